This is an optimization exercise on Yosys and OpenROAD, whose aim is small area and a short achievable clock period, not a production implementation. The RTL was checked by simulation tests, not by an equivalence proof against the original design. Order is by start time. A run may have started before the one above it ended, and the first run may already hold edits. Not every run is shown, and edits may drop behaviour that the tests do not exercise. Power and IR drop assume default switching activity.

## flow/constraint.sdc

```tcl
create_clock -name core_clock -period 5.5 [get_ports {clk}]
set_input_delay 1.1000 -clock core_clock [delete_from_list [all_inputs] [get_ports {clk}]]
set_output_delay 1.1000 -clock core_clock [all_outputs]
set_load 0.01 [all_outputs]
```

## flow/config.mk

```make
export PLATFORM = sky130hd
export DESIGN_NAME = simple_bus_mem_slave
export DESIGN_NICKNAME = simple_bus_mem_slave
export VERILOG_FILES = /design/flow/design.v
export SDC_FILE = /design/flow/constraint.sdc
export NUM_CORES = 4
export LEC_CHECK = 0
export CAP_MARGIN = 20
export CORE_MARGIN = 2
export CORE_UTILIZATION = 35
export SLEW_MARGIN = 20
```

## flow/run.sh

```bash
#!/bin/bash
# synth_recipe.tcl (not shown) runs the flow's synth.tcl, then flattens the netlist and writes it again
# the make line also repeats each setting of config.mk as NAME=value (left out here)
make -C /OpenROAD-flow-scripts/flow DESIGN_CONFIG=/design/flow/config.mk WORK_HOME=/design/flow/orfs CLKGATE_MAP_FILE= SYNTH_SCRIPT=/design/flow/synth_recipe.tcl finish
```

## flow/design.v

```verilog
package simple_bus_pkg;
  typedef enum logic [1:0] {
    MODE_READ     = 2'b00,
    MODE_WRITE    = 2'b01,
    MODE_RD_BURST = 2'b10,
    MODE_WR_BURST = 2'b11
  } bus_mode_e;
  typedef enum logic [1:0] {
    IDLE,
    GRANT,
    WAIT,
    BEAT
  } slave_state_e;
  function automatic logic is_burst(input logic [1:0] mode);
    is_burst = mode[1];
  endfunction
  function automatic logic is_write(input logic [1:0] mode);
    is_write = mode[0];
  endfunction
endpackage
module simple_bus_mem_array #(
  parameter int AW    = 8,
  parameter int DW    = 8,
  parameter int DEPTH = 256
) (
  input  logic          clk,
  input  logic          we,
  input  logic [AW-1:0] waddr,
  input  logic [DW-1:0] wdata,
  input  logic          re,
  input  logic [AW-1:0] raddr,
  output logic [DW-1:0] rdata
);
  localparam int IW = (DEPTH > 1) ? $clog2(DEPTH) : 1;
  logic [DW-1:0] mem [DEPTH];
  always_ff @(posedge clk) begin
    if (we) mem[waddr[IW-1:0]] <= wdata;
    if (re) rdata <= mem[raddr[IW-1:0]];
  end
endmodule
module simple_bus_mem_slave #(
  parameter int AW          = 8,
  parameter int DW          = 16,
  parameter int DEPTH       = 192,
  parameter int WAIT_STATES = 1,
  parameter int BURST_LEN   = 4
) (
  input  logic          clk,
  input  logic          rst,
  input  logic          req,
  input  logic          start,
  input  logic [1:0]    mode,
  input  logic [AW-1:0] addr,
  input  logic [DW-1:0] wdata,
  output logic          gnt,
  output logic [DW-1:0] rdata,
  output logic          rdy,
  output logic          err
);
  localparam logic [AW:0] DEPTH_W = (AW+1)'(DEPTH);
  localparam logic [3:0]  WS_W    = 4'(WAIT_STATES);
  localparam logic [4:0]  BL_W    = 5'(BURST_LEN);
  localparam bit          NO_WAIT = (WAIT_STATES == 0);
  simple_bus_pkg::slave_state_e  state_q, state_d;
  simple_bus_pkg::bus_mode_e     mode_q, mode_d;
  logic [AW-1:0] addr_q, addr_d;
  logic [4:0]    beats_q, beats_d;
  logic [3:0]    wait_q, wait_d;
  logic          rd_ok_q;
  logic          mem_we, mem_re;
  logic [DW-1:0] mem_rdata;
  function automatic logic in_range(input logic [AW-1:0] a);
    in_range = ({1'b0, a} < DEPTH_W);
  endfunction
  always_ff @(posedge clk or posedge rst) begin
    if (rst) begin
      state_q <= simple_bus_pkg::IDLE;
      mode_q  <= simple_bus_pkg::MODE_READ;
      addr_q  <= '0;
      beats_q <= '0;
      wait_q  <= '0;
    end else begin
      state_q <= state_d;
      mode_q  <= mode_d;
      addr_q  <= addr_d;
      beats_q <= beats_d;
      wait_q  <= wait_d;
    end
  end
  always_comb begin
    state_d = state_q;
    mode_d  = mode_q;
    addr_d  = addr_q;
    beats_d = beats_q;
    wait_d  = wait_q;
    unique case (state_q)
      simple_bus_pkg::IDLE: begin
        if (req) state_d = simple_bus_pkg::GRANT;
      end
      simple_bus_pkg::GRANT: begin
        if (start) begin
          mode_d  = simple_bus_pkg::bus_mode_e'(mode);
          addr_d  = addr;
          beats_d = simple_bus_pkg::is_burst(mode_d) ? BL_W : 5'd1;
          wait_d  = WS_W;
          state_d = NO_WAIT ? simple_bus_pkg::BEAT : simple_bus_pkg::WAIT;
        end else if (!req) begin
          state_d = simple_bus_pkg::IDLE;
        end
      end
      simple_bus_pkg::WAIT: begin
        wait_d = wait_q - 4'd1;
        if (wait_q == 4'd1) state_d = simple_bus_pkg::BEAT;
      end
      simple_bus_pkg::BEAT: begin
        if (beats_q != 5'd1) begin
          beats_d = beats_q - 5'd1;
          addr_d  = addr_q + AW'(1);
          wait_d  = WS_W;
          state_d = NO_WAIT ? simple_bus_pkg::BEAT : simple_bus_pkg::WAIT;
        end else begin
          beats_d = '0;
          state_d = req ? simple_bus_pkg::GRANT : simple_bus_pkg::IDLE;
        end
      end
      default: state_d = simple_bus_pkg::IDLE;
    endcase
  end
  assign mem_we = (state_q == simple_bus_pkg::BEAT) && simple_bus_pkg::is_write(mode_q) && in_range(addr_q);
  assign mem_re = (state_d == simple_bus_pkg::BEAT) && !simple_bus_pkg::is_write(mode_d) && in_range(addr_d);
  always_ff @(posedge clk or posedge rst) begin
    if (rst) begin
      rd_ok_q <= 1'b0;
    end else if ((state_d == simple_bus_pkg::BEAT) && !simple_bus_pkg::is_write(mode_d)) begin
      rd_ok_q <= in_range(addr_d);
    end
  end
  simple_bus_mem_array #(
    .AW    (AW),
    .DW    (DW),
    .DEPTH (DEPTH)
  ) u_mem (
    .clk   (clk),
    .we    (mem_we),
    .waddr (addr_q),
    .wdata (wdata),
    .re    (mem_re),
    .raddr (addr_d),
    .rdata (mem_rdata)
  );
  assign gnt   = (state_q != simple_bus_pkg::IDLE);
  assign rdy   = (state_q == simple_bus_pkg::BEAT);
  assign rdata = rd_ok_q ? mem_rdata : '0;
  assign err   = (state_q == simple_bus_pkg::BEAT) && !in_range(addr_q);
endmodule
```

==> results of run 1 <==
-- state kept, by name (all words and copies together), names as in the netlist --
| register | cells |
|---|---|
| u_mem.rdata | 16 |
| rd_ok_q | 1 |
| addr_q | 8 |
| u_mem.mem | 3072 |
| wait_q | 4 |
| state_q | 2 |
| beats_q | 5 |
| mode_q | 1 |
-- layer usage --
layer / vias to the layer above / GRT usage [%]
li1: 33464 / -
met4: 12 / 7.53
met5: - / 0
met2: 3914 / 31.4
met3: 655 / 3.74
met1: 39498 / 27.2
-- logic make-up after synthesis --
family | after synthesis | synth area share (%)
AOI/OAI and AO/OA | 1059 | 6.41
xor gates and xnor gates | 4 | 0.0285
adders and majority gates | 8 | 0.0814
buffers and inverters | 634 | 2.31
DFF | 3109 | 75.8
muxes | 139 | 2.38
and+or+nand+nor | 3725 | 13.0
-- area by class of cell --
class	instances	area share [%]
Antenna cell	13	0.0229
Clock buffer	395	5.82
Clock inverter	152	1.10
Inverter	16	0.0626
Multi-Input combinational cell	4935	19.0
Sequential cell	3109	65.7
Tap cell	4599	4.06
Timing Repair Buffer	636	4.19
-- final timing paths --
check | cells past startpoint | to | startpoint
setup / recovery | 15 | u_mem.rdata[3]$_DFFE_PP_ | beats_q[1]$_DFFE_PP0P_
hold / removal | 2 | mode_q[0]$_DFF_PP0_ | mode_q[0]$_DFF_PP0_
setup reg to reg | 15 | u_mem.rdata[3]$_DFFE_PP_ | beats_q[1]$_DFFE_PP0P_
hold reg to reg | 2 | mode_q[0]$_DFF_PP0_ | mode_q[0]$_DFF_PP0_
max in group asynchronous | 2 | addr_q[4]$_DFF_PP0_ | rst
min in group asynchronous | 2 | wait_q[1]$_DFFE_PP0P_ | rst
-- power groups by stage --
stage | Clock (µW) | Sequential (µW) | Combinational [µW]
floorplan | 0 | 26800 | 20700
global placement | 0 | 27000 | 35200
detailed placement | 0 | 27000 | 35500
CTS | 21100 | 26500 | 35700
global route | 22000 | 26500 | 38200
finish | 20900 | 26500 | 36000
-- synthesized netlist by cell type, types with 18 or more instances --
library cell | n | area, µm²
dfrtp_1 | 21 | 526
buf_1 | 28 | 105
a211oi_1 | 152 | 1140
buf_4 | 20 | 150
a221oi_1 | 30 | 263
a21oi_1 | 91 | 455
buf_2 | 251 | 1260
and2_1 | 21 | 131
nor2_1 | 229 | 860
o21ai_0 | 25 | 125
a311oi_1 | 226 | 1980
a31oi_1 | 271 | 1700
nor3_1 | 18 | 90.1
a22oi_1 | 46 | 345
nand2_1 | 2367 | 8880
clkbuf_1 | 310 | 1160
a22o_1 | 46 | 403
a32oi_1 | 90 | 788
and3_1 | 329 | 2060
edfxtp_1 | 3088 | 92700
nand3_1 | 716 | 3580
mux4_2 | 123 | 2770
-- worst register-to-register path: cells and delay by family, from the launching register on --
| kind | cells | cell delay, ps |
|---|---|---|
| compound gates | 6 | 1880 |
| simple gates | 4 | 1750 |
| buf+inv | 4 | 720 |
| flops | 1 | 390 |
| fa+ha+maj | 1 | 160 |
-- cells in the final DEF, fill, tap and decap left out, drive strengths merged, types with 100 or more instances in the layout --
| cell type | n |
|---|---|
| edfxtp | 3088 |
| nand2 | 2368 |
| nand3 | 716 |
| buf | 589 |
| clkbuf | 410 |
| and3 | 329 |
| a31oi | 271 |
| nor2 | 229 |
| a311oi | 226 |
| a211oi | 160 |
| mux4 | 123 |
| clkinv | 100 |
-- through the flow --
step           std cells  hold slack, ps
2_1_floorplan       8678             450
5_1_grt            13847             544
6_report           13855             506
4_1_cts            13841             513
3_5_place_dp       13294             499
3_3_place_gp       13294             477
==> results by group, run 1 <==
Outcome
  • Status: complete, no violations

Synthesis
  • Distinct cell type count of the synthesized netlist: 58
  • Post-Synthesis Cell Area: 0.123 mm²
  • Share of the yosys chip area belonging to registers: 75.8%
  • Number of synthesized register bits: 3,109
  • Number of enable-type register cells in the synthesized netlist: 3,088
  • Async set or reset register ratio after synthesis: 0.675%
  • Post-Syn Area per Cell: 14.2 µm²
  • Post-Synthesis Net Count: 8,716
  • Most frequently used flop master after synthesis: edfxtp_1
  • Warning count from the yosys run: 2
  • Gate Count Post-Synth: 8,678

Power
  • Clock network fraction of total power: 25.0%
  • Power Dens Cells: 587 mW/mm²
  • Flop pwr share: 31.8%
  • Design internal power: 50,100 µW
  • Comb power frac: 43.2%
  • Switching power share of the total: 39.9%
  • Worst vdd ir: 0.900 mV
  • Leakage: 0.0475 µW
  • Switching pwr: 33,300 µW
  • Total chip power: 83,300 µW

Finish
  • Final Core Density: 40.6%
  • Final nets: 9,046
  • Post-layout instance area: 0.142 mm²
  • Area delta synth->final: 15.4%
  • Count of fill cells added during filler insertion: 31,363
  • FF+latch area: 0.0933 mm²
  • Area used by multi-input combinational logic: 0.0270 mm²
  • Proportion of layout cells with a drive suffix above 1: 12.9%

Clock tree
  • Clock root buffer master: clkbuf_16
  • Clock Sink Count: 3,109
  • H-Tree Depth: 5
  • Post_cts resized: 0
  • Clock latency on the worst-skew pair: 890 ps
  • Max clock buf depth: 4
  • Number of buffers inserted during clock tree synthesis: 310
  • Total of hold buffers inserted after clock tree synthesis: 0
  • Clock transition at path regs: 60 ps
  • CTS tree: built
  • Setup Buffers After CTS: 0

STA
  • Number of max-slew violations in the final report: 0
  • Setup TNS after final layout: 0 ps
  • Setup violation total in the final timing report: 0
  • Clock skew after layout: 62.7 ps
  • Worst slew margin relative to its limit: 19.2%
  • Period utilisation layout: 92.8%
  • RSZ-0062 raised after global routing: false
  • Max Fclk: 196 MHz
  • Time the final worst path needs with I/O delays and setup: 5100 ps
  • Worst slew pin tran: 1210 ps
  • Final Hold Vio Count: 0
  • Setup ws final: 398 ps

Run
  • Number of violations of the max-capacitance limit: 0

Setup path
  • Worst stage delay on the critical path: 640 ps
  • Critical path capture point type: flip-flop
  • Cell chain of the critical path: inv_1 -> ha_1 -> or4b_1 -> a211o_4 -> buf_12 -> and3_1 -> a211oi_1 -> a31oi_1 -> a22o_1 -> a221oi_1 -> a22oi_1 -> buf_4 -> nand3_1 -> buf_4 -> nand4_1
  • Max stage delay cell, worst path: or4b_1
  • Cell type group with the largest total delay on the critical path: compound AO/OA/AOI/OAI gates
  • Worst reg2reg setup slack: 400 ps
  • Critical Path Start Type: flip-flop
  • Crit path top cell by count: buf_4
  • Required time of the worst setup path: 6130 ps
  • Data arrival time at the worst-slack endpoint: 5730 ps
  • Number of buffers and inverters on the critical path: 4
  • Largest fanout on the critical path: 125
  • Setup Crit Path Kind: flip-flop to flip-flop

Detailed routing
  • Drt total wl: 365,000 µm
  • Number of remaining DRC errors: 0
  • Max Used Layer: met5
  • First DRT Iteration DRCs: 10,913
  • Vias post-DR: 77,543
  • Met1 routed wirelength after detailed routing: 146,000 µm
  • Via-to-Cell Ratio: 5.60
  • ANT nets after route: 0
  • Detailed-routing iteration count for the pre-antenna-repair pass: 6
  • Routed wirelength normalized by instance count: 26.3 µm
  • Met3 Wirelength: 35,200 µm
  • Met2 Routed Length: 169,000 µm

Die
  • Core Area: 0.349 mm²
  • Width of the die: 597 µm
  • Area of the die: 0.356 mm²
  • Number of I/O pins: 49
  • Number of rows in the core area: 217
  • Initial Utilization: 35.2%
  • Die Span Y: 597 µm

GRT
  • Number of antenna violations at the first check in global routing: 14
  • Wire length of the first global-routing pass: 523,000 µm
  • Overflow left after global routing: 0
  • Global-route usage over all layers: 19.9%
  • Vias in the first global route: 73,930
  • Pin count of the biggest net entering global routing: 193

Placed design
  • IO buf count: 48
  • Standard cell area after detailed placement: 0.132 mm²
  • Placer's final routability congestion estimate: 0.894
  • Placed wire-length estimate: 211,000 µm
  • Place WS: 43.5 ps

Hold path
  • Classification of the worst-slack hold path: flip-flop to flip-flop
==> run 2: changes to the inputs <==
==> flow/design.v (replaced) <==
package simple_bus_pkg;
  typedef enum logic [1:0] {
    MODE_READ     = 2'b00,
    MODE_WRITE    = 2'b01,
    MODE_RD_BURST = 2'b10,
    MODE_WR_BURST = 2'b11
  } bus_mode_e;
  typedef enum logic [1:0] {
    IDLE,
    GRANT,
    WAIT,
    BEAT
  } slave_state_e;
  function automatic logic is_burst(input logic [1:0] mode);
    is_burst = mode[1];
  endfunction
  function automatic logic is_write(input logic [1:0] mode);
    is_write = mode[0];
  endfunction
endpackage
module simple_bus_mem_rd3 (
  input  logic [2:0] d,
  input  logic [2:0] s,
  output logic       y_n
);
  assign y_n = !((d[0] && s[0]) || (d[1] && s[1]) || (d[2] && s[2]));
endmodule
module simple_bus_mem_nand2 (
  input  logic [1:0] a,
  output logic       y
);
  assign y = !(&a);
endmodule
module simple_bus_mem_nor2 (
  input  logic [1:0] a,
  output logic       y
);
  assign y = !(|a);
endmodule
module simple_bus_mem_nand4 (
  input  logic [3:0] a,
  output logic       y
);
  assign y = !(&a);
endmodule
module simple_bus_mem_oai21 (
  input  logic a1,
  input  logic a2,
  input  logic b1,
  output logic y
);
  assign y = !((a1 || a2) && b1);
endmodule
module simple_bus_mem_nand3 (
  input  logic [2:0] a,
  output logic       y
);
  assign y = !(&a);
endmodule
module simple_bus_mem_wmux (
  input  logic sel_n,
  input  logic d_n,
  input  logic hold,
  output logic y
);
  logic nh;
  simple_bus_mem_nand2 u_n (.a({sel_n, hold}), .y(nh));
  simple_bus_mem_oai21 u_o (.a1(sel_n), .a2(d_n), .b1(nh), .y(y));
endmodule
module simple_bus_mem_array #(
  parameter int N = 192
) (
  input  logic [N-1:0] d,
  input  logic [N-1:0] sel,
  output logic [1:0]   y_n
);
  localparam int N1 = N / 3;    
  localparam int N2 = N1 / 4;   
  localparam int N3 = N2 / 2;   
  localparam int N4 = N3 / 2;   
  logic [N1-1:0] l1_n;
  logic [N2-1:0] l2;
  logic [N3-1:0] l3_n;
  logic [N4-1:0] l4;
  for (genvar i = 0; i < N1; i++) begin : g_l1
    simple_bus_mem_rd3 u (.d(d[3*i +: 3]), .s(sel[3*i +: 3]), .y_n(l1_n[i]));
  end
  for (genvar i = 0; i < N2; i++) begin : g_l2
    simple_bus_mem_nand4 u (.a(l1_n[4*i +: 4]), .y(l2[i]));
  end
  for (genvar i = 0; i < N3; i++) begin : g_l3
    simple_bus_mem_nor2 u (.a(l2[2*i +: 2]), .y(l3_n[i]));
  end
  for (genvar i = 0; i < N4; i++) begin : g_l4
    simple_bus_mem_nand2 u (.a(l3_n[2*i +: 2]), .y(l4[i]));
  end
  for (genvar i = 0; i < 2; i++) begin : g_l5
    simple_bus_mem_nor2 u (.a(l4[2*i +: 2]), .y(y_n[i]));
  end
endmodule
module simple_bus_mem_slave #(
  parameter int AW          = 8,
  parameter int DW          = 16,
  parameter int DEPTH       = 192,
  parameter int WAIT_STATES = 1,
  parameter int BURST_LEN   = 4
) (
  input  logic          clk,
  input  logic          rst,
  input  logic          req,
  input  logic          start,
  input  logic [1:0]    mode,
  input  logic [AW-1:0] addr,
  input  logic [DW-1:0] wdata,
  output logic          gnt,
  output logic [DW-1:0] rdata,
  output logic          rdy,
  output logic          err
);
  localparam int RINGS = DEPTH / 3;
  localparam int NS    = 3 * RINGS;
  logic [1:0]    st_q, st_d;
  logic          gnt_q, rdy_q, err_q;
  logic          wait_d;
  logic          in_grant, in_wait, in_beat, last, load;
  logic          write_q;
  logic [1:0]    left_q;
  logic [AW-1:0] addr_q;
  logic          oor_q;
  logic [7:0]    rh_q, rl_q;
  logic [2:0]    rs_q;
  logic [23:0]   hs_q, nhs;
  logic [7:0]    rr_q;
  logic          boor, nrd;
  logic [7:0]    brh, brl, nrh;
  logic [2:0]    bslot, nslot;
  logic          hit_d, hit_q;
  logic          goor;
  logic [7:0]    grh, grl;
  logic [2:0]    gcls, phn, gslot;
  logic          at_top, at_end;
  logic [1:0]    ph_q;
  logic [NS-1:0][DW-1:0] slot;
  logic [NS-1:0] rsel;
  logic [DW-1:0] mem_rdata;
  logic [DW-1:0] rd_q;
  logic          dv, de, park;
  logic          pv_q, pe_q;
  logic [AW-1:0] paddr_q;
  logic [7:0]    prh_q, prl_q;
  logic [DW-1:0] pdata_q;
  logic          tv;
  logic [7:0]    th, tl;
  logic [DW-1:0] bus_n;
  logic [RINGS-1:0] ins_n;
  function automatic logic [2:0] add3(input logic [2:0] x, input logic [2:0] y);
    add3[0] = (x[0] && y[0]) || (x[1] && y[2]) || (x[2] && y[1]);
    add3[1] = (x[0] && y[1]) || (x[1] && y[0]) || (x[2] && y[2]);
    add3[2] = (x[0] && y[2]) || (x[1] && y[1]) || (x[2] && y[0]);
  endfunction
  function automatic logic [2:0] digit3(input logic [1:0] d);
    digit3[0] = (d == 2'd0) || (d == 2'd3);
    digit3[1] = (d == 2'd1);
    digit3[2] = (d == 2'd2);
  endfunction
  function automatic logic [2:0] addr_class(input logic [7:0] a);
    addr_class = add3(add3(digit3(a[7:6]), digit3(a[5:4])),
                      add3(digit3(a[3:2]), digit3(a[1:0])));
  endfunction
  localparam logic [1:0] S_IDLE = 2'd0, S_GRANT = 2'd1, S_WAIT = 2'd2, S_BEAT = 2'd3;
  assign in_grant = (st_q == S_GRANT);
  assign in_wait  = (st_q == S_WAIT);
  assign in_beat  = (st_q == S_BEAT);
  assign last     = (left_q == 2'd0);
  always_comb begin
    st_d = st_q;
    unique case (st_q)
      S_IDLE:  if (req) st_d = S_GRANT;
      S_GRANT: if (start) st_d = S_WAIT; else if (!req) st_d = S_IDLE;
      S_WAIT:  st_d = S_BEAT;
      S_BEAT:  st_d = !last ? S_WAIT : req ? S_GRANT : S_IDLE;
      default: st_d = S_IDLE;
    endcase
  end
  assign wait_d = (st_d == S_WAIT);
  always_ff @(posedge clk or posedge rst) begin
    if (rst) begin
      st_q   <= S_IDLE;
      gnt_q  <= 1'b0;
      rdy_q  <= 1'b0;
      err_q  <= 1'b0;
    end else begin
      st_q   <= st_d;
      gnt_q  <= (st_d != S_IDLE);
      rdy_q  <= in_wait;
      err_q  <= in_wait && oor_q;
    end
  end
  assign load = wait_d;
  assign goor = (addr[7:6] == 2'b11);
  assign gcls = addr_class(addr);
  for (genvar i = 0; i < 8; i++) begin : g_gdec
    assign grh[i] = !goor && (addr[5:3] == 3'(i));
    assign grl[i] = !goor && (addr[2:0] == 3'(i));
  end
  assign phn[0] = (ph_q == 2'd2);
  assign phn[1] = (ph_q == 2'd0) || (ph_q == 2'd3);
  assign phn[2] = (ph_q == 2'd1);
  assign gslot = add3(gcls, phn);
  assign hit_d = !mode[0] && pv_q && !pe_q && (paddr_q == addr);
  assign at_top = (addr_q == 8'd191);
  assign at_end = (addr_q == 8'd255);
  always_comb begin
    if (at_end) begin
      boor = 1'b0;
      brh  = 8'd1;
      brl  = 8'd1;
      bslot = {rs_q[0], rs_q[2:1]};
    end else if (at_top) begin
      boor = 1'b1;
      brh  = '0;
      brl  = '0;
      bslot = rs_q;
    end else begin
      boor = oor_q;
      brh  = rl_q[7] ? {rh_q[6:0], rh_q[7]} : rh_q;
      brl  = {rl_q[6:0], rl_q[7]};
      bslot = rs_q;
    end
  end
  assign nrh   = in_grant ? grh : brh;
  assign nslot = in_grant ? gslot : bslot;
  assign nrd   = in_grant && hit_d;
  for (genvar h = 0; h < 8; h++) begin : g_nhs
    for (genvar s = 0; s < 3; s++) begin : g_s
      assign nhs[3*h+s] = nrh[h] && nslot[s] && !nrd;
    end
  end
  always_ff @(posedge clk) begin
    if (in_grant && start) begin
      write_q <= mode[0];
      left_q  <= mode[1] ? 2'd3 : 2'd0;
    end else if (in_beat) begin
      left_q  <= left_q - 2'd1;
    end
    if (load) begin
      addr_q <= in_grant ? addr : addr_q + AW'(1);
      oor_q  <= in_grant ? goor : boor;
      rh_q   <= nrh;
      rl_q   <= in_grant ? grl : brl;
      rs_q   <= nslot;
    end
  end
  always_ff @(posedge clk) begin
    hs_q  <= load ? nhs : '0;
    rr_q  <= load ? (in_grant ? grl : brl) : '0;
    hit_q <= load && nrd;
  end
  always_ff @(posedge clk) ph_q <= (ph_q == 2'd2) ? 2'd0 : ph_q + 2'd1;
  for (genvar r = 0; r < RINGS; r++) begin : g_ring
    logic [DW-1:0] nxt;
    for (genvar b = 0; b < DW; b++) begin : g_b
      simple_bus_mem_wmux u_w (.sel_n(ins_n[r]), .d_n(bus_n[b]), .hold(slot[3*r+2][b]), .y(nxt[b]));
    end
    always_ff @(posedge clk) begin
      slot[3*r]   <= nxt;
      slot[3*r+1] <= slot[3*r];
      slot[3*r+2] <= slot[3*r+1];
    end
  end
  for (genvar r = 0; r < RINGS; r++) begin : g_rsel
    for (genvar s = 0; s < 3; s++) begin : g_s
      assign rsel[3*r+s] = hs_q[3*(r/8)+s] && rr_q[r%8];
    end
  end
  for (genvar b = 0; b < DW; b++) begin : g_rd
    logic [NS-1:0] col;
    for (genvar i = 0; i < NS; i++) begin : g_col
      assign col[i] = slot[i][b];
    end
    logic [1:0] half_n;
    logic       byp_n;
    simple_bus_mem_array #(.N(NS)) u_rd (.d(col), .sel(rsel), .y_n(half_n));
    simple_bus_mem_nand2 u_byp (.a({hit_q, pdata_q[b]}), .y(byp_n));
    simple_bus_mem_nand3 u_out (.a({half_n, byp_n}), .y(mem_rdata[b]));
  end
  always_ff @(posedge clk) rd_q <= mem_rdata;
  assign dv   = in_beat && write_q && !oor_q;
  assign de   = dv && rs_q[1];
  assign park = dv && !de;
  always_ff @(posedge clk) begin
    if (park) begin
      pv_q    <= 1'b1;
      pe_q    <= rs_q[0];
      paddr_q <= addr_q;
      prh_q   <= rh_q;
      prl_q   <= rl_q;
      pdata_q <= wdata;
    end else begin
      pv_q    <= pv_q && !pe_q;
      pe_q    <= pv_q && !pe_q;
    end
  end
  assign tv    = pe_q || de;
  assign th    = pe_q ? prh_q : rh_q;
  assign tl    = pe_q ? prl_q : rl_q;
  assign bus_n = ~(pe_q ? pdata_q : wdata);
  for (genvar r = 0; r < RINGS; r++) begin : g_ins
    assign ins_n[r] = !(tv && th[r/8] && tl[r%8]);
  end
  assign gnt   = gnt_q;
  assign rdy   = rdy_q;
  assign err   = err_q;
  assign rdata = rd_q;
endmodule
--- a/flow/config.mk
+++ b/flow/config.mk
@@ -6,6 +6,12 @@
 export NUM_CORES = 4
 export LEC_CHECK = 0
 export CAP_MARGIN = 20
+export CELL_PAD_IN_SITES_DETAIL_PLACEMENT = 1
 export CORE_MARGIN = 2
-export CORE_UTILIZATION = 35
+export CORE_UTILIZATION = 40
+export CTS_CLUSTER_DIAMETER = 80
+export CTS_CLUSTER_SIZE = 30
+export PLACE_DENSITY = 0.45
+export SETUP_SLACK_MARGIN = 3.0
 export SLEW_MARGIN = 20
+export SYNTH_HIERARCHICAL = 1
==> run 2 against run 1 <==
  * Still clean
  * Count of clock-buffer cells in the layout down 230
  * Sequential power up 52%
  * Die area down 36%
  * Sequential cell count up 92
  * Global-route usage up 6.7 points
  * Largest power group is now registers
  * Sequential share of layout area down 2.6 points
  * Critical path type unchanged
  * Register-to-register slack better by 2500 ps
  * Clock power down 37%
  * First-iteration DRC count down 20%
  * Maximum frequency up 95%
  * Final cell count down 22%
==> results by group, run 2 <==
Finish
  • Proportion of layout cells with a drive suffix above 1: 11.4% (was 12.9%)
  • Count of fill cells added during filler insertion: 23,145 (was 31,363)
  • Post-layout instance area: 0.103 mm² (was 0.142 mm²)
  • Final nets: 7,810 (was 9,046)
  • Flip-flop count of the largest register, all copies and words added: 3,072 (unchanged)
  • Most used cells in the layout excluding fill and tap cells: 3,090 x dfxtp_1, 1,139 x nand2_1, 1,027 x a222oi_1 (was 3,088 x edfxtp_1, 2,355 x nand2_1, 716 x nand3_1)
  • Post-route non-filler standard cell count: 10,852 (was 13,855)
  • Area delta synth->final: 14.1% (was 15.4%)
  • Most common cell after layout, fill and taps aside: dfxtp_1 (was edfxtp_1)

Synthesis
  • Top post-synthesis cells by count: 3,125 x dfxtp_1, 1,195 x nand2_1, 1,027 x a222oi_1, 1,026 x o21ai_1, 259 x nand4_1 (was 3,088 x edfxtp_1, 2,367 x nand2_1, 716 x nand3_1, 329 x and3_1, 310 x clkbuf_1)
  • Most instantiated library cell after synthesis: dfxtp_1 (was edfxtp_1)
  • Compound-gate portion of the synthesized area: 17.6% (was 6.41%)
  • Number of synthesized register bits: 3,201 (was 3,109)
  • Number of enable-type register cells in the synthesized netlist: 71 (was 3,088)
  • Most frequently used flop master after synthesis: dfxtp_1 (was edfxtp_1)
  • Cell types occupying the most area after synthesis: dfxtp_1 69%, a222oi_1 11%, o21ai_1 5.7% (was edfxtp_1 75%, nand2_1 7.2%, nand3_1 2.9%)
  • Async set or reset register ratio after synthesis: 0.156% (was 0.675%)
  • Dominant cell type by area after synthesis: dfxtp_1 (was edfxtp_1)
  • Area share of the largest cell type after synthesis: 69.4% (was 75.4%)
  • Simple-gate area share of the yosys netlist: 9.41% (was 13.0%)
  • Main combinational cell family by area after synthesis: compound AO/OA/AOI/OAI gates (was simple AND/OR/NAND/NOR gates)
  • Distinct cell type count of the synthesized netlist: 44 (was 58)
  • Post-Synthesis Cell Area: 0.0901 mm² (was 0.123 mm²)
  • Warning count from the yosys run: 7 (was 2)
  • Post-Syn Area per Cell: 12.3 µm² (was 14.2 µm²)
  • Gate Count Post-Synth: 7,341 (was 8,678)
  • XOR/XNOR Fraction of Synth Area: 0.136% (was 0.0285%)
  • Share of the yosys chip area belonging to registers: 72.0% (was 75.8%)
  • Adder-cell share of the synthesized area: 0.236% (was 0.0814%)
  • Post-Synthesis Net Count: 7,388 (was 8,716)
  • Proportion of synthesized area in mux cells: 0.400% (was 2.38%)

Power
  • Leakage: 0.0397 µW (was 0.0475 µW)
  • Design internal power: 43,800 µW (was 50,100 µW)
  • Switching power share of the total: 33.9% (was 39.9%)
  • Worst vdd ir: 0.333 mV (was 0.900 mV)
  • Clock network fraction of total power: 19.8% (was 25.0%)
  • Flop pwr share: 60.8% (was 31.8%)
  • Switching pwr: 22,400 µW (was 33,300 µW)
  • Power Dens Cells: 644 mW/mm² (was 587 mW/mm²)
  • Comb power frac: 19.4% (was 43.2%)

STA
  • Final Hold Vio Count: 0 (unchanged)
  • Worst slew margin relative to its limit: 26.4% (was 19.2%)
  • Time the final worst path needs with I/O delays and setup: 2610 ps (was 5100 ps)
  • Period utilisation layout: 47.5% (was 92.8%)
  • Setup violation total in the final timing report: 0 (unchanged)
  • Worst slew pin tran: 1100 ps (was 1210 ps)
  • Number of max-slew violations in the final report: 0 (unchanged)
  • Clock skew after layout: 29.5 ps (was 62.7 ps)
  • Max Fclk: 383 MHz (was 196 MHz)
  • RSZ-0062 raised after global routing: true (was false)
  • Setup TNS after final layout: 0 ps (unchanged)

Setup path
  • Cell type group with the largest total delay on the critical path: simple AND/OR/NAND/NOR gates (was compound AO/OA/AOI/OAI gates)
  • Worst stage delay on the critical path: 620 ps (was 640 ps)
  • Reg-to-reg critical path endpoint: rd_q[2]$_DFF_P_ (was u_mem.rdata[3]$_DFFE_PP_)
  • Max stage delay cell, worst path: a222oi_1 (was or4b_1)
  • Critical Path Start Type: flip-flop (unchanged)
  • Largest fanout on the critical path: 5 (was 125)
  • Worst reg2reg setup slack: 2890 ps (was 400 ps)
  • Crit path top cell by count: nor2_4 (was buf_4)
  • Number of buffers and inverters on the critical path: 1 (was 4)
  • Critical register-to-register path startpoint: rr_q[5]$_SDFF_PN0_ (was beats_q[1]$_DFFE_PP0P_)
  • Setup Crit Path Kind: flip-flop to flip-flop (unchanged)
  • Required time of the worst setup path: 6220 ps (was 6130 ps)
  • Critical path capture point type: flip-flop (unchanged)
  • Cell chain of the critical path: buf_16 -> and2_4 -> a222oi_1 -> nand4_1 -> nor2_4 -> nand2_2 -> nor2_4 -> nand3_2 (was inv_1 -> ha_1 -> or4b_1 -> a211o_4 -> buf_12 -> and3_1 -> a211oi_1 -> a31oi_1 -> a22o_1 -> a221oi_1 -> a22oi_1 -> buf_4 -> nand3_1 -> buf_4 -> nand4_1)
  • Worst reg-to-reg path cell count: 8 (was 15)
  • Data arrival time at the worst-slack endpoint: 3330 ps (was 5730 ps)

GRT
  • Number of antenna violations at the first check in global routing: 22 (was 14)
  • Wire length of the first global-routing pass: 455,000 µm (was 523,000 µm)
  • Pin count of the biggest net entering global routing: 65 (was 193)
  • Overflow left after global routing: 0 (unchanged)
  • Vias in the first global route: 65,464 (was 73,930)
  • Global-route usage over all layers: 26.6% (was 19.9%)

Clock tree
  • Clock root buffer master: clkbuf_16 (unchanged)
  • Number of buffers inserted during clock tree synthesis: 142 (was 310)
  • Max clock buf depth: 3 (was 4)
  • H-Tree Depth: 4 (was 5)
  • Clock transition at path regs: 110 ps (was 60 ps)
  • Clock latency on the worst-skew pair: 840 ps (was 890 ps)
  • CTS tree: built (unchanged)
  • Clock Sink Count: 3,201 (was 3,109)

Detailed routing
  • Routed wirelength normalized by instance count: 29.0 µm (was 26.3 µm)
  • Detailed-routing iteration count for the pre-antenna-repair pass: 13 (was 6)
  • First DRT Iteration DRCs: 8,700 (was 10,913)
  • Vias post-DR: 64,212 (was 77,543)
  • Drt total wl: 314,000 µm (was 365,000 µm)
  • Via-to-Cell Ratio: 5.92 (was 5.60)
  • Number of remaining DRC errors: 0 (unchanged)
  • ANT nets after route: 0 (unchanged)

Outcome
  • Status: complete, no violations (unchanged)

Placed design
  • Placed wire-length estimate: 189,000 µm (was 211,000 µm)
  • Placer's final routability congestion estimate: 0.832 (was 0.894)
  • Total placed cells including tap cells: 10,508 (was 13,294)
  • IO buf count: 48 (unchanged)
  • Standard cell area after detailed placement: 0.0957 mm² (was 0.132 mm²)

Die
  • Area of the die: 0.229 mm² (was 0.356 mm²)
  • Number of rows in the core area: 174 (was 217)
  • Initial Utilization: 40.2% (was 35.2%)
  • Die Span Y: 479 µm (was 597 µm)
  • Number of I/O pins: 49 (unchanged)
  • Width of the die: 479 µm (was 597 µm)
  • Core Area: 0.224 mm² (was 0.349 mm²)

Run
  • Number of violations of the max-capacitance limit: 0 (unchanged)

Hold path
  • Hold Path Origin: slot[1412]$_DFF_P_ (was mode_q[0]$_DFF_PP0_)
  • Capture endpoint of the worst hold path: slot[1428]$_DFF_P_ (was mode_q[0]$_DFF_PP0_)
  • Classification of the worst-slack hold path: flip-flop to flip-flop (unchanged)
  • Number of cells traversed by the worst hold path: 0 (was 2)
run 2: changes by cell type in the layout (fill, tap and decap cells not counted), moves of 320 or more:
cell,before,now
o21ai_1,1,1026
edfxtp_1,3088,71
and3_1,329,1
nand2_1,2355,1139
nand3_1,716,20
a222oi_1,0,1027
buf_4,509,189
dfxtp_1,0,3090
run 2: worst reg2reg max path: cells and delay by family (launching register included):
kind | cells | cell delay, ps
AOI/OAI and AO/OA | 1 | 630
and+or+nand+nor | 6 | 1290
buffers and inverters | 1 | 180
DFF | 1 | 410
run 2: how the worst max path moves through the flow:
stage,endpoint,depth (start not counted),from
after floorplan,rs_q[1]$_DFFE_PP_,8,addr[5]
after global placement,rs_q[1]$_DFFE_PP_,8,addr[4]
after detailed placement,rs_q[1]$_DFFE_PP_,7,addr[5]
after CTS,rdata[4],1,rd_q[4]$_DFF_P_
after global routing,rd_q[0]$_DFF_P_,10,rr_q[5]$_SDFF_PN0_
final,rd_q[2]$_DFF_P_,8,rr_q[5]$_SDFF_PN0_
run 2: logic make-up after synthesis:
group                    count (synthesis)
XOR/XNOR                                14
buffers and inverters                   53
multiplexers                            35
AO/OA/AOI/OAI                         2118
flip-flops                            3201
adder cells (fa/ha/maj)                 17
AND/OR/NAND/NOR                       1903
run 2: area by class of cell:
class / count / area, µm² / area share, %
flip-flops and latches: 3201 / 64900 / 63.1
multi-input cells: 4093 / 26500 / 25.7
clock buffers: 165 / 3780 / 3.68
well taps: 2992 / 3740 / 3.64
repair buffers: 302 / 2990 / 2.91
clock inverters: 68 / 807 / 0.785
inverters: 23 / 88.8 / 0.0864
diodes: 8 / 20.0 / 0.0195
run 2: through the flow:
| step | setup slack [ps] | utilization, % | total power [µW] | hold slack, ps |
|---|---|---|---|---|
| final | 2890 | 45.9 | 66200 | 339 |
| after global routing | 2830 | 45.8 | 69700 | 342 |
| after CTS | 2690 | 45.5 | 66100 | 344 |
| after detailed placement | 1500 | 42.7 | 52000 | 336 |
| after global placement | 1510 | 42.7 | 51000 | 332 |
| after floorplan | 2650 | - | 44400 | 330 |
run 2: what timing repair did:
| item | in CTS | in global routing |
|---|---|---|
| gates cloned | 5 | 6 |
| pin swaps | 103 | 136 |
| setup buffers | 52 | 40 |
| setup endpoints to repair | 926 | 415 |
| resized for setup | 537 | 146 |
| hold buffers | 0 | 0 |
run 2: metal layers:
metal | global-route usage, % | part of all wire, % | up-vias | routed length (µm)
met4 | 9.77 | 3.9 | 4 | 12200
met3 | 3.13 | 5.6 | 385 | 17600
met2 | 43.2 | 46 | 1893 | 145000
met1 | 36.5 | 45 | 32688 | 140000
li1 | - | - | 29242 | -
met5 | 0 | 0.0083 | - | 26
run 2: power groups by stage:
stage	registers (µW)	clock network, µW	logic [µW]
after CTS	40200	13500	12500
final	40300	13100	12800
after floorplan	38300	0	6170
after detailed placement	40500	0	11500
after global routing	41500	14300	13900
after global placement	39800	0	11200
run 2: per-module statistics from Yosys (local to each module, per instance), a selection:
| module | cells inside | cell area, µm² | times used | flops+latches |
|---|---|---|---|---|
| simple_bus_mem_nor2 | 1 | 3.75 | 160 | 0 |
| simple_bus_mem_nand3 | 1 | 5.00 | 16 | 0 |
| simple_bus_mem_nand4 | 1 | 6.26 | 256 | 0 |
| simple_bus_mem_oai21 | 1 | 5.00 | 1024 | 0 |
| simple_bus_mem_rd3 | 1 | 10.0 | 1024 | 0 |
| simple_bus_mem_nand2 | 1 | 3.75 | 1104 | 0 |
| simple_bus_mem_slave | 3757 | 68300 | 1 | 3201 |
==> run 3: changes to the inputs <==
==> flow/design.v (replaced) <==
package simple_bus_pkg;
  typedef enum logic [1:0] {
    MODE_READ     = 2'b00,
    MODE_WRITE    = 2'b01,
    MODE_RD_BURST = 2'b10,
    MODE_WR_BURST = 2'b11
  } bus_mode_e;
  typedef enum logic [1:0] {
    IDLE,
    GRANT,
    WAIT,
    BEAT
  } slave_state_e;
  function automatic logic is_burst(input logic [1:0] mode);
    is_burst = mode[1];
  endfunction
  function automatic logic is_write(input logic [1:0] mode);
    is_write = mode[0];
  endfunction
endpackage
module simple_bus_mem_rd3 (
  input  logic [2:0] d,
  input  logic [2:0] s,
  output logic       y_n
);
  assign y_n = !((d[0] && s[0]) || (d[1] && s[1]) || (d[2] && s[2]));
endmodule
module simple_bus_mem_nand2 (
  input  logic [1:0] a,
  output logic       y
);
  assign y = !(&a);
endmodule
module simple_bus_mem_nor2 (
  input  logic [1:0] a,
  output logic       y
);
  assign y = !(|a);
endmodule
module simple_bus_mem_nand4 (
  input  logic [3:0] a,
  output logic       y
);
  assign y = !(&a);
endmodule
module simple_bus_mem_array #(
  parameter int N = 192
) (
  input  logic [N-1:0] d,
  input  logic [N-1:0] sel,
  output logic [1:0]   y_n
);
  localparam int N1 = N / 3;    
  localparam int N2 = N1 / 4;   
  localparam int N3 = N2 / 2;   
  localparam int N4 = N3 / 2;   
  logic [N1-1:0] l1_n;
  logic [N2-1:0] l2;
  logic [N3-1:0] l3_n;
  logic [N4-1:0] l4;
  for (genvar i = 0; i < N1; i++) begin : g_l1
    simple_bus_mem_rd3 u (.d(d[3*i +: 3]), .s(sel[3*i +: 3]), .y_n(l1_n[i]));
  end
  for (genvar i = 0; i < N2; i++) begin : g_l2
    simple_bus_mem_nand4 u (.a(l1_n[4*i +: 4]), .y(l2[i]));
  end
  for (genvar i = 0; i < N3; i++) begin : g_l3
    simple_bus_mem_nor2 u (.a(l2[2*i +: 2]), .y(l3_n[i]));
  end
  for (genvar i = 0; i < N4; i++) begin : g_l4
    simple_bus_mem_nand2 u (.a(l3_n[2*i +: 2]), .y(l4[i]));
  end
  for (genvar i = 0; i < 2; i++) begin : g_l5
    simple_bus_mem_nor2 u (.a(l4[2*i +: 2]), .y(y_n[i]));
  end
endmodule
module simple_bus_mem_slave #(
  parameter int AW          = 8,
  parameter int DW          = 16,
  parameter int DEPTH       = 192,
  parameter int WAIT_STATES = 1,
  parameter int BURST_LEN   = 4
) (
  input  logic          clk,
  input  logic          rst,
  input  logic          req,
  input  logic          start,
  input  logic [1:0]    mode,
  input  logic [AW-1:0] addr,
  input  logic [DW-1:0] wdata,
  output logic          gnt,
  output logic [DW-1:0] rdata,
  output logic          rdy,
  output logic          err
);
  localparam int NH = DEPTH / 8;
  logic [1:0]    st_q, st_d;
  logic          gnt_q, rdy_q, err_q;
  logic          wait_d;
  logic          in_grant, in_wait, in_beat, last, load;
  logic          write_q;
  logic [1:0]    left_q;
  logic [AW-1:0] addr_q;
  logic          oor_q, goor, boor;
  logic [NH-1:0] hi_q, ghi, bhi;
  logic [7:0]    lo_q, glo, blo;
  logic          at_top, at_end;
  logic [DEPTH-1:0][DW-1:0] mem;
  logic [DEPTH-1:0] sel;
  logic          wen;
  logic [DW-1:0] mem_rdata;
  logic [DW-1:0] rd_q;
  localparam logic [1:0] S_IDLE = 2'd0, S_GRANT = 2'd1, S_WAIT = 2'd2, S_BEAT = 2'd3;
  assign in_grant = (st_q == S_GRANT);
  assign in_wait  = (st_q == S_WAIT);
  assign in_beat  = (st_q == S_BEAT);
  assign last     = (left_q == 2'd0);
  always_comb begin
    st_d = st_q;
    unique case (st_q)
      S_IDLE:  if (req) st_d = S_GRANT;
      S_GRANT: if (start) st_d = S_WAIT; else if (!req) st_d = S_IDLE;
      S_WAIT:  st_d = S_BEAT;
      S_BEAT:  st_d = !last ? S_WAIT : req ? S_GRANT : S_IDLE;
      default: st_d = S_IDLE;
    endcase
  end
  assign wait_d = (st_d == S_WAIT);
  always_ff @(posedge clk or posedge rst) begin
    if (rst) begin
      st_q   <= S_IDLE;
      gnt_q  <= 1'b0;
      rdy_q  <= 1'b0;
      err_q  <= 1'b0;
    end else begin
      st_q   <= st_d;
      gnt_q  <= (st_d != S_IDLE);
      rdy_q  <= in_wait;
      err_q  <= in_wait && oor_q;
    end
  end
  assign load = wait_d;
  assign goor = (addr[7:6] == 2'b11);
  for (genvar i = 0; i < NH; i++) begin : g_ghi
    assign ghi[i] = (addr[7:3] == 5'(i));
  end
  for (genvar i = 0; i < 8; i++) begin : g_glo
    assign glo[i] = (addr[2:0] == 3'(i));
  end
  assign at_top = (addr_q == 8'd191);
  assign at_end = (addr_q == 8'd255);
  always_comb begin
    if (at_end) begin
      boor = 1'b0;
      bhi  = NH'(1);
      blo  = 8'd1;
    end else begin
      boor = oor_q || at_top;
      bhi  = lo_q[7] ? {hi_q[NH-2:0], 1'b0} : hi_q;
      blo  = {lo_q[6:0], lo_q[7]};
    end
  end
  always_ff @(posedge clk) begin
    if (in_grant && start) begin
      write_q <= mode[0];
      left_q  <= mode[1] ? 2'd3 : 2'd0;
    end else if (in_beat) begin
      left_q  <= left_q - 2'd1;
    end
    if (load) begin
      addr_q <= in_grant ? addr : addr_q + AW'(1);
      oor_q  <= in_grant ? goor : boor;
      hi_q   <= in_grant ? ghi : bhi;
      lo_q   <= in_grant ? glo : blo;
    end
  end
  for (genvar i = 0; i < DEPTH; i++) begin : g_sel
    assign sel[i] = hi_q[i/8] && lo_q[i%8];
  end
  assign wen = in_beat && write_q;
  for (genvar i = 0; i < DEPTH; i++) begin : g_word
    always_ff @(posedge clk) begin
      if (wen && sel[i]) mem[i] <= wdata;
    end
  end
  for (genvar b = 0; b < DW; b++) begin : g_rd
    logic [DEPTH-1:0] col;
    for (genvar i = 0; i < DEPTH; i++) begin : g_col
      assign col[i] = mem[i][b];
    end
    logic [1:0] half_n;
    simple_bus_mem_array #(.N(DEPTH)) u_rd (.d(col), .sel(sel), .y_n(half_n));
    simple_bus_mem_nand2 u_out (.a(half_n), .y(mem_rdata[b]));
  end
  always_ff @(posedge clk) rd_q <= mem_rdata;
  assign gnt   = gnt_q;
  assign rdy   = rdy_q;
  assign err   = err_q;
  assign rdata = rd_q;
endmodule
==> run 3 against run 2 <==
  * Area after synthesis increased by 23%
  * Cell area up 21%
  * Sequential share of layout area rose by 12 points
  * Combinational power rose by 56%
  * Setup slack got worse by 500 ps
  * Still clean on timing, DRC and antenna
  * Core utilization fell by 0.40 points
  * Critical path type unchanged
  * First-iteration DRC count is 19% higher
  * Clock power increased by 5%
  * Largest power group unchanged
==> results by group, run 3 <==
Setup path
  • Crit path top cell by count: buf_6 (was nor2_4)
  • Required time of the worst setup path: 6270 ps (was 6220 ps)
  • Largest fanout on the critical path: 5 (unchanged)
  • Cell chain of the critical path: buf_6 -> buf_6 -> buf_12 -> and2_4 -> buf_6 -> a222oi_1 -> nand4_1 -> nor2_1 -> nand2_2 -> nor2_4 -> nand2_1 (was buf_16 -> and2_4 -> a222oi_1 -> nand4_1 -> nor2_4 -> nand2_2 -> nor2_4 -> nand3_2)
  • Critical Path Start Type: flip-flop (unchanged)
  • Worst stage delay on the critical path: 740 ps (was 620 ps)
  • Data arrival time at the worst-slack endpoint: 3890 ps (was 3330 ps)
  • Max stage delay cell, worst path: a222oi_1 (unchanged)
  • Setup Crit Path Kind: flip-flop to flip-flop (unchanged)
  • Critical path capture point type: flip-flop (unchanged)

Clock tree
  • H-Tree Depth: 4 (unchanged)
  • Clock root buffer master: clkbuf_16 (unchanged)
  • Max clock buf depth: 4 (was 3)
  • Clock latency on the worst-skew pair: 880 ps (was 840 ps)
  • CTS tree: built (unchanged)
  • Number of buffers inserted during clock tree synthesis: 154 (was 142)
  • Clock Sink Count: 3,137 (was 3,201)
  • Clock transition at path regs: 110 ps (about the same)
  • Total of hold buffers inserted after clock tree synthesis: 0 (unchanged)

STA
  • Worst slew pin tran: 1200 ps (was 1100 ps)
  • Number of max-slew violations in the final report: 0 (unchanged)
  • RSZ-0062 raised after global routing: true (unchanged)
  • Worst hold margin: 422 ps (was 339 ps)
  • Period utilisation layout: 56.6% (was 47.5%)
  • Max Fclk: 321 MHz (was 383 MHz)
  • Final Hold Vio Count: 0 (unchanged)
  • Setup TNS after final layout: 0 ps (unchanged)
  • Clock skew after layout: 66.1 ps (was 29.5 ps)
  • Worst slew margin relative to its limit: 20.2% (was 26.4%)
  • Setup violation total in the final timing report: 0 (unchanged)
  • Time the final worst path needs with I/O delays and setup: 3110 ps (was 2610 ps)

Die
  • Number of rows in the core area: 192 (was 174)
  • Number of I/O pins: 49 (unchanged)
  • Core Area: 0.274 mm² (was 0.224 mm²)
  • Width of the die: 529 µm (was 479 µm)
  • Die Span Y: 529 µm (was 479 µm)
  • Initial Utilization: 40.3% (was 40.2%)
  • Area of the die: 0.280 mm² (was 0.229 mm²)

Synthesis
  • Post-Syn Area per Cell: 21.0 µm² (was 12.3 µm²)
  • Post-Synthesis Net Count: 5,293 (was 7,388)
  • Distinct cell type count of the synthesized netlist: 42 (was 44)
  • Cell types occupying the most area after synthesis: edfxtp_1 85%, a222oi_1 9.3%, nand4_1 1.5% (was dfxtp_1 69%, a222oi_1 11%, o21ai_1 5.7%)
  • Gate Count Post-Synth: 5,261 (was 7,341)
  • Number of enable-type register cells in the synthesized netlist: 3,116 (was 71)
  • Warning count from the yosys run: 7 (unchanged)
  • Post-Synthesis Cell Area: 0.110 mm² (was 0.0901 mm²)
  • Share of the yosys chip area belonging to registers: 85.1% (was 72.0%)
  • Most frequently used flop master after synthesis: edfxtp_1 (was dfxtp_1)
  • Area share of the largest cell type after synthesis: 84.7% (was 69.4%)
  • Number of synthesized register bits: 3,137 (was 3,201)
  • Dominant cell type by area after synthesis: edfxtp_1 (was dfxtp_1)
  • Top post-synthesis cells by count: 3,116 x edfxtp_1, 1,024 x a222oi_1, 257 x nand4_1, 195 x and3_1, 194 x and2_1 (was 3,125 x dfxtp_1, 1,195 x nand2_1, 1,027 x a222oi_1, 1,026 x o21ai_1, 259 x nand4_1)
  • Async set or reset register ratio after synthesis: 0.159% (was 0.156%)
  • Most instantiated library cell after synthesis: edfxtp_1 (was dfxtp_1)

Detailed routing
  • Routed wirelength normalized by instance count: 37.1 µm (was 29.0 µm)
  • Vias post-DR: 59,905 (was 64,212)
  • Drt total wl: 350,000 µm (was 314,000 µm)
  • Detailed-routing iteration count for the pre-antenna-repair pass: 14 (was 13)
  • First DRT Iteration DRCs: 10,351 (was 8,700)
  • Via-to-Cell Ratio: 6.34 (was 5.92)
  • ANT nets after route: 0 (unchanged)
  • Number of remaining DRC errors: 0 (unchanged)

GRT
  • Global-route usage over all layers: 24.5% (was 26.6%)
  • Overflow left after global routing: 0 (unchanged)
  • Pin count of the biggest net entering global routing: 110 (was 65)
  • Number of antenna violations at the first check in global routing: 30 (was 22)
  • Wire length of the first global-routing pass: 486,000 µm (was 455,000 µm)
  • Vias in the first global route: 59,973 (was 65,464)

Power
  • Total chip power: 64,100 µW (was 66,200 µW)
  • Power Dens Cells: 514 mW/mm² (was 644 mW/mm²)
  • Worst vdd ir: 0.306 mV (was 0.333 mV)
  • Leakage: 0.0380 µW (was 0.0397 µW)

Finish
  • Final Core Density: 45.4% (was 45.9%)
  • Post-route non-filler standard cell count: 9,450 (was 10,852)
  • Count of fill cells added during filler insertion: 24,857 (was 23,145)
  • Proportion of layout cells with a drive suffix above 1: 18.0% (was 11.4%)
  • Area delta synth->final: 12.8% (was 14.1%)
  • Most common cell after layout, fill and taps aside: edfxtp_1 (was dfxtp_1)
  • Most used cells in the layout excluding fill and tap cells: 3,116 x edfxtp_1, 1,024 x a222oi_1, 257 x nand4_1 (was 3,090 x dfxtp_1, 1,139 x nand2_1, 1,027 x a222oi_1)
  • Final nets: 5,679 (was 7,810)
  • Flip-flop count of the largest register, all copies and words added: 3,072 (unchanged)

Hold path
  • Classification of the worst-slack hold path: input pin to asynchronous set/reset pin (was flip-flop to flip-flop)

Run
  • Number of violations of the max-capacitance limit: 0 (unchanged)

Placed design
  • Total placed cells including tap cells: 8,984 (was 10,508)
  • Placer's final routability congestion estimate: 0.797 (was 0.832)
  • IO buf count: 48 (unchanged)
  • Placed wire-length estimate: 203,000 µm (was 189,000 µm)

Outcome
  • Status: complete, no violations (unchanged)
==> run 3: final cells by class <==
type | count | area, µm² | share of cell area [%]
Sequential cell | 3137 | 94100 | 75.5
Inverter | 8 | 30.0 | 0.0241
Tap cell | 3686 | 4610 | 3.70
Clock inverter | 88 | 1070 | 0.862
Multi-Input combinational cell | 2033 | 17300 | 13.9
Antenna cell | 16 | 40.0 | 0.0321
Clock buffer | 169 | 3950 | 3.17
Timing Repair Buffer | 313 | 3480 | 2.80
==> run 3: routing by layer <==
layer | share of wire (%) | GRT usage (%) | wire (µm)
met1 | 42 | 35.0 | 149000
met2 | 49 | 40.8 | 172000
met3 | 5.9 | 2.45 | 20800
met4 | 2.4 | 5.39 | 8390
met5 | 0 | 0 | 0
==> run 3: through the flow <==
stage | cell area [µm²] | setup slack (ps)
floorplan | 110000 | 3010
global placement | 116000 | 1420
detailed placement | 116000 | 1420
CTS | 124000 | 2350
global route | 125000 | 2360
finish | 125000 | 2390
==> run 3: worst paths after layout <==
kind                                      from             endpoint  slack (ps)  cells after the start
hold / removal                             rst      gnt_q$_DFF_PP0_         420                      2
min in group core_clock    left_q[0]$_DFFE_PP_  left_q[0]$_DFFE_PP_         610                      1
max in group asynchronous                  rst    st_q[1]$_DFF_PP0_        4900                      2
hold reg to reg            left_q[0]$_DFFE_PP_  left_q[0]$_DFFE_PP_         610                      1
setup reg to reg             lo_q[5]$_DFFE_PN_      rd_q[0]$_DFF_P_        2390                     11
setup / recovery             lo_q[5]$_DFFE_PN_      rd_q[0]$_DFF_P_        2390                     11
==> run 3: logic make-up after synthesis <==
group           after synthesis  synth area share, %
fa+ha+maj                     2               0.0227
buf+inv                     103                0.460
xor+xnor                      3               0.0238
compound gates             1078                 9.65
flops                      3137                 85.1
simple gates                938                 4.73
==> run 3: worst max-delay path, delay by kind of cell (launching register included) <==
kind | cells | cell delay [ps]
AND/OR/NAND/NOR | 6 | 1260
AO/OA/AOI/OAI | 1 | 740
buffers and inverters | 4 | 550
flip-flops | 1 | 420
==> run 3: power breakdown <==
part | switching (µW) | leakage [µW] | internal, µW
Combinational | 14100 | 0.00714 | 5920
Sequential | 789 | 0.0284 | 29400
Clock | 8030 | 0.00242 | 5810
==> run 3: timing repair <==
item,4_1_cts,5_1_grt
setup buffers,137,33
pin swaps,258,129
setup endpoints to repair,3134,251
gates resized for setup,694,92
gates cloned,20,3
==> run 3: per-module statistics from Yosys (local to each module, per instance), a selection <==
module | flip-flops and latches | cells | copies in the design
simple_bus_mem_rd3 | 0 | 1 | 1024
simple_bus_mem_slave | 3137 | 3741 | 1
simple_bus_mem_nor2 | 0 | 1 | 160
simple_bus_mem_nand2 | 0 | 1 | 80
simple_bus_mem_nand4 | 0 | 1 | 256
==> run 4: changes to the inputs <==
--- a/flow/design.v
+++ b/flow/design.v
@@ -42,6 +42,30 @@
   output logic       y
 );
   assign y = !(&a);
+endmodule
+module simple_bus_mem_oai21 (
+  input  logic a1,
+  input  logic a2,
+  input  logic b1,
+  output logic y
+);
+  assign y = !((a1 || a2) && b1);
+endmodule
+module simple_bus_mem_nand3 (
+  input  logic [2:0] a,
+  output logic       y
+);
+  assign y = !(&a);
+endmodule
+module simple_bus_mem_wmux (
+  input  logic sel_n,
+  input  logic d_n,
+  input  logic hold,
+  output logic y
+);
+  logic nh;
+  simple_bus_mem_nand2 u_n (.a({sel_n, hold}), .y(nh));
+  simple_bus_mem_oai21 u_o (.a1(sel_n), .a2(d_n), .b1(nh), .y(y));
 endmodule
 module simple_bus_mem_array #(
   parameter int N = 192
@@ -93,7 +117,8 @@
   output logic          rdy,
   output logic          err
 );
-  localparam int NH = DEPTH / 8;
+  localparam int RINGS = DEPTH / 3;
+  localparam int NS    = 3 * RINGS;
   logic [1:0]    st_q, st_d;
   logic          gnt_q, rdy_q, err_q;
   logic          wait_d;
@@ -101,15 +126,47 @@
   logic          write_q;
   logic [1:0]    left_q;
   logic [AW-1:0] addr_q;
-  logic          oor_q, goor, boor;
-  logic [NH-1:0] hi_q, ghi, bhi;
-  logic [7:0]    lo_q, glo, blo;
+  logic          oor_q;
+  logic [7:0]    rh_q, rl_q;
+  logic [2:0]    rs_q;
+  logic [23:0]   hs_q, nhs;
+  logic [7:0]    rr_q;
+  logic          boor, nrd;
+  logic [7:0]    brh, brl, nrh;
+  logic [2:0]    bslot, nslot;
+  logic          hit_d, hit_q;
+  logic          goor;
+  logic [7:0]    grh, grl;
+  logic [2:0]    gcls, phn, gslot;
   logic          at_top, at_end;
-  logic [DEPTH-1:0][DW-1:0] mem;
-  logic [DEPTH-1:0] sel;
-  logic          wen;
+  logic [1:0]    ph_q;
+  logic [NS-1:0][DW-1:0] slot;
+  logic [NS-1:0] rsel;
   logic [DW-1:0] mem_rdata;
   logic [DW-1:0] rd_q;
+  logic          dv, de, park;
+  logic          pv_q, pe_q;
+  logic [AW-1:0] paddr_q;
+  logic [7:0]    prh, prl;
+  logic [DW-1:0] pdata_q;
+  logic          tv;
+  logic [7:0]    th, tl;
+  logic [DW-1:0] bus_n;
+  logic [RINGS-1:0] ins_n;
+  function automatic logic [2:0] add3(input logic [2:0] x, input logic [2:0] y);
+    add3[0] = (x[0] && y[0]) || (x[1] && y[2]) || (x[2] && y[1]);
+    add3[1] = (x[0] && y[1]) || (x[1] && y[0]) || (x[2] && y[2]);
+    add3[2] = (x[0] && y[2]) || (x[1] && y[1]) || (x[2] && y[0]);
+  endfunction
+  function automatic logic [2:0] digit3(input logic [1:0] d);
+    digit3[0] = (d == 2'd0) || (d == 2'd3);
+    digit3[1] = (d == 2'd1);
+    digit3[2] = (d == 2'd2);
+  endfunction
+  function automatic logic [2:0] addr_class(input logic [7:0] a);
+    addr_class = add3(add3(digit3(a[7:6]), digit3(a[5:4])),
+                      add3(digit3(a[3:2]), digit3(a[1:0])));
+  endfunction
   localparam logic [1:0] S_IDLE = 2'd0, S_GRANT = 2'd1, S_WAIT = 2'd2, S_BEAT = 2'd3;
   assign in_grant = (st_q == S_GRANT);
   assign in_wait  = (st_q == S_WAIT);
@@ -141,23 +198,42 @@
   end
   assign load = wait_d;
   assign goor = (addr[7:6] == 2'b11);
-  for (genvar i = 0; i < NH; i++) begin : g_ghi
-    assign ghi[i] = (addr[7:3] == 5'(i));
-  end
-  for (genvar i = 0; i < 8; i++) begin : g_glo
-    assign glo[i] = (addr[2:0] == 3'(i));
-  end
+  assign gcls = addr_class(addr);
+  for (genvar i = 0; i < 8; i++) begin : g_gdec
+    assign grh[i] = !goor && (addr[5:3] == 3'(i));
+    assign grl[i] = !goor && (addr[2:0] == 3'(i));
+  end
+  assign phn[0] = (ph_q == 2'd2);
+  assign phn[1] = (ph_q == 2'd0) || (ph_q == 2'd3);
+  assign phn[2] = (ph_q == 2'd1);
+  assign gslot = add3(gcls, phn);
+  assign hit_d = !mode[0] && pv_q && !pe_q && (paddr_q == addr);
   assign at_top = (addr_q == 8'd191);
   assign at_end = (addr_q == 8'd255);
   always_comb begin
     if (at_end) begin
       boor = 1'b0;
-      bhi  = NH'(1);
-      blo  = 8'd1;
+      brh  = 8'd1;
+      brl  = 8'd1;
+      bslot = {rs_q[0], rs_q[2:1]};
+    end else if (at_top) begin
+      boor = 1'b1;
+      brh  = '0;
+      brl  = '0;
+      bslot = rs_q;
     end else begin
-      boor = oor_q || at_top;
-      bhi  = lo_q[7] ? {hi_q[NH-2:0], 1'b0} : hi_q;
-      blo  = {lo_q[6:0], lo_q[7]};
+      boor = oor_q;
+      brh  = rl_q[7] ? {rh_q[6:0], rh_q[7]} : rh_q;
+      brl  = {rl_q[6:0], rl_q[7]};
+      bslot = rs_q;
+    end
+  end
+  assign nrh   = in_grant ? grh : brh;
+  assign nslot = in_grant ? gslot : bslot;
+  assign nrd   = in_grant && hit_d;
+  for (genvar h = 0; h < 8; h++) begin : g_nhs
+    for (genvar s = 0; s < 3; s++) begin : g_s
+      assign nhs[3*h+s] = nrh[h] && nslot[s] && !nrd;
     end
   end
   always_ff @(posedge clk) begin
@@ -170,29 +246,70 @@
     if (load) begin
       addr_q <= in_grant ? addr : addr_q + AW'(1);
       oor_q  <= in_grant ? goor : boor;
-      hi_q   <= in_grant ? ghi : bhi;
-      lo_q   <= in_grant ? glo : blo;
-    end
-  end
-  for (genvar i = 0; i < DEPTH; i++) begin : g_sel
-    assign sel[i] = hi_q[i/8] && lo_q[i%8];
-  end
-  assign wen = in_beat && write_q;
-  for (genvar i = 0; i < DEPTH; i++) begin : g_word
+      rh_q   <= nrh;
+      rl_q   <= in_grant ? grl : brl;
+      rs_q   <= nslot;
+    end
+  end
+  always_ff @(posedge clk) begin
+    hs_q  <= load ? nhs : '0;
+    rr_q  <= load ? (in_grant ? grl : brl) : '0;
+    hit_q <= load && nrd;
+  end
+  always_ff @(posedge clk) ph_q <= (ph_q == 2'd2) ? 2'd0 : ph_q + 2'd1;
+  for (genvar r = 0; r < RINGS; r++) begin : g_ring
+    logic [DW-1:0] nxt;
+    for (genvar b = 0; b < DW; b++) begin : g_b
+      simple_bus_mem_wmux u_w (.sel_n(ins_n[r]), .d_n(bus_n[b]), .hold(slot[3*r+2][b]), .y(nxt[b]));
+    end
     always_ff @(posedge clk) begin
-      if (wen && sel[i]) mem[i] <= wdata;
+      slot[3*r]   <= nxt;
+      slot[3*r+1] <= slot[3*r];
+      slot[3*r+2] <= slot[3*r+1];
+    end
+  end
+  for (genvar r = 0; r < RINGS; r++) begin : g_rsel
+    for (genvar s = 0; s < 3; s++) begin : g_s
+      assign rsel[3*r+s] = hs_q[3*(r/8)+s] && rr_q[r%8];
     end
   end
   for (genvar b = 0; b < DW; b++) begin : g_rd
-    logic [DEPTH-1:0] col;
-    for (genvar i = 0; i < DEPTH; i++) begin : g_col
-      assign col[i] = mem[i][b];
+    logic [NS-1:0] col;
+    for (genvar i = 0; i < NS; i++) begin : g_col
+      assign col[i] = slot[i][b];
     end
     logic [1:0] half_n;
-    simple_bus_mem_array #(.N(DEPTH)) u_rd (.d(col), .sel(sel), .y_n(half_n));
-    simple_bus_mem_nand2 u_out (.a(half_n), .y(mem_rdata[b]));
+    logic       byp_n;
+    simple_bus_mem_array #(.N(NS)) u_rd (.d(col), .sel(rsel), .y_n(half_n));
+    simple_bus_mem_nand2 u_byp (.a({hit_q, pdata_q[b]}), .y(byp_n));
+    simple_bus_mem_nand3 u_out (.a({half_n, byp_n}), .y(mem_rdata[b]));
   end
   always_ff @(posedge clk) rd_q <= mem_rdata;
+  assign dv   = in_beat && write_q && !oor_q;
+  assign de   = dv && rs_q[1];
+  assign park = dv && !de;
+  always_ff @(posedge clk) begin
+    if (park) begin
+      pv_q    <= 1'b1;
+      pe_q    <= rs_q[0];
+      paddr_q <= addr_q;
+      pdata_q <= wdata;
+    end else begin
+      pv_q    <= pv_q && !pe_q;
+      pe_q    <= pv_q && !pe_q;
+    end
+  end
+  assign tv    = pe_q || de;
+  for (genvar i = 0; i < 8; i++) begin : g_pdec
+    assign prh[i] = (paddr_q[5:3] == 3'(i));
+    assign prl[i] = (paddr_q[2:0] == 3'(i));
+  end
+  assign th    = pe_q ? prh : rh_q;
+  assign tl    = pe_q ? prl : rl_q;
+  assign bus_n = ~(pe_q ? pdata_q : wdata);
+  for (genvar r = 0; r < RINGS; r++) begin : g_ins
+    assign ins_n[r] = !(tv && th[r/8] && tl[r%8]);
+  end
   assign gnt   = gnt_q;
   assign rdy   = rdy_q;
   assign err   = err_q;
==> run 4 against run 3 <==
  * Maximum frequency increased by 18%
  * Clock power fell by 6%
  * Highest routed layer is now met5
  * Sequential cell count grew 48
  * Critical endpoint is now rd_q[12]$_DFF_P_
  * Via count rose by 7.5%
  * Largest cell class unchanged
==> results by group, run 4 <==
Synthesis
  • Post-Syn Area per Cell: 12.2 µm² (was 21.0 µm²)
  • Top post-synthesis cells by count: 3,125 x dfxtp_1, 1,195 x nand2_1, 1,033 x o21ai_1, 1,027 x a222oi_1, 259 x nand4_1 (was 3,116 x edfxtp_1, 1,024 x a222oi_1, 257 x nand4_1, 195 x and3_1, 194 x and2_1)
  • Most instantiated library cell after synthesis: dfxtp_1 (was edfxtp_1)
  • Gate Count Post-Synth: 7,361 (was 5,261)
  • Async set or reset register ratio after synthesis: 0.157% (was 0.159%)
  • Dominant cell type by area after synthesis: dfxtp_1 (was edfxtp_1)
  • Area share of the largest cell type after synthesis: 69.7% (was 84.7%)
  • Most frequently used flop master after synthesis: dfxtp_1 (was edfxtp_1)
  • Cell types occupying the most area after synthesis: dfxtp_1 70%, a222oi_1 11%, o21ai_1 5.8% (was edfxtp_1 85%, a222oi_1 9.3%, nand4_1 1.5%)
  • Number of enable-type register cells in the synthesized netlist: 55 (was 3,116)
  • Number of synthesized register bits: 3,185 (was 3,137)
  • Distinct cell type count of the synthesized netlist: 44 (was 42)
  • Warning count from the yosys run: 7 (unchanged)
  • Post-Synthesis Net Count: 7,408 (was 5,293)
  • Post-Synthesis Cell Area: 0.0897 mm² (was 0.110 mm²)
  • Share of the yosys chip area belonging to registers: 71.7% (was 85.1%)

Finish
  • Area used by multi-input combinational logic: 0.0266 mm² (was 0.0173 mm²)
  • Flip-flop count of the largest register, all copies and words added: 3,072 (unchanged)
  • FF+latch area: 0.0644 mm² (was 0.0941 mm²)
  • Most used cells in the layout excluding fill and tap cells: 3,088 x dfxtp_1, 1,141 x nand2_1, 1,032 x o21ai_1 (was 3,116 x edfxtp_1, 1,024 x a222oi_1, 257 x nand4_1)
  • Post-route non-filler standard cell count: 10,878 (was 9,450)
  • Proportion of layout cells with a drive suffix above 1: 11.8% (was 18.0%)
  • Count of fill cells added during filler insertion: 23,030 (was 24,857)
  • Area delta synth->final: 15.1% (was 12.8%)
  • Post-layout instance area: 0.103 mm² (was 0.125 mm²)
  • Final nets: 7,847 (was 5,679)
  • Most common cell after layout, fill and taps aside: dfxtp_1 (was edfxtp_1)

Die
  • Area of the die: 0.228 mm² (was 0.280 mm²)
  • Core Area: 0.223 mm² (was 0.274 mm²)
  • Die Span Y: 478 µm (was 529 µm)
  • Initial Utilization: 40.3% (about the same)
  • Number of I/O pins: 49 (unchanged)
  • Width of the die: 478 µm (was 529 µm)
  • Number of rows in the core area: 173 (was 192)

Clock tree
  • CTS tree: built (unchanged)
  • Total of hold buffers inserted after clock tree synthesis: 0 (unchanged)
  • Clock latency on the worst-skew pair: 840 ps (was 880 ps)
  • Number of buffers inserted during clock tree synthesis: 142 (was 154)
  • Clock Sink Count: 3,185 (was 3,137)
  • Clock root buffer master: clkbuf_16 (unchanged)
  • H-Tree Depth: 4 (unchanged)
  • Clock transition at path regs: 120 ps (was 110 ps)
  • Max clock buf depth: 3 (was 4)

Setup path
  • Critical register-to-register path startpoint: rr_q[4]$_SDFF_PN0_ (was lo_q[5]$_DFFE_PN_)
  • Worst stage delay on the critical path: 430 ps (was 740 ps)
  • Setup Crit Path Kind: flip-flop to flip-flop (unchanged)
  • Critical path capture point type: flip-flop (unchanged)
  • Data arrival time at the worst-slack endpoint: 3360 ps (was 3890 ps)
  • Endpoint of the worst setup timing path: rd_q[12]$_DFF_P_ (was rd_q[0]$_DFF_P_)
  • Reg-to-reg critical path endpoint: rd_q[12]$_DFF_P_ (was rd_q[0]$_DFF_P_)
  • Critical Path Start Type: flip-flop (unchanged)
  • Required time of the worst setup path: 6220 ps (was 6270 ps)
  • Worst setup path startpoint: rr_q[4]$_SDFF_PN0_ (was lo_q[5]$_DFFE_PN_)
  • Worst reg2reg setup slack: 2860 ps (was 2390 ps)
  • Worst reg-to-reg path cell count: 11 (unchanged)
  • Largest fanout on the critical path: 6 (was 5)
  • Max stage delay cell, worst path: dfxtp_4 (was a222oi_1)
  • Cell chain of the critical path: buf_6 -> buf_16 -> and2_4 -> buf_12 -> buf_4 -> a222oi_1 -> nand4_1 -> nor2_2 -> nand2_4 -> nor2_4 -> nand3_1 (was buf_6 -> buf_6 -> buf_12 -> and2_4 -> buf_6 -> a222oi_1 -> nand4_1 -> nor2_1 -> nand2_2 -> nor2_4 -> nand2_1)

STA
  • Setup violation total in the final timing report: 0 (unchanged)
  • Max Fclk: 379 MHz (was 321 MHz)
  • Number of max-slew violations in the final report: 0 (unchanged)
  • Worst slew pin tran: 1040 ps (was 1200 ps)
  • RSZ-0062 raised after global routing: true (unchanged)
  • Time the final worst path needs with I/O delays and setup: 2640 ps (was 3110 ps)
  • Worst hold margin: 336 ps (was 422 ps)
  • Final Hold Vio Count: 0 (unchanged)
  • Setup ws final: 2860 ps (was 2390 ps)
  • Setup TNS after final layout: 0 ps (unchanged)
  • Period utilisation layout: 48.0% (was 56.6%)
  • Worst slew margin relative to its limit: 30.7% (was 20.2%)
  • Clock skew after layout: 39.9 ps (was 66.1 ps)

Placed design
  • IO buf count: 48 (unchanged)
  • Placer's final routability congestion estimate: 0.820 (was 0.797)
  • Place WS: 1120 ps (was 1420 ps)
  • Total placed cells including tap cells: 10,506 (was 8,984)
  • Standard cell area after detailed placement: 0.0955 mm² (was 0.116 mm²)
  • Placed wire-length estimate: 189,000 µm (was 203,000 µm)

Power
  • Switching power share of the total: 32.7% (was 35.8%)
  • Leakage: 0.0394 µW (was 0.0380 µW)
  • Clock network fraction of total power: 21.2% (was 21.6%)
  • Worst vdd ir: 0.349 mV (was 0.306 mV)
  • Flop pwr share: 60.7% (was 47.1%)
  • Power Dens Cells: 597 mW/mm² (was 514 mW/mm²)
  • Design internal power: 41,500 µW (was 41,200 µW)
  • Switching pwr: 20,200 µW (was 22,900 µW)
  • Comb power frac: 18.2% (was 31.2%)

GRT
  • Met3 Use GR: 2.87% (was 2.45%)
  • Number of antenna violations at the first check in global routing: 18 (was 30)
  • Pin count of the biggest net entering global routing: 65 (was 110)
  • Global-route track usage on met1: 38.1% (was 35.0%)
  • Overflow left after global routing: 0 (unchanged)
  • Met2 Resource Use GR: 42.4% (was 40.8%)
  • Vias in the first global route: 65,389 (was 59,973)
  • Global-route usage over all layers: 26.7% (was 24.5%)
  • Wire length of the first global-routing pass: 457,000 µm (was 486,000 µm)
  • GR peak layer: met2 (unchanged)

Detailed routing
  • Routed wirelength normalized by instance count: 28.8 µm (was 37.1 µm)
  • Detailed-routing iteration count for the pre-antenna-repair pass: 11 (was 14)
  • Vias post-DR: 64,370 (was 59,905)
  • Number of remaining DRC errors: 0 (unchanged)
  • Via-to-Cell Ratio: 5.92 (was 6.34)
  • ANT nets after route: 0 (unchanged)
  • Drt total wl: 314,000 µm (was 350,000 µm)
  • First DRT Iteration DRCs: 9,933 (was 10,351)

Hold path
  • Classification of the worst-slack hold path: flip-flop to flip-flop (was input pin to asynchronous set/reset pin)
  • Number of cells traversed by the worst hold path: 0

Outcome
  • Status: complete, no violations (unchanged)

Run
  • Number of violations of the max-capacitance limit: 0 (unchanged)
-- run 4: changes by cell type after synthesis, sizes merged, moves of 15 or more --
cell	change
buf	-22
nor2	+15
inv	+20
ha	+15
and3	-193
nand3	+16
mux2i	+30
dfxtp	+3109
o2bb2ai	-17
clkbuf	-41
edfxtp	-3061
nand2	+1101
o21ai	+1031
nor3	+27
-- run 4: area by class of cell --
class                           instances  area share, %
Inverter                               31          0.120
Clock buffer                          163           3.62
Antenna cell                            9         0.0218
Multi-Input combinational cell       4113           25.8
Clock inverter                         75          0.818
Sequential cell                      3185           62.4
Tap cell                             2975           3.61
Timing Repair Buffer                  327           3.58
-- run 4: layer usage --
layer / vias to the layer above / share of wire, %
li1: 29301 / -
met4: 4 / 3.3
met2: 1851 / 45
met3: 358 / 5.1
met5: - / 0.0099
met1: 32856 / 46
-- run 4: stage by stage --
step | total power [µW] | utilization (%)
global route | 64600 | 46.4
floorplan | 40700 | -
CTS | 61700 | 46.1
detailed placement | 47000 | 42.9
finish | 61600 | 46.4
global placement | 46200 | 42.9
-- run 4: worst max-delay path, delay by kind of cell (launching register included) --
family | cells | cell delay (ps)
AOI/OAI and AO/OA | 1 | 330
buffers and inverters | 4 | 570
DFF | 1 | 430
and+or+nand+nor | 6 | 1160
-- run 4: kinds of logic after synthesis --
logic type                 Yosys count  synth area share [%]
xor gates and xnor gates            13                 0.127
AOI/OAI and AO/OA                 2123                  17.7
buffers and inverters               63                 0.275
muxes                               31                 0.347
DFF                               3185                  71.7
and+or+nand+nor                   1929                  9.56
adders and majority gates           17                 0.237
-- run 4: per-module statistics from Yosys, one instance, submodules excluded, excerpt --
| module | area, µm² | flip-flops and latches | times used | cells |
|---|---|---|---|---|
| simple_bus_mem_nand3 | 5.00 | 0 | 16 | 1 |
| simple_bus_mem_nand4 | 6.26 | 0 | 256 | 1 |
| simple_bus_mem_rd3 | 10.0 | 0 | 1024 | 1 |
| simple_bus_mem_slave | 67900 | 3185 | 1 | 3777 |
| simple_bus_mem_oai21 | 5.00 | 0 | 1024 | 1 |
| simple_bus_mem_nand2 | 3.75 | 0 | 1104 | 1 |
-- run 4: timing repair --
item,4_1_cts,5_1_grt
resized for setup,627,114
setup endpoints to repair,1086,205
gates cloned,3,1
pin swaps,194,108
setup buffers,100,21
-- run 4: power by group through the flow --
stage	combinational (µW)	clock [µW]	sequential (µW)
finish	11200	13000	37400
global route	12000	14200	38400
CTS	11000	13400	37300
detailed placement	9190	0	37800
global placement	8930	0	37200
floorplan	4950	0	35800
-- run 4: worst min path at each step --
| stage | from | endpoint | slack, ps |
|---|---|---|---|
| 2_1_floorplan | slot[1008]$_DFF_P_ | slot[1024]$_DFF_P_ | 330 |
| 3_3_place_gp | slot[1827]$_DFF_P_ | slot[1843]$_DFF_P_ | 330 |
| 3_5_place_dp | slot[1023]$_DFF_P_ | slot[1039]$_DFF_P_ | 340 |
| 4_1_cts | slot[2031]$_DFF_P_ | slot[2047]$_DFF_P_ | 340 |
| 5_1_grt | slot[629]$_DFF_P_ | slot[645]$_DFF_P_ | 340 |
| 6_report | slot[197]$_DFF_P_ | slot[213]$_DFF_P_ | 340 |
==> run 5: changes to the inputs <==
--- a/flow/config.mk
+++ b/flow/config.mk
@@ -6,12 +6,11 @@
 export NUM_CORES = 4
 export LEC_CHECK = 0
 export CAP_MARGIN = 20
-export CELL_PAD_IN_SITES_DETAIL_PLACEMENT = 1
 export CORE_MARGIN = 2
-export CORE_UTILIZATION = 40
+export CORE_UTILIZATION = 45
 export CTS_CLUSTER_DIAMETER = 80
 export CTS_CLUSTER_SIZE = 30
-export PLACE_DENSITY = 0.45
+export PLACE_DENSITY = 0.5
 export SETUP_SLACK_MARGIN = 3.0
 export SLEW_MARGIN = 20
 export SYNTH_HIERARCHICAL = 1
==> run 5 against run 4 <==
  * Still clean
  * Setup slack got worse by 36 ps
  * Routed wire length is 7.2% lower
  * Die area decreased by 11%
  * Area after synthesis did not move
  * Count of clock-buffer cells in the layout is 9 higher
  * Total power is 1.3% lower
  * Synthesized cell count is the same
  * Final cell count is 3.3% lower
  * Clock power is essentially flat
  * Combinational power down 6%
  * Via count fell by 0.93%
  * Sequential cell count unchanged
  * Largest cell class unchanged
==> results by group, run 5 <==
Outcome
  • Status: complete, no violations (unchanged)

Placed design
  • IO buf count: 48 (unchanged)
  • Placer's final routability congestion estimate: 0.840 (was 0.820)
  • Placed wire-length estimate: 176,000 µm (was 189,000 µm)

STA
  • RSZ-0062 raised after global routing: true (unchanged)
  • Number of max-slew violations in the final report: 0 (unchanged)
  • Setup violation total in the final timing report: 0 (unchanged)
  • Worst slew pin tran: 1140 ps (was 1040 ps)
  • Final Hold Vio Count: 0 (unchanged)
  • Clock skew after layout: 24.4 ps (was 39.9 ps)
  • Setup TNS after final layout: 0 ps (unchanged)
  • Period utilisation layout: 48.6% (was 48.0%)
  • Worst slew margin relative to its limit: 24.1% (was 30.7%)
  • Time the final worst path needs with I/O delays and setup: 2670 ps (was 2640 ps)
  • Max Fclk: 374 MHz (was 379 MHz)

Clock tree
  • Clock transition at path regs: 110 ps (was 120 ps)
  • H-Tree Depth: 4 (unchanged)
  • Max clock buf depth: 3 (unchanged)
  • Clock Sink Count: 3,185 (unchanged)
  • Clock root buffer master: clkbuf_16 (unchanged)
  • Clock latency on the worst-skew pair: 830 ps (was 840 ps)
  • Number of buffers inserted during clock tree synthesis: 141 (was 142)
  • CTS tree: built (unchanged)

Finish
  • Flip-flop count of the largest register, all copies and words added: 3,072 (unchanged)
  • Area delta synth->final: 13.8% (was 15.1%)
  • Proportion of layout cells with a drive suffix above 1: 11.5% (was 11.8%)
  • Final Core Density: 51.7% (was 46.4%)
  • Most common cell after layout, fill and taps aside: dfxtp_1 (unchanged)
  • FF+latch area: 0.0644 mm² (about the same)
  • Count of fill cells added during filler insertion: 17,244 (was 23,030)
  • Final nets: 7,822 (was 7,847)
  • Area used by multi-input combinational logic: 0.0267 mm² (was 0.0266 mm²)
  • Most used cells in the layout excluding fill and tap cells: 3,094 x dfxtp_1, 1,146 x nand2_1, 1,032 x o21ai_1 (was 3,088 x dfxtp_1, 1,141 x nand2_1, 1,032 x o21ai_1)

Setup path
  • Required time of the worst setup path: 6210 ps (was 6220 ps)
  • Endpoint of the worst setup timing path: rd_q[4]$_DFF_P_ (was rd_q[12]$_DFF_P_)
  • Data arrival time at the worst-slack endpoint: 3380 ps (was 3360 ps)
  • Worst reg-to-reg path cell count: 9 (was 11)
  • Worst reg2reg setup slack: 2830 ps (was 2860 ps)
  • Worst setup path startpoint: rr_q[4]$_SDFF_PN0_ (unchanged)
  • Critical path capture point type: flip-flop (unchanged)
  • Critical Path Start Type: flip-flop (unchanged)
  • Largest fanout on the critical path: 6 (unchanged)
  • Setup Crit Path Kind: flip-flop to flip-flop (unchanged)
  • Critical register-to-register path startpoint: rr_q[4]$_SDFF_PN0_ (unchanged)
  • Reg-to-reg critical path endpoint: rd_q[4]$_DFF_P_ (was rd_q[12]$_DFF_P_)

Die
  • Number of I/O pins: 49 (unchanged)
  • Core Area: 0.198 mm² (was 0.223 mm²)
  • Die Span Y: 450 µm (was 478 µm)
  • Width of the die: 450 µm (was 478 µm)
  • Number of rows in the core area: 163 (was 173)
  • Initial Utilization: 45.4% (was 40.3%)
  • Area of the die: 0.203 mm² (was 0.228 mm²)

Synthesis
  • Gate Count Post-Synth: 7,361 (unchanged)
  • Number of synthesized register bits: 3,185 (unchanged)
  • Async set or reset register ratio after synthesis: 0.157% (unchanged)
  • Top post-synthesis cells by count: 3,125 x dfxtp_1, 1,195 x nand2_1, 1,033 x o21ai_1, 1,027 x a222oi_1, 259 x nand4_1 (unchanged)
  • Post-Synthesis Net Count: 7,408 (unchanged)
  • Post-Syn Area per Cell: 12.2 µm² (unchanged)
  • Warning count from the yosys run: 7 (unchanged)
  • Distinct cell type count of the synthesized netlist: 44 (unchanged)
  • Dominant cell type by area after synthesis: dfxtp_1 (unchanged)
  • Area share of the largest cell type after synthesis: 69.7% (unchanged)
  • Number of enable-type register cells in the synthesized netlist: 55 (unchanged)
  • Share of the yosys chip area belonging to registers: 71.7% (unchanged)
  • Post-Synthesis Cell Area: 0.0897 mm² (unchanged)
  • Most frequently used flop master after synthesis: dfxtp_1 (unchanged)
  • Most instantiated library cell after synthesis: dfxtp_1 (unchanged)
  • Cell types occupying the most area after synthesis: dfxtp_1 70%, a222oi_1 11%, o21ai_1 5.8% (unchanged)

Detailed routing
  • Via-to-Cell Ratio: 6.06 (was 5.92)
  • Detailed-routing iteration count for the pre-antenna-repair pass: 11 (unchanged)
  • Routed wirelength normalized by instance count: 27.7 µm (was 28.8 µm)
  • Drt total wl: 291,000 µm (was 314,000 µm)
  • Vias post-DR: 63,772 (was 64,370)
  • ANT nets after route: 0 (unchanged)
  • Number of remaining DRC errors: 0 (unchanged)
  • First DRT Iteration DRCs: 10,535 (was 9,933)

Hold path
  • Classification of the worst-slack hold path: flip-flop to flip-flop (unchanged)
  • Hold Path Origin: slot[1206]$_DFF_P_ (was slot[197]$_DFF_P_)

GRT
  • Wire length of the first global-routing pass: 423,000 µm (was 457,000 µm)
  • Pin count of the biggest net entering global routing: 61 (was 65)
  • Vias in the first global route: 61,310 (was 65,389)
  • Global-route usage over all layers: 27.7% (was 26.7%)
  • Number of antenna violations at the first check in global routing: 8 (was 18)
  • Overflow left after global routing: 0 (unchanged)

Power
  • Switching pwr: 19,300 µW (was 20,200 µW)
  • Clock network fraction of total power: 21.6% (was 21.2%)
  • Design internal power: 41,500 µW (about the same)
  • Leakage: 0.0393 µW (was 0.0394 µW)
  • Worst vdd ir: 0.350 mV (was 0.349 mV)
  • Power Dens Cells: 596 mW/mm² (was 597 mW/mm²)
  • Comb power frac: 17.3% (was 18.2%)
  • Switching power share of the total: 31.8% (was 32.7%)
  • Flop pwr share: 61.0% (was 60.7%)

Run
  • Number of violations of the max-capacitance limit: 0 (unchanged)
run 5: critical path, cell delays in order, from the launching register on:
cell,delay (ps)
dfxtp_4,430
buf_12,160
and2_4,200
buf_6,140
a222oi_1,350
nand4_1,550
nor2_4,350
nand2_4,120
nor2_4,180
nand3_2,70
run 5: timing repair:
action / 4_1_cts / 5_1_grt
pin swaps: 142 / 105
hold buffers: 0 / 0
gates cloned: 2 / 4
gates resized for setup: 600 / 130
setup endpoints to repair: 1082 / 501
setup buffers: 63 / 30
run 5: kinds of logic after synthesis:
logic type / after synthesis / share of synthesized area, %
compound gates: 2123 / 17.7
mux: 31 / 0.347
xor+xnor: 13 / 0.127
fa+ha+maj: 17 / 0.237
flops: 3185 / 71.7
buf+inv: 63 / 0.275
simple gates: 1929 / 9.56
run 5: layer usage:
layer	vias up	wire [µm]	global-route usage [%]
met2	2342	132000	43.9
met4	0	9580	8.90
met5	-	0	0
met3	366	18900	3.23
li1	29275	-	-
met1	31789	131000	39.4
run 5: cell type report:
class	instances	area share (%)
Sequential cell	3185	63.1
Multi-Input combinational cell	4117	26.2
Clock buffer	172	3.78
Tap cell	2640	3.24
Timing Repair Buffer	299	2.78
Clock inverter	67	0.822
Inverter	31	0.121
Antenna cell	7	0.0172
run 5: power groups by stage:
stage          combinational [µW]  sequential (µW)  clock, µW
6_report                    10500            37100      13100
5_1_grt                     11300            38100      14300
4_1_cts                     10200            37000      13400
3_5_place_dp                 9210            37400          0
3_3_place_gp                 9060            36900          0
2_1_floorplan                4950            35800          0
run 5: worst min path at each step:
stage / endpoint / depth (start not counted)
after floorplan: slot[1024]$_DFF_P_ / 0
after global placement: slot[647]$_DFF_P_ / 0
after detailed placement: slot[649]$_DFF_P_ / 0
after CTS: slot[1576]$_DFF_P_ / 0
after global routing: slot[1430]$_DFF_P_ / 0
final: slot[1222]$_DFF_P_ / 0
run 5: per-stage QoR:
stage	cells	setup slack (ps)	total power (µW)	hold WS (ps)	instance area [µm²]
2_1_floorplan	7361	2380	40700	330	89900
3_3_place_gp	10172	1120	46000	332	95000
3_5_place_dp	10173	1200	46600	334	95000
4_1_cts	10477	2660	60600	345	101000
5_1_grt	10515	2810	63700	352	102000
6_report	10518	2830	60800	343	102000
run 5: Yosys stat by module (local to each module, per instance), a selection:
module | cells | cell area (µm²) | flops+latches | times used
simple_bus_mem_oai21 | 1 | 5.00 | 0 | 1024
simple_bus_mem_nor2 | 1 | 3.75 | 0 | 160
simple_bus_mem_nand3 | 1 | 5.00 | 0 | 16
simple_bus_mem_rd3 | 1 | 10.0 | 0 | 1024
simple_bus_mem_nand4 | 1 | 6.26 | 0 | 256
simple_bus_mem_slave | 3777 | 67900 | 3185 | 1
simple_bus_mem_nand2 | 1 | 3.75 | 0 | 1104
==> run 6: changes to the inputs <==
--- a/flow/config.mk
+++ b/flow/config.mk
@@ -6,11 +6,13 @@
 export NUM_CORES = 4
 export LEC_CHECK = 0
 export CAP_MARGIN = 20
+export CELL_PAD_IN_SITES_DETAIL_PLACEMENT = 1
 export CORE_MARGIN = 2
-export CORE_UTILIZATION = 45
+export CORE_UTILIZATION = 40
 export CTS_CLUSTER_DIAMETER = 80
 export CTS_CLUSTER_SIZE = 30
-export PLACE_DENSITY = 0.5
+export PLACE_DENSITY = 0.45
 export SETUP_SLACK_MARGIN = 3.0
 export SLEW_MARGIN = 20
 export SYNTH_HIERARCHICAL = 1
+export TNS_END_PERCENT = 5
==> run 6 against run 5 <==
  * Total power is 0.81% higher
  * Sequential power hardly changed
  * Die area is 12% higher
  * Cell area is 0.40% higher
==> results by group, run 6 <==
Outcome
  • Status: complete, no violations (unchanged)

Placed design
  • Standard cell area after detailed placement: 0.0957 mm² (was 0.0950 mm²)
  • IO buf count: 48 (unchanged)
  • Placer's final routability congestion estimate: 0.793 (was 0.840)
  • Placed wire-length estimate: 188,000 µm (was 176,000 µm)
  • Total placed cells including tap cells: 10,556 (was 10,173)

Setup path
  • Worst stage delay on the critical path: 550 ps (about the same)
  • Setup Crit Path Kind: flip-flop to flip-flop (unchanged)
  • Required time of the worst setup path: 6210 ps (about the same)
  • Largest fanout on the critical path: 16 (was 6)
  • Critical path capture point type: flip-flop (unchanged)
  • Data arrival time at the worst-slack endpoint: 3530 ps (was 3380 ps)
  • Critical Path Start Type: flip-flop (unchanged)
  • Cell chain of the critical path: buf_6 -> and2_1 -> a222oi_1 -> nand4_1 -> nor2_1 -> nand2_1 -> nor2_2 -> nand3_1 (was buf_12 -> and2_4 -> buf_6 -> a222oi_1 -> nand4_1 -> nor2_4 -> nand2_4 -> nor2_4 -> nand3_2)
  • Max stage delay cell, worst path: a222oi_1 (was nand4_1)

STA
  • Setup TNS after final layout: 0 ps (unchanged)
  • Worst slew margin relative to its limit: 31.0% (was 24.1%)
  • Final Hold Vio Count: 0 (unchanged)
  • RSZ-0062 raised after global routing: true (unchanged)
  • Max Fclk: 354 MHz (was 374 MHz)
  • Clock skew after layout: 26.6 ps (was 24.4 ps)
  • Number of max-slew violations in the final report: 0 (unchanged)
  • Worst slew pin tran: 1030 ps (was 1140 ps)
  • Time the final worst path needs with I/O delays and setup: 2820 ps (was 2670 ps)
  • Setup violation total in the final timing report: 0 (unchanged)
  • Period utilisation layout: 51.3% (was 48.6%)

GRT
  • Wire length of the first global-routing pass: 453,000 µm (was 423,000 µm)
  • Number of antenna violations at the first check in global routing: 21 (was 8)
  • Pin count of the biggest net entering global routing: 65 (was 61)
  • Overflow left after global routing: 0 (unchanged)
  • Vias in the first global route: 65,650 (was 61,310)
  • Global-route usage over all layers: 26.4% (was 27.7%)

Die
  • Initial Utilization: 40.3% (was 45.4%)
  • Number of I/O pins: 49 (unchanged)
  • Number of rows in the core area: 173 (was 163)
  • Core Area: 0.223 mm² (was 0.198 mm²)
  • Die Span Y: 478 µm (was 450 µm)
  • Width of the die: 478 µm (was 450 µm)
  • Area of the die: 0.228 mm² (was 0.203 mm²)

Finish
  • Final nets: 7,861 (was 7,822)
  • Count of fill cells added during filler insertion: 23,157 (was 17,244)
  • Post-layout instance area: 0.103 mm² (was 0.102 mm²)
  • Post-route non-filler standard cell count: 10,882 (was 10,518)
  • FF+latch area: 0.0644 mm² (about the same)
  • Most common cell after layout, fill and taps aside: dfxtp_1 (unchanged)
  • Most used cells in the layout excluding fill and tap cells: 3,102 x dfxtp_1, 1,169 x nand2_1, 1,032 x o21ai_1 (was 3,094 x dfxtp_1, 1,146 x nand2_1, 1,032 x o21ai_1)
  • Final Core Density: 46.1% (was 51.7%)
  • Area delta synth->final: 14.3% (was 13.8%)
  • Flip-flop count of the largest register, all copies and words added: 3,072 (unchanged)
  • Proportion of layout cells with a drive suffix above 1: 10.2% (was 11.5%)
  • Area used by multi-input combinational logic: 0.0262 mm² (was 0.0267 mm²)

Synthesis
  • Number of enable-type register cells in the synthesized netlist: 55 (unchanged)
  • Share of the yosys chip area belonging to registers: 71.7% (unchanged)
  • Most instantiated library cell after synthesis: dfxtp_1 (unchanged)
  • Most frequently used flop master after synthesis: dfxtp_1 (unchanged)
  • Async set or reset register ratio after synthesis: 0.157% (unchanged)
  • Gate Count Post-Synth: 7,361 (unchanged)
  • Dominant cell type by area after synthesis: dfxtp_1 (unchanged)
  • Number of synthesized register bits: 3,185 (unchanged)
  • Distinct cell type count of the synthesized netlist: 44 (unchanged)
  • Post-Syn Area per Cell: 12.2 µm² (unchanged)
  • Top post-synthesis cells by count: 3,125 x dfxtp_1, 1,195 x nand2_1, 1,033 x o21ai_1, 1,027 x a222oi_1, 259 x nand4_1 (unchanged)
  • Post-Synthesis Cell Area: 0.0897 mm² (unchanged)
  • Post-Synthesis Net Count: 7,408 (unchanged)
  • Cell types occupying the most area after synthesis: dfxtp_1 70%, a222oi_1 11%, o21ai_1 5.8% (unchanged)
  • Area share of the largest cell type after synthesis: 69.7% (unchanged)
  • Warning count from the yosys run: 7 (unchanged)

Detailed routing
  • ANT nets after route: 0 (unchanged)
  • Number of remaining DRC errors: 0 (unchanged)
  • Detailed-routing iteration count for the pre-antenna-repair pass: 10 (was 11)
  • Drt total wl: 309,000 µm (was 291,000 µm)
  • First DRT Iteration DRCs: 9,024 (was 10,535)
  • Via-to-Cell Ratio: 5.90 (was 6.06)
  • Routed wirelength normalized by instance count: 28.4 µm (was 27.7 µm)
  • Vias post-DR: 64,222 (was 63,772)

Power
  • Flop pwr share: 60.7% (was 61.0%)
  • Comb power frac: 17.7% (was 17.3%)
  • Power Dens Cells: 598 mW/mm² (was 596 mW/mm²)
  • Design internal power: 41,300 µW (was 41,500 µW)
  • Leakage: 0.0393 µW (about the same)
  • Total chip power: 61,300 µW (was 60,800 µW)
  • Clock network fraction of total power: 21.6% (about the same)
  • Switching power share of the total: 32.6% (was 31.8%)
  • Worst vdd ir: 0.343 mV (was 0.350 mV)
  • Switching pwr: 20,000 µW (was 19,300 µW)

Clock tree
  • Total of hold buffers inserted after clock tree synthesis: 0 (unchanged)
  • Clock latency on the worst-skew pair: 820 ps (was 830 ps)
  • Clock Sink Count: 3,185 (unchanged)
  • Clock root buffer master: clkbuf_16 (unchanged)
  • Max clock buf depth: 3 (unchanged)
  • H-Tree Depth: 4 (unchanged)
  • Clock transition at path regs: 110 ps (about the same)
  • CTS tree: built (unchanged)
  • Number of buffers inserted during clock tree synthesis: 143 (was 141)

Run
  • Number of violations of the max-capacitance limit: 0 (unchanged)

Hold path
  • Classification of the worst-slack hold path: flip-flop to flip-flop (unchanged)
-- run 6: cell counts after synthesis --
Identical to the previous run, type by type.
-- run 6: path summary, 6_finish.rpt --
path	from	to	slack [ps]	depth (start not counted)
max	rr_q[3]$_SDFF_PN0_	rd_q[9]$_DFF_P_	2680	8
min	slot[2574]$_DFF_P_	slot[2590]$_DFF_P_	340	0
max reg2reg	rr_q[3]$_SDFF_PN0_	rd_q[9]$_DFF_P_	2680	8
min reg2reg	slot[2574]$_DFF_P_	slot[2590]$_DFF_P_	340	0
max in group asynchronous	rst	st_q[1]$_DFF_PP0_	4860	2
min in group asynchronous	rst	st_q[0]$_DFF_PP0_	460	2
-- run 6: what timing repair did --
action	CTS	global route
pin swaps	119	2
resized for setup	442	16
cloned	4	0
setup buffers	80	4
setup endpoints to repair	1088	1021
-- run 6: logic make-up (layout without fill, tap and decap cells) --
| group | Yosys count | after routing | share of synthesized area (%) |
|---|---|---|---|
| AO/OA/AOI/OAI | 2123 | 2123 | 17.7 |
| XOR/XNOR | 13 | 13 | 0.127 |
| adder cells (fa/ha/maj) | 17 | 17 | 0.237 |
| buffers and inverters | 63 | 602 | 0.275 |
| flip-flops | 3185 | 3185 | 71.7 |
| multiplexers | 31 | 31 | 0.347 |
| other | 0 | 7 | 0 |
| AND/OR/NAND/NOR | 1929 | 1929 | 9.56 |
-- run 6: routing by layer --
layer	vias to the layer above	track usage, %	wire (µm)
li1	29298	-	-
met1	32704	37.4	142000
met2	1852	42.1	140000
met3	358	3.14	17300
met4	10	8.02	9580
met5	-	0	63
-- run 6: power by group through the flow --
stage | combinational (µW) | sequential (µW) | clock (µW)
final | 10800 | 37200 | 13300
after global routing | 11700 | 38200 | 14500
after CTS | 10800 | 37100 | 13600
after detailed placement | 9370 | 37700 | 0
after floorplan | 4930 | 35800 | 0
after global placement | 9140 | 37100 | 0
-- run 6: worst max-delay path: cells and delay by family, from the launching register on --
kind	cells	cell delay, ps
buf+inv	1	170
flops	1	380
compound gates	1	550
simple gates	6	1600
-- run 6: Yosys stat by module (local to each module, per instance), a selection --
module | times used | cell area, µm²
simple_bus_mem_oai21 | 1024 | 5.00
simple_bus_mem_nand3 | 16 | 5.00
simple_bus_mem_rd3 | 1024 | 10.0
simple_bus_mem_nor2 | 160 | 3.75
simple_bus_mem_slave | 1 | 67900
simple_bus_mem_nand4 | 256 | 6.26
simple_bus_mem_nand2 | 1104 | 3.75
-- run 6: cell type report --
type / instances / share of cell area, %
sequential: 3185 / 62.8
multi-input combinational: 4113 / 25.6
clock buffer: 164 / 3.72
tap: 2975 / 3.63
timing repair buffer: 340 / 3.27
clock inverter: 67 / 0.853
inverter: 31 / 0.121
antenna: 7 / 0.0171
-- run 6: through the flow --
stage                     hold WS, ps  setup WS, ps
after global placement            331          1080
after detailed placement          336          1080
after global routing              341          2610
after floorplan                   330          2380
after CTS                         337          2610
final                             337          2680
==> run 7: changes to the inputs <==
==> flow/design.v (replaced) <==
package simple_bus_pkg;
  typedef enum logic [1:0] {
    MODE_READ     = 2'b00,
    MODE_WRITE    = 2'b01,
    MODE_RD_BURST = 2'b10,
    MODE_WR_BURST = 2'b11
  } bus_mode_e;
  typedef enum logic [1:0] {
    IDLE,
    GRANT,
    WAIT,
    BEAT
  } slave_state_e;
  function automatic logic is_burst(input logic [1:0] mode);
    is_burst = mode[1];
  endfunction
  function automatic logic is_write(input logic [1:0] mode);
    is_write = mode[0];
  endfunction
endpackage
module simple_bus_mem_rd3 (
  input  logic [2:0] d,
  input  logic [2:0] s,
  output logic       y_n
);
  assign y_n = !((d[0] && s[0]) || (d[1] && s[1]) || (d[2] && s[2]));
endmodule
module simple_bus_mem_nand2 (
  input  logic [1:0] a,
  output logic       y
);
  assign y = !(&a);
endmodule
module simple_bus_mem_nor2 (
  input  logic [1:0] a,
  output logic       y
);
  assign y = !(|a);
endmodule
module simple_bus_mem_nand4 (
  input  logic [3:0] a,
  output logic       y
);
  assign y = !(&a);
endmodule
module simple_bus_mem_array #(
  parameter int N = 192
) (
  input  logic [N-1:0] d,
  input  logic [N-1:0] sel,
  output logic [1:0]   y_n
);
  localparam int N1 = N / 3;    
  localparam int N2 = N1 / 4;   
  localparam int N3 = N2 / 2;   
  localparam int N4 = N3 / 2;   
  logic [N1-1:0] l1_n;
  logic [N2-1:0] l2;
  logic [N3-1:0] l3_n;
  logic [N4-1:0] l4;
  for (genvar i = 0; i < N1; i++) begin : g_l1
    simple_bus_mem_rd3 u (.d(d[3*i +: 3]), .s(sel[3*i +: 3]), .y_n(l1_n[i]));
  end
  for (genvar i = 0; i < N2; i++) begin : g_l2
    simple_bus_mem_nand4 u (.a(l1_n[4*i +: 4]), .y(l2[i]));
  end
  for (genvar i = 0; i < N3; i++) begin : g_l3
    simple_bus_mem_nor2 u (.a(l2[2*i +: 2]), .y(l3_n[i]));
  end
  for (genvar i = 0; i < N4; i++) begin : g_l4
    simple_bus_mem_nand2 u (.a(l3_n[2*i +: 2]), .y(l4[i]));
  end
  for (genvar i = 0; i < 2; i++) begin : g_l5
    simple_bus_mem_nor2 u (.a(l4[2*i +: 2]), .y(y_n[i]));
  end
endmodule
module simple_bus_mem_slave #(
  parameter int AW          = 8,
  parameter int DW          = 16,
  parameter int DEPTH       = 192,
  parameter int WAIT_STATES = 1,
  parameter int BURST_LEN   = 4
) (
  input  logic          clk,
  input  logic          rst,
  input  logic          req,
  input  logic          start,
  input  logic [1:0]    mode,
  input  logic [AW-1:0] addr,
  input  logic [DW-1:0] wdata,
  output logic          gnt,
  output logic [DW-1:0] rdata,
  output logic          rdy,
  output logic          err
);
  localparam int NH = DEPTH / 8;
  logic [1:0]    st_q, st_d;
  logic          gnt_q, rdy_q, err_q;
  logic          wait_d;
  logic          in_grant, in_wait, in_beat, last, load;
  logic          write_q;
  logic [1:0]    left_q;
  logic [AW-1:0] addr_q;
  logic          oor_q, goor, boor;
  logic [NH-1:0] hi_q, ghi, bhi;
  logic [7:0]    lo_q, glo, blo;
  logic [NH-1:0] hr_q;
  logic [7:0]    lr_q;
  logic [DEPTH-1:0] rsel;
  logic          at_top, at_end;
  logic [DEPTH-1:0][DW-1:0] mem;
  logic [DEPTH-1:0] sel;
  logic          wen;
  logic [DW-1:0] mem_rdata;
  logic [DW-1:0] rd_q;
  localparam logic [1:0] S_IDLE = 2'd0, S_GRANT = 2'd1, S_WAIT = 2'd2, S_BEAT = 2'd3;
  assign in_grant = (st_q == S_GRANT);
  assign in_wait  = (st_q == S_WAIT);
  assign in_beat  = (st_q == S_BEAT);
  assign last     = (left_q == 2'd0);
  always_comb begin
    st_d = st_q;
    unique case (st_q)
      S_IDLE:  if (req) st_d = S_GRANT;
      S_GRANT: if (start) st_d = S_WAIT; else if (!req) st_d = S_IDLE;
      S_WAIT:  st_d = S_BEAT;
      S_BEAT:  st_d = !last ? S_WAIT : req ? S_GRANT : S_IDLE;
      default: st_d = S_IDLE;
    endcase
  end
  assign wait_d = (st_d == S_WAIT);
  always_ff @(posedge clk or posedge rst) begin
    if (rst) begin
      st_q   <= S_IDLE;
      gnt_q  <= 1'b0;
      rdy_q  <= 1'b0;
      err_q  <= 1'b0;
    end else begin
      st_q   <= st_d;
      gnt_q  <= (st_d != S_IDLE);
      rdy_q  <= in_wait;
      err_q  <= in_wait && oor_q;
    end
  end
  assign load = wait_d;
  assign goor = (addr[7:6] == 2'b11);
  for (genvar i = 0; i < NH; i++) begin : g_ghi
    assign ghi[i] = (addr[7:3] == 5'(i));
  end
  for (genvar i = 0; i < 8; i++) begin : g_glo
    assign glo[i] = (addr[2:0] == 3'(i));
  end
  assign at_top = (addr_q == 8'd191);
  assign at_end = (addr_q == 8'd255);
  always_comb begin
    if (at_end) begin
      boor = 1'b0;
      bhi  = NH'(1);
      blo  = 8'd1;
    end else begin
      boor = oor_q || at_top;
      bhi  = lo_q[7] ? {hi_q[NH-2:0], 1'b0} : hi_q;
      blo  = {lo_q[6:0], lo_q[7]};
    end
  end
  always_ff @(posedge clk) begin
    if (in_grant && start) begin
      write_q <= mode[0];
      left_q  <= mode[1] ? 2'd3 : 2'd0;
    end else if (in_beat) begin
      left_q  <= left_q - 2'd1;
    end
    if (load) begin
      addr_q <= in_grant ? addr : addr_q + AW'(1);
      oor_q  <= in_grant ? goor : boor;
      hi_q   <= in_grant ? ghi : bhi;
      lo_q   <= in_grant ? glo : blo;
    end
  end
  always_ff @(posedge clk) begin
    hr_q <= load ? (in_grant ? ghi : bhi) : '0;
    lr_q <= load ? (in_grant ? glo : blo) : '0;
  end
  for (genvar i = 0; i < DEPTH; i++) begin : g_sel
    assign sel[i]  = hi_q[i/8] && lo_q[i%8];
    assign rsel[i] = hr_q[i/8] && lr_q[i%8];
  end
  assign wen = in_beat && write_q;
  for (genvar i = 0; i < DEPTH; i++) begin : g_word
    always_ff @(posedge clk) begin
      if (wen && sel[i]) mem[i] <= wdata;
    end
  end
  for (genvar b = 0; b < DW; b++) begin : g_rd
    logic [DEPTH-1:0] col;
    for (genvar i = 0; i < DEPTH; i++) begin : g_col
      assign col[i] = mem[i][b];
    end
    logic [1:0] half_n;
    simple_bus_mem_array #(.N(DEPTH)) u_rd (.d(col), .sel(rsel), .y_n(half_n));
    simple_bus_mem_nand2 u_out (.a(half_n), .y(mem_rdata[b]));
  end
  always_ff @(posedge clk) rd_q <= mem_rdata;
  assign gnt   = gnt_q;
  assign rdy   = rdy_q;
  assign err   = err_q;
  assign rdata = rd_q;
endmodule
==> run 7 against run 6 <==
  * Critical path depth stayed put
  * Cell area is 22% higher
  * Sequential share of layout area is 13 points higher
  * Register-to-register slack worse by 160 ps
  * Critical endpoint unchanged
  * Count of clock-buffer cells in the layout is 9 higher
  * Maximum frequency is 5.5% lower
  * Final cell count is 12% lower
  * Area after synthesis is 25% higher
  * Global-route usage is 1.7 points lower
  * Worst hold slack better by 80 ps
  * Critical path type unchanged
  * Sequential cell count is 16 lower
==> results by group, run 7 <==
Setup path
  • Critical path capture point type: flip-flop (unchanged)
  • Worst reg-to-reg path cell count: 8 (unchanged)
  • Largest fanout on the critical path: 16 (unchanged)
  • Setup Crit Path Kind: flip-flop to flip-flop (unchanged)
  • Data arrival time at the worst-slack endpoint: 3760 ps (was 3530 ps)
  • Required time of the worst setup path: 6270 ps (was 6210 ps)
  • Critical Path Start Type: flip-flop (unchanged)

Synthesis
  • Post-Synthesis Cell Area: 0.112 mm² (was 0.0897 mm²)
  • Adder-cell share of the synthesized area: 0.0224% (was 0.237%)
  • Number of enable-type register cells in the synthesized netlist: 3,116 (was 55)
  • XOR/XNOR Fraction of Synth Area: 0.0235% (was 0.127%)
  • Proportion of synthesized area in mux cells: 0.242% (was 0.347%)
  • Number of synthesized register bits: 3,169 (was 3,185)
  • Most instantiated library cell after synthesis: edfxtp_1 (was dfxtp_1)
  • Post-Syn Area per Cell: 20.8 µm² (was 12.2 µm²)
  • Main combinational cell family by area after synthesis: compound AO/OA/AOI/OAI gates (unchanged)
  • Gate Count Post-Synth: 5,382 (was 7,361)
  • Distinct cell type count of the synthesized netlist: 45 (was 44)
  • Area share of the largest cell type after synthesis: 83.6% (was 69.7%)
  • Top post-synthesis cells by count: 3,116 x edfxtp_1, 1,024 x a222oi_1, 259 x nand4_1, 193 x and2_1, 193 x and3_1 (was 3,125 x dfxtp_1, 1,195 x nand2_1, 1,033 x o21ai_1, 1,027 x a222oi_1, 259 x nand4_1)
  • Post-Synthesis Net Count: 5,414 (was 7,408)
  • Share of the yosys chip area belonging to registers: 84.6% (was 71.7%)
  • Warning count from the yosys run: 7 (unchanged)
  • Async set or reset register ratio after synthesis: 0.158% (was 0.157%)
  • Simple-gate area share of the yosys netlist: 4.90% (was 9.56%)
  • Dominant cell type by area after synthesis: edfxtp_1 (was dfxtp_1)
  • Cell types occupying the most area after synthesis: edfxtp_1 84%, a222oi_1 9.2%, nand4_1 1.4% (was dfxtp_1 70%, a222oi_1 11%, o21ai_1 5.8%)
  • Compound-gate portion of the synthesized area: 9.82% (was 17.7%)
  • Most frequently used flop master after synthesis: edfxtp_1 (was dfxtp_1)

Clock tree
  • Clock Sink Count: 3,169 (was 3,185)
  • Number of buffers inserted during clock tree synthesis: 156 (was 143)
  • Clock transition at path regs: 110 ps (about the same)
  • CTS tree: built (unchanged)
  • Clock latency on the worst-skew pair: 890 ps (was 820 ps)
  • H-Tree Depth: 4 (unchanged)
  • Max clock buf depth: 4 (was 3)
  • Clock root buffer master: clkbuf_16 (unchanged)
  • Total of hold buffers inserted after clock tree synthesis: 0 (unchanged)

Run
  • Number of violations of the max-capacitance limit: 0 (unchanged)

STA
  • Worst hold margin: 417 ps (was 337 ps)
  • Number of max-slew violations in the final report: 0 (unchanged)
  • Worst slew pin tran: 1100 ps (was 1030 ps)
  • Setup TNS after final layout: 0 ps (unchanged)
  • Max Fclk: 335 MHz (was 354 MHz)
  • RSZ-0062 raised after global routing: true (unchanged)
  • Final Hold Vio Count: 0 (unchanged)
  • Clock skew after layout: 90.5 ps (was 26.6 ps)
  • Setup violation total in the final timing report: 0 (unchanged)
  • Time the final worst path needs with I/O delays and setup: 2990 ps (was 2820 ps)
  • Worst slew margin relative to its limit: 26.5% (was 31.0%)
  • Period utilisation layout: 54.3% (was 51.3%)

Placed design
  • Total placed cells including tap cells: 9,167 (was 10,556)
  • Placer's final routability congestion estimate: 0.807 (was 0.793)
  • Placed wire-length estimate: 215,000 µm (was 188,000 µm)
  • IO buf count: 48 (unchanged)

GRT
  • Global-route usage over all layers: 24.7% (was 26.4%)
  • Wire length of the first global-routing pass: 494,000 µm (was 453,000 µm)
  • Vias in the first global route: 60,651 (was 65,650)
  • Number of antenna violations at the first check in global routing: 26 (was 21)
  • Pin count of the biggest net entering global routing: 127 (was 65)
  • Overflow left after global routing: 0 (unchanged)

Finish
  • Final nets: 5,742 (was 7,861)
  • Final Core Density: 45.0% (was 46.1%)
  • Flip-flop count of the largest register, all copies and words added: 3,072 (unchanged)
  • Post-route non-filler standard cell count: 9,553 (was 10,882)
  • Proportion of layout cells with a drive suffix above 1: 15.7% (was 10.2%)
  • Area delta synth->final: 12.1% (was 14.3%)
  • Most used cells in the layout excluding fill and tap cells: 3,116 x edfxtp_1, 1,024 x a222oi_1, 259 x nand4_1 (was 3,102 x dfxtp_1, 1,169 x nand2_1, 1,032 x o21ai_1)
  • Most common cell after layout, fill and taps aside: edfxtp_1 (was dfxtp_1)

Die
  • Die Span Y: 533 µm (was 478 µm)
  • Area of the die: 0.284 mm² (was 0.228 mm²)
  • Width of the die: 533 µm (was 478 µm)
  • Number of I/O pins: 49 (unchanged)
  • Initial Utilization: 40.1% (was 40.3%)
  • Number of rows in the core area: 194 (was 173)
  • Core Area: 0.279 mm² (was 0.223 mm²)

Power
  • Worst vdd ir: 0.321 mV (was 0.343 mV)
  • Comb power frac: 23.5% (was 17.7%)
  • Flop pwr share: 52.5% (was 60.7%)
  • Clock network fraction of total power: 24.0% (was 21.6%)
  • Design internal power: 38,800 µW (was 41,300 µW)
  • Switching power share of the total: 34.2% (was 32.6%)
  • Power Dens Cells: 471 mW/mm² (was 598 mW/mm²)
  • Leakage: 0.0388 µW (was 0.0393 µW)
  • Switching pwr: 20,200 µW (was 20,000 µW)
  • Total chip power: 59,000 µW (was 61,300 µW)

Detailed routing
  • Via-to-Cell Ratio: 6.36 (was 5.90)
  • Detailed-routing iteration count for the pre-antenna-repair pass: 14 (was 10)
  • First DRT Iteration DRCs: 9,943 (was 9,024)
  • Drt total wl: 359,000 µm (was 309,000 µm)
  • ANT nets after route: 0 (unchanged)
  • Number of remaining DRC errors: 0 (unchanged)
  • Routed wirelength normalized by instance count: 37.6 µm (was 28.4 µm)
  • Vias post-DR: 60,735 (was 64,222)

Hold path
  • Classification of the worst-slack hold path: input pin to asynchronous set/reset pin (was flip-flop to flip-flop)

Outcome
  • Status: complete, no violations (unchanged)
run 7: power by group through the flow:
stage,clock network [µW],registers (µW),logic (µW)
finish,14200,31000,13900
global route,15200,31200,14300
CTS,14500,31000,13300
detailed placement,0,31500,11800
global placement,0,31400,11700
floorplan,0,30500,4750
run 7: cells by family after synthesis:
group,Yosys count
flip-flops,3169
AO/OA/AOI/OAI,1106
AND/OR/NAND/NOR,986
buffers and inverters,92
multiplexers,24
XOR/XNOR,3
adder cells (fa/ha/maj),2
run 7: critical path, cell delays in order, from the launching register on:
cell and delay (ps):
dfxtp_4 450, buf_6 210, and2_4 230, a222oi_1 640, nand4_1 310, nor2_4 440, nand2_4 200, nor2_4 250
nand2_1 70
run 7: path summary, 6_finish.rpt:
check | from | endpoint | slack, ps
max | lr_q[0]$_SDFF_PP0_ | rd_q[9]$_DFF_P_ | 2510
min | rst | err_q$_DFF_PP0_ | 420
max reg2reg | lr_q[0]$_SDFF_PP0_ | rd_q[9]$_DFF_P_ | 2510
min reg2reg | left_q[0]$_DFFE_PP_ | left_q[0]$_DFFE_PP_ | 600
max in group asynchronous | rst | st_q[1]$_DFF_PP0_ | 4860
min in group core_clock | left_q[0]$_DFFE_PP_ | left_q[0]$_DFFE_PP_ | 600
run 7: per-module statistics from Yosys, one instance, submodules excluded, a selection:
module | cell area (µm²) | flip-flops and latches | cells
simple_bus_mem_nand2 | 3.75 | 0 | 1
simple_bus_mem_nand4 | 6.26 | 0 | 1
simple_bus_mem_nor2 | 3.75 | 0 | 1
simple_bus_mem_rd3 | 10.0 | 0 | 1
simple_bus_mem_slave | 99100 | 3169 | 3862
run 7: per-layer routing:
metal | GRT usage [%] | vias up | wire length (µm)
met1 | 34.4 | 32838 | 148000
li1 | - | 25157 | -
met4 | 7.18 | 0 | 11600
met5 | 0 | - | 0
met2 | 40.1 | 2382 | 173000
met3 | 3.75 | 358 | 26400
run 7: cell type report:
| cell class | count | area (µm²) |
|---|---|---|
| Inverter | 10 | 37.5 |
| Fill cell | 25421 | 154000 |
| Tap cell | 3724 | 4660 |
| Sequential cell | 3169 | 94700 |
| Clock buffer | 173 | 4070 |
| Timing Repair Buffer | 245 | 2620 |
| Clock inverter | 94 | 1140 |
| Antenna cell | 10 | 25.0 |
| Multi-Input combinational cell | 2128 | 18100 |
run 7: repair_timing:
item                                     CTS  global route
endpoints found under the hold margin      0             0
pin swaps                                186           130
setup buffers                             66            32
endpoints found under the setup margin  3112          2656
gates resized for setup                  521           184
gates cloned                               8             3
run 7: stage by stage:
stage	area (µm²)	worst slack (ps)
5_1_grt	125000	2560
2_1_floorplan	112000	2970
4_1_cts	125000	2490
3_3_place_gp	118000	1020
6_report	125000	2510
3_5_place_dp	118000	1060
==> run 8: changes to the inputs <==
--- a/flow/design.v
+++ b/flow/design.v
@@ -37,32 +37,48 @@
 );
   assign y = !(|a);
 endmodule
-module simple_bus_mem_nand4 (
-  input  logic [3:0] a,
-  output logic       y
-);
-  assign y = !(&a);
+module simple_bus_mem_oai21 (
+  input  logic a1,
+  input  logic a2,
+  input  logic b1,
+  output logic y
+);
+  assign y = !((a1 || a2) && b1);
+endmodule
+module simple_bus_mem_wmux (
+  input  logic sel_n,
+  input  logic d_n,
+  input  logic hold,
+  output logic y
+);
+  logic nh;
+  simple_bus_mem_nand2 u_n (.a({sel_n, hold}), .y(nh));
+  simple_bus_mem_oai21 u_o (.a1(sel_n), .a2(d_n), .b1(nh), .y(y));
 endmodule
 module simple_bus_mem_array #(
   parameter int N = 192
 ) (
   input  logic [N-1:0] d,
   input  logic [N-1:0] sel,
-  output logic [1:0]   y_n
+  output logic         y_n
 );
   localparam int N1 = N / 3;    
-  localparam int N2 = N1 / 4;   
+  localparam int N2 = N1 / 2;   
   localparam int N3 = N2 / 2;   
   localparam int N4 = N3 / 2;   
+  localparam int N5 = N4 / 2;   
+  localparam int N6 = N5 / 2;   
   logic [N1-1:0] l1_n;
   logic [N2-1:0] l2;
   logic [N3-1:0] l3_n;
   logic [N4-1:0] l4;
+  logic [N5-1:0] l5_n;
+  logic [N6-1:0] l6;
   for (genvar i = 0; i < N1; i++) begin : g_l1
     simple_bus_mem_rd3 u (.d(d[3*i +: 3]), .s(sel[3*i +: 3]), .y_n(l1_n[i]));
   end
   for (genvar i = 0; i < N2; i++) begin : g_l2
-    simple_bus_mem_nand4 u (.a(l1_n[4*i +: 4]), .y(l2[i]));
+    simple_bus_mem_nand2 u (.a(l1_n[2*i +: 2]), .y(l2[i]));
   end
   for (genvar i = 0; i < N3; i++) begin : g_l3
     simple_bus_mem_nor2 u (.a(l2[2*i +: 2]), .y(l3_n[i]));
@@ -70,9 +86,13 @@
   for (genvar i = 0; i < N4; i++) begin : g_l4
     simple_bus_mem_nand2 u (.a(l3_n[2*i +: 2]), .y(l4[i]));
   end
-  for (genvar i = 0; i < 2; i++) begin : g_l5
-    simple_bus_mem_nor2 u (.a(l4[2*i +: 2]), .y(y_n[i]));
-  end
+  for (genvar i = 0; i < N5; i++) begin : g_l5
+    simple_bus_mem_nor2 u (.a(l4[2*i +: 2]), .y(l5_n[i]));
+  end
+  for (genvar i = 0; i < N6; i++) begin : g_l6
+    simple_bus_mem_nand2 u (.a(l5_n[2*i +: 2]), .y(l6[i]));
+  end
+  simple_bus_mem_nor2 u_l7 (.a(l6), .y(y_n));
 endmodule
 module simple_bus_mem_slave #(
   parameter int AW          = 8,
@@ -93,7 +113,8 @@
   output logic          rdy,
   output logic          err
 );
-  localparam int NH = DEPTH / 8;
+  localparam int RINGS = DEPTH / 3;
+  localparam int NS    = 3 * RINGS;
   logic [1:0]    st_q, st_d;
   logic          gnt_q, rdy_q, err_q;
   logic          wait_d;
@@ -101,18 +122,47 @@
   logic          write_q;
   logic [1:0]    left_q;
   logic [AW-1:0] addr_q;
-  logic          oor_q, goor, boor;
-  logic [NH-1:0] hi_q, ghi, bhi;
-  logic [7:0]    lo_q, glo, blo;
-  logic [NH-1:0] hr_q;
-  logic [7:0]    lr_q;
-  logic [DEPTH-1:0] rsel;
+  logic          oor_q;
+  logic [7:0]    rh_q, rl_q;
+  logic [2:0]    rs_q;
+  logic [23:0]   hs_q, nhs;
+  logic [7:0]    rr_q;
+  logic          boor, nrd;
+  logic [7:0]    brh, brl, nrh;
+  logic [2:0]    bslot, nslot;
+  logic          hit_d, hit_q;
+  logic          goor;
+  logic [7:0]    grh, grl;
+  logic [2:0]    gcls, phn, gslot;
   logic          at_top, at_end;
-  logic [DEPTH-1:0][DW-1:0] mem;
-  logic [DEPTH-1:0] sel;
-  logic          wen;
+  logic [1:0]    ph_q;
+  logic [NS-1:0][DW-1:0] slot;
+  logic [NS-1:0] rsel;
   logic [DW-1:0] mem_rdata;
   logic [DW-1:0] rd_q;
+  logic          dv, de, park;
+  logic          pv_q, pe_q;
+  logic [AW-1:0] paddr_q;
+  logic [7:0]    prh_q, prl_q;
+  logic [DW-1:0] pdata_q;
+  logic          tv;
+  logic [7:0]    th, tl;
+  logic [DW-1:0] bus_n;
+  logic [RINGS-1:0] ins_n;
+  function automatic logic [2:0] add3(input logic [2:0] x, input logic [2:0] y);
+    add3[0] = (x[0] && y[0]) || (x[1] && y[2]) || (x[2] && y[1]);
+    add3[1] = (x[0] && y[1]) || (x[1] && y[0]) || (x[2] && y[2]);
+    add3[2] = (x[0] && y[2]) || (x[1] && y[1]) || (x[2] && y[0]);
+  endfunction
+  function automatic logic [2:0] digit3(input logic [1:0] d);
+    digit3[0] = (d == 2'd0) || (d == 2'd3);
+    digit3[1] = (d == 2'd1);
+    digit3[2] = (d == 2'd2);
+  endfunction
+  function automatic logic [2:0] addr_class(input logic [7:0] a);
+    addr_class = add3(add3(digit3(a[7:6]), digit3(a[5:4])),
+                      add3(digit3(a[3:2]), digit3(a[1:0])));
+  endfunction
   localparam logic [1:0] S_IDLE = 2'd0, S_GRANT = 2'd1, S_WAIT = 2'd2, S_BEAT = 2'd3;
   assign in_grant = (st_q == S_GRANT);
   assign in_wait  = (st_q == S_WAIT);
@@ -144,23 +194,42 @@
   end
   assign load = wait_d;
   assign goor = (addr[7:6] == 2'b11);
-  for (genvar i = 0; i < NH; i++) begin : g_ghi
-    assign ghi[i] = (addr[7:3] == 5'(i));
-  end
-  for (genvar i = 0; i < 8; i++) begin : g_glo
-    assign glo[i] = (addr[2:0] == 3'(i));
-  end
+  assign gcls = addr_class(addr);
+  for (genvar i = 0; i < 8; i++) begin : g_gdec
+    assign grh[i] = !goor && (addr[5:3] == 3'(i));
+    assign grl[i] = !goor && (addr[2:0] == 3'(i));
+  end
+  assign phn[0] = (ph_q == 2'd2);
+  assign phn[1] = (ph_q == 2'd0) || (ph_q == 2'd3);
+  assign phn[2] = (ph_q == 2'd1);
+  assign gslot = add3(gcls, phn);
+  assign hit_d = !mode[0] && pv_q && !pe_q && (paddr_q == addr);
   assign at_top = (addr_q == 8'd191);
   assign at_end = (addr_q == 8'd255);
   always_comb begin
     if (at_end) begin
       boor = 1'b0;
-      bhi  = NH'(1);
-      blo  = 8'd1;
+      brh  = 8'd1;
+      brl  = 8'd1;
+      bslot = {rs_q[0], rs_q[2:1]};
+    end else if (at_top) begin
+      boor = 1'b1;
+      brh  = '0;
+      brl  = '0;
+      bslot = rs_q;
     end else begin
-      boor = oor_q || at_top;
-      bhi  = lo_q[7] ? {hi_q[NH-2:0], 1'b0} : hi_q;
-      blo  = {lo_q[6:0], lo_q[7]};
+      boor = oor_q;
+      brh  = rl_q[7] ? {rh_q[6:0], rh_q[7]} : rh_q;
+      brl  = {rl_q[6:0], rl_q[7]};
+      bslot = rs_q;
+    end
+  end
+  assign nrh   = in_grant ? grh : brh;
+  assign nslot = in_grant ? gslot : bslot;
+  assign nrd   = in_grant && hit_d;
+  for (genvar h = 0; h < 8; h++) begin : g_nhs
+    for (genvar s = 0; s < 3; s++) begin : g_s
+      assign nhs[3*h+s] = nrh[h] && nslot[s] && !nrd;
     end
   end
   always_ff @(posedge clk) begin
@@ -173,34 +242,67 @@
     if (load) begin
       addr_q <= in_grant ? addr : addr_q + AW'(1);
       oor_q  <= in_grant ? goor : boor;
-      hi_q   <= in_grant ? ghi : bhi;
-      lo_q   <= in_grant ? glo : blo;
+      rh_q   <= nrh;
+      rl_q   <= in_grant ? grl : brl;
+      rs_q   <= nslot;
     end
   end
   always_ff @(posedge clk) begin
-    hr_q <= load ? (in_grant ? ghi : bhi) : '0;
-    lr_q <= load ? (in_grant ? glo : blo) : '0;
-  end
-  for (genvar i = 0; i < DEPTH; i++) begin : g_sel
-    assign sel[i]  = hi_q[i/8] && lo_q[i%8];
-    assign rsel[i] = hr_q[i/8] && lr_q[i%8];
-  end
-  assign wen = in_beat && write_q;
-  for (genvar i = 0; i < DEPTH; i++) begin : g_word
+    hs_q  <= load ? nhs : '0;
+    rr_q  <= load ? (in_grant ? grl : brl) : '0;
+    hit_q <= load && nrd;
+  end
+  always_ff @(posedge clk) ph_q <= (ph_q == 2'd2) ? 2'd0 : ph_q + 2'd1;
+  for (genvar r = 0; r < RINGS; r++) begin : g_ring
+    logic [DW-1:0] nxt;
+    for (genvar b = 0; b < DW; b++) begin : g_b
+      simple_bus_mem_wmux u_w (.sel_n(ins_n[r]), .d_n(bus_n[b]), .hold(slot[3*r+2][b]), .y(nxt[b]));
+    end
     always_ff @(posedge clk) begin
-      if (wen && sel[i]) mem[i] <= wdata;
+      slot[3*r]   <= nxt;
+      slot[3*r+1] <= slot[3*r];
+      slot[3*r+2] <= slot[3*r+1];
+    end
+  end
+  for (genvar r = 0; r < RINGS; r++) begin : g_rsel
+    for (genvar s = 0; s < 3; s++) begin : g_s
+      assign rsel[3*r+s] = hs_q[3*(r/8)+s] && rr_q[r%8];
     end
   end
   for (genvar b = 0; b < DW; b++) begin : g_rd
-    logic [DEPTH-1:0] col;
-    for (genvar i = 0; i < DEPTH; i++) begin : g_col
-      assign col[i] = mem[i][b];
-    end
-    logic [1:0] half_n;
-    simple_bus_mem_array #(.N(DEPTH)) u_rd (.d(col), .sel(rsel), .y_n(half_n));
-    simple_bus_mem_nand2 u_out (.a(half_n), .y(mem_rdata[b]));
+    logic [NS-1:0] col;
+    for (genvar i = 0; i < NS; i++) begin : g_col
+      assign col[i] = slot[i][b];
+    end
+    logic       ring_n, byp_n;
+    simple_bus_mem_array #(.N(NS)) u_rd (.d(col), .sel(rsel), .y_n(ring_n));
+    simple_bus_mem_nand2 u_byp (.a({hit_q, pdata_q[b]}), .y(byp_n));
+    simple_bus_mem_nand2 u_out (.a({ring_n, byp_n}), .y(mem_rdata[b]));
   end
   always_ff @(posedge clk) rd_q <= mem_rdata;
+  assign dv   = in_beat && write_q && !oor_q;
+  assign de   = dv && rs_q[1];
+  assign park = dv && !de;
+  always_ff @(posedge clk) begin
+    if (park) begin
+      pv_q    <= 1'b1;
+      pe_q    <= rs_q[0];
+      paddr_q <= addr_q;
+      prh_q   <= rh_q;
+      prl_q   <= rl_q;
+      pdata_q <= wdata;
+    end else begin
+      pv_q    <= pv_q && !pe_q;
+      pe_q    <= pv_q && !pe_q;
+    end
+  end
+  assign tv    = pe_q || de;
+  assign th    = pe_q ? prh_q : rh_q;
+  assign tl    = pe_q ? prl_q : rl_q;
+  assign bus_n = ~(pe_q ? pdata_q : wdata);
+  for (genvar r = 0; r < RINGS; r++) begin : g_ins
+    assign ins_n[r] = !(tv && th[r/8] && tl[r%8]);
+  end
   assign gnt   = gnt_q;
   assign rdy   = rdy_q;
   assign err   = err_q;
--- a/flow/config.mk
+++ b/flow/config.mk
@@ -15,4 +15,3 @@
 export SETUP_SLACK_MARGIN = 3.0
 export SLEW_MARGIN = 20
 export SYNTH_HIERARCHICAL = 1
-export TNS_END_PERCENT = 5
==> run 8 against run 7 <==
  * Clock skew down 59 ps
  * Routed wire length is 11% lower
  * Worst hold slack got worse by 87 ps
  * Non-clock buffer count shrank 11
  * Die area decreased by 18%
  * Final cell count is 19% higher
  * Highest routed layer is now met5
  * Register-to-register slack better by 390 ps
  * Sequential share of layout area fell by 14 points
  * Global-route usage increased by 1.9 points
  * Synthesized cell count up 46%
  * Combinational power is essentially flat
  * Via count up 8.2%
==> results by group, run 8 <==
Clock tree
  • Clock latency on the worst-skew pair: 840 ps (was 890 ps)
  • Clock transition at path regs: 110 ps (about the same)
  • Total of hold buffers inserted after clock tree synthesis: 0 (unchanged)
  • Clock Sink Count: 3,201 (was 3,169)
  • Clock root buffer master: clkbuf_16 (unchanged)
  • H-Tree Depth: 4 (unchanged)
  • Max clock buf depth: 3 (was 4)
  • CTS tree: built (unchanged)
  • Number of buffers inserted during clock tree synthesis: 141 (was 156)

Setup path
  • Worst reg-to-reg path cell count: 11 (was 8)
  • Required time of the worst setup path: 6220 ps (was 6270 ps)
  • Critical Path Start Type: flip-flop (unchanged)
  • Setup Crit Path Kind: flip-flop to flip-flop (unchanged)
  • Critical path capture point type: flip-flop (unchanged)
  • Data arrival time at the worst-slack endpoint: 3310 ps (was 3760 ps)
  • Worst reg2reg setup slack: 2910 ps (was 2510 ps)
  • Critical register-to-register path startpoint: rr_q[5]$_SDFF_PN0_ (was lr_q[0]$_SDFF_PP0_)
  • Reg-to-reg critical path endpoint: rd_q[2]$_DFF_P_ (was rd_q[9]$_DFF_P_)
  • Largest fanout on the critical path: 7 (was 16)

Synthesis
  • Most instantiated library cell after synthesis: dfxtp_1 (was edfxtp_1)
  • Adder-cell share of the synthesized area: 0.233% (was 0.0224%)
  • Post-Syn Area per Cell: 11.6 µm² (was 20.8 µm²)
  • Warning count from the yosys run: 7 (unchanged)
  • Proportion of synthesized area in mux cells: 0.394% (was 0.242%)
  • Distinct cell type count of the synthesized netlist: 44 (was 45)
  • XOR/XNOR Fraction of Synth Area: 0.134% (was 0.0235%)
  • Most frequently used flop master after synthesis: dfxtp_1 (was edfxtp_1)
  • Number of enable-type register cells in the synthesized netlist: 71 (was 3,116)
  • Share of the yosys chip area belonging to registers: 70.9% (was 84.6%)
  • Top post-synthesis cells by count: 3,125 x dfxtp_1, 1,819 x nand2_1, 1,027 x a222oi_1, 1,026 x o21ai_1, 353 x nor2_1 (was 3,116 x edfxtp_1, 1,024 x a222oi_1, 259 x nand4_1, 193 x and2_1, 193 x and3_1)
  • Cell types occupying the most area after synthesis: dfxtp_1 68%, a222oi_1 11%, nand2_1 7.5% (was edfxtp_1 84%, a222oi_1 9.2%, nand4_1 1.4%)
  • Simple-gate area share of the yosys netlist: 10.7% (was 4.90%)
  • Async set or reset register ratio after synthesis: 0.156% (was 0.158%)
  • Post-Synthesis Cell Area: 0.0914 mm² (was 0.112 mm²)
  • Main combinational cell family by area after synthesis: compound AO/OA/AOI/OAI gates (unchanged)
  • Number of synthesized register bits: 3,201 (was 3,169)
  • Post-Synthesis Net Count: 7,916 (was 5,414)
  • Compound-gate portion of the synthesized area: 17.4% (was 9.82%)
  • Area share of the largest cell type after synthesis: 68.4% (was 83.6%)
  • Gate Count Post-Synth: 7,869 (was 5,382)
  • Dominant cell type by area after synthesis: dfxtp_1 (was edfxtp_1)

STA
  • Worst slew pin tran: 938 ps (was 1100 ps)
  • RSZ-0062 raised after global routing: true (unchanged)
  • Worst hold margin: 331 ps (was 417 ps)
  • Time the final worst path needs with I/O delays and setup: 2590 ps (was 2990 ps)
  • Number of max-slew violations in the final report: 0 (unchanged)
  • Period utilisation layout: 47.2% (was 54.3%)
  • Clock skew after layout: 31.3 ps (was 90.5 ps)
  • Worst slew margin relative to its limit: 37.5% (was 26.5%)
  • Setup violation total in the final timing report: 0 (unchanged)
  • Setup TNS after final layout: 0 ps (unchanged)
  • Max Fclk: 385 MHz (was 335 MHz)
  • Final Hold Vio Count: 0 (unchanged)

GRT
  • Global-route usage over all layers: 26.6% (was 24.7%)
  • Pin count of the biggest net entering global routing: 65 (was 127)
  • Wire length of the first global-routing pass: 462,000 µm (was 494,000 µm)
  • Vias in the first global route: 66,695 (was 60,651)
  • Number of antenna violations at the first check in global routing: 20 (was 26)
  • Overflow left after global routing: 0 (unchanged)

Hold path
  • Number of cells traversed by the worst hold path: 0
  • Classification of the worst-slack hold path: flip-flop to flip-flop (was input pin to asynchronous set/reset pin)
  • Hold Path Origin: slot[219]$_DFF_P_
  • Capture endpoint of the worst hold path: slot[235]$_DFF_P_

Finish
  • Most common cell after layout, fill and taps aside: dfxtp_1 (was edfxtp_1)
  • Proportion of layout cells with a drive suffix above 1: 12.1% (was 15.7%)
  • Area delta synth->final: 14.5% (was 12.1%)
  • Final nets: 8,272 (was 5,742)
  • Post-layout instance area: 0.105 mm² (was 0.125 mm²)
  • Final Core Density: 46.1% (was 45.0%)
  • Most used cells in the layout excluding fill and tap cells: 3,089 x dfxtp_1, 1,707 x nand2_1, 1,027 x a222oi_1 (was 3,116 x edfxtp_1, 1,024 x a222oi_1, 259 x nand4_1)
  • Flip-flop count of the largest register, all copies and words added: 3,072 (unchanged)

Power
  • Leakage: 0.0432 µW (was 0.0388 µW)
  • Total chip power: 68,100 µW (was 59,000 µW)
  • Power Dens Cells: 651 mW/mm² (was 471 mW/mm²)
  • Worst vdd ir: 0.335 mV (was 0.321 mV)

Run
  • Number of violations of the max-capacitance limit: 0 (unchanged)

Die
  • Die Span Y: 482 µm (was 533 µm)
  • Core Area: 0.227 mm² (was 0.279 mm²)
  • Initial Utilization: 40.2% (was 40.1%)
  • Number of I/O pins: 49 (unchanged)
  • Number of rows in the core area: 175 (was 194)
  • Width of the die: 482 µm (was 533 µm)
  • Area of the die: 0.232 mm² (was 0.284 mm²)

Detailed routing
  • Drt total wl: 321,000 µm (was 359,000 µm)
  • First DRT Iteration DRCs: 9,758 (was 9,943)
  • Number of remaining DRC errors: 0 (unchanged)
  • Routed wirelength normalized by instance count: 28.3 µm (was 37.6 µm)
  • Via-to-Cell Ratio: 5.79 (was 6.36)
  • ANT nets after route: 0 (unchanged)
  • Detailed-routing iteration count for the pre-antenna-repair pass: 10 (was 14)
  • Vias post-DR: 65,725 (was 60,735)

Outcome
  • Status: complete, no violations (unchanged)

Placed design
  • Standard cell area after detailed placement: 0.0966 mm² (was 0.118 mm²)
  • IO buf count: 48 (unchanged)
  • Placer's final routability congestion estimate: 0.824 (was 0.807)
  • Placed wire-length estimate: 196,000 µm (was 215,000 µm)
## run 8: changes by cell type in the layout (fill, tap and decap cells not counted), sizes merged, moves of 27 or more
cell	change
a211oi	-31
nand2	+1698
and3	-194
nand4	-256
o211ai	-31
dfxtp	+3077
edfxtp	-3045
o21ai	+1033
mux2i	+27
nor2	+184
## run 8: worst max-delay path by stage
| stage | start | to | cells after the start |
|---|---|---|---|
| 3_3_place_gp | addr[5] | rs_q[0]$_DFFE_PP_ | 7 |
| 2_1_floorplan | addr[5] | rs_q[1]$_DFFE_PP_ | 8 |
| 6_report | rr_q[5]$_SDFF_PN0_ | rd_q[2]$_DFF_P_ | 11 |
| 4_1_cts | rd_q[9]$_DFF_P_ | rdata[9] | 1 |
| 5_1_grt | oor_q$_DFFE_PP_ | slot[2502]$_DFF_P_ | 7 |
| 3_5_place_dp | addr[5] | rs_q[2]$_DFFE_PP_ | 7 |
## run 8: cells by family (layout without fill, tap and decap cells)
family,after synthesis,after routing
xor gates and xnor gates,14,14
buffers and inverters,53,499
AOI/OAI and AO/OA,2118,2118
other,0,15
and+or+nand+nor,2431,2440
muxes,35,35
DFF,3201,3201
adders and majority gates,17,17
## run 8: what timing repair did
action,in CTS,in global routing
pin swaps,45,146
cloned,1,12
resized for setup,742,209
setup buffers,44,55
endpoints found under the setup margin,1087,464
## run 8: area by class of cell
cell class	instances	area, µm²
clock buffer	167	3940
clock inverter	75	942
antenna	15	37.5
multi-input combinational	4624	28600
fill	23751	123000
tap	3009	3760
sequential	3201	64900
timing repair buffer	234	2400
inverter	23	88.8
## run 8: modules after synthesis, one instance, submodules excluded, a selection
module / flip-flops and latches / cell area [µm²]
simple_bus_mem_slave: 3201 / 68300
simple_bus_mem_rd3: 0 / 10.0
simple_bus_mem_nand2: 0 / 3.75
simple_bus_mem_oai21: 0 / 5.00
simple_bus_mem_nor2: 0 / 3.75
## run 8: worst max-delay path: stages, from the launching register on
cell and delay [ps]:
dfxtp_4 370, buf_4 160, buf_8 150, and2_4 180, a222oi_1 510, nand2_1 220, nor2_2 200, nand2_2 120
nor2_4 260, nand2_2 100, nor2_4 130, nand2_1 70
## run 8: per-stage QoR
step,std cells,worst slack [ps]
floorplan,7869,2650
global placement,10974,1440
detailed placement,10978,1370
CTS,11265,2840
global route,11344,2840
finish,11348,2910
## run 8: routing by layer
| metal | vias to the layer above | routed length [µm] | GRT usage, % |
|---|---|---|---|
| li1 | 30170 | - | - |
| met2 | 1872 | 151000 | 43.9 |
| met1 | 33327 | 144000 | 36.7 |
| met5 | - | 13 | 0 |
| met4 | 2 | 9650 | 7.91 |
| met3 | 354 | 16000 | 2.93 |
## run 8: where the power goes
| part | switching, µW | total [µW] | internal [µW] | leakage, µW |
|---|---|---|---|---|
| sequential | 6090 | 40300 | 34200 | 0.0270 |
| combinational | 9930 | 14200 | 4310 | 0.0138 |
| clock | 7720 | 13600 | 5850 | 0.00238 |
==> run 9: changes to the inputs <==
--- a/flow/config.mk
+++ b/flow/config.mk
@@ -5,7 +5,7 @@
 export SDC_FILE = /design/flow/constraint.sdc
 export NUM_CORES = 4
 export LEC_CHECK = 0
-export CAP_MARGIN = 20
+export CAP_MARGIN = 10
 export CELL_PAD_IN_SITES_DETAIL_PLACEMENT = 1
 export CORE_MARGIN = 2
 export CORE_UTILIZATION = 40
@@ -13,5 +13,5 @@
 export CTS_CLUSTER_SIZE = 30
 export PLACE_DENSITY = 0.45
 export SETUP_SLACK_MARGIN = 3.0
-export SLEW_MARGIN = 20
+export SLEW_MARGIN = 10
 export SYNTH_HIERARCHICAL = 1
==> run 9 against run 8 <==
  * Routed wire length down 1.3%
  * Combinational power about the same
  * Clock power about the same
  * Via count about the same
  * Sequential share of layout area up 0.20 points
  * Cell area down 0.32%
  * Synthesized cell count unchanged
  * Global-route usage down 0.082 points
  * Count of clock-buffer cells in the layout up 1
  * Maximum frequency up 0.16%
  * Setup slack better by 4.2 ps
  * Critical path depth down 10
==> results by group, run 9 <==
Synthesis
  • Warning count from the yosys run: 7 (unchanged)
  • Dominant cell type by area after synthesis: dfxtp_1 (unchanged)
  • Area share of the largest cell type after synthesis: 68.4% (unchanged)
  • Share of the yosys chip area belonging to registers: 70.9% (unchanged)
  • Most instantiated library cell after synthesis: dfxtp_1 (unchanged)
  • Number of enable-type register cells in the synthesized netlist: 71 (unchanged)
  • Cell types occupying the most area after synthesis: dfxtp_1 68%, a222oi_1 11%, nand2_1 7.5% (unchanged)
  • Most frequently used flop master after synthesis: dfxtp_1 (unchanged)
  • Post-Syn Area per Cell: 11.6 µm² (unchanged)
  • Post-Synthesis Net Count: 7,916 (unchanged)
  • Number of synthesized register bits: 3,201 (unchanged)
  • Top post-synthesis cells by count: 3,125 x dfxtp_1, 1,819 x nand2_1, 1,027 x a222oi_1, 1,026 x o21ai_1, 353 x nor2_1 (unchanged)
  • Async set or reset register ratio after synthesis: 0.156% (unchanged)
  • Post-Synthesis Cell Area: 0.0914 mm² (unchanged)
  • Distinct cell type count of the synthesized netlist: 44 (unchanged)
  • Gate Count Post-Synth: 7,869 (unchanged)

Setup path
  • Number of buffers and inverters on the critical path: 1 (was 2)
  • Worst stage delay on the critical path: 480 ps (was 510 ps)
  • Critical register-to-register path startpoint: rr_q[0]$_SDFF_PN0_ (was rr_q[5]$_SDFF_PN0_)
  • Max stage delay cell, worst path: dfxtp_4 (was a222oi_1)
  • Largest fanout on the critical path: 1 (was 7)
  • Required time of the worst setup path: 4400 ps (was 6220 ps)
  • Cell chain of the critical path: buf_6 (was buf_4 -> buf_8 -> and2_4 -> a222oi_1 -> nand2_1 -> nor2_2 -> nand2_2 -> nor2_4 -> nand2_2 -> nor2_4 -> nand2_1)
  • Data arrival time at the worst-slack endpoint: 1490 ps (was 3310 ps)
  • Critical path capture point type: output port (was flip-flop)
  • Setup Crit Path Kind: flip-flop to output port (was flip-flop to flip-flop)
  • Critical Path Start Type: flip-flop (unchanged)
  • Worst setup path startpoint: rd_q[11]$_DFF_P_ (was rr_q[5]$_SDFF_PN0_)
  • Cell type group with the largest total delay on the critical path: flip-flops (was simple AND/OR/NAND/NOR gates)

Power
  • Leakage: 0.0431 µW (was 0.0432 µW)
  • Clock network fraction of total power: 20.1% (was 19.9%)
  • Power Dens Cells: 651 mW/mm² (about the same)
  • Switching pwr: 23,600 µW (was 23,700 µW)
  • Total chip power: 68,000 µW (was 68,100 µW)
  • Switching power share of the total: 34.7% (was 34.8%)
  • Comb power frac: 20.6% (was 20.9%)
  • Worst vdd ir: 0.354 mV (was 0.335 mV)
  • Design internal power: 44,400 µW (about the same)
  • Flop pwr share: 59.3% (was 59.2%)

Finish
  • Proportion of layout cells with a drive suffix above 1: 11.7% (was 12.1%)
  • Area delta synth->final: 14.2% (was 14.5%)
  • Most common cell after layout, fill and taps aside: dfxtp_1 (unchanged)
  • Flip-flop count of the largest register, all copies and words added: 3,072 (unchanged)
  • Most used cells in the layout excluding fill and tap cells: 3,089 x dfxtp_1, 1,712 x nand2_1, 1,027 x a222oi_1 (was 3,089 x dfxtp_1, 1,707 x nand2_1, 1,027 x a222oi_1)
  • Final nets: 8,243 (was 8,272)

GRT
  • Global-route usage over all layers: 26.5% (was 26.6%)
  • Vias in the first global route: 66,421 (was 66,695)
  • Overflow left after global routing: 0 (unchanged)
  • Number of antenna violations at the first check in global routing: 12 (was 20)
  • Wire length of the first global-routing pass: 460,000 µm (was 462,000 µm)
  • Pin count of the biggest net entering global routing: 65 (unchanged)

Die
  • Core Area: 0.227 mm² (unchanged)
  • Number of I/O pins: 49 (unchanged)
  • Number of rows in the core area: 175 (unchanged)
  • Area of the die: 0.232 mm² (unchanged)
  • Width of the die: 482 µm (unchanged)
  • Die Span Y: 482 µm (unchanged)
  • Initial Utilization: 40.2% (unchanged)

Clock tree
  • Total of hold buffers inserted after clock tree synthesis: 0 (unchanged)
  • Clock transition at path regs: 120 ps (was 110 ps)
  • CTS tree: built (unchanged)
  • Number of buffers inserted during clock tree synthesis: 142 (was 141)
  • Clock latency on the worst-skew pair: 850 ps (was 840 ps)
  • H-Tree Depth: 4 (unchanged)
  • Clock root buffer master: clkbuf_16 (unchanged)
  • Clock Sink Count: 3,201 (unchanged)
  • Max clock buf depth: 3 (unchanged)

STA
  • Worst slew pin tran: 1080 ps (was 938 ps)
  • RSZ-0062 raised after global routing: true (unchanged)
  • Period utilisation layout: 47.1% (was 47.2%)
  • Setup TNS after final layout: 0 ps (unchanged)
  • Final Hold Vio Count: 0 (unchanged)
  • Time the final worst path needs with I/O delays and setup: 2590 ps (about the same)
  • Setup violation total in the final timing report: 0 (unchanged)
  • Max Fclk: 386 MHz (was 385 MHz)
  • Worst slew margin relative to its limit: 26.5% (was 37.5%)
  • Setup ws final: 2910 ps (about the same)
  • Number of max-slew violations in the final report: 0 (unchanged)
  • Clock skew after layout: 36.1 ps (was 31.3 ps)

Placed design
  • IO buf count: 48 (unchanged)
  • Placed wire-length estimate: 195,000 µm (was 196,000 µm)
  • Place WS: 1390 ps (was 1370 ps)
  • Placer's final routability congestion estimate: 0.824 (unchanged)

Detailed routing
  • Number of remaining DRC errors: 0 (unchanged)
  • First DRT Iteration DRCs: 9,545 (was 9,758)
  • ANT nets after route: 0 (unchanged)
  • Detailed-routing iteration count for the pre-antenna-repair pass: 13 (was 10)
  • Vias post-DR: 65,668 (was 65,725)
  • Drt total wl: 317,000 µm (was 321,000 µm)
  • Routed wirelength normalized by instance count: 28.0 µm (was 28.3 µm)
  • Via-to-Cell Ratio: 5.80 (was 5.79)

Hold path
  • Hold Path Origin: slot[1323]$_DFF_P_ (was slot[219]$_DFF_P_)
  • Classification of the worst-slack hold path: flip-flop to flip-flop (unchanged)

Outcome
  • Status: complete, no violations (unchanged)

Run
  • Number of violations of the max-capacitance limit: 0 (unchanged)
[run 9: power groups by stage]
| stage | Clock (µW) | Combinational, µW | Sequential [µW] |
|---|---|---|---|
| final | 13700 | 14000 | 40300 |
| after global routing | 14900 | 15000 | 41500 |
| after CTS | 14100 | 13500 | 40200 |
| after detailed placement | 0 | 12000 | 40600 |
| after global placement | 0 | 11700 | 40000 |
| after floorplan | 0 | 6370 | 38300 |
[run 9: final cells by class]
type	instances	area [µm²]
fillers	23829	123000
flip-flops and latches	3201	64900
multi-input cells	4622	28600
clock buffers	168	3990
well taps	3009	3760
repair buffers	206	2050
clock inverters	80	978
inverters	23	88.8
diodes	7	17.5
[run 9: worst paths after layout]
kind | end | depth (start not counted) | slack, ps
min in group asynchronous | rdy_q$_DFF_PP0_ | 2 | 580
max reg2reg | rd_q[9]$_DFF_P_ | 12 | 2940
min reg2reg | slot[1339]$_DFF_P_ | 0 | 340
max | rdata[11] | 1 | 2910
max in group asynchronous | gnt_q$_DFF_PP0_ | 2 | 4580
min | slot[1339]$_DFF_P_ | 0 | 340
[run 9: per-stage QoR]
stage | cell area (µm²) | hold WS (ps) | util (%) | cells
4_1_cts | 104000 | 337 | 45.5 | 11270
3_3_place_gp | 96500 | 332 | 42.4 | 10974
3_5_place_dp | 96500 | 337 | 42.4 | 10974
6_report | 104000 | 335 | 45.9 | 11316
2_1_floorplan | 91700 | 330 | - | 7869
5_1_grt | 104000 | 346 | 45.9 | 11311
[run 9: Yosys stat by module, one instance, submodules excluded, a selection]
| module | flops+latches | area (µm²) | cells |
|---|---|---|---|
| simple_bus_mem_slave | 3201 | 68300 | 3757 |
| simple_bus_mem_rd3 | 0 | 10.0 | 1 |
| simple_bus_mem_oai21 | 0 | 5.00 | 1 |
| simple_bus_mem_nand2 | 0 | 3.75 | 1 |
| simple_bus_mem_nor2 | 0 | 3.75 | 1 |
[run 9: repair_timing]
| action | 4_1_cts | 5_1_grt |
|---|---|---|
| gates cloned | 0 | 7 |
| setup buffers | 48 | 32 |
| pin swaps | 43 | 102 |
| endpoints found under the setup margin | 1086 | 384 |
| gates resized for setup | 763 | 164 |
[run 9: kinds of logic (layout without fill, tap and decap cells)]
group	count (synthesis)	in the layout	share of synthesized area (%)
simple gates	2431	2438	10.7
mux	35	35	0.394
other cells	0	7	0
buf+inv	53	477	0.233
fa+ha+maj	17	17	0.233
compound gates	2118	2118	17.4
flops	3201	3201	70.9
xor+xnor	14	14	0.134
[run 9: layer usage]
layer  track usage (%)  part of all wire, %
met2              44.4                   47
met1              36.3                   45
met5                 0                    0
met4              7.47                  2.9
met3              2.89                  4.7
==> run 10: changes to the inputs <==
--- a/flow/design.v
+++ b/flow/design.v
@@ -143,7 +143,7 @@
   logic          dv, de, park;
   logic          pv_q, pe_q;
   logic [AW-1:0] paddr_q;
-  logic [7:0]    prh_q, prl_q;
+  logic [7:0]    prh, prl;
   logic [DW-1:0] pdata_q;
   logic          tv;
   logic [7:0]    th, tl;
@@ -288,8 +288,6 @@
       pv_q    <= 1'b1;
       pe_q    <= rs_q[0];
       paddr_q <= addr_q;
-      prh_q   <= rh_q;
-      prl_q   <= rl_q;
       pdata_q <= wdata;
     end else begin
       pv_q    <= pv_q && !pe_q;
@@ -297,8 +295,12 @@
     end
   end
   assign tv    = pe_q || de;
-  assign th    = pe_q ? prh_q : rh_q;
-  assign tl    = pe_q ? prl_q : rl_q;
+  for (genvar i = 0; i < 8; i++) begin : g_pdec
+    assign prh[i] = (paddr_q[5:3] == 3'(i));
+    assign prl[i] = (paddr_q[2:0] == 3'(i));
+  end
+  assign th    = pe_q ? prh : rh_q;
+  assign tl    = pe_q ? prl : rl_q;
   assign bus_n = ~(pe_q ? pdata_q : wdata);
   for (genvar r = 0; r < RINGS; r++) begin : g_ins
     assign ins_n[r] = !(tv && th[r/8] && tl[r%8]);
==> run 10 against run 9 <==
  * Core utilization is 0.42 points higher
  * Area after synthesis is 0.41% lower
  * Routed wire length is 0.33% higher
  * Register-to-register slack worse by 30 ps
  * Synthesized cell count is 0.25% higher
  * Sequential cell count is 16 lower
  * Sequential power is 7.4% lower
  * First-iteration DRC count is 0.44% higher
  * Critical path type is now flip-flop to flip-flop
  * Largest cell class unchanged
  * Largest power group unchanged
==> results by group, run 10 <==
Outcome
  • Status: complete, no violations (unchanged)

Setup path
  • Worst reg-to-reg path cell count: 10 (was 12)
  • Number of buffers and inverters on the critical path: 1 (unchanged)
  • Cell type group with the largest total delay on the critical path: simple AND/OR/NAND/NOR gates (was flip-flops)
  • Cell chain of the critical path: buf_12 -> and2_4 -> a222oi_1 -> nand2_1 -> nor2_1 -> nand2_1 -> nor2_2 -> nand2_1 -> nor2_4 -> nand2_1 (was buf_6)
  • Reg-to-reg critical path endpoint: rd_q[14]$_DFF_P_ (was rd_q[9]$_DFF_P_)
  • Max stage delay cell, worst path: a222oi_1 (was dfxtp_4)
  • Crit path top cell by count: nand2_1
  • Worst reg2reg setup slack: 2910 ps (was 2940 ps)
  • Setup Crit Path Kind: flip-flop to flip-flop (was flip-flop to output port)
  • Data arrival time at the worst-slack endpoint: 3330 ps (was 1490 ps)
  • Critical path capture point type: flip-flop (was output port)
  • Critical register-to-register path startpoint: rr_q[0]$_SDFF_PN0_ (unchanged)
  • Required time of the worst setup path: 6240 ps (was 4400 ps)
  • Largest fanout on the critical path: 16 (was 1)
  • Critical Path Start Type: flip-flop (unchanged)
  • Worst stage delay on the critical path: 620 ps (was 480 ps)

STA
  • Setup TNS after final layout: 0 ps (unchanged)
  • Time the final worst path needs with I/O delays and setup: 2590 ps (about the same)
  • Setup violation total in the final timing report: 0 (unchanged)
  • Number of max-slew violations in the final report: 0 (unchanged)
  • Final Hold Vio Count: 0 (unchanged)
  • Worst slew margin relative to its limit: 34.4% (was 26.5%)
  • Max Fclk: 386 MHz (about the same)
  • Worst slew pin tran: 964 ps (was 1080 ps)
  • Clock skew after layout: 38.0 ps (was 36.1 ps)
  • RSZ-0062 raised after global routing: true (unchanged)
  • Period utilisation layout: 47.1% (about the same)

Detailed routing
  • Number of remaining DRC errors: 0 (unchanged)
  • Detailed-routing iteration count for the pre-antenna-repair pass: 14 (was 13)
  • Via-to-Cell Ratio: 5.78 (was 5.80)
  • Vias post-DR: 66,115 (was 65,668)
  • Routed wirelength normalized by instance count: 27.8 µm (was 28.0 µm)
  • ANT nets after route: 0 (unchanged)
  • Drt total wl: 318,000 µm (was 317,000 µm)
  • First DRT Iteration DRCs: 9,587 (was 9,545)

Finish
  • Flip-flop count of the largest register, all copies and words added: 3,072 (unchanged)
  • Area delta synth->final: 15.5% (was 14.2%)
  • Most used cells in the layout excluding fill and tap cells: 3,090 x dfxtp_1, 1,745 x nand2_1, 1,032 x o21ai_1 (was 3,089 x dfxtp_1, 1,712 x nand2_1, 1,027 x a222oi_1)
  • Final nets: 8,359 (was 8,243)
  • Most common cell after layout, fill and taps aside: dfxtp_1 (unchanged)
  • Proportion of layout cells with a drive suffix above 1: 12.2% (was 11.7%)
  • Final Core Density: 46.3% (was 45.9%)
  • Count of fill cells added during filler insertion: 23,799 (was 23,829)
  • FF+latch area: 0.0644 mm² (was 0.0649 mm²)
  • Area used by multi-input combinational logic: 0.0285 mm² (was 0.0286 mm²)

GRT
  • Global-route usage over all layers: 26.8% (was 26.5%)
  • Overflow left after global routing: 0 (unchanged)
  • Pin count of the biggest net entering global routing: 65 (unchanged)
  • Wire length of the first global-routing pass: 463,000 µm (was 460,000 µm)
  • Vias in the first global route: 67,230 (was 66,421)
  • Number of antenna violations at the first check in global routing: 19 (was 12)

Synthesis
  • Number of enable-type register cells in the synthesized netlist: 55 (was 71)
  • Post-Synthesis Net Count: 7,936 (was 7,916)
  • Share of the yosys chip area belonging to registers: 70.7% (was 70.9%)
  • Compound-gate portion of the synthesized area: 17.5% (was 17.4%)
  • Area share of the largest cell type after synthesis: 68.7% (was 68.4%)
  • Async set or reset register ratio after synthesis: 0.157% (was 0.156%)
  • Distinct cell type count of the synthesized netlist: 44 (unchanged)
  • Gate Count Post-Synth: 7,889 (was 7,869)
  • Post-Syn Area per Cell: 11.5 µm² (was 11.6 µm²)
  • Adder-cell share of the synthesized area: 0.234% (was 0.233%)
  • Cell types occupying the most area after synthesis: dfxtp_1 69%, a222oi_1 11%, nand2_1 7.5% (was dfxtp_1 68%, a222oi_1 11%, nand2_1 7.5%)
  • Post-Synthesis Cell Area: 0.0910 mm² (was 0.0914 mm²)
  • Number of synthesized register bits: 3,185 (was 3,201)
  • Most frequently used flop master after synthesis: dfxtp_1 (unchanged)
  • Proportion of synthesized area in mux cells: 0.342% (was 0.394%)
  • Top post-synthesis cells by count: 3,125 x dfxtp_1, 1,819 x nand2_1, 1,033 x o21ai_1, 1,027 x a222oi_1, 358 x nor2_1 (was 3,125 x dfxtp_1, 1,819 x nand2_1, 1,027 x a222oi_1, 1,026 x o21ai_1, 353 x nor2_1)
  • Warning count from the yosys run: 7 (unchanged)
  • XOR/XNOR Fraction of Synth Area: 0.125% (was 0.134%)
  • Main combinational cell family by area after synthesis: compound AO/OA/AOI/OAI gates (unchanged)
  • Most instantiated library cell after synthesis: dfxtp_1 (unchanged)
  • Dominant cell type by area after synthesis: dfxtp_1 (unchanged)
  • Simple-gate area share of the yosys netlist: 10.9% (was 10.7%)

Placed design
  • IO buf count: 48 (unchanged)
  • Placer's final routability congestion estimate: 0.868 (was 0.824)
  • Placed wire-length estimate: 191,000 µm (was 195,000 µm)

Die
  • Die Span Y: 481 µm (was 482 µm)
  • Number of I/O pins: 49 (unchanged)
  • Width of the die: 481 µm (was 482 µm)
  • Core Area: 0.227 mm² (about the same)
  • Number of rows in the core area: 175 (unchanged)
  • Initial Utilization: 40.1% (was 40.2%)
  • Area of the die: 0.231 mm² (was 0.232 mm²)

Power
  • Worst vdd ir: 0.333 mV (was 0.354 mV)
  • Power Dens Cells: 600 mW/mm² (was 651 mW/mm²)
  • Leakage: 0.0427 µW (was 0.0431 µW)

Clock tree
  • H-Tree Depth: 4 (unchanged)
  • Max clock buf depth: 3 (unchanged)
  • Clock latency on the worst-skew pair: 850 ps (about the same)
  • Clock root buffer master: clkbuf_16 (unchanged)
  • Clock Sink Count: 3,185 (was 3,201)
  • Number of buffers inserted during clock tree synthesis: 143 (was 142)
  • Clock transition at path regs: 110 ps (was 120 ps)
  • Total of hold buffers inserted after clock tree synthesis: 0 (unchanged)
  • CTS tree: built (unchanged)

Hold path
  • Hold Path Origin: slot[792]$_DFF_P_ (was slot[1323]$_DFF_P_)
  • Number of cells traversed by the worst hold path: 0 (unchanged)
  • Capture endpoint of the worst hold path: slot[808]$_DFF_P_ (was slot[1339]$_DFF_P_)
  • Classification of the worst-slack hold path: flip-flop to flip-flop (unchanged)

Run
  • Number of violations of the max-capacitance limit: 0 (unchanged)
==> run 10: how the worst max path moves through the flow <==
stage                       startpoint                 to  depth (start not counted)
floorplan                      addr[5]  rs_q[1]$_DFFE_PP_                          7
global placement               addr[5]  rs_q[0]$_DFFE_PP_                          8
detailed placement             addr[5]  rs_q[0]$_DFFE_PP_                          8
CTS                 rr_q[5]$_SDFF_PN0_   rd_q[13]$_DFF_P_                         10
global route        rr_q[4]$_SDFF_PN0_    rd_q[3]$_DFF_P_                         13
finish              rr_q[0]$_SDFF_PN0_   rd_q[14]$_DFF_P_                         10
==> run 10: layer usage <==
layer / GRT usage [%] / vias to the layer above / part of all wire (%)
li1: - / 30350 / -
met1: 36.8 / 33585 / 45
met2: 43.8 / 1804 / 46
met3: 2.88 / 372 / 5.1
met4: 9.55 / 4 / 3.7
met5: 0 / - / 0.0082
==> run 10: final cells by class <==
cell class / count / share of cell area [%]
diodes: 15 / 0.0357
clock buffers: 172 / 3.81
clock inverters: 81 / 0.869
inverters: 31 / 0.129
multi-input cells: 4641 / 27.1
flip-flops and latches: 3185 / 61.3
well taps: 3009 / 3.58
repair buffers: 310 / 3.21
==> run 10: power by group <==
| part | internal [µW] | total [µW] | switching (µW) |
|---|---|---|---|
| logic | 3970 | 12200 | 8230 |
| registers | 32300 | 37300 | 4980 |
| clock network | 5750 | 13500 | 7790 |
| total | 42000 | 63000 | 21000 |
==> run 10: metrics by stage <==
step / worst slack (ps) / hold WS (ps) / total power (µW) / cell area, µm² / cells
after floorplan: 2380 / 330 / 40900 / 91300 / 7889
after global placement: 1120 / 333 / 46700 / 96800 / 11066
after detailed placement: 1050 / 336 / 47500 / 96800 / 11066
after CTS: 2810 / 319 / 62900 / 104000 / 11405
after global routing: 2850 / 325 / 66100 / 105000 / 11433
final: 2910 / 327 / 63000 / 105000 / 11444
==> run 10: modules after synthesis (local to each module, per instance), a selection <==
| module | cell area [µm²] | times used |
|---|---|---|
| simple_bus_mem_rd3 | 10.0 | 1024 |
| simple_bus_mem_slave | 67900 | 1 |
| simple_bus_mem_oai21 | 5.00 | 1024 |
| simple_bus_mem_nand2 | 3.75 | 1728 |
| simple_bus_mem_nor2 | 3.75 | 336 |
==> run 10: cells by family (layout without fill, tap and decap cells) <==
family / after synthesis / after routing
DFF: 3185 / 3185
and+or+nand+nor: 2457 / 2457
AOI/OAI and AO/OA: 2123 / 2123
buffers and inverters: 63 / 594
muxes: 31 / 31
adders and majority gates: 17 / 17
xor gates and xnor gates: 13 / 13
other: 0 / 15
==> run 10: timing repair <==
item	4_1_cts	5_1_grt
setup buffers	84	22
pin swaps	114	134
cloned	2	2
setup endpoints to repair	1108	187
gates resized for setup	689	172
==> run 11: changes to the inputs <==
--- a/flow/design.v
+++ b/flow/design.v
@@ -143,7 +143,7 @@
   logic          dv, de, park;
   logic          pv_q, pe_q;
   logic [AW-1:0] paddr_q;
-  logic [7:0]    prh, prl;
+  logic [7:0]    prh_q, prl_q;
   logic [DW-1:0] pdata_q;
   logic          tv;
   logic [7:0]    th, tl;
@@ -288,6 +288,8 @@
       pv_q    <= 1'b1;
       pe_q    <= rs_q[0];
       paddr_q <= addr_q;
+      prh_q   <= rh_q;
+      prl_q   <= rl_q;
       pdata_q <= wdata;
     end else begin
       pv_q    <= pv_q && !pe_q;
@@ -295,12 +297,8 @@
     end
   end
   assign tv    = pe_q || de;
-  for (genvar i = 0; i < 8; i++) begin : g_pdec
-    assign prh[i] = (paddr_q[5:3] == 3'(i));
-    assign prl[i] = (paddr_q[2:0] == 3'(i));
-  end
-  assign th    = pe_q ? prh : rh_q;
-  assign tl    = pe_q ? prl : rl_q;
+  assign th    = pe_q ? prh_q : rh_q;
+  assign tl    = pe_q ? prl_q : rl_q;
   assign bus_n = ~(pe_q ? pdata_q : wdata);
   for (genvar r = 0; r < RINGS; r++) begin : g_ins
     assign ins_n[r] = !(tv && th[r/8] && tl[r%8]);
--- a/flow/config.mk
+++ b/flow/config.mk
@@ -5,7 +5,7 @@
 export SDC_FILE = /design/flow/constraint.sdc
 export NUM_CORES = 4
 export LEC_CHECK = 0
-export CAP_MARGIN = 10
+export CAP_MARGIN = 5
 export CELL_PAD_IN_SITES_DETAIL_PLACEMENT = 1
 export CORE_MARGIN = 2
 export CORE_UTILIZATION = 40
@@ -13,5 +13,5 @@
 export CTS_CLUSTER_SIZE = 30
 export PLACE_DENSITY = 0.45
 export SETUP_SLACK_MARGIN = 3.0
-export SLEW_MARGIN = 10
+export SLEW_MARGIN = 5
 export SYNTH_HIERARCHICAL = 1
==> run 11 against run 10 <==
  * Setup slack improved by 1.6 ps
  * Core utilization decreased by 0.42 points
  * Sequential cell count increased by 16
  * Critical path type is now flip-flop to output port
==> results by group, run 11 <==
Outcome
  • Status: complete, no violations (unchanged)

STA
  • Worst slew margin relative to its limit: 26.5% (was 34.4%)
  • Worst slew pin tran: 1080 ps (was 964 ps)
  • Final Hold Vio Count: 0 (unchanged)
  • RSZ-0062 raised after global routing: true (unchanged)
  • Setup violation total in the final timing report: 0 (unchanged)
  • Period utilisation layout: 47.1% (about the same)
  • Clock skew after layout: 36.1 ps (was 38.0 ps)
  • Setup TNS after final layout: 0 ps (unchanged)
  • Number of max-slew violations in the final report: 0 (unchanged)
  • Worst hold margin: 335 ps (was 327 ps)
  • Time the final worst path needs with I/O delays and setup: 2590 ps (about the same)
  • Max Fclk: 386 MHz (about the same)

Power
  • Design internal power: 44,400 µW (was 42,000 µW)
  • Flop pwr share: 59.3% (was 59.2%)
  • Switching pwr: 23,600 µW (was 21,000 µW)
  • Leakage: 0.0431 µW (was 0.0427 µW)
  • Clock network fraction of total power: 20.1% (was 21.5%)
  • Power Dens Cells: 651 mW/mm² (was 600 mW/mm²)
  • Total chip power: 68,000 µW (was 63,000 µW)
  • Comb power frac: 20.6% (was 19.4%)
  • Switching power share of the total: 34.7% (was 33.3%)
  • Worst vdd ir: 0.354 mV (was 0.333 mV)

Detailed routing
  • First DRT Iteration DRCs: 9,545 (was 9,587)
  • Detailed-routing iteration count for the pre-antenna-repair pass: 13 (was 14)
  • Vias post-DR: 65,668 (was 66,115)
  • Via-to-Cell Ratio: 5.80 (was 5.78)
  • ANT nets after route: 0 (unchanged)
  • Routed wirelength normalized by instance count: 28.0 µm (was 27.8 µm)
  • Number of remaining DRC errors: 0 (unchanged)
  • Drt total wl: 317,000 µm (was 318,000 µm)

Setup path
  • Cell chain of the critical path: buf_6 (was buf_12 -> and2_4 -> a222oi_1 -> nand2_1 -> nor2_1 -> nand2_1 -> nor2_2 -> nand2_1 -> nor2_4 -> nand2_1)
  • Max stage delay cell, worst path: dfxtp_4 (was a222oi_1)
  • Required time of the worst setup path: 4400 ps (was 6240 ps)
  • Worst stage delay on the critical path: 480 ps (was 620 ps)
  • Largest fanout on the critical path: 1 (was 16)
  • Data arrival time at the worst-slack endpoint: 1490 ps (was 3330 ps)
  • Setup Crit Path Kind: flip-flop to output port (was flip-flop to flip-flop)
  • Critical Path Start Type: flip-flop (unchanged)
  • Cell type group with the largest total delay on the critical path: flip-flops (was simple AND/OR/NAND/NOR gates)
  • Number of buffers and inverters on the critical path: 1 (unchanged)
  • Critical path capture point type: output port (was flip-flop)

GRT
  • Wire length of the first global-routing pass: 460,000 µm (was 463,000 µm)
  • Overflow left after global routing: 0 (unchanged)
  • Number of antenna violations at the first check in global routing: 12 (was 19)
  • Vias in the first global route: 66,421 (was 67,230)
  • Pin count of the biggest net entering global routing: 65 (unchanged)
  • Global-route usage over all layers: 26.5% (was 26.8%)

Finish
  • Area delta synth->final: 14.2% (was 15.5%)
  • Flip-flop count of the largest register, all copies and words added: 3,072 (unchanged)
  • Most used cells in the layout excluding fill and tap cells: 3,089 x dfxtp_1, 1,712 x nand2_1, 1,027 x a222oi_1 (was 3,090 x dfxtp_1, 1,745 x nand2_1, 1,032 x o21ai_1)
  • Proportion of layout cells with a drive suffix above 1: 11.7% (was 12.2%)
  • Post-route non-filler standard cell count: 11,316 (was 11,444)
  • Final nets: 8,243 (was 8,359)
  • Most common cell after layout, fill and taps aside: dfxtp_1 (unchanged)

Placed design
  • Placer's final routability congestion estimate: 0.824 (was 0.868)
  • Total placed cells including tap cells: 10,974 (was 11,066)
  • IO buf count: 48 (unchanged)
  • Placed wire-length estimate: 195,000 µm (was 191,000 µm)

Synthesis
  • Most frequently used flop master after synthesis: dfxtp_1 (unchanged)
  • Post-Syn Area per Cell: 11.6 µm² (was 11.5 µm²)
  • Area share of the largest cell type after synthesis: 68.4% (was 68.7%)
  • Async set or reset register ratio after synthesis: 0.156% (was 0.157%)
  • Top post-synthesis cells by count: 3,125 x dfxtp_1, 1,819 x nand2_1, 1,027 x a222oi_1, 1,026 x o21ai_1, 353 x nor2_1 (was 3,125 x dfxtp_1, 1,819 x nand2_1, 1,033 x o21ai_1, 1,027 x a222oi_1, 358 x nor2_1)
  • Number of enable-type register cells in the synthesized netlist: 71 (was 55)
  • Gate Count Post-Synth: 7,869 (was 7,889)
  • Post-Synthesis Net Count: 7,916 (was 7,936)
  • Share of the yosys chip area belonging to registers: 70.9% (was 70.7%)
  • Number of synthesized register bits: 3,201 (was 3,185)
  • Post-Synthesis Cell Area: 0.0914 mm² (was 0.0910 mm²)
  • Cell types occupying the most area after synthesis: dfxtp_1 68%, a222oi_1 11%, nand2_1 7.5% (was dfxtp_1 69%, a222oi_1 11%, nand2_1 7.5%)
  • Dominant cell type by area after synthesis: dfxtp_1 (unchanged)
  • Most instantiated library cell after synthesis: dfxtp_1 (unchanged)
  • Distinct cell type count of the synthesized netlist: 44 (unchanged)
  • Warning count from the yosys run: 7 (unchanged)

Run
  • Number of violations of the max-capacitance limit: 0 (unchanged)

Die
  • Core Area: 0.227 mm² (about the same)
  • Initial Utilization: 40.2% (was 40.1%)
  • Area of the die: 0.232 mm² (was 0.231 mm²)
  • Number of rows in the core area: 175 (unchanged)
  • Width of the die: 482 µm (was 481 µm)
  • Die Span Y: 482 µm (was 481 µm)
  • Number of I/O pins: 49 (unchanged)

Clock tree
  • H-Tree Depth: 4 (unchanged)
  • Clock root buffer master: clkbuf_16 (unchanged)
  • Clock Sink Count: 3,201 (was 3,185)
  • CTS tree: built (unchanged)
  • Max clock buf depth: 3 (unchanged)
  • Clock transition at path regs: 120 ps (was 110 ps)
  • Clock latency on the worst-skew pair: 850 ps (about the same)
  • Number of buffers inserted during clock tree synthesis: 142 (was 143)

Hold path
  • Classification of the worst-slack hold path: flip-flop to flip-flop (unchanged)
## run 11: changes by cell type after synthesis, sizes merged, moves of 6 or more
cell,before,now
o22ai,13,7
mux2,1,8
edfxtp,55,71
a22o,0,15
nor4,0,6
nand2b,11,5
a21oi,16,5
## run 11: layout make-up
class                   count  area, µm²
fillers                 23829     123000
flip-flops and latches   3201      64900
multi-input cells        4622      28600
clock buffers             168       3990
well taps                3009       3760
repair buffers            206       2050
clock inverters            80        978
inverters                  23       88.8
diodes                      7       17.5
## run 11: final timing paths
check	slack, ps	start	cells after the start	to
max in group asynchronous	4580	rst	2	gnt_q$_DFF_PP0_
worst min register to register	340	slot[1323]$_DFF_P_	0	slot[1339]$_DFF_P_
min in group asynchronous	580	rst	2	rdy_q$_DFF_PP0_
worst max register to register	2940	rr_q[0]$_SDFF_PN0_	12	rd_q[9]$_DFF_P_
worst max-delay path	2910	rd_q[11]$_DFF_P_	1	rdata[11]
worst min-delay path	340	slot[1323]$_DFF_P_	0	slot[1339]$_DFF_P_
## run 11: kinds of logic (layout without fill, tap and decap cells)
group,after synthesis,in the layout,synth area share [%]
and+or+nand+nor,2431,2438,10.7
buffers and inverters,53,477,0.233
other,0,7,0
xor gates and xnor gates,14,14,0.134
AOI/OAI and AO/OA,2118,2118,17.4
DFF,3201,3201,70.9
adders and majority gates,17,17,0.233
muxes,35,35,0.394
## run 11: modules after synthesis, one instance, submodules excluded, excerpt
module                copies in the design  flops+latches  cell area [µm²]  cells
simple_bus_mem_rd3                    1024              0             10.0      1
simple_bus_mem_nor2                    336              0             3.75      1
simple_bus_mem_oai21                  1024              0             5.00      1
simple_bus_mem_nand2                  1728              0             3.75      1
simple_bus_mem_slave                     1           3201            68300   3757
## run 11: timing repair
item,4_1_cts,5_1_grt
pin swaps,43,102
hold endpoints to repair,0,0
endpoints found under the setup margin,1086,384
cloned,0,7
setup buffers,48,32
hold buffers,0,0
resized for setup,763,164
## run 11: power groups by stage
stage	sequential, µW	combinational (µW)	clock (µW)
floorplan	38300	6370	0
global placement	40000	11700	0
detailed placement	40600	12000	0
CTS	40200	13500	14100
global route	41500	15000	14900
finish	40300	14000	13700
## run 11: stage by stage
step	util [%]	cell area [µm²]	setup slack [ps]
5_1_grt	45.9	104000	2850
6_report	45.9	104000	2910
4_1_cts	45.5	104000	2800
3_5_place_dp	42.4	96500	1390
3_3_place_gp	42.4	96500	1440
2_1_floorplan	-	91700	2650
## run 11: metal layers
metal | share of wire (%) | up-vias | track usage (%)
met2 | 47 | 1825 | 44.4
li1 | - | 30087 | -
met5 | 0 | - | 0
met1 | 45 | 33395 | 36.3
met3 | 4.7 | 361 | 2.89
met4 | 2.9 | 0 | 7.47

re-timing with driven ports:
How much do the figures lean on ideal ports? The routed layouts below were timed once more, with nothing changed but the port constraints. Step 1 sets driving cells, clkbuf_16 on the clock port and buf_2 on the other inputs (assumed; they add their load-dependent delay and slew). Step 2 moves the port delays by t, midway between the first and last clock arrival at a register: inputs arrive t later, outputs are due t later. That takes back most of the time a late clock gives input paths. Slacks: ideal / step 1 / step 2; pairs: ideal / step 1.
| run | shift t [ns] | setup WS [ns] | hold WS [ns] | worst slew at a driven data input, ns |
|---|---|---|---|---|
| run 1 | 0.967 | 0.398 / 0.398 / -0.172 | 0.506 / 0.506 / 0.506 | 0.13 |
| run 2 | 0.934 | 2.888 / 2.797 / 2.139 | 0.339 / 0.339 / 0.339 | 0.14 |
| run 3 | 0.952 | 2.386 / 2.386 / 2.234 | 0.422 / 0.344 / 0.613 | 0.23 |
| run 4 | 0.909 | 2.862 / 2.862 / 2.033 | 0.336 / 0.336 / 0.336 | 0.20 |
| run 5 | 0.902 | 2.826 / 2.826 / 1.963 | 0.343 / 0.343 / 0.343 | 0.30 |
| run 6 | 0.901 | 2.678 / 2.615 / 1.941 | 0.337 / 0.337 / 0.337 | 0.13 |
| run 7 | 0.956 | 2.515 / 2.515 / 1.857 | 0.417 / 0.340 / 0.600 | 0.15 |
| run 8 | 0.911 | 2.905 / 2.818 / 1.978 | 0.331 / 0.331 / 0.331 | 0.31 |
| run 9 | 0.917 | 2.910 / 2.820 / 2.011 | 0.335 / 0.335 / 0.335 | 0.24 |
| run 10 | 0.924 | 2.908 / 2.813 / 1.888 | 0.327 / 0.327 / 0.327 | 0.21 |
| run 11 | 0.917 | 2.910 / 2.820 / 2.011 | 0.335 / 0.335 / 0.335 | 0.24 |
Met with ideal ports but missed after step 2: setup timing in run 1. The setup slack of run 10, which loses most, moves by -0.095 ns with the drivers and by -1.020 ns with both steps.
